Background: an optimization exercise with open tools, aiming at small area and a short achievable clock period. Do not read the settings as production practice. RTL that was checked went through simulation tests only; none was proved equivalent to the original. The runs stand in the order in which they began. Some may have run side by side, so a run need not build on the results above it, and the first need not be the original design. Some runs may be left out. An edit can pass the tests and still lose a function that they never use. No functional check of the RTL was part of runs 2 and 5.

<file path="flow/config.mk">
export PLATFORM = sky130hd
export DESIGN_NAME = memoria_dados_nrisc
export DESIGN_NICKNAME = memoria_dados_nrisc
export VERILOG_FILES = /design/flow/design.v
export SDC_FILE = /design/flow/constraint.sdc
export NUM_CORES = 4
export LEC_CHECK = 0
export CAP_MARGIN = 20
export CORE_MARGIN = 2
export CORE_UTILIZATION = 40
export SETUP_SLACK_MARGIN = 0.3
export SLEW_MARGIN = 20
</file>
<file path="flow/constraint.sdc">
create_clock -name core_clock -period 4.0 [get_ports {Clock}]
set_input_delay 0.8000 -clock core_clock [delete_from_list [all_inputs] [get_ports {Clock}]]
set_output_delay 0.8000 -clock core_clock [all_outputs]
set_load 0.01 [all_outputs]
</file>
<file path="flow/design.v">
module memoria_dados_nrisc #(
  parameter int LARGURA_END = 8,
  parameter int LATENCIA    = 2
) (
  input  logic                   Clock,
  input  logic                   Reset_n,
  input  logic [LARGURA_END-1:0] EndMemDados,
  input  logic [7:0]             DadoEscritoMem,
  input  logic                   LerMem,
  input  logic                   EscMem,
  output logic [7:0]             DadoLidoMem,
  output logic                   Pronto,
  output logic                   Erro
  ,
  output logic [7:0]             PortaSaida
);
  typedef enum logic [1:0] {
    OCIOSO,
    ESPERA,
    RESPONDE
  } estado_t;
  localparam logic [3:0] LAT = 4'(LATENCIA);
  estado_t                estado_q, estado_d;
  logic [3:0]             cont_q, cont_d;
  logic [LARGURA_END-1:0] end_q, end_d;
  logic [7:0]             dado_q, dado_d;
  logic                   ler_q, ler_d;
  logic                   esc_q, esc_d;
  logic [7:0]             lido_q, lido_d;
  logic [7:0]             porta_q, porta_d;
  logic [7:0] mem [2**LARGURA_END];
  logic                   captura;
  logic                   entra_resp;
  logic [LARGURA_END-1:0] acc_end;
  logic [7:0]             acc_dado;
  logic                   acc_ler;
  logic                   acc_esc;
  logic                   eh_porta;
  logic                   we;
  assign captura = (estado_q == OCIOSO) && (LerMem || EscMem);
  always_comb begin
    acc_end  = end_q;
    acc_dado = dado_q;
    acc_ler  = ler_q;
    acc_esc  = esc_q;
    if (estado_q == OCIOSO) begin
      acc_end  = EndMemDados;
      acc_dado = DadoEscritoMem;
      acc_ler  = LerMem;
      acc_esc  = EscMem;
    end
  end
  assign eh_porta   = &acc_end;
  assign PortaSaida = porta_q;
  always_ff @(posedge Clock or negedge Reset_n) begin
    if (!Reset_n) begin
      estado_q <= OCIOSO;
      cont_q   <= '0;
      end_q    <= '0;
      dado_q   <= '0;
      ler_q    <= 1'b0;
      esc_q    <= 1'b0;
      lido_q   <= '0;
      porta_q  <= '0;
    end else begin
      estado_q <= estado_d;
      cont_q   <= cont_d;
      end_q    <= end_d;
      dado_q   <= dado_d;
      ler_q    <= ler_d;
      esc_q    <= esc_d;
      lido_q   <= lido_d;
      porta_q  <= porta_d;
    end
  end
  always_comb begin
    estado_d = estado_q;
    unique case (estado_q)
      OCIOSO:
        if (captura)
          estado_d = (LAT == 4'd0) ? RESPONDE : ESPERA;
      ESPERA:
        if (cont_q <= 4'd1)
          estado_d = RESPONDE;
      RESPONDE:
        estado_d = OCIOSO;
      default:
        estado_d = OCIOSO;
    endcase
  end
  assign entra_resp = (estado_d == RESPONDE) &&
                      (estado_q != RESPONDE);
  always_comb begin
    cont_d = cont_q;
    end_d  = end_q;
    dado_d = dado_q;
    ler_d  = ler_q;
    esc_d  = esc_q;
    if (captura) begin
      cont_d = LAT;
      end_d  = EndMemDados;
      dado_d = DadoEscritoMem;
      ler_d  = LerMem;
      esc_d  = EscMem;
    end else if (estado_q == ESPERA && cont_q != 4'd0) begin
      cont_d = cont_q - 4'd1;
    end else if (estado_q != ESPERA) begin
      cont_d = '0;
    end
  end
  always_comb begin
    lido_d  = '0;
    porta_d = porta_q;
    if (entra_resp && acc_ler && !acc_esc)
      lido_d = eh_porta ? porta_q : mem[acc_end];
    if (entra_resp && acc_esc && !acc_ler && eh_porta)
      porta_d = acc_dado;
  end
  assign we = Reset_n && entra_resp && acc_esc &&
              !acc_ler && !eh_porta;
  always_ff @(posedge Clock) begin
    if (we)
      mem[acc_end] <= acc_dado;
  end
  assign DadoLidoMem = lido_q;
  assign Pronto      = (estado_q == RESPONDE);
  assign Erro        = (estado_q == RESPONDE) && ler_q && esc_q;
endmodule
</file>
<file path="flow/run.sh">
#!/bin/bash
# synth_recipe.tcl (not shown) runs the flow's synth.tcl, then flattens the netlist and writes it again
# the make line also repeats each setting of config.mk as NAME=value (left out here)
make -C /OpenROAD-flow-scripts/flow DESIGN_CONFIG=/design/flow/config.mk WORK_HOME=/design/flow/orfs CLKGATE_MAP_FILE= SYNTH_SCRIPT=/design/flow/synth_recipe.tcl finish
</file>
==> results of run 1 <==
[worst max-delay path by stage]
stage | start | endpoint | slack (ps) | depth (start not counted)
after detailed placement | EndMemDados[1] | lido_q[1]$_DFF_PN0_ | -890 | 12
after global placement | EndMemDados[1] | lido_q[1]$_DFF_PN0_ | -920 | 12
final | estado_q[0]$_DFF_PN0_ | lido_q[6]$_DFF_PN0_ | 400 | 11
after global routing | cont_q[0]$_DFFE_PN0P_ | mem[204][2]$_DFFE_PP_ | 260 | 12
after CTS | estado_q[0]$_DFF_PN0_ | lido_q[1]$_DFF_PN0_ | 220 | 11
after floorplan | estado_q[1]$_DFF_PN0_ | mem[0][6]$_DFFE_PP_ | 250 | 7
[synth_stat cells (11+ instances only)]
cell / instances / area share (%)
sky130_fd_sc_hd__dfrtp_1: 40 / 1.3
sky130_fd_sc_hd__nand3_1: 49 / 0.32
sky130_fd_sc_hd__nor4_1: 16 / 0.13
sky130_fd_sc_hd__nand4_1: 11 / 0.089
sky130_fd_sc_hd__buf_4: 20 / 0.19
sky130_fd_sc_hd__a21oi_1: 42 / 0.27
sky130_fd_sc_hd__a22oi_1: 131 / 1.3
sky130_fd_sc_hd__a311oi_1: 16 / 0.18
sky130_fd_sc_hd__o21ai_1: 13 / 0.084
sky130_fd_sc_hd__a41oi_1: 79 / 0.90
sky130_fd_sc_hd__edfxtp_1: 2047 / 80
sky130_fd_sc_hd__buf_6: 14 / 0.20
sky130_fd_sc_hd__nor3_1: 50 / 0.32
sky130_fd_sc_hd__nor2_1: 279 / 1.4
sky130_fd_sc_hd__buf_2: 200 / 1.3
sky130_fd_sc_hd__o311ai_0: 13 / 0.15
sky130_fd_sc_hd__clkbuf_1: 94 / 0.46
sky130_fd_sc_hd__o21ai_0: 412 / 2.7
sky130_fd_sc_hd__nand2_1: 110 / 0.54
sky130_fd_sc_hd__o22ai_1: 908 / 7.4
[cell type report]
cell class | count | area [um^2]
clock inverters | 121 | 1020
inverters | 7 | 26.3
clock buffers | 258 | 5330
repair buffers | 785 | 7080
diodes | 6 | 15.0
well taps | 2526 | 3160
flip-flops and latches | 2087 | 62500
multi-input cells | 2239 | 13400
fillers | 16100 | 99700
[per-layer routing]
metal	track usage [%]	wire, um	up-vias
met5	0	27	-
met2	35.7	107000	2621
met4	8.99	9210	4
met1	32.6	93900	25000
met3	4.33	23000	457
li1	-	-	20600
[logic make-up after synthesis]
group                    share of synthesized area, %
AND/OR/NAND/NOR                                  3.15
multiplexers                                    0.190
adder cells (fa/ha/maj)                        0.0487
other                                         0.00486
buffers and inverters                            2.22
flip-flops                                       81.0
AO/OA/AOI/OAI                                    13.4
XOR/XNOR                                       0.0227
[layout by cell type (no fill, tap or decap), drive strengths merged, types with 3 or more instances in the layout]
master,count
clkbuf,259
nor3,50
nand3,55
nor3b,5
clkinv,96
o22ai,908
a22oi,131
mux2i,3
a311oi,16
a222oi,3
nor2,283
ha,3
nand4,11
dfrtp,40
buf,748
inv,16
diode,6
conb,7
a31oi,5
a21oi,42
a41oi,79
nand2,115
o31ai,3
or2,5
nor4,16
o32ai,3
o21ai,425
clkdlybuf4s50,36
o311ai,23
a221oi,3
mux2,10
nand2b,8
o21a,8
edfxtp,2047
bufinv,11
clkinvlp,5
[through the flow]
stage,hold slack [ps],setup slack (ps),TNS [ps]
5_1_grt,166,264,0
6_report,153,399,0
2_1_floorplan,446,250,0
4_1_cts,103,215,0
3_3_place_gp,457,-916,-4130
3_5_place_dp,463,-891,-4090
[sequential cells by signal (all words and copies together) (netlist names)]
register / cells
dado_q: 8
ler_q: 1
cont_q: 4
mem: 2047
lido_q: 8
end_q: 8
esc_q: 1
estado_q: 2
porta_q: 8
[timing repair]
action,CTS,global route
setup endpoints to repair,7,100
cloned,1,1
setup buffers,5,3
gates resized for setup,5,23
pin swaps,2,3
==> impl_metrics.csv, run 1 <==
group,metric,value,unit
outcome,run_status,"finished clean",
global_route,gr-usage-all-layers,23.1,%
clock_network,clk_transition_reported_paths,60,ps
placement,post_dp_cell_area,85900,um^2
drt,drt_pass1_iterations,8,
critical_path,cp_max_fo,8,
floorplanning,number_of_ports_placed_on_the_die_boundary,38,
worst_hold_path,holdCritPathClass,"in2async",
sta,final-hold-violation-count,0,
yosys,postSynth.asyncResetShare,1.92,%
sta,rsz0062_at_grt,"yes",
sta,fmaxAchievable,278,MHz
drt,drtIter0Drc,6564,
drt,drt.antenna.violating_nets,0,
floorplanning,area_inside_the_core_boundary,192000,um^2
critical_path,worst-endpoint-required,4720,ps
critical_path,worstPathBufferInverterCount,3,
floorplanning,floorplan.initialDensity,40.1,%
drt,wl,234000,um
yosys,syn-instance-count,4661,
clock_network,buffer_depth_of_the_longest_clock_path,3,
sta,final_max_slew_viol_count,0,
cells_and_area,share_of_cells_above_drive_strength_1,20.0,%
critical_path,crit_start_category,"flop",
yosys,syn-mean-instance-area,16.6,um^2
clock_network,hold_buf_count_cts,0,
placement,detailedPlacementHpwl,146000,um
critical_path,regToRegEndpoint,"lido_q[6]$_DFF_PN0_",
sta,finalWorstPathRequiredPeriod,3600,ps
cells_and_area,final_cells,8029,
job,timing.max_cap.violations,0,
sta,timing.final.crit_share,90.0,%
floorplanning,die_footprint,196000,um^2
sta,timing.clock.skew,58.2,ps
clock_network,cts-htree-levels,4,
critical_path,critical_path.slowest_cell,"sky130_fd_sc_hd__a311oi_1",
yosys,yosysUniqueCellTypes,58,
yosys,ys_dominant_reg_cell,"sky130_fd_sc_hd__edfxtp_1",
yosys,mappedNetlistArea,77100,um^2
clock_network,clk_latency,870,ps
sta,worst-slew-pin-transition,978,ps
floorplanning,placement_rows,161,
critical_path,critical-path-top-cell-by-count,"sky130_fd_sc_hd__buf_4",
cells_and_area,finish.instance_area,92500,um^2
floorplanning,die_w,443,um
sta,setup_viol_count_final,0,
critical_path,cp_top_family,"compound AO/OA/AOI/OAI gates",
critical_path,r2r.worst_path.cells,11,
drt,route.detailed.drc,0,
cells_and_area,finish.net_count,5348,
global_route,grt_first_pass_wirelength,332000,um
yosys,yosysSeqAreaShare,81.0,%
drt,wire_per_inst,29.1,um
critical_path,crit_path_cell_trace,"nor2_4, buf_4, mux2_2, buf_4, nand2_1, buf_12, a21oi_1, a311oi_1, o22ai_1, o21ai_0, a31oi_1",
critical_path,criticalPathCategory,"reg2reg",
clock_network,cts_tree,"built",
critical_path,ff2ff_setup_slack,400,ps
critical_path,reg2reg_from,"estado_q[0]$_DFF_PN0_",
floorplanning,die_height,443,um
cells_and_area,synthToLayoutAreaGrowth,19.9,%
placement,gpl.final_weighted_congestion,0.890,
drt,detail_route.vias_per_cell,6.07,
placement,io_buffer_count,37,
placement,placed_cells_incl_taps,7634,
clock_network,cts_buffers,205,
global_route,grt_overflow_total,0,
sta,maxSlewHeadroom,34.5,%
global_route,grt_pass1_vias,46600,
critical_path,max_stage_delay,580,ps
drt,routed-via-count,48700,
yosys,synth-edff-count,2047,
clock_network,clock_sink_count,2087,
critical_path,worst_setup_path_end_kind,"flop",
yosys,synth_seq_cells,2087,
yosys,ys.warnings.count,1,
global_route,antenna_violations_before_repair,5,
global_route,grt_max_degree,125,
clock_network,cts.root.buffer_cell,"sky130_fd_sc_hd__clkbuf_16",
critical_path,arrival,4320,ps
cells_and_area,finish.utilization,48.1,%
Power of run 1 is not shown: the default activity estimate is doubtful for this run.
==> run 2, diff against run 1 <==
==> flow/design.v (replaced) <==
module memoria_dados_nrisc #(
  parameter int LARGURA_END = 8,
  parameter int LATENCIA    = 2
) (
  input  logic                   Clock,
  input  logic                   Reset_n,
  input  logic [LARGURA_END-1:0] EndMemDados,
  input  logic [7:0]             DadoEscritoMem,
  input  logic                   LerMem,
  input  logic                   EscMem,
  output logic [7:0]             DadoLidoMem,
  output logic                   Pronto,
  output logic                   Erro
  ,
  output logic [7:0]             PortaSaida
);
  localparam int S0 = 5;            
  localparam int NG = 256 >> S0;    
  logic ocioso_q, esp1_q, esp2_q, resp_q;
  logic [7:0] end_q, dado_q;
  logic       ler_q, esc_q;
  logic [7:0] lido_q, porta_q;
  logic       erro_q;
  logic [7:0] r0_q [NG];
  logic [7:0] r1_q;
  logic        rd_q, wrp_q;
  logic [15:0] whi_q, whin_q;
  logic [7:0] mem [255];
  logic [7:0] palavra [256];
  logic        req, so_ler, so_esc, eh_porta;
  logic [15:0] lo;
  assign req      = LerMem | EscMem;
  assign so_ler   = ler_q & ~esc_q;
  assign so_esc   = esc_q & ~ler_q;
  assign eh_porta = &end_q;
  always_ff @(posedge Clock or negedge Reset_n) begin
    if (!Reset_n) begin
      ocioso_q <= 1'b1;
      esp1_q   <= 1'b0;
      esp2_q   <= 1'b0;
      resp_q   <= 1'b0;
      erro_q   <= 1'b0;
      lido_q   <= '0;
      porta_q  <= '0;
      rd_q     <= 1'b0;
      wrp_q    <= 1'b0;
      whi_q    <= '0;
      whin_q   <= '1;
    end else begin
      ocioso_q <= (ocioso_q & ~req) | resp_q;
      esp1_q   <= ocioso_q & req;
      esp2_q   <= esp1_q;
      resp_q   <= esp2_q;
      erro_q   <= esp2_q & ler_q & esc_q;
      lido_q   <= rd_q ? r1_q : 8'h00;
      if (wrp_q)
        porta_q <= dado_q;
      rd_q     <= esp1_q & so_ler;
      wrp_q    <= esp1_q & so_esc & eh_porta;
      for (int i = 0; i < 16; i++) begin
        whi_q[i]  <=   esp1_q & so_esc & (end_q[7:4] == 4'(i));
        whin_q[i] <= ~(esp1_q & so_esc & (end_q[7:4] == 4'(i)));
      end
    end
  end
  always_ff @(posedge Clock) begin
    if (ocioso_q) begin
      end_q  <= EndMemDados;
      dado_q <= DadoEscritoMem;
      ler_q  <= LerMem;
      esc_q  <= EscMem;
    end
    for (int g = 0; g < NG; g++)
      r0_q[g] <= palavra[{(8-S0)'(g), EndMemDados[S0-1:0]}];
    r1_q <= r0_q[end_q[7:S0]];
  end
  always_comb
    for (int j = 0; j < 16; j++)
      lo[j] = (end_q[3:0] == 4'(j));
  for (genvar w = 0; w < 256; w++) begin : g_palavra
    if (w == 255) begin : g_porta
      assign palavra[w] = porta_q;
    end else begin : g_mem
      logic we, keep;
      assign we   = whi_q[w >> 4] & lo[w & 15];
      assign keep = whin_q[w >> 4] | ~lo[w & 15];
      always_ff @(posedge Clock)
        mem[w] <= ({8{we}} & dado_q) | ({8{keep}} & mem[w]);
      assign palavra[w] = mem[w];
    end
  end
  assign DadoLidoMem = lido_q;
  assign Pronto      = resp_q;
  assign Erro        = erro_q;
  assign PortaSaida  = porta_q;
endmodule
==> run 2 against run 1 <==
  * Via count grew 55%
  * Sequential share of layout area shrank 19 points
  * Final area shrank 0.53%
  * First-iteration DRC count grew 54%
  * Clock skew shrank 20 ps
  * Synthesized area grew 6.5%
  * Clock-buffer cell count grew 61
  * Worst hold slack lost 89 ps
  * Register-to-register slack gained 320 ps
  * Utilization shrank 3.1 points
  * Setup slack gained 320 ps
  * Cell count grew 52%
  * Critical path type unchanged
==> impl_metrics.csv, run 2 <==
group,metric,value,unit
outcome,run_status,"finished clean",
cells_and_area,most_flops_register,"mem",
sta,setup_viol_count_final,0,
sta,timing.final.crit_share,82.0,%
drt,drt_pass1_iterations,7,
clock_network,cts_buffers,214,
global_route,grt_pass1_vias,70700,
cells_and_area,mostFrequentLayoutCell,"sky130_fd_sc_hd__nand2_1",
drt,drt.antenna.violating_nets,0,
clock_network,post_cts_resized,0,
floorplanning,number_of_ports_placed_on_the_die_boundary,38,
clock_network,clk_latency,900,ps
yosys,synth-edff-count,18,
clock_network,buffer_depth_of_the_longest_clock_path,3,
sta,final-hold-violation-count,0,
yosys,mappedNetlistArea,82200,um^2
drt,wire_per_inst,27.3,um
yosys,post_synth_main_area_contributors,"sky130_fd_sc_hd__dfxtp_1 51%, sky130_fd_sc_hd__o21ai_0 12%, sky130_fd_sc_hd__nand2_1 10%",
global_route,antenna_violations_before_repair,27,
drt,drtIter0Drc,10100,
floorplanning,area_inside_the_core_boundary,204000,um^2
sta,worst-slew-pin-transition,1130,ps
critical_path,criticalPathCategory,"reg2reg",
sta,final_max_slew_viol_count,0,
yosys,synth.top_cells.by_count,"2203 x sky130_fd_sc_hd__nand2_1, 2112 x sky130_fd_sc_hd__dfxtp_1, 1925 x sky130_fd_sc_hd__o21ai_0",
yosys,ys.warnings.count,4,
sta,finalWorstPathRequiredPeriod,3280,ps
sta,timing.clock.skew,38.2,ps
cells_and_area,finish.utilization,45.0,%
floorplanning,placement_rows,166,
drt,route.detailed.drc,0,
global_route,grt_max_degree,156,
cells_and_area,synthToLayoutAreaGrowth,12.0,%
yosys,ys_dominant_reg_cell,"sky130_fd_sc_hd__dfxtp_1",
critical_path,ff2ff_setup_slack,720,ps
cells_and_area,finish.net_count,9343,
critical_path,arrival,4000,ps
yosys,yosysUniqueCellTypes,49,
placement,placed_cells_incl_taps,11800,
clock_network,cts_tree,"built",
yosys,syn-instance-count,9860,
job,timing.max_cap.violations,0,
drt,routed-via-count,75600,
drt,wl,333000,um
cells_and_area,biggestRegsByFlops,"mem x2040, r0_q x64",
placement,post_dp_cell_area,84800,um^2
critical_path,cp_max_fo,46,
yosys,leading_area_contributor_after_synthesis,"sky130_fd_sc_hd__dfxtp_1",
cells_and_area,share_of_cells_above_drive_strength_1,9.78,%
cells_and_area,final_cells,12200,
cells_and_area,finish.instance_area,92000,um^2
placement,gpl.final_weighted_congestion,0.945,
placement,detailedPlacementHpwl,215000,um
yosys,synth_seq_cells,2185,
cells_and_area,layout.cells.most_common_list,"2193 x sky130_fd_sc_hd__nand2_1, 2112 x sky130_fd_sc_hd__dfxtp_1, 1925 x sky130_fd_sc_hd__o21ai_0",
sta,rsz0062_at_grt,"no",
sta,maxSlewHeadroom,24.5,%
critical_path,r2r.worst_path.cells,6,
floorplanning,die_footprint,209000,um^2
clock_network,hold_buf_count_cts,0,
yosys,syn-mean-instance-area,8.33,um^2
critical_path,reg2reg_from,"end_q[0]$_DFFE_PP_",
placement,io_buffer_count,37,
critical_path,cp-endpoint,"mem[161][5]$_DFF_P_",
worst_hold_path,holdCritPathClass,"in2async",
clock_network,clock_sink_count,2185,
drt,detail_route.vias_per_cell,6.20,
clock_network,cts-htree-levels,4,
critical_path,worst_setup_path_end_kind,"flop",
global_route,grt_overflow_total,0,
floorplanning,floorplan.initialDensity,40.2,%
sta,final.setup.tns,0,ps
critical_path,worst-endpoint-required,4720,ps
cells_and_area,layout.filler_cells,19800,
cells_and_area,largest_reg_flops,2040,
critical_path,crit_start_category,"flop",
clock_network,post_cts_buffers,0,
yosys,synthDominantCellAreaShare,51.5,%
floorplanning,die_height,457,um
clock_network,clk_transition_reported_paths,60,ps
clock_network,cts.root.buffer_cell,"sky130_fd_sc_hd__clkbuf_16",
global_route,grt_first_pass_wirelength,483000,um
sta,fmaxAchievable,305,MHz
yosys,yosysSeqAreaShare,53.8,%
yosys,postSynth.asyncResetShare,2.52,%
floorplanning,die_w,457,um
global_route,gr-usage-all-layers,30.7,%
critical_path,regToRegEndpoint,"mem[161][5]$_DFF_P_",
yosys,yosysMostFrequentCell,"sky130_fd_sc_hd__nand2_1",
critical_path,cp-startpoint,"end_q[0]$_DFFE_PP_",
run 2: layer usage:
metal,up-vias,GRT usage (%),part of all wire [%]
met5,-,0,0.048
met4,24,18.6,6.8
met3,1111,6.67,11
met2,4720,45.9,43
met1,36600,40.4,39
li1,33200,-,-
run 2: worst max-delay path, stage by stage, from the launching register on:
cell and delay, ps:
sky130_fd_sc_hd__edfxtp_1 620, sky130_fd_sc_hd__nor2b_1 690, sky130_fd_sc_hd__nand2_4 670, sky130_fd_sc_hd__buf_4 420, sky130_fd_sc_hd__or2_2 420, sky130_fd_sc_hd__nand2_1 130, sky130_fd_sc_hd__o21ai_0 100
run 2: cells by family (layout without fill, tap and decap cells):
family	after synthesis	after routing	synth area share, %
other	0	7	0
AO/OA/AOI/OAI	2632	2632	18.5
AND/OR/NAND/NOR	3961	3961	22.2
buffers and inverters	1050	693	4.96
multiplexers	32	32	0.591
flip-flops	2185	2185	53.8
run 2: stage by stage:
stage	hold WS (ps)	setup slack, ps
final	63.2	720
after global routing	103	671
after CTS	66.3	771
after detailed placement	381	9.61
after global placement	362	143
after floorplan	347	1160
run 2: how the worst min path moves through the flow:
stage                                   endpoint  slack [ps]  depth (start not counted)
final                     porta_q[1]$_DFFE_PN0P_          60                          1
after global routing            esp1_q$_DFF_PN0_         100                          1
after CTS                       esp1_q$_DFF_PN0_          70                          1
after detailed placement        resp_q$_DFF_PN0_         380                          0
after global placement          resp_q$_DFF_PN0_         360                          0
after floorplan                 resp_q$_DFF_PN0_         350                          0
run 2: area by class of cell:
cell class / instances / area (um^2) / share of cell area (%)
multi-input cells: 6625 / 34100 / 37.1
diodes: 7 / 17.5 / 0.0190
clock buffers: 319 / 6300 / 6.85
well taps: 2688 / 3360 / 3.66
repair buffers: 279 / 3030 / 3.29
inverters: 18 / 67.6 / 0.0734
clock inverters: 77 / 871 / 0.947
flip-flops and latches: 2185 / 44200 / 48.1
Power of run 2 is not shown: the default activity estimate is doubtful for this run.
==> run 3, diff against run 2 <==
--- a/flow/design.v
+++ b/flow/design.v
@@ -18,5 +18,7 @@
   localparam int NG = 256 >> S0;    
   logic ocioso_q, esp1_q, esp2_q, resp_q;
-  logic [7:0] end_q, dado_q;
+  logic [7:4] end_q;               
+  logic [15:0] lo_q;               
+  logic [7:0] dado_q;
   logic       ler_q, esc_q;
   logic [7:0] lido_q, porta_q;
@@ -29,9 +31,8 @@
   logic [7:0] palavra [256];
   logic        req, so_ler, so_esc, eh_porta;
-  logic [15:0] lo;
   assign req      = LerMem | EscMem;
   assign so_ler   = ler_q & ~esc_q;
   assign so_esc   = esc_q & ~ler_q;
-  assign eh_porta = &end_q;
+  assign eh_porta = (&end_q) & lo_q[15];
   always_ff @(posedge Clock or negedge Reset_n) begin
     if (!Reset_n) begin
@@ -66,5 +67,7 @@
   always_ff @(posedge Clock) begin
     if (ocioso_q) begin
-      end_q  <= EndMemDados;
+      end_q  <= EndMemDados[7:4];
+      for (int j = 0; j < 16; j++)
+        lo_q[j] <= (EndMemDados[3:0] == 4'(j));
       dado_q <= DadoEscritoMem;
       ler_q  <= LerMem;
@@ -72,10 +75,18 @@
     end
     for (int g = 0; g < NG; g++)
-      r0_q[g] <= palavra[{(8-S0)'(g), EndMemDados[S0-1:0]}];
+      r0_q[g] <= r0_d[g];
     r1_q <= r0_q[end_q[7:S0]];
   end
-  always_comb
-    for (int j = 0; j < 16; j++)
-      lo[j] = (end_q[3:0] == 4'(j));
+  logic [(1<<S0)-1:0] sel0;
+  logic [7:0]         r0_d [NG];
+  always_comb begin
+    for (int k = 0; k < (1<<S0); k++)
+      sel0[k] = (EndMemDados[S0-1:0] == S0'(k));
+    for (int g = 0; g < NG; g++) begin
+      r0_d[g] = '0;
+      for (int k = 0; k < (1<<S0); k++)
+        r0_d[g] = r0_d[g] | ({8{sel0[k]}} & palavra[g*(1<<S0) + k]);
+    end
+  end
   for (genvar w = 0; w < 256; w++) begin : g_palavra
     if (w == 255) begin : g_porta
@@ -83,6 +94,6 @@
     end else begin : g_mem
       logic we, keep;
-      assign we   = whi_q[w >> 4] & lo[w & 15];
-      assign keep = whin_q[w >> 4] | ~lo[w & 15];
+      assign we   = whi_q[w >> 4] & lo_q[w & 15];
+      assign keep = whin_q[w >> 4] | ~lo_q[w & 15];
       always_ff @(posedge Clock)
         mem[w] <= ({8{we}} & dado_q) | ({8{keep}} & mem[w]);
--- a/flow/config.mk
+++ b/flow/config.mk
@@ -8,5 +8,6 @@
 export CAP_MARGIN = 20
 export CORE_MARGIN = 2
-export CORE_UTILIZATION = 40
-export SETUP_SLACK_MARGIN = 0.3
+export CORE_UTILIZATION = 60
+export PLACE_DENSITY = 0.7
+export SETUP_SLACK_MARGIN = 1.8
 export SLEW_MARGIN = 20
==> run 3 against run 2 <==
  * Register-to-register slack gained 1000 ps
  * Setup slack improved by 980 ps
  * Synthesized cell count decreased by 22%
  * Die area is 32% lower
  * Flip-flop and latch count grew 12
  * Worst hold slack got worse by 40 ps
  * Clock-buffer cell count up 9
  * First-iteration DRC count up 15%
  * Non-clock buffer count is 55 higher
  * Utilization grew 23 points
  * Cell count decreased by 25%
  * Wire length is 0.28% lower
  * Critical path type is now in2reg
  * Critical endpoint is now r0_q[7][1]$_DFF_P_
==> impl_metrics.csv, run 3 <==
group,metric,value,unit
drt,top_layer,"met5",
sta,rsz0062_at_grt,"yes",
drt,route.detailed.drc,0,
worst_hold_path,holdCritPathClass,"in2async",
cells_and_area,mostFrequentLayoutCell,"sky130_fd_sc_hd__dfxtp_1",
floorplanning,die_w,376,um
critical_path,worst-endpoint-required,4740,ps
yosys,postSynth.asyncResetShare,2.50,%
placement,io_buffer_count,37,
yosys,ys_dominant_reg_cell,"sky130_fd_sc_hd__dfxtp_1",
clock_network,hold_buf_count_cts,0,
clock_network,cts_buffers,211,
cells_and_area,finish.net_count,7180,
clock_network,cts_tree,"built",
sta,timing.final.crit_share,57.5,%
drt,wire_per_inst,36.3,um
cells_and_area,layout.filler_cells,10300,
yosys,synth.top_cells.by_count,"2112 x sky130_fd_sc_hd__dfxtp_1, 2102 x sky130_fd_sc_hd__a22o_1, 759 x sky130_fd_sc_hd__clkbuf_1",
global_route,grt_overflow_total,0,
floorplanning,die_height,376,um
drt,route.layer.met1.wl,125000,um
cells_and_area,most_flops_register,"mem",
critical_path,regToRegEndpoint,"mem[188][7]$_DFF_P_",
yosys,yosysSeqAreaShare,53.7,%
clock_network,cts.root.buffer_cell,"sky130_fd_sc_hd__clkbuf_16",
sta,finalWorstPathRequiredPeriod,2300,ps
yosys,yosysUniqueCellTypes,58,
critical_path,crit_start_category,"input pin",
yosys,ys.warnings.count,5,
clock_network,clk_latency,870,ps
floorplanning,placement_rows,136,
drt,detail_route.vias_per_cell,7.67,
global_route,grt_pass1_vias,65700,
sta,final_max_slew_viol_count,0,
placement,detailedPlacementHpwl,200000,um
yosys,synthDominantCellAreaShare,50.9,%
critical_path,r2r.worst_path.cells,3,
yosys,synth_seq_cells,2197,
sta,timing.clock.skew,39.3,ps
drt,routed-via-count,70200,
drt,wl,332000,um
floorplanning,floorplan.initialDensity,60.4,%
yosys,post_synth_main_area_contributors,"sky130_fd_sc_hd__dfxtp_1 51%, sky130_fd_sc_hd__a22o_1 22%, sky130_fd_sc_hd__a22oi_1 4.9%",
yosys,yosysMostFrequentCell,"sky130_fd_sc_hd__dfxtp_1",
sta,final.setup.tns,0,ps
yosys,syn-instance-count,7676,
critical_path,cp-endpoint,"r0_q[7][1]$_DFF_P_",
clock_network,clk_transition_reported_paths,60,ps
critical_path,ff2ff_setup_slack,1750,ps
placement,placed_cells_incl_taps,8643,
sta,worst-slew-pin-transition,1180,ps
drt,met3RoutedLength,49100,um
cells_and_area,biggestRegsByFlops,"mem x2040, r0_q x64",
critical_path,criticalPathCategory,"in2reg",
global_route,grt_max_degree,141,
cells_and_area,layout.cells.most_common_list,"2112 x sky130_fd_sc_hd__dfxtp_1, 2102 x sky130_fd_sc_hd__a22o_1, 529 x sky130_fd_sc_hd__a22oi_1",
cells_and_area,share_of_cells_above_drive_strength_1,12.6,%
sta,final-hold-violation-count,0,
sta,hold_ws,23.3,ps
drt,drtIter0Drc,11600,
cells_and_area,synthToLayoutAreaGrowth,12.7,%
clock_network,buffer_depth_of_the_longest_clock_path,3,
drt,total_length_of_routed_met2_wires,135000,um
sta,maxSlewHeadroom,21.2,%
cells_and_area,final_cells,9141,
sta,fmaxAchievable,435,MHz
critical_path,arrival,3040,ps
yosys,mappedNetlistArea,83000,um^2
drt,drt_pass1_iterations,8,
global_route,gr-usage-all-layers,44.9,%
critical_path,worst_setup_path_end_kind,"flop",
placement,gpl.final_weighted_congestion,0.954,
clock_network,clock_sink_count,2197,
cells_and_area,largest_reg_flops,2040,
clock_network,cts-htree-levels,4,
yosys,leading_area_contributor_after_synthesis,"sky130_fd_sc_hd__dfxtp_1",
outcome,run_status,"finished clean",
global_route,antenna_violations_before_repair,24,
drt,drt.antenna.violating_nets,0,
sta,setup_viol_count_final,0,
floorplanning,area_inside_the_core_boundary,137000,um^2
yosys,syn-mean-instance-area,10.8,um^2
yosys,synth-edff-count,30,
critical_path,reg2reg_from,"lo_q[12]$_DFFE_PP_",
job,timing.max_cap.violations,0,
floorplanning,die_footprint,141000,um^2
critical_path,cp_max_fo,18,
critical_path,cp-startpoint,"EndMemDados[4]",
global_route,grt_first_pass_wirelength,470000,um
floorplanning,number_of_ports_placed_on_the_die_boundary,38,
-- run 3: area by class of cell --
| type | count | area (um^2) | area share (%) |
|---|---|---|---|
| clock buffer | 328 | 6430 | 6.88 |
| timing repair buffer | 334 | 3870 | 4.13 |
| multi-input combinational | 4402 | 35700 | 38.2 |
| clock inverter | 52 | 578 | 0.618 |
| sequential | 2197 | 44600 | 47.7 |
| inverter | 14 | 52.6 | 0.0562 |
| antenna | 20 | 50.0 | 0.0535 |
| tap | 1794 | 2240 | 2.40 |
-- run 3: cell families (layout without fill, tap and decap cells) --
family                 count (synthesis)  in the layout  share of synthesized area [%]
AND/OR/NAND/NOR                     1384           1389                           9.78
AO/OA/AOI/OAI                       2893           2893                           29.8
buffers and inverters               1082            728                           5.10
other                                  0             20                              0
multiplexers                         120            120                           1.66
flip-flops                          2197           2197                           53.7
-- run 3: repair_timing --
action | CTS | global route
pin swaps | 20 | 54
gates resized for setup | 196 | 90
gates cloned | 9 | 7
setup endpoints to repair | 594 | 74
setup buffers | 56 | 26
-- run 3: routing by layer --
layer | global-route usage (%) | vias to the layer above
met5 | 0 | -
met4 | 27.0 | 18
met3 | 15.7 | 1217
met2 | 62.6 | 5759
met1 | 59.5 | 34700
li1 | - | 28400
-- run 3: how the worst min path moves through the flow --
stage	to	from	slack, ps	depth (start not counted)
after global routing	resp_q$_DFF_PN0_	Reset_n	80	1
final	esp1_q$_DFF_PN0_	Reset_n	20	1
after detailed placement	resp_q$_DFF_PN0_	esp2_q$_DFF_PN0_	370	0
after global placement	resp_q$_DFF_PN0_	esp2_q$_DFF_PN0_	380	0
after floorplan	resp_q$_DFF_PN0_	esp2_q$_DFF_PN0_	350	0
after CTS	lido_q[6]$_DFF_PN0_	Reset_n	60	1
-- run 3: critical path, stage by stage --
cell and delay (ps):
sky130_fd_sc_hd__buf_12 180, sky130_fd_sc_hd__buf_16 220, sky130_fd_sc_hd__nand4bb_1 220, sky130_fd_sc_hd__nor2_4 80, sky130_fd_sc_hd__buf_4 250, sky130_fd_sc_hd__a22oi_1 460
sky130_fd_sc_hd__nand4_1 210, sky130_fd_sc_hd__or4_1 540
-- run 3: per-stage QoR --
step	setup slack [ps]	util, %	area (um^2)
finish	1700	68.1	93500
global route	1730	68.1	93500
global placement	-111	61.4	84300
detailed placement	-82.8	61.4	84400
CTS	1720	67.4	92600
floorplan	1490	-	84100
Power of run 3 is not shown: the default activity estimate is doubtful for this run.
==> run 4, diff against run 3 <==
--- a/flow/design.v
+++ b/flow/design.v
@@ -18,7 +18,5 @@
   localparam int NG = 256 >> S0;    
   logic ocioso_q, esp1_q, esp2_q, resp_q;
-  logic [7:4] end_q;               
-  logic [15:0] lo_q;               
-  logic [7:0] dado_q;
+  logic [7:0] end_q, dado_q;
   logic       ler_q, esc_q;
   logic [7:0] lido_q, porta_q;
@@ -31,8 +29,9 @@
   logic [7:0] palavra [256];
   logic        req, so_ler, so_esc, eh_porta;
+  logic [15:0] lo;
   assign req      = LerMem | EscMem;
   assign so_ler   = ler_q & ~esc_q;
   assign so_esc   = esc_q & ~ler_q;
-  assign eh_porta = (&end_q) & lo_q[15];
+  assign eh_porta = &end_q;
   always_ff @(posedge Clock or negedge Reset_n) begin
     if (!Reset_n) begin
@@ -67,7 +66,5 @@
   always_ff @(posedge Clock) begin
     if (ocioso_q) begin
-      end_q  <= EndMemDados[7:4];
-      for (int j = 0; j < 16; j++)
-        lo_q[j] <= (EndMemDados[3:0] == 4'(j));
+      end_q  <= EndMemDados;
       dado_q <= DadoEscritoMem;
       ler_q  <= LerMem;
@@ -78,4 +75,7 @@
     r1_q <= r0_q[end_q[7:S0]];
   end
+  always_comb
+    for (int j = 0; j < 16; j++)
+      lo[j] = (end_q[3:0] == 4'(j));
   logic [(1<<S0)-1:0] sel0;
   logic [7:0]         r0_d [NG];
@@ -94,6 +94,6 @@
     end else begin : g_mem
       logic we, keep;
-      assign we   = whi_q[w >> 4] & lo_q[w & 15];
-      assign keep = whin_q[w >> 4] | ~lo_q[w & 15];
+      assign we   = whi_q[w >> 4] & lo[w & 15];
+      assign keep = whin_q[w >> 4] | ~lo[w & 15];
       always_ff @(posedge Clock)
         mem[w] <= ({8{we}} & dado_q) | ({8{keep}} & mem[w]);
--- a/flow/config.mk
+++ b/flow/config.mk
@@ -9,4 +9,6 @@
 export CORE_MARGIN = 2
 export CORE_UTILIZATION = 60
+export CTS_CLUSTER_DIAMETER = 60
+export CTS_CLUSTER_SIZE = 30
 export PLACE_DENSITY = 0.7
 export SETUP_SLACK_MARGIN = 1.8
==> run 4 against run 3 <==
  * Still clean on timing, DRC and antenna
  * Synthesized cell count increased by 21%
  * Fmax fell by 2.1%
  * Utilization fell by 0.94 points
  * Sequential share of layout area rose by 1.8 points
  * Critical path type unchanged
  * Largest cell class unchanged
==> impl_metrics.csv, run 4 <==
group,metric,value,unit
cells_and_area,most_flops_register,"mem",
drt,route.detailed.drc,0,
yosys,leading_area_contributor_after_synthesis,"sky130_fd_sc_hd__dfxtp_1",
clock_network,cts-htree-levels,4,
cells_and_area,layout.filler_cells,10900,
critical_path,ff2ff_setup_slack,1690,ps
critical_path,worst-endpoint-required,4780,ps
yosys,syn-mean-instance-area,8.61,um^2
drt,detail_route.vias_per_cell,6.83,
critical_path,cp_top_family,"simple AND/OR/NAND/NOR gates",
global_route,grt_pass1_vias,66900,
floorplanning,number_of_ports_placed_on_the_die_boundary,38,
critical_path,cp_max_fo,24,
sta,setup_viol_count_final,0,
critical_path,crit_path_cell_trace,"buf_8, nor3b_4, and2_4, buf_12, a22oi_1, nand4_1, or4_1",
cells_and_area,biggestRegsByFlops,"mem x2040, r0_q x64",
drt,drt.antenna.violating_nets,0,
cells_and_area,layout.cells.most_common_list,"2260 x sky130_fd_sc_hd__nand2_1, 2112 x sky130_fd_sc_hd__dfxtp_1, 1973 x sky130_fd_sc_hd__o21ai_0",
global_route,antenna_violations_before_repair,31,
critical_path,critical_path.slowest_cell,"sky130_fd_sc_hd__and2_4",
global_route,gr-usage-all-layers,45.4,%
cells_and_area,largest_reg_flops,2040,
cells_and_area,share_of_cells_above_drive_strength_1,12.6,%
critical_path,criticalPathCategory,"in2reg",
placement,detailedPlacementHpwl,194000,um
sta,finalWorstPathRequiredPeriod,2350,ps
critical_path,worst_setup_path_end_kind,"flop",
drt,drt_pass1_iterations,10,
floorplanning,area_inside_the_core_boundary,133000,um^2
critical_path,worstPathBufferInverterCount,2,
floorplanning,floorplan.initialDensity,60.2,%
sta,final_max_slew_viol_count,0,
yosys,postSynth.asyncResetShare,2.52,%
sta,rsz0062_at_grt,"yes",
critical_path,max_stage_delay,610,ps
job,timing.max_cap.violations,0,
drt,wl,327000,um
yosys,yosysUniqueCellTypes,56,
yosys,mappedNetlistArea,80200,um^2
cells_and_area,mostFrequentLayoutCell,"sky130_fd_sc_hd__nand2_1",
placement,io_buffer_count,37,
cells_and_area,synthToLayoutAreaGrowth,11.5,%
clock_network,cts_tree,"built",
global_route,grt_max_degree,134,
drt,wire_per_inst,30.2,um
global_route,grt_overflow_total,0,
floorplanning,die_footprint,137000,um^2
sta,maxSlewHeadroom,16.5,%
placement,pre_cts_ws,391,ps
clock_network,clock_sink_count,2185,
clock_network,cts.root.buffer_cell,"sky130_fd_sc_hd__clkbuf_16",
placement,gpl.final_weighted_congestion,0.978,
global_route,grt_first_pass_wirelength,458000,um
yosys,synth_seq_cells,2185,
yosys,synth-edff-count,18,
critical_path,arrival,3130,ps
floorplanning,placement_rows,134,
outcome,run_status,"finished clean",
sta,timing.final.crit_share,58.7,%
clock_network,clk_transition_reported_paths,90,ps
yosys,synthDominantCellAreaShare,52.7,%
clock_network,clk_latency,850,ps
floorplanning,die_w,370,um
clock_network,buffer_depth_of_the_longest_clock_path,3,
sta,worst-slew-pin-transition,1240,ps
critical_path,crit_start_category,"input pin",
yosys,synth.top_cells.by_count,"2272 x sky130_fd_sc_hd__nand2_1, 2112 x sky130_fd_sc_hd__dfxtp_1, 1974 x sky130_fd_sc_hd__o21ai_0",
yosys,post_synth_main_area_contributors,"sky130_fd_sc_hd__dfxtp_1 53%, sky130_fd_sc_hd__o21ai_0 12%, sky130_fd_sc_hd__nand2_1 11%",
sta,timing.clock.skew,32.8,ps
clock_network,cts_buffers,141,
sta,finalWorstSetupSlack,1650,ps
yosys,ys_dominant_reg_cell,"sky130_fd_sc_hd__dfxtp_1",
sta,final-hold-violation-count,0,
yosys,yosysMostFrequentCell,"sky130_fd_sc_hd__nand2_1",
drt,drtIter0Drc,11900,
floorplanning,die_height,370,um
sta,final.setup.tns,0,ps
drt,routed-via-count,74100,
cells_and_area,finish.net_count,8959,
yosys,syn-instance-count,9314,
yosys,ys.warnings.count,5,
yosys,yosysSeqAreaShare,55.1,%
worst_hold_path,holdCritPathClass,"in2async",
sta,fmaxAchievable,426,MHz
[run 4: cell types whose count changed in the layout (fill, tap and decap cells not counted), sizes merged, moves of 99 or more]
cell | before | now
a22o | 2102 | 59
a22oi | 544 | 784
and2 | 144 | 45
and3 | 341 | 38
clkbuf | 334 | 173
nand2 | 29 | 2272
nand2b | 263 | 4
nand3 | 279 | 24
o21ai | 13 | 2056
or2 | 3 | 257
[run 4: final timing paths]
path	depth (start not counted)	startpoint	end
hold / removal	1	Reset_n	lido_q[5]$_DFF_PN0_
setup / recovery	7	EndMemDados[3]	r0_q[2][1]$_DFF_P_
setup reg to reg	6	end_q[5]$_DFFE_PP_	r1_q[7]$_DFF_P_
hold reg to reg	0	esp2_q$_DFF_PN0_	resp_q$_DFF_PN0_
min in group core_clock	1	EndMemDados[3]	end_q[3]$_DFFE_PP_
max in group asynchronous	1	Reset_n	resp_q$_DFF_PN0_
[run 4: logic make-up (layout without fill, tap and decap cells)]
logic type             Yosys count  after routing  share of synthesized area [%]
AO/OA/AOI/OAI                 3076           3076                           22.2
other                            0             26                              0
buffers and inverters          942            653                           4.61
AND/OR/NAND/NOR               2955           2978                           16.0
multiplexers                   156            156                           2.04
flip-flops                    2185           2185                           55.1
[run 4: through the flow]
stage / instance area, um^2 / hold WS (ps) / cells / utilization [%]
floorplan: 81200 / 347 / 9314 / -
global placement: 81600 / 352 / 10400 / 61.3
detailed placement: 81600 / 356 / 10400 / 61.3
CTS: 87900 / 98.4 / 10700 / 66.0
global route: 89400 / 95.3 / 10800 / 67.1
finish: 89400 / 63.2 / 10800 / 67.2
[run 4: cell type report]
cell class / count / area, um^2 / area share, %
well taps: 1768 / 2210 / 2.47
flip-flops and latches: 2185 / 44200 / 49.5
inverters: 19 / 71.3 / 0.0798
multi-input cells: 6210 / 33700 / 37.6
diodes: 26 / 65.1 / 0.0728
clock inverters: 93 / 1030 / 1.16
clock buffers: 159 / 3730 / 4.17
repair buffers: 382 / 4430 / 4.95
[run 4: metal layers]
metal / share of wire, % / track usage (%) / vias to the layer above
li1: - / - / 31600
met1: 35 / 56.4 / 35100
met2: 40 / 65.3 / 5698
met3: 15 / 16.2 / 1713
met4: 9.2 / 32.3 / 16
met5: 0.079 / 1.82 / -
[run 4: timing repair]
action | CTS | global route
setup buffers | 80 | 90
hold buffers | 0 | 0
setup endpoints to repair | 2033 | 901
resized for setup | 192 | 97
pin swaps | 25 | 26
gates cloned | 27 | 15
Power of run 4 is not shown: the default activity estimate is doubtful for this run.
==> run 5, diff against run 4 <==
--- a/flow/design.v
+++ b/flow/design.v
@@ -48,5 +48,5 @@
       whin_q   <= '1;
     end else begin
-      ocioso_q <= (ocioso_q & ~req) | resp_q;
+      ocioso_q <= ~((ocioso_q & req) | esp1_q | esp2_q);
       esp1_q   <= ocioso_q & req;
       esp2_q   <= esp1_q;
--- a/flow/config.mk
+++ b/flow/config.mk
@@ -12,4 +12,4 @@
 export CTS_CLUSTER_SIZE = 30
 export PLACE_DENSITY = 0.7
-export SETUP_SLACK_MARGIN = 1.8
+export SETUP_SLACK_MARGIN = 1.7
 export SLEW_MARGIN = 20
==> run 5 against run 4 <==
  * Still clean on timing, DRC and antenna
  * Global-route usage up 1.2 points
  * First-iteration DRC count up 5.7%
  * Register-to-register slack worse by 70 ps
  * Setup slack worse by 45 ps
  * Critical path depth up 1
  * Synthesized cell count up 2.4%
  * Clock skew up 10 ps
  * Largest cell class unchanged
==> impl_metrics.csv, run 5 <==
group,metric,value,unit
outcome,run_status,"finished clean",
sta,setup_viol_count_final,0,
global_route,gr-usage-all-layers,46.6,%
yosys,ys.warnings.count,5,
cells_and_area,finish.net_count,9122,
drt,detail_route.vias_per_cell,6.88,
global_route,grt_pass1_vias,68500,
critical_path,ff2ff_setup_slack,1620,ps
yosys,post_synth_main_area_contributors,"sky130_fd_sc_hd__dfxtp_1 52%, sky130_fd_sc_hd__o21ai_0 12%, sky130_fd_sc_hd__nand2_1 10%",
yosys,postSynth.asyncResetShare,2.52,%
floorplanning,die_footprint,139000,um^2
cells_and_area,most_flops_register,"mem",
cells_and_area,mostFrequentLayoutCell,"sky130_fd_sc_hd__nand2_1",
floorplanning,area_inside_the_core_boundary,135000,um^2
clock_network,hold_buf_count_cts,0,
clock_network,clock_sink_count,2185,
clock_network,cts-htree-levels,4,
cells_and_area,multi_input_area,35200,um^2
yosys,leading_area_contributor_after_synthesis,"sky130_fd_sc_hd__dfxtp_1",
global_route,grt_max_degree,91,
sta,final_max_slew_viol_count,0,
sta,final-hold-violation-count,0,
drt,drtIter0Drc,12500,
yosys,synth.top_cells.by_count,"2255 x sky130_fd_sc_hd__nand2_1, 2112 x sky130_fd_sc_hd__dfxtp_1, 2013 x sky130_fd_sc_hd__o21ai_0",
critical_path,cp_max_fo,8,
sta,hold_ws,48.0,ps
placement,io_buffer_count,37,
critical_path,arrival,3070,ps
sta,fmaxAchievable,418,MHz
clock_network,clk_latency,850,ps
critical_path,worst_setup_path_end_kind,"flop",
yosys,ys_dominant_reg_cell,"sky130_fd_sc_hd__dfxtp_1",
critical_path,crit_path_cell_trace,"buf_2, buf_12, and3b_2, bufbuf_16, and3_1, a2111oi_2, nand3_1, or4_1",
yosys,synth_seq_cells,2185,
critical_path,cp-startpoint,"EndMemDados[4]",
cells_and_area,biggestRegsByFlops,"mem x2040, r0_q x64",
placement,detailedPlacementHpwl,211000,um
clock_network,cts_buffers,142,
cells_and_area,largest_reg_flops,2040,
placement,gpl.final_weighted_congestion,0.994,
clock_network,buffer_depth_of_the_longest_clock_path,3,
critical_path,max_stage_delay,540,ps
cells_and_area,synthToLayoutAreaGrowth,11.1,%
critical_path,regToRegEndpoint,"mem[189][5]$_DFF_P_",
yosys,yosysMostFrequentCell,"sky130_fd_sc_hd__nand2_1",
yosys,yosysUniqueCellTypes,61,
critical_path,crit_start_category,"input pin",
sta,timing.final.crit_share,59.8,%
critical_path,critical_path.slowest_cell,"sky130_fd_sc_hd__or4_1",
yosys,syn-mean-instance-area,8.58,um^2
yosys,yosysSeqAreaShare,54.1,%
critical_path,r2r.worst_path.cells,7,
drt,route.detailed.drc,0,
drt,routed-via-count,75800,
drt,drt.antenna.violating_nets,0,
yosys,synthDominantCellAreaShare,51.7,%
floorplanning,number_of_ports_placed_on_the_die_boundary,38,
critical_path,reg2reg_from,"end_q[1]$_DFFE_PP_",
clock_network,cts_tree,"built",
sta,timing.clock.skew,43.3,ps
clock_network,clk_transition_reported_paths,90,ps
sta,finalWorstPathRequiredPeriod,2390,ps
global_route,grt_first_pass_wirelength,479000,um
critical_path,worst-endpoint-required,4680,ps
sta,worst-slew-pin-transition,934,ps
floorplanning,placement_rows,135,
yosys,synth-edff-count,18,
sta,rsz0062_at_grt,"yes",
global_route,grt_overflow_total,0,
cells_and_area,seq_area,44200,um^2
floorplanning,die_w,373,um
critical_path,cp-endpoint,"r0_q[2][7]$_DFF_P_",
cells_and_area,share_of_cells_above_drive_strength_1,12.3,%
critical_path,criticalPathCategory,"in2reg",
global_route,antenna_violations_before_repair,30,
yosys,syn-instance-count,9535,
cells_and_area,layout.filler_cells,11100,
sta,maxSlewHeadroom,37.6,%
floorplanning,die_height,373,um
clock_network,cts.root.buffer_cell,"sky130_fd_sc_hd__clkbuf_16",
yosys,mappedNetlistArea,81800,um^2
worst_hold_path,holdCritPathClass,"in2async",
drt,wire_per_inst,31.0,um
job,timing.max_cap.violations,0,
floorplanning,floorplan.initialDensity,60.5,%
sta,final.setup.tns,0,ps
drt,drt_pass1_iterations,10,
cells_and_area,layout.cells.most_common_list,"2243 x sky130_fd_sc_hd__nand2_1, 2112 x sky130_fd_sc_hd__dfxtp_1, 2013 x sky130_fd_sc_hd__o21ai_0",
drt,wl,342000,um
[run 5: cell count changes after synthesis, moves of 78 or more]
cell / before / now
sky130_fd_sc_hd__and3_1: 38 / 314
sky130_fd_sc_hd__a2111oi_0: 12 / 104
sky130_fd_sc_hd__nand3_1: 23 / 101
sky130_fd_sc_hd__mux2_2: 22 / 102
sky130_fd_sc_hd__nand4_1: 184 / 79
sky130_fd_sc_hd__a22oi_1: 784 / 499
[run 5: how the worst min path moves through the flow]
stage	start	endpoint	slack (ps)	cells past startpoint
3_5_place_dp	esp2_q$_DFF_PN0_	resp_q$_DFF_PN0_	390	0
2_1_floorplan	esp2_q$_DFF_PN0_	resp_q$_DFF_PN0_	370	0
6_report	Reset_n	whi_q[13]$_DFF_PN0_	50	1
5_1_grt	Reset_n	whi_q[13]$_DFF_PN0_	90	1
3_3_place_gp	esp2_q$_DFF_PN0_	resp_q$_DFF_PN0_	380	0
4_1_cts	Reset_n	whi_q[13]$_DFF_PN0_	80	1
[run 5: what timing repair did]
item	4_1_cts	5_1_grt
gates cloned	23	7
hold endpoints to repair	0	0
pin swaps	21	21
endpoints found under the setup margin	2010	543
setup buffers	56	31
resized for setup	220	95
[run 5: routing by layer]
layer	global-route usage (%)	wire length, um	vias to the layer above
met5	0	189	-
met4	28.7	24900	12
met3	16.7	54300	1433
met2	65.1	137000	5930
met1	61.4	126000	36300
li1	-	-	32200
[run 5: worst max-delay path, delay by kind of cell]
kind                   cells  cell delay [ps]
AOI/OAI and AO/OA          1              370
and+or+nand+nor            4             1190
buffers and inverters      3              690
[run 5: kinds of logic after synthesis]
logic type | share of synthesized area (%)
simple gates | 17.4
compound gates | 20.8
flops | 54.1
buf+inv | 4.52
mux | 3.25
[run 5: cell type report]
type	count	area share [%]
clock inverter	88	1.21
clock buffer	163	4.21
antenna	22	0.0606
multi-input combinational	6395	38.8
timing repair buffer	363	4.56
tap	1781	2.45
inverter	15	0.0620
sequential	2185	48.7
[run 5: through the flow]
step / util, % / setup WS, ps / instances / area, um^2
3_5_place_dp: 61.8 / -71.6 / 10600 / 83700
2_1_floorplan: - / 1450 / 9535 / 82300
5_1_grt: 67.1 / 1600 / 11000 / 90800
3_3_place_gp: 61.8 / -58.7 / 10600 / 83600
6_report: 67.2 / 1610 / 11000 / 90900
4_1_cts: 66.5 / 1640 / 11000 / 90000
Power of run 5 is not shown: the default activity estimate is doubtful for this run.
==> run 6, diff against run 5 <==
==> flow/design.v (replaced) <==
module memoria_dados_nrisc #(
  parameter int LARGURA_END = 8,
  parameter int LATENCIA    = 2
) (
  input  logic                   Clock,
  input  logic                   Reset_n,
  input  logic [LARGURA_END-1:0] EndMemDados,
  input  logic [7:0]             DadoEscritoMem,
  input  logic                   LerMem,
  input  logic                   EscMem,
  output logic [7:0]             DadoLidoMem,
  output logic                   Pronto,
  output logic                   Erro
  ,
  output logic [7:0]             PortaSaida
);
  logic ocioso_q, esp1_q, esp2_q, resp_q;
  logic [2:0]  grp_q;              
  logic [31:0] sel_q;              
  logic [7:0]  dado_q;
  logic        ler_q, esc_q;
  logic [7:0] lido_q, porta_q;
  logic       erro_q;
  logic [7:0] r1_q [8];
  logic       rd_q, wrp_q;
  logic [7:0] whi_q, whin_q;
  logic [7:0] mem [255];
  logic [7:0] palavra [256];
  logic [7:0] r1_d [8];
  logic req, so_ler, so_esc, eh_porta;
  assign req      = LerMem | EscMem;
  assign so_ler   = ler_q & ~esc_q;
  assign so_esc   = esc_q & ~ler_q;
  assign eh_porta = (&grp_q) & sel_q[31];
  always_ff @(posedge Clock or negedge Reset_n) begin
    if (!Reset_n) begin
      ocioso_q <= 1'b1;
      esp1_q   <= 1'b0;
      esp2_q   <= 1'b0;
      resp_q   <= 1'b0;
      erro_q   <= 1'b0;
      lido_q   <= '0;
      porta_q  <= '0;
      rd_q     <= 1'b0;
      wrp_q    <= 1'b0;
      whi_q    <= '0;
      whin_q   <= '1;
    end else begin
      ocioso_q <= ~((ocioso_q & req) | esp1_q | esp2_q);
      esp1_q   <= ocioso_q & req;
      esp2_q   <= esp1_q;
      resp_q   <= esp2_q;
      erro_q   <= esp2_q & ler_q & esc_q;
      lido_q   <= rd_q ? r1_q[grp_q] : 8'h00;
      if (wrp_q)
        porta_q <= dado_q;
      rd_q     <= esp1_q & so_ler;
      wrp_q    <= esp1_q & so_esc & eh_porta;
      for (int g = 0; g < 8; g++) begin
        whi_q[g]  <=   esp1_q & so_esc & (grp_q == 3'(g));
        whin_q[g] <= ~(esp1_q & so_esc & (grp_q == 3'(g)));
      end
    end
  end
  always_ff @(posedge Clock) begin
    if (ocioso_q) begin
      grp_q  <= EndMemDados[7:5];
      for (int k = 0; k < 32; k++)
        sel_q[k] <= (EndMemDados[4:0] == 5'(k));
      dado_q <= DadoEscritoMem;
      ler_q  <= LerMem;
      esc_q  <= EscMem;
    end
    for (int g = 0; g < 8; g++)
      r1_q[g] <= r1_d[g];
  end
  always_comb
    for (int g = 0; g < 8; g++) begin
      r1_d[g] = '0;
      for (int k = 0; k < 32; k++)
        r1_d[g] = r1_d[g] | ({8{sel_q[k]}} & palavra[g*32 + k]);
    end
  for (genvar w = 0; w < 256; w++) begin : g_palavra
    if (w == 255) begin : g_porta
      assign palavra[w] = porta_q;
    end else begin : g_mem
      logic we, keep;
      assign we   = whi_q[w >> 5] & sel_q[w & 31];
      assign keep = whin_q[w >> 5] | ~sel_q[w & 31];
      always_ff @(posedge Clock)
        mem[w] <= ({8{we}} & dado_q) | ({8{keep}} & mem[w]);
      assign palavra[w] = mem[w];
    end
  end
  assign DadoLidoMem = lido_q;
  assign Pronto      = resp_q;
  assign Erro        = erro_q;
  assign PortaSaida  = porta_q;
endmodule
--- a/flow/config.mk
+++ b/flow/config.mk
@@ -12,4 +12,4 @@
 export CTS_CLUSTER_SIZE = 30
 export PLACE_DENSITY = 0.7
-export SETUP_SLACK_MARGIN = 1.7
+export SETUP_SLACK_MARGIN = 1.8
 export SLEW_MARGIN = 20
==> run 6 against run 5 <==
  * Worst hold slack improved by 150 ps
  * Flip-flop and latch count grew 3
  * Non-clock buffer count decreased by 42
  * Wire length down 20%
  * Clock-buffer cell count is 10 lower
  * Via count down 18%
  * Clock skew fell by 12 ps
  * Highest routed layer unchanged
  * Still clean
  * Cell count fell by 24%
==> impl_metrics.csv, run 6 <==
group,metric,value,unit
outcome,run_status,"finished clean",
critical_path,crit_path_cell_trace,"buf_4, mux2i_1, nor2_1, a21oi_1, a21oi_1",
floorplanning,area_inside_the_core_boundary,132000,um^2
global_route,gr-usage-all-layers,38.9,%
yosys,leading_area_contributor_after_synthesis,"sky130_fd_sc_hd__dfxtp_1",
sta,finalWorstPathRequiredPeriod,2250,ps
floorplanning,number_of_ports_placed_on_the_die_boundary,38,
sta,rsz0062_at_grt,"yes",
cells_and_area,multi_input_area,30600,um^2
cells_and_area,most_flops_register,"mem",
yosys,syn-instance-count,7080,
yosys,synth_seq_cells,2188,
clock_network,buffer_depth_of_the_longest_clock_path,3,
cells_and_area,seq_area,44500,um^2
drt,drt.antenna.violating_nets,0,
sta,worst-slew-pin-transition,1080,ps
yosys,main_combinational_cell_family_by_area_after_synthesis,"compound AO/OA/AOI/OAI gates",
sta,final.setup.tns,0,ps
sta,maxSlewHeadroom,28.1,%
cells_and_area,finish.net_count,6534,
yosys,mappedNetlistArea,80000,um^2
critical_path,criticalPathCategory,"reg2reg",
yosys,post_synth_main_area_contributors,"sky130_fd_sc_hd__dfxtp_1 53%, sky130_fd_sc_hd__a22o_1 22%, sky130_fd_sc_hd__a22oi_1 9.6%",
cells_and_area,largest_reg_flops,2040,
yosys,synthDominantCellAreaShare,52.7,%
cells_and_area,share_of_cells_above_drive_strength_1,9.17,%
placement,placed_cells_incl_taps,8053,
critical_path,cp_max_fo,29,
clock_network,clk_latency,810,ps
placement,io_buffer_count,37,
clock_network,cts_tree,"built",
yosys,synth_compound_gate_area_share,32.3,%
yosys,yosysSeqAreaShare,55.6,%
floorplanning,die_height,369,um
cells_and_area,final_cells,8376,
floorplanning,floorplan.initialDensity,60.6,%
floorplanning,placement_rows,133,
global_route,grt_first_pass_wirelength,398000,um
sta,fmaxAchievable,444,MHz
yosys,synth_simple_gate_area_share,5.62,%
yosys,yosysMostFrequentCell,"sky130_fd_sc_hd__dfxtp_1",
clock_network,clk_transition_reported_paths,90,ps
cells_and_area,finish.utilization,64.7,%
drt,route.detailed.drc,0,
placement,post_dp_cell_area,79900,um^2
cells_and_area,synthToLayoutAreaGrowth,6.79,%
sta,setup_viol_count_final,0,
cells_and_area,layout.cells.most_common_list,"2104 x sky130_fd_sc_hd__dfxtp_1, 2040 x sky130_fd_sc_hd__a22o_1, 1017 x sky130_fd_sc_hd__a22oi_1",
drt,detail_route.vias_per_cell,7.45,
global_route,grt_pass1_vias,56800,
global_route,grt_max_degree,103,
critical_path,critical_path.slowest_cell,"sky130_fd_sc_hd__mux2i_1",
critical_path,worst_setup_path_end_kind,"flop",
floorplanning,die_footprint,136000,um^2
yosys,yosysUniqueCellTypes,41,
critical_path,crit_start_category,"flop",
yosys,synth-edff-count,45,
critical_path,r2r.worst_path.cells,5,
drt,drtIter0Drc,9016,
clock_network,cts-htree-levels,4,
yosys,synth_xor_xnor_area_share,0,%
yosys,postSynth.asyncResetShare,1.78,%
critical_path,worst-endpoint-required,4640,ps
placement,detailedPlacementHpwl,169000,um
yosys,ys_dominant_reg_cell,"sky130_fd_sc_hd__dfxtp_1",
drt,drt_pass1_iterations,6,
clock_network,cts.root.buffer_cell,"sky130_fd_sc_hd__clkbuf_16",
floorplanning,die_w,369,um
critical_path,critical-path-top-cell-by-count,"sky130_fd_sc_hd__a21oi_1",
yosys,ys.warnings.count,5,
yosys,post_synth_fa_ha_maj_area_fraction,0,%
drt,wire_per_inst,32.7,um
clock_network,clock_sink_count,2188,
clock_network,cts_buffers,140,
cells_and_area,biggestRegsByFlops,"mem x2040, r1_q x64, sel_q x32",
cells_and_area,mostFrequentLayoutCell,"sky130_fd_sc_hd__dfxtp_1",
sta,final_max_slew_viol_count,0,
yosys,synth.top_cells.by_count,"2104 x sky130_fd_sc_hd__dfxtp_1, 2040 x sky130_fd_sc_hd__a22o_1, 1023 x sky130_fd_sc_hd__a22oi_1",
cells_and_area,finish.instance_area,85400,um^2
drt,routed-via-count,62400,
cells_and_area,layout.filler_cells,10000,
sta,timing.clock.skew,31.0,ps
global_route,antenna_violations_before_repair,4,
critical_path,max_stage_delay,550,ps
yosys,post_synth_mux_area_share,0.239,%
sta,timing.final.crit_share,56.3,%
drt,wl,274000,um
global_route,grt_overflow_total,0,
yosys,syn-mean-instance-area,11.3,um^2
worst_hold_path,holdCritPathClass,"in2async",
critical_path,arrival,2890,ps
placement,gpl.final_weighted_congestion,0.905,
job,timing.max_cap.violations,0,
sta,final-hold-violation-count,0,
## run 6: worst max-delay path: cells and delay by family (launching register included)
kind | cells | cell delay, ps
AO/OA/AOI/OAI | 2 | 660
multiplexers | 1 | 550
flip-flops | 1 | 330
buffers and inverters | 1 | 460
AND/OR/NAND/NOR | 1 | 80
## run 6: kinds of logic after synthesis
group | after synthesis
AO/OA/AOI/OAI | 3111
flip-flops | 2188
buffers and inverters | 1039
AND/OR/NAND/NOR | 724
multiplexers | 18
## run 6: final cells by class
type / count / share of cell area [%]
sequential: 2188 / 52.1
clock inverter: 95 / 1.27
inverter: 10 / 0.0439
multi-input combinational: 3853 / 35.8
timing repair buffer: 321 / 3.88
clock buffer: 153 / 4.35
tap: 1755 / 2.57
antenna: 1 / 0.00293
## run 6: per-layer routing
layer  track usage (%)  vias up  part of all wire (%)
met2              57.1     4281                    43
met1              54.2    31000                    40
li1                  -    26300                     -
met4              19.0        4                   5.6
met3              8.47      746                    12
met5                 0        -                 0.011
## run 6: final timing paths
kind	from	endpoint	slack, ps
max in group asynchronous	Reset_n	whin_q[7]$_DFF_PN1_	2960
setup reg to reg	grp_q[0]$_DFFE_PP_	lido_q[6]$_DFF_PN0_	1750
hold / removal	Reset_n	erro_q$_DFF_PN0_	200
setup / recovery	grp_q[0]$_DFFE_PP_	lido_q[6]$_DFF_PN0_	1750
hold reg to reg	esp2_q$_DFF_PN0_	resp_q$_DFF_PN0_	410
min in group core_clock	esp2_q$_DFF_PN0_	resp_q$_DFF_PN0_	410
## run 6: timing repair
item	in CTS	in global routing
cloned	0	1
pin swaps	0	3
gates resized for setup	110	16
hold buffers	0	0
setup buffers	56	17
setup endpoints to repair	332	31
## run 6: per-stage QoR
step | setup WS, ps | hold slack, ps
finish | 1750 | 200
global route | 1760 | 202
CTS | 1600 | 179
detailed placement | 1460 | 400
global placement | 1500 | 390
floorplan | 2460 | 368
Power of run 6 is not shown: the default activity estimate is doubtful for this run.
==> run 7, diff against run 6 <==
--- a/flow/config.mk
+++ b/flow/config.mk
@@ -12,4 +12,4 @@
 export CTS_CLUSTER_SIZE = 30
 export PLACE_DENSITY = 0.7
-export SETUP_SLACK_MARGIN = 1.8
+export SETUP_SLACK_MARGIN = 1.95
 export SLEW_MARGIN = 20
==> run 7 against run 6 <==
  * Flip-flop and latch count unchanged
  * Largest cell class unchanged
  * Register-to-register slack worse by 70 ps
  * Global-route usage is 0.70 points higher
  * Final area grew 2.0%
  * Via count grew 2.6%
==> impl_metrics.csv, run 7 <==
group,metric,value,unit
outcome,run_status,"finished clean",
worst_hold_path,holdCritPathClass,"in2async",
critical_path,worst-endpoint-required,4710,ps
yosys,mappedNetlistArea,80000,um^2
floorplanning,number_of_ports_placed_on_the_die_boundary,38,
floorplanning,die_footprint,136000,um^2
sta,timing.final.crit_share,58.1,%
clock_network,cts_buffers,140,
critical_path,worst_setup_path_end_kind,"flop",
clock_network,hold_buf_count_cts,0,
sta,fmaxAchievable,430,MHz
critical_path,crit_path_cell_trace,"buf_12, buf_6, nand2b_1, a22o_1",
clock_network,clock_sink_count,2188,
critical_path,criticalPathCategory,"reg2reg",
cells_and_area,finish.utilization,66.0,%
yosys,synth.top_cells.by_count,"2104 x sky130_fd_sc_hd__dfxtp_1, 2040 x sky130_fd_sc_hd__a22o_1, 1023 x sky130_fd_sc_hd__a22oi_1",
global_route,grt_max_degree,103,
critical_path,arrival,3030,ps
yosys,synthDominantCellAreaShare,52.7,%
placement,io_buffer_count,37,
drt,drt_pass1_iterations,9,
clock_network,clk_transition_reported_paths,90,ps
sta,timing.clock.skew,30.6,ps
clock_network,clk_latency,800,ps
cells_and_area,share_of_cells_above_drive_strength_1,11.7,%
cells_and_area,mostFrequentLayoutCell,"sky130_fd_sc_hd__dfxtp_1",
clock_network,buffer_depth_of_the_longest_clock_path,3,
yosys,yosysMostFrequentCell,"sky130_fd_sc_hd__dfxtp_1",
placement,detailedPlacementHpwl,169000,um
critical_path,cp_max_fo,42,
floorplanning,die_w,369,um
cells_and_area,finish.net_count,6587,
cells_and_area,most_flops_register,"mem",
global_route,grt_overflow_total,0,
global_route,gr-usage-all-layers,39.6,%
yosys,yosysUniqueCellTypes,41,
sta,worst-slew-pin-transition,1060,ps
global_route,antenna_violations_before_repair,7,
yosys,syn-instance-count,7080,
cells_and_area,largest_reg_flops,2040,
drt,detail_route.vias_per_cell,7.60,
floorplanning,placement_rows,133,
job,timing.max_cap.violations,0,
floorplanning,floorplan.initialDensity,60.6,%
critical_path,critical_path.slowest_cell,"sky130_fd_sc_hd__nand2b_1",
sta,maxSlewHeadroom,29.2,%
clock_network,cts.root.buffer_cell,"sky130_fd_sc_hd__clkbuf_16",
yosys,synth_seq_cells,2188,
placement,placed_cells_incl_taps,8053,
clock_network,cts_tree,"built",
sta,final-hold-violation-count,0,
yosys,synth-edff-count,45,
cells_and_area,layout.cells.most_common_list,"2104 x sky130_fd_sc_hd__dfxtp_1, 2040 x sky130_fd_sc_hd__a22o_1, 914 x sky130_fd_sc_hd__a22oi_1",
critical_path,cp_top_family,"buffers and inverters",
critical_path,max_stage_delay,560,ps
placement,gpl.final_weighted_congestion,0.905,
yosys,ys.warnings.count,5,
drt,route.detailed.drc,0,
sta,setup_viol_count_final,0,
sta,hold_ws,175,ps
yosys,yosysSeqAreaShare,55.6,%
clock_network,cts-htree-levels,4,
sta,rsz0062_at_grt,"yes",
drt,wire_per_inst,35.4,um
drt,routed-via-count,64100,
yosys,postSynth.asyncResetShare,1.78,%
sta,final_max_slew_viol_count,0,
yosys,leading_area_contributor_after_synthesis,"sky130_fd_sc_hd__dfxtp_1",
cells_and_area,biggestRegsByFlops,"mem x2040, r1_q x64, sel_q x32",
drt,drtIter0Drc,9960,
cells_and_area,synthToLayoutAreaGrowth,8.88,%
critical_path,crit_start_category,"flop",
drt,drt.antenna.violating_nets,0,
drt,wl,299000,um
yosys,ys_dominant_reg_cell,"sky130_fd_sc_hd__dfxtp_1",
floorplanning,die_height,369,um
global_route,grt_pass1_vias,57400,
floorplanning,area_inside_the_core_boundary,132000,um^2
sta,final.setup.tns,0,ps
global_route,grt_first_pass_wirelength,404000,um
yosys,post_synth_main_area_contributors,"sky130_fd_sc_hd__dfxtp_1 53%, sky130_fd_sc_hd__a22o_1 22%, sky130_fd_sc_hd__a22oi_1 9.6%",
critical_path,worstPathBufferInverterCount,2,
sta,finalWorstPathRequiredPeriod,2320,ps
cells_and_area,final_cells,8430,
yosys,syn-mean-instance-area,11.3,um^2
run 7: cell count changes in the layout (fill, tap and decap cells not counted), moves of 4 or more:
cell | before | now
sky130_fd_sc_hd__a22oi_1 | 1017 | 914
sky130_fd_sc_hd__a22oi_2 | 7 | 110
sky130_fd_sc_hd__buf_6 | 21 | 57
sky130_fd_sc_hd__buf_4 | 215 | 199
sky130_fd_sc_hd__clkbuf_16 | 145 | 161
sky130_fd_sc_hd__or4_1 | 64 | 57
sky130_fd_sc_hd__or4_4 | 0 | 7
sky130_fd_sc_hd__buf_16 | 0 | 6
sky130_fd_sc_hd__buf_8 | 1 | 7
sky130_fd_sc_hd__bufbuf_16 | 0 | 4
run 7: layer usage:
metal | global-route usage, % | vias to the layer above | share of wire [%]
met5 | 0 | - | 0.022
met3 | 8.91 | 999 | 14
met4 | 20.1 | 6 | 6.9
li1 | - | 26500 | -
met1 | 54.8 | 31600 | 37
met2 | 58.0 | 5019 | 42
run 7: final timing paths:
kind | from | end | slack [ps] | depth (start not counted)
max | sel_q[26]$_DFFE_PP_ | mem[90][7]$_DFF_P_ | 1680 | 4
min | Reset_n | erro_q$_DFF_PN0_ | 180 | 1
max reg2reg | sel_q[26]$_DFFE_PP_ | mem[90][7]$_DFF_P_ | 1680 | 4
min reg2reg | esp2_q$_DFF_PN0_ | resp_q$_DFF_PN0_ | 420 | 0
max in group asynchronous | Reset_n | whin_q[7]$_DFF_PN1_ | 2990 | 2
min in group core_clock | esp2_q$_DFF_PN0_ | resp_q$_DFF_PN0_ | 420 | 0
run 7: logic make-up (layout without fill, tap and decap cells):
family                 count (synthesis)  count (layout)  share of synthesized area (%)
AOI/OAI and AO/OA                   3111            3111                           32.3
buffers and inverters               1039             632                           6.25
DFF                                 2188            2188                           55.6
muxes                                 18              18                          0.239
other                                  0               2                              0
and+or+nand+nor                      724             724                           5.62
run 7: layout make-up:
cell class,count,area [um^2]
Inverter,10,37.5
Clock inverter,95,1090
Fill cell,9825,44900
Antenna cell,2,5.00
Sequential cell,2188,44500
Tap cell,1755,2200
Multi-Input combinational cell,3853,31200
Clock buffer,153,3720
Timing Repair Buffer,374,4400
run 7: stage by stage:
step / worst slack, ps / cell area [um^2]
4_1_cts: 1600 / 85700
3_5_place_dp: 1460 / 79900
6_report: 1680 / 87100
3_3_place_gp: 1500 / 79800
5_1_grt: 1760 / 87100
2_1_floorplan: 2460 / 80000
run 7: what timing repair did:
action	in CTS	in global routing
pin swaps	14	69
cloned	4	24
setup buffers	77	22
endpoints found under the setup margin	800	94
gates resized for setup	154	161
Power of run 7 is not shown: the default activity estimate is doubtful for this run.
==> run 8, diff against run 7 <==
--- a/flow/design.v
+++ b/flow/design.v
@@ -16,6 +16,6 @@
 );
   logic ocioso_q, esp1_q, esp2_q, resp_q;
-  logic [2:0]  grp_q;              
-  logic [31:0] sel_q;              
+  logic [7:0]  grp_q;              
+  logic [31:0] seln_q;             
   logic [7:0]  dado_q;
   logic        ler_q, esc_q;
@@ -23,14 +23,15 @@
   logic       erro_q;
   logic [7:0] r1_q [8];
-  logic       rd_q, wrp_q;
-  logic [7:0] whi_q, whin_q;
+  logic       wrp_q;
+  logic [7:0] rdg_q, whi_q, whin_q;
   logic [7:0] mem [255];
   logic [7:0] palavra [256];
   logic [7:0] r1_d [8];
+  logic [7:0] lido_d;
   logic req, so_ler, so_esc, eh_porta;
   assign req      = LerMem | EscMem;
   assign so_ler   = ler_q & ~esc_q;
   assign so_esc   = esc_q & ~ler_q;
-  assign eh_porta = (&grp_q) & sel_q[31];
+  assign eh_porta = grp_q[7] & ~seln_q[31];
   always_ff @(posedge Clock or negedge Reset_n) begin
     if (!Reset_n) begin
@@ -42,5 +43,5 @@
       lido_q   <= '0;
       porta_q  <= '0;
-      rd_q     <= 1'b0;
+      rdg_q    <= '0;
       wrp_q    <= 1'b0;
       whi_q    <= '0;
@@ -52,12 +53,12 @@
       resp_q   <= esp2_q;
       erro_q   <= esp2_q & ler_q & esc_q;
-      lido_q   <= rd_q ? r1_q[grp_q] : 8'h00;
+      lido_q   <= lido_d;
       if (wrp_q)
         porta_q <= dado_q;
-      rd_q     <= esp1_q & so_ler;
       wrp_q    <= esp1_q & so_esc & eh_porta;
       for (int g = 0; g < 8; g++) begin
-        whi_q[g]  <=   esp1_q & so_esc & (grp_q == 3'(g));
-        whin_q[g] <= ~(esp1_q & so_esc & (grp_q == 3'(g)));
+        rdg_q[g]  <=   esp1_q & so_ler & grp_q[g];
+        whi_q[g]  <=   esp1_q & so_esc & grp_q[g];
+        whin_q[g] <= ~(esp1_q & so_esc & grp_q[g]);
       end
     end
@@ -65,7 +66,8 @@
   always_ff @(posedge Clock) begin
     if (ocioso_q) begin
-      grp_q  <= EndMemDados[7:5];
+      for (int g = 0; g < 8; g++)
+        grp_q[g] <= (EndMemDados[7:5] == 3'(g));
       for (int k = 0; k < 32; k++)
-        sel_q[k] <= (EndMemDados[4:0] == 5'(k));
+        seln_q[k] <= (EndMemDados[4:0] != 5'(k));
       dado_q <= DadoEscritoMem;
       ler_q  <= LerMem;
@@ -75,9 +77,14 @@
       r1_q[g] <= r1_d[g];
   end
+  always_comb begin
+    lido_d = '0;
+    for (int g = 0; g < 8; g++)
+      lido_d = lido_d | ({8{rdg_q[g]}} & r1_q[g]);
+  end
   always_comb
     for (int g = 0; g < 8; g++) begin
-      r1_d[g] = '0;
+      r1_d[g] = '1;
       for (int k = 0; k < 32; k++)
-        r1_d[g] = r1_d[g] | ({8{sel_q[k]}} & palavra[g*32 + k]);
+        r1_d[g] = r1_d[g] & ({8{seln_q[k]}} | palavra[g*32 + k]);
     end
   for (genvar w = 0; w < 256; w++) begin : g_palavra
@@ -86,6 +93,6 @@
     end else begin : g_mem
       logic we, keep;
-      assign we   = whi_q[w >> 5] & sel_q[w & 31];
-      assign keep = whin_q[w >> 5] | ~sel_q[w & 31];
+      assign we   = whi_q[w >> 5] & ~seln_q[w & 31];
+      assign keep = whin_q[w >> 5] | seln_q[w & 31];
       always_ff @(posedge Clock)
         mem[w] <= ({8{we}} & dado_q) | ({8{keep}} & mem[w]);
--- a/flow/config.mk
+++ b/flow/config.mk
@@ -12,4 +12,4 @@
 export CTS_CLUSTER_SIZE = 30
 export PLACE_DENSITY = 0.7
-export SETUP_SLACK_MARGIN = 1.95
+export SETUP_SLACK_MARGIN = 1.8
 export SLEW_MARGIN = 20
==> run 8 against run 7 <==
  * First-iteration DRC count down 24%
  * Synthesized area down 0.91%
  * Still clean
  * Critical path depth decreased by 3
  * Global-route usage fell by 6.7 points
  * Die area is 0.90% lower
==> impl_metrics.csv, run 8 <==
group,metric,value,unit
outcome,run_status,"finished clean",
yosys,synth.top_cells.by_count,"2148 x sky130_fd_sc_hd__nand2_1, 2104 x sky130_fd_sc_hd__dfxtp_1, 1914 x sky130_fd_sc_hd__o21ai_0",
drt,detail_route.vias_per_cell,6.13,
yosys,syn-instance-count,9415,
yosys,leading_area_contributor_after_synthesis,"sky130_fd_sc_hd__dfxtp_1",
sta,rsz0062_at_grt,"yes",
sta,hold_ws,5.75,ps
clock_network,cts_tree,"built",
yosys,syn-mean-instance-area,8.42,um^2
clock_network,cts_buffers,137,
floorplanning,number_of_ports_placed_on_the_die_boundary,38,
cells_and_area,mostFrequentLayoutCell,"sky130_fd_sc_hd__nand2_1",
job,timing.max_cap.violations,0,
yosys,synth-edff-count,50,
placement,post_dp_cell_area,78600,um^2
placement,gpl.final_weighted_congestion,0.893,
sta,fmaxAchievable,444,MHz
yosys,yosysMostFrequentCell,"sky130_fd_sc_hd__nand2_1",
cells_and_area,layout.cells.most_common_list,"2109 x sky130_fd_sc_hd__nand2_1, 2104 x sky130_fd_sc_hd__dfxtp_1, 1914 x sky130_fd_sc_hd__o21ai_0",
sta,final.setup.tns,0,ps
critical_path,worst-endpoint-required,3200,ps
sta,setup_viol_count_final,0,
global_route,grt_overflow_total,0,
floorplanning,area_inside_the_core_boundary,131000,um^2
floorplanning,placement_rows,133,
cells_and_area,biggestRegsByFlops,"mem x2040, r1_q x64, seln_q x32",
sta,timing.final.crit_share,56.3,%
sta,worst-slew-pin-transition,1080,ps
critical_path,cp_top_family,"flip-flops",
drt,routed-via-count,65200,
cells_and_area,most_flops_register,"mem",
clock_network,cts.root.buffer_cell,"sky130_fd_sc_hd__clkbuf_16",
drt,wl,228000,um
global_route,antenna_violations_before_repair,6,
sta,final-hold-violation-count,0,
yosys,post_synth_main_area_contributors,"sky130_fd_sc_hd__dfxtp_1 53%, sky130_fd_sc_hd__o21ai_0 12%, sky130_fd_sc_hd__nand2_1 10%",
placement,io_buffer_count,37,
drt,route.detailed.drc,0,
critical_path,crit_path_cell_trace,"buf_6",
critical_path,worst_setup_path_end_kind,"primary output",
yosys,ys_dominant_reg_cell,"sky130_fd_sc_hd__dfxtp_1",
cells_and_area,finish.instance_area,84000,um^2
clock_network,hold_buf_count_cts,0,
sta,timing.clock.skew,34.9,ps
sta,final_max_slew_viol_count,0,
critical_path,worstPathBufferInverterCount,1,
floorplanning,die_footprint,135000,um^2
global_route,gr-usage-all-layers,32.8,%
worst_hold_path,holdCritPathClass,"in2async",
critical_path,cp_max_fo,3,
floorplanning,floorplan.initialDensity,60.4,%
yosys,yosysUniqueCellTypes,29,
clock_network,clk_latency,810,ps
sta,maxSlewHeadroom,27.6,%
critical_path,arrival,1450,ps
floorplanning,die_height,367,um
yosys,synthDominantCellAreaShare,53.1,%
critical_path,critical_path.slowest_cell,"sky130_fd_sc_hd__dfrtp_2",
floorplanning,die_w,367,um
clock_network,clock_sink_count,2200,
cells_and_area,share_of_cells_above_drive_strength_1,8.33,%
clock_network,clk_transition_reported_paths,80,ps
drt,drtIter0Drc,7575,
sta,finalWorstPathRequiredPeriod,2250,ps
placement,detailedPlacementHpwl,143000,um
cells_and_area,finish.net_count,8796,
critical_path,criticalPathCategory,"reg2out",
yosys,synth_seq_cells,2200,
yosys,ys.warnings.count,5,
global_route,grt_first_pass_wirelength,348000,um
clock_network,buffer_depth_of_the_longest_clock_path,3,
global_route,grt_max_degree,137,
yosys,postSynth.asyncResetShare,2.09,%
cells_and_area,finish.utilization,64.0,%
global_route,grt_pass1_vias,58900,
drt,wire_per_inst,21.4,um
yosys,mappedNetlistArea,79300,um^2
yosys,yosysSeqAreaShare,56.5,%
drt,drt.antenna.violating_nets,0,
clock_network,cts-htree-levels,4,
cells_and_area,synthToLayoutAreaGrowth,6.03,%
drt,drt_pass1_iterations,6,
critical_path,max_stage_delay,490,ps
cells_and_area,largest_reg_flops,2040,
critical_path,crit_start_category,"flop",
## run 8: cell count changes in the layout (fill, tap and decap cells not counted), sizes merged, moves of 128 or more
cell,delta
nor2,+503
nand2,+2141
or2,+253
nand2b,-265
o21ai,+2032
o22ai,+1018
a22o,-2040
a22oi,-992
nand4,-128
buf,-152
## run 8: cell families after synthesis
kind of cell           Yosys count  synth area share, %
flip-flops                    2200                 56.5
AND/OR/NAND/NOR               3124                 16.2
buffers and inverters          986                 5.94
AO/OA/AOI/OAI                 3097                 21.3
multiplexers                     8                0.114
## run 8: what timing repair did
item,4_1_cts,5_1_grt
gates resized for setup,119,10
endpoints found under the setup margin,1399,963
setup buffers,32,17
hold endpoints to repair,0,0
## run 8: cell type report
type | instances | area (um^2)
Tap cell | 1755 | 2200
Fill cell | 11100 | 47200
Clock buffer | 156 | 3700
Multi-Input combinational cell | 6229 | 29900
Timing Repair Buffer | 200 | 2350
Sequential cell | 2200 | 44800
Inverter | 8 | 30.0
Clock inverter | 90 | 1090
Antenna cell | 3 | 7.51
## run 8: path summary, 6_finish.rpt
path	start	endpoint	slack [ps]	cells past startpoint
max in group asynchronous	Reset_n	whin_q[3]$_DFF_PN1_	3220	2
min in group core_clock	grp_q[2]$_DFFE_PP_	whin_q[2]$_DFF_PN1_	410	1
hold / removal	Reset_n	esp1_q$_DFF_PN0_	6	1
setup / recovery	porta_q[7]$_DFFE_PN0P_	PortaSaida[7]	1750	1
setup reg to reg	seln_q[16]$_DFFE_PP_	r1_q[2][3]$_DFF_P_	1780	5
hold reg to reg	grp_q[2]$_DFFE_PP_	whin_q[2]$_DFF_PN1_	410	1
## run 8: through the flow
step / setup WS, ps / instances
floorplan: 2530 / 9415
finish: 1750 / 10600
global route: 1710 / 10600
global placement: 1490 / 10300
detailed placement: 1460 / 10300
CTS: 1470 / 10600
## run 8: per-layer routing
layer / vias up / track usage (%) / share of wire (%)
met5: - / 0 / 0.0048
met4: 2 / 11.1 / 3.3
met3: 346 / 4.74 / 8.7
met2: 2532 / 50.0 / 43
met1: 31300 / 47.8 / 45
li1: 31000 / - / -
Power of run 8 is not shown: the default activity estimate is doubtful for this run.
==> run 9, diff against run 8 <==
--- a/flow/config.mk
+++ b/flow/config.mk
@@ -8,8 +8,8 @@
 export CAP_MARGIN = 20
 export CORE_MARGIN = 2
-export CORE_UTILIZATION = 60
+export CORE_UTILIZATION = 70
 export CTS_CLUSTER_DIAMETER = 60
 export CTS_CLUSTER_SIZE = 30
-export PLACE_DENSITY = 0.7
+export PLACE_DENSITY = 0.8
 export SETUP_SLACK_MARGIN = 1.8
 export SLEW_MARGIN = 20
==> run 9 against run 8 <==
  * Still clean
  * Setup slack worse by 34 ps
  * First-iteration DRC count is 11% higher
  * Global-route usage up 5.5 points
  * Critical path type is now reg2reg
  * Highest routed layer unchanged
==> impl_metrics.csv, run 9 <==
group,metric,value,unit
clock_network,cts_buffers,139,
yosys,synthDominantCellAreaShare,53.1,%
floorplanning,floorplan.initialDensity,70.6,%
yosys,syn-mean-instance-area,8.42,um^2
global_route,gr-usage-met3,7.25,%
cells_and_area,share_of_cells_above_drive_strength_1,8.32,%
yosys,leading_area_contributor_after_synthesis,"sky130_fd_sc_hd__dfxtp_1",
critical_path,crit_path_cell_trace,"buf_12, o22ai_1, nor2_1, nand4_1, nor2_1",
sta,worst-slew-pin-transition,1060,ps
sta,final.setup.tns,0,ps
job,timing.max_cap.violations,0,
placement,io_buffer_count,37,
yosys,yosysSeqAreaShare,56.5,%
critical_path,crit_start_category,"flop",
drt,wl,228000,um
global_route,grt_first_pass_wirelength,352000,um
global_route,grt_max_degree,137,
critical_path,max_stage_delay,680,ps
cells_and_area,seq_area,44800,um^2
sta,final_max_slew_viol_count,0,
yosys,yosysMostFrequentCell,"sky130_fd_sc_hd__nand2_1",
cells_and_area,largest_reg_flops,2040,
sta,timing.clock.skew,34.2,ps
critical_path,criticalPathCategory,"reg2reg",
floorplanning,area_inside_the_core_boundary,112000,um^2
global_route,antenna_violations_before_repair,11,
worst_hold_path,holdCritPathClass,"in2async",
yosys,postSynth.asyncResetShare,2.09,%
clock_network,buffer_depth_of_the_longest_clock_path,3,
drt,routed-via-count,66900,
floorplanning,die_w,341,um
sta,final-hold-violation-count,0,
floorplanning,placement_rows,123,
global_route,gr-usage-all-layers,38.3,%
global_route,met2_resource_use_gr,58.0,%
cells_and_area,multi_input_area,29900,um^2
clock_network,clk_latency,790,ps
placement,gpl.final_weighted_congestion,0.899,
clock_network,cts.root.buffer_cell,"sky130_fd_sc_hd__clkbuf_16",
critical_path,worst-endpoint-required,4680,ps
sta,rsz0062_at_grt,"yes",
placement,detailedPlacementHpwl,139000,um
critical_path,critical_path.slowest_cell,"sky130_fd_sc_hd__edfxtp_1",
drt,detail_route.vias_per_cell,6.46,
global_route,groute.layer.met1.usage,53.3,%
clock_network,clock_sink_count,2200,
sta,fmaxAchievable,438,MHz
critical_path,cp_max_fo,89,
clock_network,cts_tree,"built",
drt,drt_pass1_iterations,9,
cells_and_area,biggestRegsByFlops,"mem x2040, r1_q x64, seln_q x32",
outcome,run_status,"finished clean",
yosys,synth-edff-count,50,
cells_and_area,finish.net_count,8770,
critical_path,ff2ff_setup_slack,1720,ps
floorplanning,die_height,341,um
drt,drtIter0Drc,8404,
yosys,synth.top_cells.by_count,"2148 x sky130_fd_sc_hd__nand2_1, 2104 x sky130_fd_sc_hd__dfxtp_1, 1914 x sky130_fd_sc_hd__o21ai_0",
critical_path,arrival,2970,ps
sta,timing.final.crit_share,57.1,%
critical_path,worst_setup_path_end_kind,"flop",
sta,finalWorstPathRequiredPeriod,2280,ps
drt,wire_per_inst,22.0,um
cells_and_area,synthToLayoutAreaGrowth,5.40,%
yosys,synth_seq_cells,2200,
yosys,ys_dominant_reg_cell,"sky130_fd_sc_hd__dfxtp_1",
yosys,mappedNetlistArea,79300,um^2
yosys,ys.warnings.count,5,
cells_and_area,layout.filler_cells,8408,
sta,setup_viol_count_final,0,
yosys,yosysUniqueCellTypes,29,
yosys,post_synth_main_area_contributors,"sky130_fd_sc_hd__dfxtp_1 53%, sky130_fd_sc_hd__o21ai_0 12%, sky130_fd_sc_hd__nand2_1 10%",
floorplanning,die_footprint,116000,um^2
yosys,syn-instance-count,9415,
global_route,grt_pass1_vias,61000,
cells_and_area,mostFrequentLayoutCell,"sky130_fd_sc_hd__dfxtp_1",
floorplanning,number_of_ports_placed_on_the_die_boundary,38,
global_route,grt-busiest-layer,"met2",
drt,drt.antenna.violating_nets,0,
sta,maxSlewHeadroom,29.4,%
global_route,grt_overflow_total,0,
drt,route.detailed.drc,0,
critical_path,critical-path-top-cell-by-count,"sky130_fd_sc_hd__nor2_1",
clock_network,clk_transition_reported_paths,100,ps
cells_and_area,layout.cells.most_common_list,"2104 x sky130_fd_sc_hd__dfxtp_1, 2090 x sky130_fd_sc_hd__nand2_1, 1914 x sky130_fd_sc_hd__o21ai_0",
cells_and_area,most_flops_register,"mem",
clock_network,cts-htree-levels,4,
==> run 9: cell counts after synthesis <==
No cell type changed its count.
==> run 9: layer usage <==
| layer | vias to the layer above | part of all wire [%] |
|---|---|---|
| li1 | 30900 | - |
| met1 | 31900 | 40 |
| met2 | 3468 | 43 |
| met3 | 565 | 11 |
| met4 | 14 | 5.0 |
| met5 | - | 0.040 |
==> run 9: cell families (layout without fill, tap and decap cells) <==
group                  Yosys count  in the layout  share of synthesized area, %
AO/OA/AOI/OAI                 3097           3097                          21.3
buffers and inverters          986            429                          5.94
flip-flops                    2200           2200                          56.5
multiplexers                     8              8                         0.114
other                            0              4                             0
AND/OR/NAND/NOR               3124           3124                          16.2
==> run 9: stage by stage <==
step	instances	hold WS (ps)	setup WS, ps	instance area, um^2	utilization, %
3_3_place_gp	10100	385	1610	78000	69.4
3_5_place_dp	10100	386	1520	78000	69.4
5_1_grt	10400	235	1760	83500	74.4
6_report	10400	186	1720	83600	74.4
4_1_cts	10300	162	1620	83300	74.2
2_1_floorplan	9415	368	2530	79300	-
==> run 9: final cells by class <==
| class | count | area share (%) |
|---|---|---|
| antenna | 4 | 0.0120 |
| tap | 1500 | 2.25 |
| multi-input combinational | 6229 | 35.8 |
| inverter | 8 | 0.0359 |
| clock inverter | 82 | 1.24 |
| sequential | 2200 | 53.6 |
| clock buffer | 167 | 4.59 |
| timing repair buffer | 172 | 2.43 |
==> run 9: timing repair <==
action	4_1_cts	5_1_grt
setup buffers	27	16
hold buffers	0	0
resized for setup	144	8
setup endpoints to repair	1403	246
==> run 9: worst paths after layout <==
check	start	endpoint	cells past startpoint
max	seln_q[2]$_DFFE_PP_	r1_q[1][2]$_DFF_P_	5
min	Reset_n	whi_q[2]$_DFF_PN0_	1
max reg2reg	seln_q[2]$_DFFE_PP_	r1_q[1][2]$_DFF_P_	5
min reg2reg	esp2_q$_DFF_PN0_	resp_q$_DFF_PN0_	0
max in group asynchronous	Reset_n	whin_q[1]$_DFF_PN1_	2
min in group core_clock	esp2_q$_DFF_PN0_	resp_q$_DFF_PN0_	0
==> run 9: critical path: cells and delay by family (launching register included) <==
family,cells,cell delay [ps]
AND/OR/NAND/NOR,3,860
AO/OA/AOI/OAI,1,120
buffers and inverters,1,360
flip-flops,1,680
Power of run 9 is not shown: the default activity estimate is doubtful for this run.
==> run 10, diff against run 9 <==
==> flow/design.v (replaced) <==
module memoria_dados_nrisc #(
  parameter int LARGURA_END = 8,
  parameter int LATENCIA    = 2
) (
  input  logic                   Clock,
  input  logic                   Reset_n,
  input  logic [LARGURA_END-1:0] EndMemDados,
  input  logic [7:0]             DadoEscritoMem,
  input  logic                   LerMem,
  input  logic                   EscMem,
  output logic [7:0]             DadoLidoMem,
  output logic                   Pronto,
  output logic                   Erro
  ,
  output logic [7:0]             PortaSaida
);
  logic ocioso_q, esp1_q, esp2_q, resp_q;
  logic [7:0] pos_q;
  logic [31:0] seln_q;             
  logic [7:0]  grp_q;              
  logic        porta_end_q;        
  logic [6:0]  wk_q;               
  logic        tarde_q;            
  logic [7:0]  dado_q;
  logic        ler_q, esc_q;
  logic [7:0] lido_q, porta_q;
  logic       erro_q;
  logic [7:0] r1_q [8];
  logic       wrp_q, rdp_q;
  logic [7:0] rdg_q;
  logic [7:0] wh_q, whn_q;
  logic       esc_tarde_q;
  logic [7:0] anel [256];
  logic [7:0] r1_d [8];
  logic [7:0] lido_d;
  logic       req, so_ler, so_esc, esc_mem, grava;
  logic [7:0] soma, slot0, soma4;
  logic [15:0] wl;
  assign req     = LerMem | EscMem;
  assign so_ler  = ler_q & ~esc_q;
  assign so_esc  = esc_q & ~ler_q;
  assign esc_mem = so_esc & ~porta_end_q;
  assign soma  = EndMemDados + pos_q;
  assign slot0 = soma + 8'd1;
  assign soma4 = soma + 8'd4;
  always_ff @(posedge Clock or negedge Reset_n) begin
    if (!Reset_n) begin
      ocioso_q <= 1'b1;
      esp1_q   <= 1'b0;
      esp2_q   <= 1'b0;
      resp_q   <= 1'b0;
      erro_q   <= 1'b0;
      lido_q   <= '0;
      porta_q  <= '0;
      wrp_q    <= 1'b0;
      rdp_q    <= 1'b0;
      rdg_q    <= '0;
    end else begin
      ocioso_q <= ~((ocioso_q & req) | esp1_q | esp2_q);
      esp1_q   <= ocioso_q & req;
      esp2_q   <= esp1_q;
      resp_q   <= esp2_q;
      erro_q   <= esp2_q & ler_q & esc_q;
      lido_q   <= lido_d;
      if (wrp_q)
        porta_q <= dado_q;
      wrp_q    <= esp1_q & so_esc & porta_end_q;
      rdp_q    <= esp1_q & so_ler & porta_end_q;
      for (int g = 0; g < 8; g++)
        rdg_q[g] <= esp1_q & so_ler & ~porta_end_q & grp_q[g];
    end
  end
  always_ff @(posedge Clock) begin
    pos_q <= pos_q + 8'd1;
    if (ocioso_q) begin
      for (int k = 0; k < 32; k++)
        seln_q[k] <= (slot0[4:0] != 5'(k));
      for (int g = 0; g < 8; g++)
        grp_q[g] <= (slot0[7:5] == 3'(g));
      porta_end_q <= &EndMemDados;
      wk_q        <= soma4[7:1];
      tarde_q     <= ~soma[0];
      dado_q      <= DadoEscritoMem;
      ler_q       <= LerMem;
      esc_q       <= EscMem;
    end
    for (int g = 0; g < 8; g++)
      r1_q[g] <= r1_d[g];
    for (int i = 0; i < 8; i++) begin
      wh_q[i]  <=   wk_q[6:4] == 3'(i);
      whn_q[i] <= ~(wk_q[6:4] == 3'(i));
    end
    esc_tarde_q <= esp2_q & esc_mem & tarde_q;
  end
  assign grava = (esp2_q & esc_mem & ~tarde_q) | esc_tarde_q;
  always_comb
    for (int j = 0; j < 16; j++)
      wl[j] = (wk_q[3:0] == 4'(j));
  for (genvar p = 0; p < 256; p++) begin : g_anel
    if (p % 2 == 1) begin : g_passa
      always_ff @(posedge Clock)
        anel[p] <= anel[p-1];
    end else begin : g_porta_esc
      localparam int K = p / 2;
      logic we, keep;
      assign we   = (wh_q[K >> 4] & grava) & wl[K & 15];
      assign keep = (whn_q[K >> 4] | ~grava) | ~wl[K & 15];
      always_ff @(posedge Clock)
        anel[p] <= ({8{we}} & dado_q) | ({8{keep}} & anel[(p + 255) % 256]);
    end
  end
  always_comb
    for (int g = 0; g < 8; g++) begin
      r1_d[g] = '1;
      for (int k = 0; k < 32; k++)
        r1_d[g] = r1_d[g] & ({8{seln_q[k]}} | anel[g*32 + k]);
    end
  always_comb begin
    lido_d = {8{rdp_q}} & porta_q;
    for (int g = 0; g < 8; g++)
      lido_d = lido_d | ({8{rdg_q[g]}} & r1_q[g]);
  end
  assign DadoLidoMem = lido_q;
  assign Pronto      = resp_q;
  assign Erro        = erro_q;
  assign PortaSaida  = porta_q;
endmodule
--- a/flow/config.mk
+++ b/flow/config.mk
@@ -8,8 +8,8 @@
 export CAP_MARGIN = 20
 export CORE_MARGIN = 2
-export CORE_UTILIZATION = 70
+export CORE_UTILIZATION = 60
 export CTS_CLUSTER_DIAMETER = 60
 export CTS_CLUSTER_SIZE = 30
-export PLACE_DENSITY = 0.8
+export PLACE_DENSITY = 0.7
 export SETUP_SLACK_MARGIN = 1.8
 export SLEW_MARGIN = 20
==> run 10 against run 9 <==
  * Largest cell class unchanged
  * Via count down 13%
  * Setup slack worse by 270 ps
  * Cell count down 25%
  * Highest routed layer unchanged
  * Synthesized cell count down 37%
  * Utilization down 3.4 points
  * Register-to-register slack worse by 270 ps
  * Worst hold slack worse by 99 ps
==> impl_metrics.csv, run 10 <==
group,metric,value,unit
outcome,run_status,"finished clean",
yosys,post_synth_fa_ha_maj_area_fraction,0.195,%
sta,timing.final.crit_share,63.8,%
critical_path,reg2reg_from,"pos_q[0]$_DFF_P_",
critical_path,crit_path_cell_trace,"ha_4, fa_2, nand3_1, a2111oi_4, o211ai_2, nor3_2, xnor2_2, a21boi_2",
global_route,grt_first_pass_wirelength,406000,um
critical_path,arrival,3100,ps
drt,drt.antenna.violating_nets,0,
yosys,ys_dominant_reg_cell,"sky130_fd_sc_hd__dfxtp_1",
cells_and_area,finish.net_count,6181,
critical_path,regToRegEndpoint,"grp_q[5]$_DFFE_PP_",
sta,final.setup.tns,0,ps
global_route,antenna_violations_before_repair,14,
floorplanning,placement_rows,123,
clock_network,cts-htree-levels,4,
yosys,yosysMostFrequentCell,"sky130_fd_sc_hd__dfxtp_1",
yosys,post_synth_mux_area_share,0.177,%
critical_path,critical_path.slowest_cell,"sky130_fd_sc_hd__fa_2",
drt,routed-via-count,58200,
floorplanning,floorplan.initialDensity,60.5,%
sta,rsz0062_at_grt,"yes",
cells_and_area,biggestRegsByFlops,"anel x2048, r1_q x64, seln_q x32",
drt,wl,296000,um
cells_and_area,synthToLayoutAreaGrowth,17.2,%
cells_and_area,mostFrequentLayoutCell,"sky130_fd_sc_hd__dfxtp_1",
floorplanning,die_height,341,um
sta,final-hold-violation-count,0,
yosys,main_combinational_cell_family_by_area_after_synthesis,"compound AO/OA/AOI/OAI gates",
sta,finalWorstPathRequiredPeriod,2550,ps
yosys,syn-instance-count,5908,
sta,maxSlewHeadroom,20.2,%
sta,final_max_slew_viol_count,0,
floorplanning,area_inside_the_core_boundary,112000,um^2
yosys,ys.warnings.count,4,
critical_path,crit_start_category,"flop",
sta,worst-slew-pin-transition,1200,ps
yosys,postSynth.asyncResetShare,1.39,%
yosys,yosysSeqAreaShare,66.7,%
drt,wire_per_inst,38.1,um
yosys,mappedNetlistArea,68000,um^2
yosys,yosysUniqueCellTypes,57,
cells_and_area,layout.filler_cells,7974,
sta,setup_viol_count_final,0,
floorplanning,number_of_ports_placed_on_the_die_boundary,38,
sta,timing.clock.skew,32.5,ps
placement,gpl.final_weighted_congestion,1.01,
cells_and_area,most_flops_register,"anel",
global_route,grt_max_degree,130,
floorplanning,die_footprint,116000,um^2
placement,detailedPlacementHpwl,178000,um
clock_network,cts.root.buffer_cell,"sky130_fd_sc_hd__clkbuf_16",
floorplanning,die_w,341,um
yosys,synth_compound_gate_area_share,23.4,%
global_route,grt_pass1_vias,55400,
drt,drt_pass1_iterations,9,
yosys,synth_xor_xnor_area_share,0.204,%
yosys,synth-edff-count,59,
critical_path,r2r.worst_path.cells,8,
sta,fmaxAchievable,392,MHz
drt,route.detailed.drc,0,
cells_and_area,share_of_cells_above_drive_strength_1,15.9,%
cells_and_area,layout.cells.most_common_list,"2135 x sky130_fd_sc_hd__dfxtp_1, 1032 x sky130_fd_sc_hd__a22o_1, 1022 x sky130_fd_sc_hd__o22ai_1",
critical_path,max_stage_delay,560,ps
clock_network,clk_latency,810,ps
placement,io_buffer_count,37,
drt,drtIter0Drc,9970,
critical_path,worst-endpoint-required,4550,ps
drt,detail_route.vias_per_cell,7.50,
clock_network,cts_tree,"built",
yosys,synth.top_cells.by_count,"2137 x sky130_fd_sc_hd__dfxtp_1, 1032 x sky130_fd_sc_hd__a22o_1, 1022 x sky130_fd_sc_hd__o22ai_1",
yosys,syn-mean-instance-area,11.5,um^2
critical_path,ff2ff_setup_slack,1450,ps
yosys,post_synth_main_area_contributors,"sky130_fd_sc_hd__dfxtp_1 63%, sky130_fd_sc_hd__a22o_1 13%, sky130_fd_sc_hd__o22ai_1 9.4%",
critical_path,criticalPathCategory,"reg2reg",
yosys,synth_seq_cells,2227,
yosys,leading_area_contributor_after_synthesis,"sky130_fd_sc_hd__dfxtp_1",
global_route,gr-usage-all-layers,49.2,%
clock_network,cts_buffers,136,
yosys,synthDominantCellAreaShare,63.0,%
clock_network,clk_transition_reported_paths,90,ps
critical_path,worst_setup_path_end_kind,"flop",
job,timing.max_cap.violations,0,
clock_network,buffer_depth_of_the_longest_clock_path,3,
cells_and_area,largest_reg_flops,2048,
worst_hold_path,holdCritPathClass,"in2async",
global_route,grt_overflow_total,0,
clock_network,clock_sink_count,2227,
yosys,synth_simple_gate_area_share,7.18,%
critical_path,cp_max_fo,8,
==> run 10: cell count changes in the layout (fill, tap and decap cells not counted), sizes merged, moves of 33 or more <==
cell,previous run,this run
o21ai,2040,4
buf,152,452
dfxtp,2104,2137
a22o,0,1032
nand2,2148,179
or2,255,5
nand3,0,39
nor2,546,733
==> run 10: critical path: cells and delay by family, from the launching register on <==
kind	cells	cell delay, ps
compound gates	3	770
fa+ha+maj	2	720
flops	1	350
simple gates	2	310
xor+xnor	1	160
==> run 10: layout make-up <==
type / count / area, um^2 / area share [%]
clock inverter: 87 / 1100 / 1.38
clock buffer: 159 / 3730 / 4.68
antenna: 4 / 10.0 / 0.0126
tap: 1500 / 1880 / 2.36
inverter: 16 / 62.6 / 0.0785
multi-input combinational: 3295 / 22800 / 28.7
timing repair buffer: 475 / 4720 / 5.93
sequential: 2227 / 45300 / 56.9
==> run 10: per-layer routing <==
| metal | GRT usage [%] | wire length, um | vias to the layer above |
|---|---|---|---|
| met5 | 0.123 | 89 | - |
| met4 | 38.6 | 29100 | 14 |
| met3 | 19.6 | 49600 | 1735 |
| met2 | 67.1 | 116000 | 5631 |
| met1 | 62.0 | 101000 | 27900 |
| li1 | - | - | 22900 |
==> run 10: worst max-delay path by stage <==
stage | startpoint | endpoint
final | pos_q[0]$_DFF_P_ | grp_q[5]$_DFFE_PP_
after global routing | pos_q[0]$_DFF_P_ | grp_q[0]$_DFFE_PP_
after CTS | pos_q[0]$_DFF_P_ | grp_q[4]$_DFFE_PP_
after detailed placement | EndMemDados[0] | grp_q[4]$_DFFE_PP_
after global placement | EndMemDados[0] | grp_q[6]$_DFFE_PP_
after floorplan | EndMemDados[0] | grp_q[6]$_DFFE_PP_
==> run 10: kinds of logic (layout without fill, tap and decap cells) <==
logic type / after synthesis / after routing
AND/OR/NAND/NOR: 1147 / 1148
other: 0 / 4
XOR/XNOR: 15 / 15
multiplexers: 11 / 11
flip-flops: 2227 / 2227
AO/OA/AOI/OAI: 2111 / 2111
buffers and inverters: 387 / 737
adder cells (fa/ha/maj): 10 / 10
==> run 10: timing repair <==
action | 4_1_cts | 5_1_grt
endpoints found under the setup margin | 1124 | 939
gates cloned | 0 | 2
setup buffers | 84 | 31
pin swaps | 28 | 12
hold endpoints to repair | 0 | 0
resized for setup | 362 | 159
hold buffers | 0 | 0
==> run 10: per-stage QoR <==
step                utilization, %  std cells  setup WS [ps]  area, um^2  hold WS [ps]
floorplan                        -       5908           1080       68100           331
global placement              64.1       7393            319       72000           332
detailed placement            64.1       7395            321       72000           336
CTS                           70.1       7725           1420       78700           110
global route                  70.9       7759           1320       79700           134
finish                        70.9       7763           1450       79700          86.7
Power of run 10 is not shown: the default activity estimate is doubtful for this run.
==> run 11, diff against run 10 <==
--- a/flow/design.v
+++ b/flow/design.v
@@ -15,4 +15,5 @@
   output logic [7:0]             PortaSaida
 );
+  localparam int NP = 85;          
   logic ocioso_q, esp1_q, esp2_q, resp_q;
   logic [7:0] pos_q;
@@ -21,5 +22,5 @@
   logic        porta_end_q;        
   logic [6:0]  wk_q;               
-  logic        tarde_q;            
+  logic [2:0]  quando_q;           
   logic [7:0]  dado_q;
   logic        ler_q, esc_q;
@@ -29,11 +30,17 @@
   logic       wrp_q, rdp_q;
   logic [7:0] rdg_q;
-  logic [7:0] wh_q, whn_q;
-  logic       esc_tarde_q;
-  logic [7:0] anel [256];
+  logic [5:0] wh_q, whn_q;
+  logic [3:0] wkl_q;
+  logic [7:0] wdado_q;
+  logic       grava1_q, grava2a_q, grava2_q;
+  logic [7:0] anel [255];
   logic [7:0] r1_d [8];
   logic [7:0] lido_d;
   logic       req, so_ler, so_esc, esc_mem, grava;
-  logic [7:0] soma, slot0, soma4;
+  logic [8:0] soma9;
+  logic [7:0] soma, slot0, alvo2;
+  logic [6:0] alvo2_q3;
+  logic [1:0] alvo2_r3;
+  logic [6:0] wk_d;
   logic [15:0] wl;
   assign req     = LerMem | EscMem;
@@ -41,7 +48,12 @@
   assign so_esc  = esc_q & ~ler_q;
   assign esc_mem = so_esc & ~porta_end_q;
-  assign soma  = EndMemDados + pos_q;
-  assign slot0 = soma + 8'd1;
-  assign soma4 = soma + 8'd4;
+  assign soma9 = {1'b0, EndMemDados} + {1'b0, pos_q};
+  assign soma  = (soma9 >= 9'd255) ? 8'(soma9 - 9'd255) : soma9[7:0];
+  assign slot0 = (soma == 8'd254) ? 8'd0 : soma + 8'd1;
+  assign alvo2 = (soma >= 8'd252) ? soma - 8'd252 : soma + 8'd3;
+  assign alvo2_q3 = 7'(alvo2 / 8'd3);
+  assign alvo2_r3 = 2'(alvo2 % 8'd3);
+  assign wk_d = (alvo2_r3 == 2'd0) ? alvo2_q3 :
+                (alvo2_q3 == 7'(NP - 1)) ? 7'd0 : alvo2_q3 + 7'd1;
   always_ff @(posedge Clock or negedge Reset_n) begin
     if (!Reset_n) begin
@@ -72,5 +84,5 @@
   end
   always_ff @(posedge Clock) begin
-    pos_q <= pos_q + 8'd1;
+    pos_q <= (pos_q == 8'd254) ? 8'd0 : pos_q + 8'd1;
     if (ocioso_q) begin
       for (int k = 0; k < 32; k++)
@@ -79,6 +91,8 @@
         grp_q[g] <= (slot0[7:5] == 3'(g));
       porta_end_q <= &EndMemDados;
-      wk_q        <= soma4[7:1];
-      tarde_q     <= ~soma[0];
+      wk_q        <= wk_d;
+      quando_q[0] <= alvo2_r3 == 2'd0;
+      quando_q[1] <= alvo2_r3 == 2'd2;
+      quando_q[2] <= alvo2_r3 == 2'd1;
       dado_q      <= DadoEscritoMem;
       ler_q       <= LerMem;
@@ -87,25 +101,29 @@
     for (int g = 0; g < 8; g++)
       r1_q[g] <= r1_d[g];
-    for (int i = 0; i < 8; i++) begin
+    wkl_q   <= wk_q[3:0];
+    wdado_q <= dado_q;
+    for (int i = 0; i < 6; i++) begin
       wh_q[i]  <=   wk_q[6:4] == 3'(i);
       whn_q[i] <= ~(wk_q[6:4] == 3'(i));
     end
-    esc_tarde_q <= esp2_q & esc_mem & tarde_q;
+    grava1_q  <= esp2_q & esc_mem & quando_q[1];
+    grava2a_q <= esp2_q & esc_mem & quando_q[2];
+    grava2_q  <= grava2a_q;
   end
-  assign grava = (esp2_q & esc_mem & ~tarde_q) | esc_tarde_q;
+  assign grava = (esp2_q & esc_mem & quando_q[0]) | grava1_q | grava2_q;
   always_comb
     for (int j = 0; j < 16; j++)
-      wl[j] = (wk_q[3:0] == 4'(j));
-  for (genvar p = 0; p < 256; p++) begin : g_anel
-    if (p % 2 == 1) begin : g_passa
+      wl[j] = (wkl_q == 4'(j));
+  for (genvar p = 0; p < 255; p++) begin : g_anel
+    if (p % 3 != 0) begin : g_passa
       always_ff @(posedge Clock)
         anel[p] <= anel[p-1];
     end else begin : g_porta_esc
-      localparam int K = p / 2;
+      localparam int K = p / 3;
       logic we, keep;
       assign we   = (wh_q[K >> 4] & grava) & wl[K & 15];
       assign keep = (whn_q[K >> 4] | ~grava) | ~wl[K & 15];
       always_ff @(posedge Clock)
-        anel[p] <= ({8{we}} & dado_q) | ({8{keep}} & anel[(p + 255) % 256]);
+        anel[p] <= ({8{we}} & wdado_q) | ({8{keep}} & anel[(p + 254) % 255]);
     end
   end
@@ -114,5 +132,6 @@
       r1_d[g] = '1;
       for (int k = 0; k < 32; k++)
-        r1_d[g] = r1_d[g] & ({8{seln_q[k]}} | anel[g*32 + k]);
+        if (g*32 + k < 255)
+          r1_d[g] = r1_d[g] & ({8{seln_q[k]}} | anel[g*32 + k]);
     end
   always_comb begin
==> run 11 against run 10 <==
  * The layout now fails its checks (capacitance limit, slew limit, setup timing)
  * Flip-flop and latch count rose by 4
  * Fmax fell by 61%
  * Register-to-register slack got worse by 4000 ps
  * Via count fell by 4.5%
  * Global-route usage fell by 4.3 points
  * Worst hold slack got worse by 3.5 ps
  * Setup slack got worse by 4000 ps
  * Sequential share of layout area grew 0.97 points
  * Clock skew up 6.2 ps
  * Clock-buffer cell count up 6
  * Critical path depth increased by 24
==> impl_metrics.csv, run 11 <==
group,metric,value,unit
yosys,post_synth_main_area_contributors,"sky130_fd_sc_hd__dfxtp_1 65%, sky130_fd_sc_hd__o22ai_1 9.6%, sky130_fd_sc_hd__o21ai_0 5.2%",
clock_network,cts_tree,"built",
sta,timing.final.crit_share,163,%
sta,timing.clock.skew,38.7,ps
sta,finalWorstSetupSlack,-2520,ps
critical_path,worst-endpoint-required,4550,ps
critical_path,critical_path.slowest_cell,"sky130_fd_sc_hd__fa_2",
critical_path,arrival,7070,ps
global_route,gr-usage-all-layers,45.0,%
yosys,ys.warnings.count,4,
placement,placed_cells_incl_taps,7727,
drt,drt_pass1_iterations,8,
yosys,synth-edff-count,61,
floorplanning,floorplan.initialDensity,60.6,%
drt,wl,263000,um
drt,wire_per_inst,32.4,um
sta,worst-slew-pin-transition,1690,ps
global_route,grt_overflow_total,0,
clock_network,cts-htree-levels,4,
sta,rsz0062_at_grt,"yes",
cells_and_area,finish.net_count,6631,
drt,route.detailed.drc,0,
placement,pre_cts_ws,-3480,ps
drt,drt.antenna.violating_nets,0,
sta,finalWorstPathRequiredPeriod,6520,ps
yosys,synthDominantCellAreaShare,64.8,%
clock_network,clk_transition_reported_paths,90,ps
floorplanning,placement_rows,121,
clock_network,clock_sink_count,2231,
outcome,run_status,"failed layout checks",
clock_network,cts.root.buffer_cell,"sky130_fd_sc_hd__clkbuf_16",
yosys,ys_dominant_reg_cell,"sky130_fd_sc_hd__dfxtp_1",
clock_network,clk_latency,820,ps
global_route,grt_pass1_vias,53000,
cells_and_area,finish.instance_area,78500,um^2
yosys,syn-instance-count,6329,
outcome,so.violations,"capacitance limit, slew limit, setup timing",
sta,final-hold-violation-count,0,
yosys,leading_area_contributor_after_synthesis,"sky130_fd_sc_hd__dfxtp_1",
clock_network,buffer_depth_of_the_longest_clock_path,3,
yosys,syn-mean-instance-area,10.4,um^2
global_route,grt_max_degree,65,
drt,detail_route.vias_per_cell,6.84,
cells_and_area,finish.utilization,72.1,%
sta,setup_viol_count_final,10,
cells_and_area,biggestRegsByFlops,"anel x2040, r1_q x64, seln_q x32",
sta,maxSlewHeadroom,-13.0,%
worst_hold_path,holdCritPathClass,"in2async",
clock_network,cts_buffers,134,
drt,drtIter0Drc,8542,
critical_path,worst_setup_path_end_kind,"flop",
cells_and_area,most_flops_register,"anel",
critical_path,crit_start_category,"flop",
cells_and_area,share_of_cells_above_drive_strength_1,16.5,%
floorplanning,area_inside_the_core_boundary,109000,um^2
sta,final_max_slew_viol_count,32,
drt,routed-via-count,55600,
cells_and_area,final_cells,8127,
cells_and_area,mostFrequentLayoutCell,"sky130_fd_sc_hd__dfxtp_1",
yosys,yosysUniqueCellTypes,90,
floorplanning,die_w,336,um
yosys,synth_seq_cells,2231,
critical_path,r2r.worst_path.cells,32,
placement,detailedPlacementHpwl,151000,um
yosys,mappedNetlistArea,66100,um^2
cells_and_area,synthToLayoutAreaGrowth,18.9,%
sta,fmaxAchievable,153,MHz
floorplanning,die_footprint,113000,um^2
yosys,yosysSeqAreaShare,68.8,%
placement,gpl.final_weighted_congestion,0.946,
floorplanning,die_height,336,um
job,timing.max_cap.violations,4,
global_route,antenna_violations_before_repair,17,
cells_and_area,layout.cells.most_common_list,"2132 x sky130_fd_sc_hd__dfxtp_1, 1015 x sky130_fd_sc_hd__o22ai_1, 752 x sky130_fd_sc_hd__nand2_1",
placement,io_buffer_count,37,
global_route,grt_first_pass_wirelength,364000,um
critical_path,criticalPathCategory,"reg2reg",
critical_path,max_stage_delay,460,ps
cells_and_area,largest_reg_flops,2040,
placement,post_dp_cell_area,70100,um^2
yosys,postSynth.asyncResetShare,1.39,%
yosys,yosysMostFrequentCell,"sky130_fd_sc_hd__dfxtp_1",
critical_path,cp_max_fo,5,
yosys,synth.top_cells.by_count,"2139 x sky130_fd_sc_hd__dfxtp_1, 1016 x sky130_fd_sc_hd__o22ai_1, 900 x sky130_fd_sc_hd__nand2_1",
floorplanning,number_of_ports_placed_on_the_die_boundary,38,
## run 11: changes by cell type in the layout (fill, tap and decap cells not counted), moves of 16 or more
cell,previous run,this run
sky130_fd_sc_hd__nor2_2,31,9
sky130_fd_sc_hd__nand2_8,6,37
sky130_fd_sc_hd__nor2_4,49,16
sky130_fd_sc_hd__o21ai_1,1,54
sky130_fd_sc_hd__buf_6,34,50
sky130_fd_sc_hd__nand2_1,46,752
sky130_fd_sc_hd__nor2_1,653,588
sky130_fd_sc_hd__o21ai_2,0,60
sky130_fd_sc_hd__a22o_1,1032,8
sky130_fd_sc_hd__o21ai_0,2,582
sky130_fd_sc_hd__buf_12,82,55
## run 11: cell type report
class / instances / area (um^2)
Clock buffer: 165 / 3700
Tap cell: 1414 / 1770
Antenna cell: 9 / 22.5
Fill cell: 7701 / 30500
Clock inverter: 83 / 1100
Sequential cell: 2231 / 45500
Timing Repair Buffer: 488 / 4680
Inverter: 22 / 82.6
Multi-Input combinational cell: 3715 / 21700
## run 11: final timing paths
kind / start / end / slack (ps)
max: pos_q[0]$_SDFF_PN0_ / wk_q[2]$_DFFE_PP_ / -2520
min: Reset_n / lido_q[7]$_DFF_PN0_ / 80
max reg2reg: pos_q[0]$_SDFF_PN0_ / wk_q[2]$_DFFE_PP_ / -2520
min reg2reg: anel[145][0]$_DFF_P_ / anel[146][0]$_DFF_P_ / 330
max in group asynchronous: Reset_n / porta_q[7]$_DFFE_PN0P_ / 3350
min in group core_clock: anel[145][0]$_DFF_P_ / anel[146][0]$_DFF_P_ / 330
## run 11: cell families (layout without fill, tap and decap cells)
| logic type | count (synthesis) | in the layout | share of synthesized area (%) |
|---|---|---|---|
| AO/OA/AOI/OAI | 1830 | 1830 | 16.5 |
| XOR/XNOR | 26 | 26 | 0.356 |
| adder cells (fa/ha/maj) | 19 | 19 | 0.371 |
| buffers and inverters | 391 | 758 | 2.27 |
| flip-flops | 2231 | 2231 | 68.8 |
| multiplexers | 19 | 19 | 0.316 |
| other | 0 | 9 | 0 |
| AND/OR/NAND/NOR | 1813 | 1821 | 11.4 |
## run 11: critical path: cells and delay by family (launching register included)
family | cells | cell delay [ps]
AOI/OAI and AO/OA | 13 | 2360
and+or+nand+nor | 7 | 1210
adders and majority gates | 5 | 1150
buffers and inverters | 4 | 560
muxes | 2 | 440
DFF | 1 | 340
xor gates and xnor gates | 1 | 210
## run 11: metrics by stage
step,setup TNS (ps),hold WS (ps)
after floorplan,-30790,310
after global placement,-65200,312
after detailed placement,-67980,316
after CTS,-21270,92.3
after global routing,-27630,129
final,-21940,83.2
## run 11: timing repair
action / CTS / global route
setup buffers: 16 / 112
pin swaps: 37 / 92
gates cloned: 0 / 11
gates resized for setup: 190 / 523
setup endpoints to repair: 800 / 803
hold buffers: 0 / 0
## run 11: metal layers
layer	vias up	share of wire [%]	GRT usage, %
met5	-	0.034	0
met4	12	8.2	28.1
met3	1472	16	15.4
met2	4762	41	64.8
met1	26300	35	58.1
li1	23000	-	-
Power of run 11 is not shown: the default activity estimate is doubtful for this run.
==> run 12, diff against run 11 <==
==> flow/design.v (replaced) <==
module memoria_dados_nrisc #(
  parameter int LARGURA_END = 8,
  parameter int LATENCIA    = 2
) (
  input  logic                   Clock,
  input  logic                   Reset_n,
  input  logic [LARGURA_END-1:0] EndMemDados,
  input  logic [7:0]             DadoEscritoMem,
  input  logic                   LerMem,
  input  logic                   EscMem,
  output logic [7:0]             DadoLidoMem,
  output logic                   Pronto,
  output logic                   Erro
  ,
  output logic [7:0]             PortaSaida
);
  logic ocioso_q, esp1_q, esp2_q, resp_q;
  logic [7:0] pos_q;
  logic [31:0] seln_q;             
  logic [7:0]  grp_q;              
  logic        porta_end_q;        
  logic [7:0]  slot_q;             
  logic [7:0]  dado_q;
  logic        ler_q, esc_q;
  logic [7:0] lido_q, porta_q;
  logic       erro_q;
  logic [7:0] r1_q [8];
  logic       wrp_q, rdp_q;
  logic [7:0] rdg_q;
  logic [7:0]  wga_q, wgan_q, wgb_q, wgbn_q;
  logic [15:0] wl_q, wln_q;
  logic [7:0] anel [256];
  logic [7:0] r1_d [8];
  logic [7:0] lido_d;
  logic       req, so_ler, so_esc, esc_mem, tarde;
  logic [5:0] soma_b;
  logic [2:0] soma_a0, soma_a1;
  logic [7:0] slot0;
  logic [7:0] grp_d;
  logic [6:0] wk;
  logic [7:0] wf, wfn;
  assign req     = LerMem | EscMem;
  assign so_ler  = ler_q & ~esc_q;
  assign so_esc  = esc_q & ~ler_q;
  assign esc_mem = so_esc & ~porta_end_q;
  assign soma_b  = {1'b0, EndMemDados[4:0]} + {1'b0, pos_q[4:0]};
  assign soma_a0 = EndMemDados[7:5] + pos_q[7:5];
  assign soma_a1 = EndMemDados[7:5] + pos_q[7:5] + 3'd1;
  assign slot0   = {soma_b[5] ? soma_a1 : soma_a0, soma_b[4:0]};
  always_comb
    for (int g = 0; g < 8; g++)
      grp_d[g] = soma_b[5] ? (soma_a1 == 3'(g)) : (soma_a0 == 3'(g));
  assign tarde = slot_q[0];
  assign wk    = 7'((9'(slot_q) + 9'd3) >> 1);
  always_ff @(posedge Clock or negedge Reset_n) begin
    if (!Reset_n) begin
      ocioso_q <= 1'b1;
      esp1_q   <= 1'b0;
      esp2_q   <= 1'b0;
      resp_q   <= 1'b0;
      erro_q   <= 1'b0;
      lido_q   <= '0;
      porta_q  <= '0;
      wrp_q    <= 1'b0;
      rdp_q    <= 1'b0;
      rdg_q    <= '0;
      wga_q    <= '0;
      wgan_q   <= '1;
    end else begin
      ocioso_q <= ~((ocioso_q & req) | esp1_q | esp2_q);
      esp1_q   <= ocioso_q & req;
      esp2_q   <= esp1_q;
      resp_q   <= esp2_q;
      erro_q   <= esp2_q & ler_q & esc_q;
      lido_q   <= lido_d;
      if (wrp_q)
        porta_q <= dado_q;
      wrp_q    <= esp1_q & so_esc & porta_end_q;
      rdp_q    <= esp1_q & so_ler & porta_end_q;
      for (int g = 0; g < 8; g++)
        rdg_q[g] <= esp1_q & so_ler & ~porta_end_q & grp_q[g];
      for (int i = 0; i < 8; i++) begin
        wga_q[i]  <=   esp1_q & esc_mem & ~tarde & (wk[6:4] == 3'(i));
        wgan_q[i] <= ~(esp1_q & esc_mem & ~tarde & (wk[6:4] == 3'(i)));
      end
    end
  end
  always_ff @(posedge Clock) begin
    pos_q <= pos_q + 8'd1;
    if (ocioso_q) begin
      for (int k = 0; k < 32; k++)
        seln_q[k] <= (slot0[4:0] != 5'(k));
      grp_q       <= grp_d;
      slot_q      <= slot0;
      porta_end_q <= &EndMemDados;
      dado_q      <= DadoEscritoMem;
      ler_q       <= LerMem;
      esc_q       <= EscMem;
    end
    for (int g = 0; g < 8; g++)
      r1_q[g] <= r1_d[g];
    for (int i = 0; i < 8; i++) begin
      wgb_q[i]  <=   esp2_q & esc_mem & tarde & (wk[6:4] == 3'(i));
      wgbn_q[i] <= ~(esp2_q & esc_mem & tarde & (wk[6:4] == 3'(i)));
    end
    for (int j = 0; j < 16; j++) begin
      wl_q[j]  <=   wk[3:0] == 4'(j);
      wln_q[j] <= ~(wk[3:0] == 4'(j));
    end
  end
  assign wf  = wga_q | wgb_q;
  assign wfn = wgan_q & wgbn_q;
  for (genvar p = 0; p < 256; p++) begin : g_anel
    if (p % 2 == 1) begin : g_passa
      always_ff @(posedge Clock)
        anel[p] <= anel[p-1];
    end else begin : g_porta_esc
      localparam int K = p / 2;
      logic we, keep;
      assign we   = wf[K >> 4] & wl_q[K & 15];
      assign keep = wfn[K >> 4] | wln_q[K & 15];
      always_ff @(posedge Clock)
        anel[p] <= ({8{we}} & dado_q) | ({8{keep}} & anel[(p + 255) % 256]);
    end
  end
  always_comb
    for (int g = 0; g < 8; g++) begin
      r1_d[g] = '1;
      for (int k = 0; k < 32; k++)
        r1_d[g] = r1_d[g] & ({8{seln_q[k]}} | anel[g*32 + k]);
    end
  always_comb begin
    lido_d = {8{rdp_q}} & porta_q;
    for (int g = 0; g < 8; g++)
      lido_d = lido_d | ({8{rdg_q[g]}} & r1_q[g]);
  end
  assign DadoLidoMem = lido_q;
  assign Pronto      = resp_q;
  assign Erro        = erro_q;
  assign PortaSaida  = porta_q;
endmodule
==> run 12 against run 11 <==
  * Register-to-register slack better by 4100 ps
  * Flip-flop and latch count up 43
  * Non-clock buffer count down 303
  * Worst hold slack better by 54 ps
  * Utilization down 5.9 points
  * Critical path type unchanged
  * The run now finishes clean
==> impl_metrics.csv, run 12 <==
group,metric,value,unit
global_route,antenna_violations_before_repair,23,
clock_network,cts.root.buffer_cell,"sky130_fd_sc_hd__clkbuf_16",
job,timing.max_cap.violations,0,
floorplanning,die_footprint,121000,um^2
drt,drtIter0Drc,10100,
floorplanning,die_w,348,um
yosys,postSynth.asyncResetShare,2.07,%
critical_path,worst_setup_path_end_kind,"flop",
critical_path,cp_top_family,"flip-flops",
cells_and_area,most_flops_register,"anel",
floorplanning,floorplan.initialDensity,60.3,%
yosys,synth_seq_cells,2274,
drt,drt_pass1_iterations,7,
yosys,synthDominantCellAreaShare,61.2,%
cells_and_area,biggestRegsByFlops,"anel x2048, r1_q x64, seln_q x32",
yosys,ys_dominant_reg_cell,"sky130_fd_sc_hd__dfxtp_1",
yosys,yosysMostFrequentCell,"sky130_fd_sc_hd__dfxtp_1",
yosys,post_synth_main_area_contributors,"sky130_fd_sc_hd__dfxtp_1 61%, sky130_fd_sc_hd__a22o_1 13%, sky130_fd_sc_hd__o22ai_1 9.1%",
yosys,synth.top_cells.by_count,"2168 x sky130_fd_sc_hd__dfxtp_1, 1033 x sky130_fd_sc_hd__o22ai_1, 1032 x sky130_fd_sc_hd__a22o_1",
clock_network,buffer_depth_of_the_longest_clock_path,3,
critical_path,reg2reg_from,"wl_q[2]$_DFF_P_",
sta,finalWorstPathRequiredPeriod,2440,ps
clock_network,clk_latency,810,ps
cells_and_area,finish.net_count,5936,
clock_network,clk_transition_reported_paths,90,ps
yosys,ys.warnings.count,4,
global_route,grt_overflow_total,0,
floorplanning,area_inside_the_core_boundary,118000,um^2
cells_and_area,share_of_cells_above_drive_strength_1,9.03,%
sta,fmaxAchievable,409,MHz
drt,wire_per_inst,38.1,um
sta,final_max_slew_viol_count,0,
yosys,yosysUniqueCellTypes,59,
floorplanning,die_height,348,um
sta,final.setup.tns,0,ps
clock_network,cts_buffers,133,
floorplanning,number_of_ports_placed_on_the_die_boundary,38,
critical_path,worstPathBufferInverterCount,0,
critical_path,cp-startpoint,"wl_q[2]$_DFF_P_",
global_route,grt_first_pass_wirelength,397000,um
critical_path,arrival,3180,ps
yosys,yosysSeqAreaShare,65.3,%
cells_and_area,layout.cells.most_common_list,"2160 x sky130_fd_sc_hd__dfxtp_1, 1033 x sky130_fd_sc_hd__o22ai_1, 1032 x sky130_fd_sc_hd__a22o_1",
cells_and_area,largest_reg_flops,2048,
critical_path,crit_start_category,"flop",
global_route,grt_max_degree,130,
placement,io_buffer_count,37,
cells_and_area,mostFrequentLayoutCell,"sky130_fd_sc_hd__dfxtp_1",
sta,timing.final.crit_share,61.1,%
worst_hold_path,holdCritPathClass,"in2async",
drt,drt.antenna.violating_nets,0,
placement,detailedPlacementHpwl,160000,um
placement,pre_cts_ws,771,ps
sta,timing.clock.skew,40.1,ps
global_route,gr-usage-all-layers,46.3,%
yosys,syn-instance-count,6216,
outcome,run_status,"finished clean",
placement,gpl.final_weighted_congestion,0.965,
sta,final-hold-violation-count,0,
sta,finalWorstSetupSlack,1560,ps
critical_path,cp_max_fo,11,
yosys,synth-edff-count,59,
drt,detail_route.vias_per_cell,7.52,
drt,route.detailed.drc,0,
yosys,mappedNetlistArea,71000,um^2
sta,worst-slew-pin-transition,1410,ps
clock_network,clock_sink_count,2274,
yosys,leading_area_contributor_after_synthesis,"sky130_fd_sc_hd__dfxtp_1",
sta,rsz0062_at_grt,"yes",
sta,setup_viol_count_final,0,
clock_network,cts-htree-levels,4,
critical_path,criticalPathCategory,"reg2reg",
critical_path,worst-endpoint-required,4730,ps
critical_path,crit_path_cell_trace,"nor2b_1, a22o_1",
yosys,syn-mean-instance-area,11.4,um^2
drt,wl,291000,um
cells_and_area,synthToLayoutAreaGrowth,9.69,%
critical_path,max_stage_delay,1110,ps
sta,maxSlewHeadroom,5.92,%
clock_network,cts_tree,"built",
global_route,grt_pass1_vias,54000,
critical_path,critical_path.slowest_cell,"sky130_fd_sc_hd__dfxtp_1",
floorplanning,placement_rows,126,
drt,routed-via-count,57400,
[run 12: changes by cell type after synthesis, moves of 101 or more]
cell                       before   now
sky130_fd_sc_hd__a22o_1         8  1032
sky130_fd_sc_hd__clkbuf_1     229   359
sky130_fd_sc_hd__nand2_1      900    35
sky130_fd_sc_hd__nand2b_1       7   141
sky130_fd_sc_hd__nor2b_1       10   111
sky130_fd_sc_hd__o21ai_0      693     2
[run 12: kinds of logic after synthesis]
kind of cell    count (synthesis)  share of synthesized area, %
fa+ha+maj                      13                         0.250
buf+inv                       643                          3.65
xor+xnor                       21                         0.342
flops                        2274                          65.3
mux                             9                         0.143
compound gates               2113                          22.4
simple gates                 1143                          7.83
[run 12: metrics by stage]
stage / utilization, % / std cells / instance area [um^2] / hold WS, ps
final: 66.2 / 7634 / 77800 / 137
after global routing: 66.0 / 7570 / 77700 / 162
after CTS: 65.7 / 7525 / 77200 / 135
after detailed placement: 61.4 / 7263 / 72200 / 336
after global placement: 61.3 / 7260 / 72100 / 333
after floorplan: - / 6216 / 71100 / 331
[run 12: what timing repair did]
action / in CTS / in global routing
hold buffers: 0 / 0
setup buffers: 19 / 19
resized for setup: 124 / 49
endpoints found under the setup margin: 383 / 220
cloned: 0 / 2
endpoints found under the hold margin: 0 / 0
pin swaps: 3 / 6
[run 12: area by class of cell]
| cell class | instances | area (um^2) |
|---|---|---|
| clock inverters | 83 | 1070 |
| multi-input cells | 3299 | 22400 |
| flip-flops and latches | 2274 | 46400 |
| inverters | 10 | 45.0 |
| clock buffers | 160 | 3710 |
| well taps | 1536 | 1920 |
| diodes | 87 | 218 |
| fillers | 8937 | 39800 |
| repair buffers | 185 | 2050 |
[run 12: worst paths after layout]
check	endpoint	slack (ps)	cells after the start
max	anel[68][4]$_DFF_P_	1560	2
min	erro_q$_DFF_PN0_	140	1
max reg2reg	anel[68][4]$_DFF_P_	1560	2
min reg2reg	anel[169][2]$_DFF_P_	330	0
max in group asynchronous	porta_q[3]$_DFFE_PN0P_	2980	2
min in group core_clock	anel[169][2]$_DFF_P_	330	0
[run 12: routing by layer]
layer / track usage, % / up-vias / share of wire (%)
met5: 0.160 / - / 0.067
met1: 58.4 / 27600 / 35
met4: 28.5 / 6 / 7.9
li1: - / 22600 / -
met3: 21.0 / 1610 / 17
met2: 64.7 / 5611 / 40
Power of run 12 is not shown: the default activity estimate is doubtful for this run.
==> run 13, diff against run 12 <==
--- a/flow/config.mk
+++ b/flow/config.mk
@@ -8,8 +8,8 @@
 export CAP_MARGIN = 20
 export CORE_MARGIN = 2
-export CORE_UTILIZATION = 60
+export CORE_UTILIZATION = 55
 export CTS_CLUSTER_DIAMETER = 60
 export CTS_CLUSTER_SIZE = 30
-export PLACE_DENSITY = 0.7
-export SETUP_SLACK_MARGIN = 1.8
+export PLACE_DENSITY = 0.65
+export SETUP_SLACK_MARGIN = 1.85
 export SLEW_MARGIN = 20
==> run 13 against run 12 <==
  * Still clean
  * Utilization is 5.2 points lower
  * Worst hold slack worse by 28 ps
  * Critical path depth is 1 higher
  * Flip-flop and latch count stayed put
  * Synthesized area stayed put
  * Critical endpoint is now anel[244][6]$_DFF_P_
  * Highest routed layer unchanged
==> impl_metrics.csv, run 13 <==
group,metric,value,unit
outcome,run_status,"finished clean",
clock_network,clock_sink_count,2274,
cells_and_area,largest_reg_flops,2048,
yosys,yosysMostFrequentCell,"sky130_fd_sc_hd__dfxtp_1",
clock_network,cts.root.buffer_cell,"sky130_fd_sc_hd__clkbuf_16",
yosys,postSynth.asyncResetShare,2.07,%
sta,final-hold-violation-count,0,
cells_and_area,final_cells,7780,
critical_path,worst-endpoint-required,4760,ps
global_route,grt_max_degree,130,
yosys,yosysSeqAreaShare,65.3,%
clock_network,clk_latency,820,ps
yosys,ys_dominant_reg_cell,"sky130_fd_sc_hd__dfxtp_1",
placement,placed_cells_incl_taps,7412,
global_route,grt_pass1_vias,53900,
yosys,leading_area_contributor_after_synthesis,"sky130_fd_sc_hd__dfxtp_1",
cells_and_area,seq_area,46400,um^2
drt,drt.antenna.violating_nets,0,
sta,finalWorstPathRequiredPeriod,2400,ps
yosys,yosysUniqueCellTypes,59,
placement,io_buffer_count,37,
floorplanning,die_height,363,um
sta,setup_viol_count_final,0,
clock_network,hold_buf_count_cts,0,
cells_and_area,most_flops_register,"anel",
drt,route.detailed.drc,0,
drt,wl,300000,um
sta,worst-slew-pin-transition,1410,ps
clock_network,clk_transition_reported_paths,90,ps
clock_network,cts-htree-levels,4,
floorplanning,area_inside_the_core_boundary,128000,um^2
yosys,syn-instance-count,6216,
placement,detailedPlacementHpwl,165000,um
global_route,grt_first_pass_wirelength,408000,um
yosys,synth_simple_gate_area_share,7.83,%
clock_network,cts_tree,"built",
yosys,mappedNetlistArea,71000,um^2
sta,timing.final.crit_share,60.1,%
yosys,post_synth_main_area_contributors,"sky130_fd_sc_hd__dfxtp_1 61%, sky130_fd_sc_hd__a22o_1 13%, sky130_fd_sc_hd__o22ai_1 9.1%",
yosys,synth_seq_cells,2274,
cells_and_area,multi_input_area,22400,um^2
job,timing.max_cap.violations,0,
clock_network,cts_buffers,136,
worst_hold_path,holdCritPathClass,"in2async",
global_route,antenna_violations_before_repair,21,
global_route,gr-usage-all-layers,44.2,%
cells_and_area,biggestRegsByFlops,"anel x2048, r1_q x64, seln_q x32",
yosys,synth_compound_gate_area_share,22.4,%
drt,wire_per_inst,38.5,um
yosys,synth-edff-count,59,
critical_path,criticalPathCategory,"reg2reg",
sta,fmaxAchievable,416,MHz
cells_and_area,synthToLayoutAreaGrowth,9.95,%
sta,maxSlewHeadroom,6.18,%
placement,gpl.final_weighted_congestion,0.957,
global_route,grt_overflow_total,0,
floorplanning,placement_rows,131,
yosys,syn-mean-instance-area,11.4,um^2
yosys,synth_xor_xnor_area_share,0.342,%
floorplanning,die_w,363,um
yosys,post_synth_mux_area_share,0.143,%
cells_and_area,layout.filler_cells,10300,
yosys,synthDominantCellAreaShare,61.2,%
clock_network,buffer_depth_of_the_longest_clock_path,3,
yosys,main_combinational_cell_family_by_area_after_synthesis,"compound AO/OA/AOI/OAI gates",
sta,hold_ws,109,ps
critical_path,crit_start_category,"flop",
floorplanning,number_of_ports_placed_on_the_die_boundary,38,
drt,detail_route.vias_per_cell,7.37,
yosys,ys.warnings.count,4,
cells_and_area,mostFrequentLayoutCell,"sky130_fd_sc_hd__dfxtp_1",
sta,timing.clock.skew,37.1,ps
drt,drt_pass1_iterations,9,
drt,drtIter0Drc,9638,
critical_path,worst_setup_path_end_kind,"flop",
yosys,synth.top_cells.by_count,"2168 x sky130_fd_sc_hd__dfxtp_1, 1033 x sky130_fd_sc_hd__o22ai_1, 1032 x sky130_fd_sc_hd__a22o_1",
floorplanning,die_footprint,132000,um^2
sta,final_max_slew_viol_count,0,
sta,final.setup.tns,0,ps
sta,finalWorstSetupSlack,1600,ps
cells_and_area,finish.net_count,5968,
yosys,post_synth_fa_ha_maj_area_fraction,0.250,%
critical_path,cp_max_fo,8,
cells_and_area,share_of_cells_above_drive_strength_1,9.62,%
sta,rsz0062_at_grt,"yes",
drt,routed-via-count,57400,
floorplanning,floorplan.initialDensity,55.5,%
placement,pre_cts_ws,638,ps
cells_and_area,layout.cells.most_common_list,"2156 x sky130_fd_sc_hd__dfxtp_1, 1033 x sky130_fd_sc_hd__o22ai_1, 1032 x sky130_fd_sc_hd__a22o_1",
critical_path,arrival,3160,ps
critical_path,ff2ff_setup_slack,1600,ps
==> run 13: critical path, cell delays in order (launching register included) <==
cell and delay, ps:
sky130_fd_sc_hd__dfxtp_1 620, sky130_fd_sc_hd__buf_4 380, sky130_fd_sc_hd__nor2b_1 1070, sky130_fd_sc_hd__a22o_1 270
==> run 13: per-stage QoR <==
| stage | area, um^2 | utilization [%] |
|---|---|---|
| CTS | 77500 | 60.7 |
| finish | 78000 | 61.0 |
| floorplan | 71100 | - |
| global placement | 72400 | 56.6 |
| global route | 77900 | 60.9 |
| detailed placement | 72400 | 56.6 |
==> run 13: cell families (layout without fill, tap and decap cells) <==
logic type,count (synthesis),count (layout)
AOI/OAI and AO/OA,2113,2113
DFF,2274,2274
adders and majority gates,13,13
and+or+nand+nor,1143,1143
other,0,77
xor gates and xnor gates,21,21
muxes,9,9
buffers and inverters,643,468
==> run 13: path summary, 6_finish.rpt <==
check,endpoint,cells after the start,startpoint
worst max-delay path,anel[244][6]$_DFF_P_,3,wl_q[10]$_DFF_P_
max in group asynchronous,lido_q[6]$_DFF_PN0_,2,Reset_n
min in group core_clock,anel[171][1]$_DFF_P_,0,anel[170][1]$_DFF_P_
worst min register to register,anel[171][1]$_DFF_P_,0,anel[170][1]$_DFF_P_
worst min-delay path,erro_q$_DFF_PN0_,1,Reset_n
worst max register to register,anel[244][6]$_DFF_P_,3,wl_q[10]$_DFF_P_
==> run 13: cell type report <==
| cell class | instances | area share [%] |
|---|---|---|
| clock buffers | 151 | 4.58 |
| well taps | 1662 | 2.67 |
| diodes | 77 | 0.247 |
| flip-flops and latches | 2274 | 59.5 |
| inverters | 10 | 0.0513 |
| clock inverters | 93 | 1.43 |
| repair buffers | 214 | 2.79 |
| multi-input cells | 3299 | 28.8 |
==> run 13: layer usage <==
layer / up-vias / wire (um) / GRT usage (%)
met3: 1407 / 48100 / 18.9
met2: 5290 / 121000 / 61.5
li1: 22600 / - / -
met1: 28000 / 108000 / 56.5
met4: 4 / 21700 / 26.9
met5: - / 34 / 0.581
==> run 13: what timing repair did <==
action / in CTS / in global routing
hold endpoints to repair: 0 / 0
resized for setup: 130 / 45
gates cloned: 0 / 0
endpoints found under the setup margin: 450 / 207
setup buffers: 34 / 11
pin swaps: 4 / 4
Power of run 13 is not shown: the default activity estimate is doubtful for this run.
==> run 14, diff against run 13 <==
--- a/flow/config.mk
+++ b/flow/config.mk
@@ -8,8 +8,8 @@
 export CAP_MARGIN = 20
 export CORE_MARGIN = 2
-export CORE_UTILIZATION = 55
+export CORE_UTILIZATION = 60
 export CTS_CLUSTER_DIAMETER = 60
 export CTS_CLUSTER_SIZE = 30
-export PLACE_DENSITY = 0.65
-export SETUP_SLACK_MARGIN = 1.85
-export SLEW_MARGIN = 20
+export PLACE_DENSITY = 0.7
+export SETUP_SLACK_MARGIN = 1.8
+export SLEW_MARGIN = 65
==> run 14 against run 13 <==
  * Clock-buffer cell count rose by 5
  * Wire length fell by 2.5%
  * Synthesized area did not move
  * Cell count fell by 1.5%
  * Critical path depth fell by 2
  * Critical endpoint is now PortaSaida[7]
  * Register-to-register slack improved by 200 ps
  * Highest routed layer unchanged
  * Non-clock buffer count rose by 27
  * First-iteration DRC count rose by 7.3%
  * Utilization rose by 6.7 points
  * Worst hold slack improved by 230 ps
==> impl_metrics.csv, run 14 <==
group,metric,value,unit
drt,route.detailed.drc,0,
floorplanning,placement_rows,126,
yosys,yosysMostFrequentCell,"sky130_fd_sc_hd__dfxtp_1",
cells_and_area,layout.filler_cells,8668,
cells_and_area,seq_area,46500,um^2
yosys,synth_seq_cells,2274,
outcome,run_status,"finished clean",
drt,drt.antenna.violating_nets,0,
drt,wl,292000,um
yosys,ys.warnings.count,4,
global_route,grt_pass1_vias,54700,
yosys,leading_area_contributor_after_synthesis,"sky130_fd_sc_hd__dfxtp_1",
global_route,grt_first_pass_wirelength,402000,um
critical_path,cp_top_family,"flip-flops",
yosys,yosysUniqueCellTypes,59,
floorplanning,die_footprint,121000,um^2
cells_and_area,finish.net_count,5992,
critical_path,max_stage_delay,450,ps
yosys,ys_dominant_reg_cell,"sky130_fd_sc_hd__dfxtp_1",
floorplanning,number_of_ports_placed_on_the_die_boundary,38,
cells_and_area,share_of_cells_above_drive_strength_1,13.2,%
sta,finalWorstPathRequiredPeriod,2210,ps
yosys,synth.top_cells.by_count,"2168 x sky130_fd_sc_hd__dfxtp_1, 1033 x sky130_fd_sc_hd__o22ai_1, 1032 x sky130_fd_sc_hd__a22o_1",
critical_path,crit_path_cell_trace,"buf_2",
floorplanning,floorplan.initialDensity,60.3,%
sta,rsz0062_at_grt,"yes",
sta,final_max_slew_viol_count,0,
clock_network,clk_transition_reported_paths,110,ps
yosys,post_synth_fa_ha_maj_area_fraction,0.250,%
clock_network,cts_buffers,133,
drt,wire_per_inst,38.1,um
worst_hold_path,holdCritPathClass,"reg2reg",
yosys,synth_xor_xnor_area_share,0.342,%
cells_and_area,synthToLayoutAreaGrowth,12.3,%
clock_network,cts.root.buffer_cell,"sky130_fd_sc_hd__clkbuf_16",
clock_network,buffer_depth_of_the_longest_clock_path,3,
critical_path,arrival,1410,ps
cells_and_area,multi_input_area,23400,um^2
drt,routed-via-count,57700,
critical_path,worst_setup_path_end_kind,"primary output",
global_route,gr-usage-all-layers,46.9,%
yosys,synth-edff-count,59,
yosys,syn-mean-instance-area,11.4,um^2
global_route,grt_overflow_total,0,
critical_path,criticalPathCategory,"reg2out",
job,timing.max_cap.violations,0,
cells_and_area,mostFrequentLayoutCell,"sky130_fd_sc_hd__dfxtp_1",
yosys,synthDominantCellAreaShare,61.2,%
sta,timing.clock.skew,36.1,ps
cells_and_area,most_flops_register,"anel",
cells_and_area,largest_reg_flops,2048,
yosys,synth_simple_gate_area_share,7.83,%
yosys,syn-instance-count,6216,
placement,gpl.final_weighted_congestion,0.965,
sta,timing.final.crit_share,55.4,%
sta,maxSlewHeadroom,56.2,%
clock_network,clk_latency,820,ps
sta,final-hold-violation-count,0,
sta,final.setup.tns,0,ps
critical_path,cp_max_fo,3,
floorplanning,die_height,348,um
critical_path,worstPathBufferInverterCount,1,
drt,drtIter0Drc,10300,
yosys,post_synth_mux_area_share,0.143,%
yosys,main_combinational_cell_family_by_area_after_synthesis,"compound AO/OA/AOI/OAI gates",
critical_path,worst-endpoint-required,3200,ps
sta,setup_viol_count_final,0,
placement,io_buffer_count,37,
yosys,synth_compound_gate_area_share,22.4,%
critical_path,crit_start_category,"flop",
drt,detail_route.vias_per_cell,7.53,
cells_and_area,biggestRegsByFlops,"anel x2048, r1_q x64, seln_q x32",
yosys,post_synth_main_area_contributors,"sky130_fd_sc_hd__dfxtp_1 61%, sky130_fd_sc_hd__a22o_1 13%, sky130_fd_sc_hd__o22ai_1 9.1%",
sta,worst-slew-pin-transition,657,ps
clock_network,cts_tree,"built",
global_route,antenna_violations_before_repair,28,
clock_network,cts-htree-levels,4,
sta,fmaxAchievable,452,MHz
cells_and_area,layout.cells.most_common_list,"2136 x sky130_fd_sc_hd__dfxtp_1, 1033 x sky130_fd_sc_hd__o22ai_1, 1032 x sky130_fd_sc_hd__a22o_1",
floorplanning,die_w,348,um
global_route,grt_max_degree,73,
yosys,postSynth.asyncResetShare,2.07,%
placement,detailedPlacementHpwl,171000,um
clock_network,clock_sink_count,2274,
drt,drt_pass1_iterations,6,
critical_path,critical_path.slowest_cell,"sky130_fd_sc_hd__dfrtp_1",
yosys,mappedNetlistArea,71000,um^2
yosys,yosysSeqAreaShare,65.3,%
floorplanning,area_inside_the_core_boundary,118000,um^2
-- run 14: logic make-up after synthesis --
| kind of cell | count (synthesis) |
|---|---|
| XOR/XNOR | 21 |
| multiplexers | 9 |
| AO/OA/AOI/OAI | 2113 |
| flip-flops | 2274 |
| adder cells (fa/ha/maj) | 13 |
| AND/OR/NAND/NOR | 1143 |
| buffers and inverters | 643 |
-- run 14: final timing paths --
path,startpoint,to,slack (ps),cells past startpoint
min in group asynchronous,Reset_n,resp_q$_DFF_PN0_,460,2
max in group asynchronous,Reset_n,porta_q[3]$_DFFE_PN0P_,2870,3
worst min register to register,anel[146][5]$_DFF_P_,anel[147][5]$_DFF_P_,340,0
worst max-delay path,porta_q[7]$_DFFE_PN0P_,PortaSaida[7],1790,1
worst min-delay path,anel[146][5]$_DFF_P_,anel[147][5]$_DFF_P_,340,0
worst max register to register,seln_q[21]$_DFFE_PP_,r1_q[4][1]$_DFF_P_,1800,7
-- run 14: area by class of cell --
cell class | instances | share of cell area [%]
inverters | 10 | 0.0565
flip-flops and latches | 2274 | 58.3
diodes | 57 | 0.179
well taps | 1536 | 2.41
clock buffers | 156 | 4.63
repair buffers | 241 | 3.68
multi-input cells | 3299 | 29.3
clock inverters | 88 | 1.37
-- run 14: layer usage --
layer / vias to the layer above / wire length (um) / GRT usage, %
li1: 22700 / - / -
met2: 5626 / 117000 / 65.2
met3: 1594 / 48700 / 20.1
met1: 27800 / 103000 / 59.5
met4: 28 / 22800 / 29.7
met5: - / 212 / 1.00
-- run 14: per-stage QoR --
step           instance area [um^2]  hold slack, ps  setup WS, ps  utilization, %  instances
2_1_floorplan                 71100             331          1490               -       6216
3_3_place_gp                  72100             333           796            61.3       7260
3_5_place_dp                  74600             336           761            63.4       7343
4_1_cts                       79400             342          1790            67.5       7598
5_1_grt                       79600             341          1790            67.7       7627
6_report                      79700             341          1790            67.7       7661
-- run 14: what timing repair did --
item / 4_1_cts / 5_1_grt
hold buffers: 1 / 0
endpoints found under the hold margin: 22 / 0
gates resized for setup: 77 / 10
setup buffers: 10 / 3
setup endpoints to repair: 59 / 42
pin swaps: 3 / 2
Power of run 14 is not shown: the default activity estimate is doubtful for this run.
==> run 15, diff against run 14 <==
==> flow/design.v: back to that of run 8 <==
==> run 15 against run 14 <==
  * Synthesized area increased by 12%
  * Register-to-register slack got worse by 60 ps
  * Global-route usage decreased by 14 points
  * Synthesized cell count increased by 51%
  * Via count increased by 14%
  * Utilization decreased by 3.1 points
  * Worst hold slack improved by 83 ps
  * Non-clock buffer count decreased by 7
  * First-iteration DRC count decreased by 30%
  * Cell count increased by 39%
  * Largest cell class unchanged
==> impl_metrics.csv, run 15 <==
group,metric,value,unit
outcome,run_status,"finished clean",
critical_path,reg2reg_from,"seln_q[4]$_DFFE_PP_",
clock_network,clk_transition_reported_paths,80,ps
drt,drtIter0Drc,7285,
sta,hold_ws,424,ps
yosys,leading_area_contributor_after_synthesis,"sky130_fd_sc_hd__dfxtp_1",
global_route,grt_max_degree,86,
worst_hold_path,worst_hold_path.num_cells,0,
critical_path,worstPathBufferInverterCount,3,
yosys,post_synth_main_area_contributors,"sky130_fd_sc_hd__dfxtp_1 53%, sky130_fd_sc_hd__o21ai_0 12%, sky130_fd_sc_hd__nand2_1 10%",
critical_path,critical_path.slowest_cell,"sky130_fd_sc_hd__edfxtp_1",
yosys,syn-mean-instance-area,8.42,um^2
worst_hold_path,holdCritPathClass,"reg2reg",
yosys,synth_seq_cells,2200,
critical_path,cp_max_fo,22,
yosys,syn-instance-count,9415,
sta,timing.clock.skew,37.0,ps
sta,finalWorstPathRequiredPeriod,2260,ps
placement,pre_cts_ws,1630,ps
drt,wl,227000,um
sta,timing.final.crit_share,56.4,%
critical_path,cp-endpoint,"r1_q[2][3]$_DFF_P_",
floorplanning,placement_rows,133,
sta,maxSlewHeadroom,63.8,%
floorplanning,area_inside_the_core_boundary,131000,um^2
cells_and_area,finish.net_count,8832,
global_route,grt_first_pass_wirelength,349000,um
sta,setup_viol_count_final,0,
sta,fmaxAchievable,443,MHz
critical_path,critical_path_stages,7,
drt,drt.antenna.violating_nets,0,
clock_network,cts-htree-levels,4,
critical_path,arrival,2980,ps
critical_path,crit_start_category,"flop",
cells_and_area,largest_reg_flops,2040,
drt,routed-via-count,65600,
sta,worst-slew-pin-transition,543,ps
drt,drt_pass1_iterations,6,
yosys,ys_dominant_reg_cell,"sky130_fd_sc_hd__dfxtp_1",
sta,final_max_slew_viol_count,0,
critical_path,max_stage_delay,460,ps
cells_and_area,mostFrequentLayoutCell,"sky130_fd_sc_hd__dfxtp_1",
cells_and_area,final_cells,10700,
clock_network,clk_latency,800,ps
drt,detail_route.vias_per_cell,6.15,
critical_path,cp_top_family,"simple AND/OR/NAND/NOR gates",
clock_network,cts.root.buffer_cell,"sky130_fd_sc_hd__clkbuf_16",
yosys,yosysMostFrequentCell,"sky130_fd_sc_hd__nand2_1",
sta,finalWorstSetupSlack,1740,ps
floorplanning,die_height,367,um
yosys,yosysUniqueCellTypes,29,
yosys,synthDominantCellAreaShare,53.1,%
yosys,postSynth.asyncResetShare,2.09,%
yosys,synth.top_cells.by_count,"2148 x sky130_fd_sc_hd__nand2_1, 2104 x sky130_fd_sc_hd__dfxtp_1, 1914 x sky130_fd_sc_hd__o21ai_0",
critical_path,ff2ff_setup_slack,1740,ps
global_route,grt_overflow_total,0,
clock_network,cts_tree,"built",
yosys,ys.warnings.count,5,
critical_path,critical-path-top-cell-by-count,"sky130_fd_sc_hd__buf_4",
cells_and_area,share_of_cells_above_drive_strength_1,9.04,%
placement,detailedPlacementHpwl,150000,um
critical_path,crit_path_cell_trace,"buf_4, buf_4, buf_4, o22ai_1, nor2_1, nand4_1, nor2_1",
placement,placed_cells_incl_taps,10400,
cells_and_area,synthToLayoutAreaGrowth,7.12,%
placement,io_buffer_count,37,
sta,final.setup.tns,0,ps
floorplanning,number_of_ports_placed_on_the_die_boundary,38,
floorplanning,floorplan.initialDensity,60.4,%
drt,wire_per_inst,21.3,um
yosys,synth-edff-count,50,
global_route,gr-usage-all-layers,32.8,%
critical_path,criticalPathCategory,"reg2reg",
global_route,antenna_violations_before_repair,10,
floorplanning,die_footprint,135000,um^2
yosys,mappedNetlistArea,79300,um^2
clock_network,cts_buffers,139,
global_route,grt_pass1_vias,58900,
drt,route.detailed.drc,0,
critical_path,cp-startpoint,"seln_q[4]$_DFFE_PP_",
clock_network,buffer_depth_of_the_longest_clock_path,3,
cells_and_area,most_flops_register,"mem",
floorplanning,die_w,367,um
cells_and_area,biggestRegsByFlops,"mem x2040, r1_q x64, seln_q x32",
placement,gpl.final_weighted_congestion,0.893,
sta,final-hold-violation-count,0,
critical_path,r2r.worst_path.cells,7,
clock_network,clock_sink_count,2200,
sta,rsz0062_at_grt,"yes",
yosys,yosysSeqAreaShare,56.5,%
critical_path,worst_setup_path_end_kind,"flop",
cells_and_area,layout.cells.most_common_list,"2104 x sky130_fd_sc_hd__dfxtp_1, 2098 x sky130_fd_sc_hd__nand2_1, 1914 x sky130_fd_sc_hd__o21ai_0",
critical_path,regToRegEndpoint,"r1_q[2][3]$_DFF_P_",
job,timing.max_cap.violations,0,
critical_path,worst-endpoint-required,4720,ps
-- run 15: changes by cell type after synthesis, moves of 58 or more --
cell                       delta
sky130_fd_sc_hd__nand3_1     -63
sky130_fd_sc_hd__clkbuf_1   +138
sky130_fd_sc_hd__o21ai_1    +124
sky130_fd_sc_hd__a22o_1    -1032
sky130_fd_sc_hd__buf_2      +305
sky130_fd_sc_hd__nor2b_1    -109
sky130_fd_sc_hd__o21ai_0   +1912
sky130_fd_sc_hd__buf_4       +88
sky130_fd_sc_hd__or2_2      +253
sky130_fd_sc_hd__dfxtp_1     -64
sky130_fd_sc_hd__nand2_1   +2113
sky130_fd_sc_hd__buf_1      -152
sky130_fd_sc_hd__clkbuf_2    -58
sky130_fd_sc_hd__nand2b_1   -141
-- run 15: cell families after synthesis --
logic type      Yosys count  synth area share (%)
simple gates           3124                  16.2
compound gates         3097                  21.3
flops                  2200                  56.5
buf+inv                 986                  5.94
mux                       8                 0.114
-- run 15: worst min path at each step --
| stage | startpoint | endpoint | slack [ps] |
|---|---|---|---|
| after floorplan | esp2_q$_DFF_PN0_ | resp_q$_DFF_PN0_ | 370 |
| after CTS | grp_q[2]$_DFFE_PP_ | whin_q[2]$_DFF_PN1_ | 420 |
| final | esp2_q$_DFF_PN0_ | resp_q$_DFF_PN0_ | 420 |
| after global routing | esp2_q$_DFF_PN0_ | resp_q$_DFF_PN0_ | 440 |
| after global placement | grp_q[2]$_DFFE_PP_ | whin_q[2]$_DFF_PN1_ | 390 |
| after detailed placement | esp2_q$_DFF_PN0_ | resp_q$_DFF_PN0_ | 400 |
-- run 15: area by class of cell --
| cell class | count | area (um^2) |
|---|---|---|
| flip-flops and latches | 2200 | 44800 |
| clock buffers | 153 | 3650 |
| fillers | 11100 | 46400 |
| well taps | 1755 | 2200 |
| inverters | 8 | 30.0 |
| diodes | 5 | 12.5 |
| clock inverters | 95 | 1230 |
| repair buffers | 234 | 2770 |
| multi-input cells | 6229 | 30200 |
-- run 15: metal layers --
metal	vias to the layer above	part of all wire, %	global-route usage (%)
met5	-	0.018	0
met4	6	3.1	10.9
li1	31100	-	-
met1	31600	44	47.9
met2	2683	44	49.6
met3	348	9.2	5.18
-- run 15: metrics by stage --
step,utilization (%),instance area (um^2)
after global routing,64.7,84900
after detailed placement,60.8,79900
after floorplan,-,79300
after global placement,59.9,78600
after CTS,64.6,84800
final,64.7,84900
-- run 15: timing repair --
action                                  4_1_cts  5_1_grt
gates resized for setup                      90       10
hold endpoints to repair                     24        0
hold buffers                                  1        0
endpoints found under the setup margin       18       22
setup buffers                                 8        4
Power of run 15 is not shown: the default activity estimate is doubtful for this run.
==> run 16, diff against run 15 <==
==> flow/design.v: back to that of run 12 <==
--- a/flow/config.mk
+++ b/flow/config.mk
@@ -13,3 +13,3 @@
 export PLACE_DENSITY = 0.7
 export SETUP_SLACK_MARGIN = 1.8
-export SLEW_MARGIN = 65
+export SLEW_MARGIN = 50
==> run 16 against run 15 <==
  * Critical path depth down 1
  * Wire length up 28%
  * Clock skew is 6.7 ps lower
  * Synthesized cell count fell by 34%
  * Synthesized area decreased by 10%
  * Setup slack worse by 44 ps
  * First-iteration DRC count is 43% higher
  * Clock-buffer cell count is 7 higher
  * Largest cell class unchanged
  * Final area down 8.0%
  * Sequential share of layout area up 6.6 points
==> impl_metrics.csv, run 16 <==
group,metric,value,unit
sta,fmaxAchievable,435,MHz
drt,detail_route.vias_per_cell,7.57,
cells_and_area,layout.cells.most_common_list,"2136 x sky130_fd_sc_hd__dfxtp_1, 1033 x sky130_fd_sc_hd__o22ai_1, 1032 x sky130_fd_sc_hd__a22o_1",
floorplanning,floorplan.initialDensity,60.3,%
drt,routed-via-count,57900,
floorplanning,die_height,348,um
worst_hold_path,worst_hold_path.num_cells,0,
yosys,synth.top_cells.by_count,"2168 x sky130_fd_sc_hd__dfxtp_1, 1033 x sky130_fd_sc_hd__o22ai_1, 1032 x sky130_fd_sc_hd__a22o_1",
critical_path,cp_max_fo,37,
global_route,gr-usage-all-layers,46.6,%
yosys,synthDominantCellAreaShare,61.2,%
yosys,postSynth.asyncResetShare,2.07,%
critical_path,arrival,2960,ps
critical_path,crit_start_category,"flop",
drt,drt.antenna.violating_nets,0,
yosys,syn-mean-instance-area,11.4,um^2
global_route,grt_first_pass_wirelength,399000,um
critical_path,critical_path.slowest_cell,"sky130_fd_sc_hd__edfxtp_1",
drt,drtIter0Drc,10400,
sta,final-hold-violation-count,0,
floorplanning,number_of_ports_placed_on_the_die_boundary,38,
clock_network,clk_latency,810,ps
placement,detailedPlacementHpwl,161000,um
worst_hold_path,holdCritPathClass,"reg2reg",
cells_and_area,synthToLayoutAreaGrowth,10.1,%
yosys,yosysUniqueCellTypes,59,
cells_and_area,finish.net_count,5953,
yosys,ys_dominant_reg_cell,"sky130_fd_sc_hd__dfxtp_1",
floorplanning,die_w,348,um
clock_network,buffer_depth_of_the_longest_clock_path,3,
sta,finalWorstPathRequiredPeriod,2300,ps
placement,io_buffer_count,37,
global_route,grt_pass1_vias,54100,
cells_and_area,largest_reg_flops,2048,
sta,timing.clock.skew,30.3,ps
global_route,antenna_violations_before_repair,29,
cells_and_area,mostFrequentLayoutCell,"sky130_fd_sc_hd__dfxtp_1",
global_route,grt_max_degree,130,
cells_and_area,biggestRegsByFlops,"anel x2048, r1_q x64, seln_q x32",
sta,worst-slew-pin-transition,863,ps
job,timing.max_cap.violations,0,
critical_path,worst-endpoint-required,4660,ps
critical_path,r2r.worst_path.cells,6,
critical_path,critical-path-top-cell-by-count,"sky130_fd_sc_hd__nor2_1",
clock_network,clock_sink_count,2274,
yosys,syn-instance-count,6216,
clock_network,clk_transition_reported_paths,110,ps
critical_path,crit_path_cell_trace,"buf_4, buf_12, o22ai_1, nor2_1, nand4_1, nor2_1",
floorplanning,area_inside_the_core_boundary,118000,um^2
clock_network,cts-htree-levels,4,
critical_path,criticalPathCategory,"reg2reg",
sta,maxSlewHeadroom,42.5,%
drt,wl,292000,um
floorplanning,placement_rows,126,
global_route,grt_overflow_total,0,
clock_network,cts_buffers,136,
cells_and_area,layout.filler_cells,8845,
sta,timing.final.crit_share,57.5,%
yosys,post_synth_main_area_contributors,"sky130_fd_sc_hd__dfxtp_1 61%, sky130_fd_sc_hd__a22o_1 13%, sky130_fd_sc_hd__o22ai_1 9.1%",
yosys,yosysMostFrequentCell,"sky130_fd_sc_hd__dfxtp_1",
drt,route.detailed.drc,0,
clock_network,cts.root.buffer_cell,"sky130_fd_sc_hd__clkbuf_16",
yosys,synth_seq_cells,2274,
cells_and_area,share_of_cells_above_drive_strength_1,10.3,%
sta,rsz0062_at_grt,"yes",
cells_and_area,most_flops_register,"anel",
drt,wire_per_inst,38.2,um
outcome,run_status,"finished clean",
yosys,ys.warnings.count,4,
drt,drt_pass1_iterations,7,
sta,final.setup.tns,0,ps
sta,setup_viol_count_final,0,
critical_path,max_stage_delay,650,ps
clock_network,cts_tree,"built",
yosys,synth-edff-count,59,
sta,final_max_slew_viol_count,0,
yosys,leading_area_contributor_after_synthesis,"sky130_fd_sc_hd__dfxtp_1",
placement,gpl.final_weighted_congestion,0.965,
yosys,mappedNetlistArea,71000,um^2
critical_path,worst_setup_path_end_kind,"flop",
yosys,yosysSeqAreaShare,65.3,%
floorplanning,die_footprint,121000,um^2
==> run 16: cell types whose count changed in the layout (fill, tap and decap cells not counted), sizes merged, moves of 90 or more <==
cell and delta:
nand2b +141, nor2b +109, o21ai -2036, a22o +1033, nand2 -2113, or2 -251
diode +90
==> run 16: area by class of cell <==
type | instances | area [um^2] | area share [%]
Tap cell | 1536 | 1920 | 2.46
Timing Repair Buffer | 199 | 2240 | 2.87
Sequential cell | 2274 | 46400 | 59.4
Clock buffer | 160 | 3710 | 4.75
Clock inverter | 85 | 1020 | 1.30
Inverter | 10 | 45.0 | 0.0576
Antenna cell | 95 | 238 | 0.304
Multi-Input combinational cell | 3299 | 22600 | 28.9
==> run 16: what timing repair did <==
item / CTS / global route
setup buffers: 11 / 9
pin swaps: 3 / 8
endpoints found under the hold margin: 17 / 0
gates resized for setup: 74 / 22
gates cloned: 0 / 1
setup endpoints to repair: 58 / 57
hold buffers: 1 / 0
==> run 16: worst paths after layout <==
kind                       slack, ps                endpoint                  from
max                             1700      r1_q[4][1]$_DFF_P_  seln_q[21]$_DFFE_PP_
min                              330    anel[173][4]$_DFF_P_  anel[172][4]$_DFF_P_
max in group asynchronous       2740  porta_q[1]$_DFFE_PN0P_               Reset_n
max reg2reg                     1700      r1_q[4][1]$_DFF_P_  seln_q[21]$_DFFE_PP_
min in group asynchronous        510        erro_q$_DFF_PN0_               Reset_n
min reg2reg                      330    anel[173][4]$_DFF_P_  anel[172][4]$_DFF_P_
==> run 16: metrics by stage <==
| step | area, um^2 | hold WS (ps) | setup WS, ps | std cells | utilization, % |
|---|---|---|---|---|---|
| CTS | 77500 | 341 | 1720 | 7542 | 65.9 |
| detailed placement | 72700 | 336 | 782 | 7285 | 61.8 |
| global route | 78000 | 340 | 1790 | 7602 | 66.3 |
| global placement | 72100 | 333 | 796 | 7260 | 61.3 |
| floorplan | 71100 | 331 | 1490 | 6216 | - |
| finish | 78100 | 335 | 1700 | 7658 | 66.4 |
==> run 16: cells by family (layout without fill, tap and decap cells) <==
kind of cell / Yosys count / in the layout / synth area share (%)
compound gates: 2113 / 2113 / 22.4
xor+xnor: 21 / 21 / 0.342
fa+ha+maj: 13 / 13 / 0.250
buf+inv: 643 / 454 / 3.65
flops: 2274 / 2274 / 65.3
mux: 9 / 9 / 0.143
other cells: 0 / 95 / 0
simple gates: 1143 / 1143 / 7.83
==> run 16: critical path, delay by kind of cell, from the launching register on <==
kind	cells	cell delay (ps)
DFF	1	650
buffers and inverters	2	710
and+or+nand+nor	3	630
AOI/OAI and AO/OA	1	130
==> run 16: per-layer routing <==
metal | vias up | share of wire, % | GRT usage, %
met5 | - | 0.051 | 0.360
met4 | 8 | 7.5 | 28.5
met3 | 1574 | 17 | 21.2
met2 | 5907 | 40 | 64.5
met1 | 27800 | 35 | 59.2
li1 | 22600 | - | -
Power of run 16 is not shown: the default activity estimate is doubtful for this run.
==> run 17, diff against run 16 <==
--- a/flow/config.mk
+++ b/flow/config.mk
@@ -8,8 +8,8 @@
 export CAP_MARGIN = 20
 export CORE_MARGIN = 2
-export CORE_UTILIZATION = 60
+export CORE_UTILIZATION = 55
 export CTS_CLUSTER_DIAMETER = 60
 export CTS_CLUSTER_SIZE = 30
-export PLACE_DENSITY = 0.7
+export PLACE_DENSITY = 0.65
 export SETUP_SLACK_MARGIN = 1.8
-export SLEW_MARGIN = 50
+export SLEW_MARGIN = 65
==> run 17 against run 16 <==
  * Worst hold slack got worse by 7.1 ps
  * Still clean
  * Wire length increased by 2.2%
  * Die area increased by 9.0%
  * Flip-flop and latch count unchanged
==> impl_metrics.csv, run 17 <==
group,metric,value,unit
outcome,run_status,"finished clean",
cells_and_area,share_of_cells_above_drive_strength_1,13.6,%
drt,wl,299000,um
yosys,yosysSeqAreaShare,65.3,%
sta,maxSlewHeadroom,56.3,%
critical_path,reg2reg_from,"seln_q[18]$_DFFE_PP_",
clock_network,clock_sink_count,2274,
drt,drt.antenna.violating_nets,0,
floorplanning,floorplan.initialDensity,55.5,%
placement,gpl.final_weighted_congestion,0.963,
floorplanning,die_footprint,132000,um^2
sta,final.setup.tns,0,ps
floorplanning,placement_rows,131,
drt,wire_per_inst,38.1,um
yosys,ys.warnings.count,4,
cells_and_area,multi_input_area,23300,um^2
critical_path,worst_setup_path_end_kind,"flop",
yosys,synthDominantCellAreaShare,61.2,%
clock_network,cts.root.buffer_cell,"sky130_fd_sc_hd__clkbuf_16",
drt,route.detailed.drc,0,
sta,finalWorstPathRequiredPeriod,2220,ps
drt,routed-via-count,57700,
cells_and_area,finish.net_count,6026,
clock_network,clk_transition_reported_paths,100,ps
sta,final_max_slew_viol_count,0,
yosys,mappedNetlistArea,71000,um^2
yosys,ys_dominant_reg_cell,"sky130_fd_sc_hd__dfxtp_1",
placement,io_buffer_count,37,
critical_path,crit_start_category,"flop",
cells_and_area,layout.filler_cells,10000,
yosys,synth-edff-count,59,
global_route,grt_max_degree,72,
floorplanning,die_w,363,um
sta,rsz0062_at_grt,"yes",
yosys,leading_area_contributor_after_synthesis,"sky130_fd_sc_hd__dfxtp_1",
cells_and_area,largest_reg_flops,2048,
clock_network,cts-htree-levels,4,
clock_network,buffer_depth_of_the_longest_clock_path,3,
cells_and_area,layout.cells.most_common_list,"2135 x sky130_fd_sc_hd__dfxtp_1, 1033 x sky130_fd_sc_hd__o22ai_1, 1032 x sky130_fd_sc_hd__a22o_1",
clock_network,cts_buffers,136,
placement,detailedPlacementHpwl,178000,um
yosys,syn-mean-instance-area,11.4,um^2
drt,detail_route.vias_per_cell,7.36,
cells_and_area,synthToLayoutAreaGrowth,12.9,%
yosys,synth_seq_cells,2274,
clock_network,cts_tree,"built",
critical_path,worst-endpoint-required,4720,ps
sta,timing.clock.skew,38.6,ps
yosys,synth.top_cells.by_count,"2168 x sky130_fd_sc_hd__dfxtp_1, 1033 x sky130_fd_sc_hd__o22ai_1, 1032 x sky130_fd_sc_hd__a22o_1",
yosys,yosysUniqueCellTypes,59,
floorplanning,number_of_ports_placed_on_the_die_boundary,38,
critical_path,r2r.worst_path.cells,8,
cells_and_area,mostFrequentLayoutCell,"sky130_fd_sc_hd__dfxtp_1",
global_route,grt_first_pass_wirelength,406000,um
yosys,yosysMostFrequentCell,"sky130_fd_sc_hd__dfxtp_1",
global_route,gr-usage-all-layers,43.9,%
critical_path,cp-startpoint,"seln_q[18]$_DFFE_PP_",
sta,fmaxAchievable,451,MHz
placement,placed_cells_incl_taps,7498,
sta,setup_viol_count_final,0,
job,timing.max_cap.violations,0,
global_route,grt_pass1_vias,53700,
sta,final-hold-violation-count,0,
worst_hold_path,hp-start,"anel[156][5]$_DFF_P_",
critical_path,regToRegEndpoint,"r1_q[0][3]$_DFF_P_",
cells_and_area,most_flops_register,"anel",
critical_path,criticalPathCategory,"reg2reg",
drt,drtIter0Drc,9926,
cells_and_area,biggestRegsByFlops,"anel x2048, r1_q x64, seln_q x32",
global_route,antenna_violations_before_repair,15,
global_route,grt_overflow_total,0,
yosys,syn-instance-count,6216,
clock_network,clk_latency,830,ps
cells_and_area,seq_area,46500,um^2
sta,timing.final.crit_share,55.5,%
floorplanning,die_height,363,um
worst_hold_path,holdCritPathClass,"reg2reg",
critical_path,arrival,2940,ps
cells_and_area,final_cells,7831,
critical_path,cp_max_fo,17,
critical_path,cp-endpoint,"r1_q[0][3]$_DFF_P_",
sta,hold_ws,328,ps
yosys,post_synth_main_area_contributors,"sky130_fd_sc_hd__dfxtp_1 61%, sky130_fd_sc_hd__a22o_1 13%, sky130_fd_sc_hd__o22ai_1 9.1%",
floorplanning,area_inside_the_core_boundary,128000,um^2
yosys,postSynth.asyncResetShare,2.07,%
sta,worst-slew-pin-transition,656,ps
critical_path,ff2ff_setup_slack,1780,ps
drt,drt_pass1_iterations,9,
-- run 17: changes by cell type in the layout (fill, tap and decap cells not counted), sizes merged, moves of 3 or more --
| cell | delta |
|---|---|
| buf | +79 |
| diode | -26 |
| clkinvlp | -3 |
| clkbuf | -14 |
| clkinv | +11 |
-- run 17: what timing repair did --
item,CTS,global route
pin swaps,3,7
setup buffers,11,5
hold endpoints to repair,18,0
resized for setup,80,16
endpoints found under the setup margin,61,52
hold buffers,1,0
-- run 17: critical path, stage by stage (launching register included) --
cell,delay [ps]
sky130_fd_sc_hd__edfxtp_1,500
sky130_fd_sc_hd__buf_4,200
sky130_fd_sc_hd__buf_4,180
sky130_fd_sc_hd__buf_4,210
sky130_fd_sc_hd__buf_4,430
sky130_fd_sc_hd__o22ai_1,150
sky130_fd_sc_hd__nor2_1,160
sky130_fd_sc_hd__nand4_1,130
sky130_fd_sc_hd__nor2_1,170
-- run 17: cells by family (layout without fill, tap and decap cells) --
family                     count (synthesis)  after routing  share of synthesized area (%)
adders and majority gates                 13             13                          0.250
and+or+nand+nor                         1143           1143                           7.83
buffers and inverters                    643            527                           3.65
xor gates and xnor gates                  21             21                          0.342
DFF                                     2274           2274                           65.3
other                                      0             69                              0
AOI/OAI and AO/OA                       2113           2113                           22.4
muxes                                      9              9                          0.143
-- run 17: layout make-up --
type	count	area share (%)
diodes	69	0.215
repair buffers	272	4.07
clock inverters	93	1.33
multi-input cells	3299	29.1
clock buffers	152	4.59
flip-flops and latches	2274	58.0
inverters	10	0.0500
well taps	1662	2.60
-- run 17: through the flow --
stage / area (um^2) / setup slack, ps / util [%]
floorplan: 71100 / 1490 / -
global placement: 72500 / 794 / 56.7
detailed placement: 75000 / 782 / 58.7
CTS: 79800 / 1720 / 62.4
global route: 80000 / 1800 / 62.6
finish: 80100 / 1780 / 62.7
-- run 17: metal layers --
layer	vias up	GRT usage (%)	part of all wire [%]
met2	5328	60.2	40
met1	28200	58.2	37
li1	22800	-	-
met3	1335	18.1	16
met4	12	24.7	6.6
met5	-	0	0.046
-- run 17: worst min path at each step --
stage | end | slack [ps] | cells after the start
after detailed placement | anel[47][3]$_DFF_P_ | 340 | 0
final | anel[157][5]$_DFF_P_ | 330 | 0
after global routing | anel[93][0]$_DFF_P_ | 340 | 0
after CTS | anel[17][7]$_DFF_P_ | 330 | 0
after floorplan | anel[225][6]$_DFF_P_ | 330 | 0
after global placement | anel[221][0]$_DFF_P_ | 330 | 0
Power of run 17 is not shown: the default activity estimate is doubtful for this run.
==> run 18, diff against run 17 <==
--- a/flow/config.mk
+++ b/flow/config.mk
@@ -8,8 +8,9 @@
 export CAP_MARGIN = 20
 export CORE_MARGIN = 2
-export CORE_UTILIZATION = 55
+export CORE_UTILIZATION = 60
 export CTS_CLUSTER_DIAMETER = 60
 export CTS_CLUSTER_SIZE = 30
-export PLACE_DENSITY = 0.65
+export PLACE_DENSITY = 0.7
 export SETUP_SLACK_MARGIN = 1.8
 export SLEW_MARGIN = 65
+export TNS_END_PERCENT = 20
==> run 18 against run 17 <==
  * Non-clock buffer count shrank 20
  * Via count shrank 0.17%
  * Flip-flop and latch count is the same
  * Critical path type is now reg2out
  * Critical endpoint is now Pronto
  * Largest cell class unchanged
==> impl_metrics.csv, run 18 <==
group,metric,value,unit
clock_network,cts-htree-levels,4,
yosys,yosysUniqueCellTypes,59,
yosys,yosysMostFrequentCell,"sky130_fd_sc_hd__dfxtp_1",
critical_path,cp_top_family,"flip-flops",
yosys,ys.warnings.count,4,
critical_path,crit_start_category,"flop",
floorplanning,die_w,348,um
cells_and_area,mostFrequentLayoutCell,"sky130_fd_sc_hd__dfxtp_1",
critical_path,arrival,1420,ps
yosys,synth_xor_xnor_area_share,0.342,%
yosys,post_synth_fa_ha_maj_area_fraction,0.250,%
drt,wl,293000,um
critical_path,max_stage_delay,380,ps
placement,io_buffer_count,37,
critical_path,worstPathBufferInverterCount,1,
placement,gpl.final_weighted_congestion,0.980,
drt,drt_pass1_iterations,9,
outcome,run_status,"finished clean",
yosys,syn-mean-instance-area,11.4,um^2
global_route,antenna_violations_before_repair,25,
cells_and_area,most_flops_register,"anel",
floorplanning,area_inside_the_core_boundary,118000,um^2
sta,final-hold-violation-count,0,
critical_path,criticalPathCategory,"reg2out",
yosys,synth_compound_gate_area_share,22.4,%
yosys,synth.top_cells.by_count,"2168 x sky130_fd_sc_hd__dfxtp_1, 1033 x sky130_fd_sc_hd__o22ai_1, 1032 x sky130_fd_sc_hd__a22o_1",
critical_path,cp_max_fo,1,
sta,final.setup.tns,0,ps
yosys,leading_area_contributor_after_synthesis,"sky130_fd_sc_hd__dfxtp_1",
placement,detailedPlacementHpwl,171000,um
yosys,synth_simple_gate_area_share,7.83,%
sta,finalWorstPathRequiredPeriod,2220,ps
global_route,grt_first_pass_wirelength,401000,um
worst_hold_path,holdCritPathClass,"reg2reg",
clock_network,clock_sink_count,2274,
yosys,synthDominantCellAreaShare,61.2,%
floorplanning,die_footprint,121000,um^2
sta,rsz0062_at_grt,"yes",
yosys,syn-instance-count,6216,
floorplanning,placement_rows,126,
sta,timing.final.crit_share,55.5,%
sta,setup_viol_count_final,0,
sta,timing.clock.skew,36.4,ps
yosys,ys_dominant_reg_cell,"sky130_fd_sc_hd__dfxtp_1",
yosys,synth_seq_cells,2274,
clock_network,cts.root.buffer_cell,"sky130_fd_sc_hd__clkbuf_16",
cells_and_area,largest_reg_flops,2048,
global_route,grt_max_degree,81,
sta,final_max_slew_viol_count,0,
cells_and_area,synthToLayoutAreaGrowth,12.2,%
cells_and_area,finish.net_count,6004,
drt,route.detailed.drc,0,
cells_and_area,seq_area,46500,um^2
cells_and_area,finish.utilization,67.7,%
critical_path,critical_path.slowest_cell,"sky130_fd_sc_hd__dfrtp_1",
yosys,synth-edff-count,59,
cells_and_area,multi_input_area,23300,um^2
floorplanning,number_of_ports_placed_on_the_die_boundary,38,
critical_path,worst_setup_path_end_kind,"primary output",
drt,detail_route.vias_per_cell,7.50,
yosys,main_combinational_cell_family_by_area_after_synthesis,"compound AO/OA/AOI/OAI gates",
global_route,grt_overflow_total,0,
job,timing.max_cap.violations,0,
drt,routed-via-count,57600,
yosys,postSynth.asyncResetShare,2.07,%
global_route,gr-usage-all-layers,46.9,%
yosys,mappedNetlistArea,71000,um^2
drt,drtIter0Drc,10100,
cells_and_area,layout.cells.most_common_list,"2137 x sky130_fd_sc_hd__dfxtp_1, 1032 x sky130_fd_sc_hd__a22o_1, 1032 x sky130_fd_sc_hd__o22ai_1",
clock_network,buffer_depth_of_the_longest_clock_path,3,
sta,hold_ws,323,ps
yosys,post_synth_main_area_contributors,"sky130_fd_sc_hd__dfxtp_1 61%, sky130_fd_sc_hd__a22o_1 13%, sky130_fd_sc_hd__o22ai_1 9.1%",
sta,maxSlewHeadroom,56.3,%
sta,worst-slew-pin-transition,656,ps
cells_and_area,share_of_cells_above_drive_strength_1,13.3,%
clock_network,cts_buffers,134,
yosys,post_synth_mux_area_share,0.143,%
clock_network,clk_transition_reported_paths,100,ps
global_route,grt_pass1_vias,54200,
critical_path,worst-endpoint-required,3200,ps
cells_and_area,biggestRegsByFlops,"anel x2048, r1_q x64, seln_q x32",
yosys,yosysSeqAreaShare,65.3,%
cells_and_area,layout.filler_cells,8631,
critical_path,crit_path_cell_trace,"clkdlybuf4s15_1",
clock_network,clk_latency,810,ps
floorplanning,floorplan.initialDensity,60.3,%
drt,wire_per_inst,38.2,um
floorplanning,die_height,348,um
drt,drt.antenna.violating_nets,0,
critical_path,ff2ff_setup_slack,1800,ps
clock_network,cts_tree,"built",
sta,fmaxAchievable,450,MHz
## run 18: final timing paths
check                                         start             endpoint  cells after the start
worst min register to register  anel[70][3]$_DFF_P_  anel[71][3]$_DFF_P_                      0
min in group asynchronous                   Reset_n     resp_q$_DFF_PN0_                      2
worst max-delay path               resp_q$_DFF_PN0_               Pronto                      1
worst max register to register     pos_q[0]$_DFF_P_  seln_q[6]$_DFFE_PP_                      7
max in group asynchronous                   Reset_n  wgan_q[5]$_DFF_PN1_                      3
worst min-delay path            anel[70][3]$_DFF_P_  anel[71][3]$_DFF_P_                      0
## run 18: cell families (layout without fill, tap and decap cells)
group / Yosys count / in the layout
other cells: 0 / 51
flops: 2274 / 2274
fa+ha+maj: 13 / 13
mux: 9 / 9
xor+xnor: 21 / 21
compound gates: 2113 / 2113
buf+inv: 643 / 511
simple gates: 1143 / 1143
## run 18: routing by layer
metal	wire length, um	vias to the layer above	global-route usage [%]	part of all wire (%)
li1	-	22700	-	-
met1	103000	27700	60.0	35
met2	116000	5630	63.9	40
met3	51500	1549	21.5	18
met4	22400	27	28.9	7.6
met5	298	-	0.360	0.10
## run 18: cell type report
type                       instances  share of cell area [%]
multi-input combinational       3299                    29.2
clock buffer                     154                    4.55
sequential                      2274                    58.4
antenna                           51                   0.160
clock inverter                    95                    1.37
tap                             1536                    2.41
inverter                          10                  0.0503
timing repair buffer             252                    3.87
## run 18: stage by stage
stage          setup WS (ps)  cell area [um^2]  std cells
6_report                1780             79600       7671
5_1_grt                 1740             79600       7645
4_1_cts                 1760             79200       7608
3_5_place_dp             737             74400       7348
3_3_place_gp             791             72100       7272
2_1_floorplan           1490             71000       6216
## run 18: what timing repair did
item | in CTS | in global routing
setup endpoints to repair | 62 | 71
gates resized for setup | 74 | 11
setup buffers | 9 | 10
hold buffers | 1 | 0
hold endpoints to repair | 25 | 0
pin swaps | 3 | 6
gates cloned | 1 | 0
Power of run 18 is not shown: the default activity estimate is doubtful for this run.
==> run 19, diff against run 18 <==
--- a/flow/config.mk
+++ b/flow/config.mk
@@ -6,5 +6,5 @@
 export NUM_CORES = 4
 export LEC_CHECK = 0
-export CAP_MARGIN = 20
+export CAP_MARGIN = 40
 export CORE_MARGIN = 2
 export CORE_UTILIZATION = 60
@@ -14,3 +14,2 @@
 export SETUP_SLACK_MARGIN = 1.8
 export SLEW_MARGIN = 65
-export TNS_END_PERCENT = 20
==> run 19 against run 18 <==
  * Fmax is 0.64% higher
  * Synthesized area stayed put
  * Worst hold slack better by 16 ps
  * Cell count is 0.13% lower
  * Via count is 0.32% higher
  * Global-route usage hardly changed
==> impl_metrics.csv, run 19 <==
group,metric,value,unit
clock_network,clk_latency,790,ps
placement,detailedPlacementHpwl,171000,um
drt,drt.antenna.violating_nets,0,
floorplanning,number_of_ports_placed_on_the_die_boundary,38,
floorplanning,die_w,348,um
floorplanning,floorplan.initialDensity,60.3,%
critical_path,worstPathBufferInverterCount,1,
clock_network,clk_transition_reported_paths,100,ps
yosys,main_combinational_cell_family_by_area_after_synthesis,"compound AO/OA/AOI/OAI gates",
critical_path,max_stage_delay,450,ps
floorplanning,area_inside_the_core_boundary,118000,um^2
yosys,synthDominantCellAreaShare,61.2,%
sta,final_max_slew_viol_count,0,
cells_and_area,layout.filler_cells,8624,
drt,route.detailed.drc,0,
clock_network,cts-htree-levels,4,
critical_path,cp_max_fo,3,
clock_network,cts_tree,"built",
global_route,antenna_violations_before_repair,21,
yosys,leading_area_contributor_after_synthesis,"sky130_fd_sc_hd__dfxtp_1",
yosys,synth.top_cells.by_count,"2168 x sky130_fd_sc_hd__dfxtp_1, 1033 x sky130_fd_sc_hd__o22ai_1, 1032 x sky130_fd_sc_hd__a22o_1",
drt,drtIter0Drc,10200,
yosys,synth_simple_gate_area_share,7.83,%
yosys,yosysMostFrequentCell,"sky130_fd_sc_hd__dfxtp_1",
placement,pre_cts_ws,759,ps
global_route,grt_overflow_total,0,
placement,io_buffer_count,37,
critical_path,worst-endpoint-required,3200,ps
drt,wl,292000,um
cells_and_area,biggestRegsByFlops,"anel x2048, r1_q x64, seln_q x32",
cells_and_area,most_flops_register,"anel",
sta,timing.final.crit_share,55.2,%
sta,setup_viol_count_final,0,
critical_path,critical_path.slowest_cell,"sky130_fd_sc_hd__dfrtp_1",
sta,final.setup.tns,0,ps
yosys,postSynth.asyncResetShare,2.07,%
clock_network,cts.root.buffer_cell,"sky130_fd_sc_hd__clkbuf_16",
sta,rsz0062_at_grt,"yes",
critical_path,arrival,1410,ps
critical_path,criticalPathCategory,"reg2out",
yosys,synth_xor_xnor_area_share,0.342,%
cells_and_area,layout.cells.most_common_list,"2136 x sky130_fd_sc_hd__dfxtp_1, 1033 x sky130_fd_sc_hd__o22ai_1, 1032 x sky130_fd_sc_hd__a22o_1",
placement,gpl.final_weighted_congestion,0.965,
yosys,ys_dominant_reg_cell,"sky130_fd_sc_hd__dfxtp_1",
critical_path,cp_top_family,"flip-flops",
drt,wire_per_inst,38.2,um
sta,timing.clock.skew,34.1,ps
critical_path,crit_start_category,"flop",
floorplanning,die_footprint,121000,um^2
critical_path,worst_setup_path_end_kind,"primary output",
global_route,gr-usage-all-layers,46.9,%
yosys,synth_seq_cells,2274,
job,timing.max_cap.violations,0,
floorplanning,placement_rows,126,
global_route,grt_max_degree,73,
clock_network,cts_buffers,134,
cells_and_area,finish.net_count,5996,
cells_and_area,share_of_cells_above_drive_strength_1,13.2,%
cells_and_area,synthToLayoutAreaGrowth,12.3,%
clock_network,clock_sink_count,2274,
floorplanning,die_height,348,um
global_route,grt_first_pass_wirelength,402000,um
sta,maxSlewHeadroom,57.2,%
yosys,post_synth_mux_area_share,0.143,%
yosys,synth_compound_gate_area_share,22.4,%
yosys,post_synth_main_area_contributors,"sky130_fd_sc_hd__dfxtp_1 61%, sky130_fd_sc_hd__a22o_1 13%, sky130_fd_sc_hd__o22ai_1 9.1%",
yosys,syn-mean-instance-area,11.4,um^2
yosys,syn-instance-count,6216,
clock_network,buffer_depth_of_the_longest_clock_path,3,
yosys,post_synth_fa_ha_maj_area_fraction,0.250,%
sta,worst-slew-pin-transition,642,ps
drt,routed-via-count,57700,
outcome,run_status,"finished clean",
drt,detail_route.vias_per_cell,7.54,
yosys,ys.warnings.count,4,
sta,finalWorstPathRequiredPeriod,2210,ps
yosys,yosysSeqAreaShare,65.3,%
yosys,synth-edff-count,59,
yosys,mappedNetlistArea,71000,um^2
drt,drt_pass1_iterations,9,
sta,finalWorstSetupSlack,1790,ps
critical_path,crit_path_cell_trace,"buf_2",
sta,fmaxAchievable,453,MHz
cells_and_area,largest_reg_flops,2048,
global_route,grt_pass1_vias,54800,
worst_hold_path,holdCritPathClass,"reg2reg",
sta,final-hold-violation-count,0,
yosys,yosysUniqueCellTypes,59,
cells_and_area,mostFrequentLayoutCell,"sky130_fd_sc_hd__dfxtp_1",
run 19: cell types whose count changed in the layout (fill, tap and decap cells not counted), sizes merged:
cell / change
clkinvlp: -7
inv: +4
clkbuf: +1
diode: +6
clkinv: -9
buf: -4
clkdlybuf4s15: -4
bufinv: +3
run 19: layout make-up:
cell class	count	area (um^2)	share of cell area (%)
inverter	10	45.0	0.0565
antenna	57	143	0.179
tap	1536	1920	2.41
sequential	2274	46500	58.3
timing repair buffer	244	3050	3.83
multi-input combinational	3299	23400	29.3
clock inverter	86	1030	1.29
clock buffer	155	3690	4.63
run 19: path summary, 6_finish.rpt:
kind	startpoint	end	slack [ps]	depth (start not counted)
max reg2reg	seln_q[21]$_DFFE_PP_	r1_q[4][5]$_DFF_P_	1870	7
min in group asynchronous	Reset_n	erro_q$_DFF_PN0_	480	2
min	anel[252][1]$_DFF_P_	anel[253][1]$_DFF_P_	340	0
min reg2reg	anel[252][1]$_DFF_P_	anel[253][1]$_DFF_P_	340	0
max	porta_q[4]$_DFFE_PN0P_	PortaSaida[4]	1790	1
max in group asynchronous	Reset_n	porta_q[3]$_DFFE_PN0P_	2820	3
run 19: what timing repair did:
item / CTS / global route
setup buffers: 8 / 7
cloned: 0 / 0
pin swaps: 3 / 4
hold buffers: 1 / 0
endpoints found under the setup margin: 58 / 40
hold endpoints to repair: 22 / 0
resized for setup: 77 / 8
run 19: through the flow:
step / cells / hold slack [ps] / instance area [um^2] / utilization, %
floorplan: 6216 / 331 / 71100 / -
global placement: 7260 / 333 / 72100 / 61.3
detailed placement: 7343 / 336 / 74600 / 63.4
CTS: 7593 / 336 / 79300 / 67.5
global route: 7626 / 347 / 79600 / 67.7
finish: 7661 / 339 / 79700 / 67.8
run 19: logic make-up after synthesis:
group,count (synthesis)
fa+ha+maj,13
buf+inv,643
simple gates,1143
mux,9
flops,2274
compound gates,2113
xor+xnor,21
run 19: layer usage:
metal / part of all wire (%) / global-route usage (%)
met2: 40 / 65.0
met5: 0.074 / 1.24
met4: 7.8 / 29.3
met3: 17 / 20.6
met1: 35 / 59.5
Power of run 19 is not shown: the default activity estimate is doubtful for this run.
==> run 20, diff against run 19 <==
--- a/flow/config.mk
+++ b/flow/config.mk
@@ -6,5 +6,5 @@
 export NUM_CORES = 4
 export LEC_CHECK = 0
-export CAP_MARGIN = 40
+export CAP_MARGIN = 60
 export CORE_MARGIN = 2
 export CORE_UTILIZATION = 60
==> run 20 against run 19 <==
  * Synthesized cell count did not move
  * Sequential share of layout area down 0.060 points
  * Wire length decreased by 0.26%
  * Synthesized area is the same
  * Fmax down 0.19%
  * Clock-buffer cell count is the same
  * Setup slack worse by 4.3 ps
  * Critical path depth is 6 higher
  * Flip-flop and latch count did not move
  * Final area up 0.11%
  * Cell count rose by 0.25%
  * Worst hold slack gained 4.1 ps
  * Largest cell class unchanged
  * Highest routed layer unchanged
==> impl_metrics.csv, run 20 <==
group,metric,value,unit
clock_network,cts.root.buffer_cell,"sky130_fd_sc_hd__clkbuf_16",
cells_and_area,largest_reg_flops,2048,
critical_path,criticalPathCategory,"reg2reg",
clock_network,cts_tree,"built",
floorplanning,die_w,348,um
floorplanning,placement_rows,126,
yosys,postSynth.asyncResetShare,2.07,%
clock_network,clk_transition_reported_paths,110,ps
critical_path,crit_start_category,"flop",
yosys,yosysUniqueCellTypes,59,
floorplanning,die_footprint,121000,um^2
critical_path,crit_path_cell_trace,"buf_4, buf_4, buf_12, o22ai_1, nor2_1, nand4_1, nor2_1",
global_route,grt_max_degree,73,
cells_and_area,share_of_cells_above_drive_strength_1,13.2,%
sta,timing.clock.skew,45.5,ps
critical_path,max_stage_delay,490,ps
clock_network,cts_buffers,134,
cells_and_area,layout.cells.most_common_list,"2136 x sky130_fd_sc_hd__dfxtp_1, 1032 x sky130_fd_sc_hd__a22o_1, 1032 x sky130_fd_sc_hd__o22ai_1",
yosys,post_synth_mux_area_share,0.143,%
drt,detail_route.vias_per_cell,7.50,
yosys,yosysMostFrequentCell,"sky130_fd_sc_hd__dfxtp_1",
clock_network,buffer_depth_of_the_longest_clock_path,3,
sta,fmaxAchievable,452,MHz
yosys,ys.warnings.count,4,
cells_and_area,biggestRegsByFlops,"anel x2048, r1_q x64, seln_q x32",
yosys,mappedNetlistArea,71000,um^2
yosys,syn-mean-instance-area,11.4,um^2
yosys,synth-edff-count,59,
critical_path,cp_top_family,"buffers and inverters",
clock_network,clock_sink_count,2274,
worst_hold_path,holdCritPathClass,"reg2reg",
global_route,grt_first_pass_wirelength,401000,um
sta,final.setup.tns,0,ps
floorplanning,number_of_ports_placed_on_the_die_boundary,38,
yosys,main_combinational_cell_family_by_area_after_synthesis,"compound AO/OA/AOI/OAI gates",
floorplanning,area_inside_the_core_boundary,118000,um^2
global_route,gr-usage-all-layers,46.8,%
sta,timing.final.crit_share,55.3,%
global_route,antenna_violations_before_repair,22,
drt,drtIter0Drc,10600,
floorplanning,floorplan.initialDensity,60.3,%
sta,rsz0062_at_grt,"yes",
critical_path,critical_path.slowest_cell,"sky130_fd_sc_hd__edfxtp_1",
yosys,synthDominantCellAreaShare,61.2,%
critical_path,worst-endpoint-required,4680,ps
yosys,syn-instance-count,6216,
yosys,yosysSeqAreaShare,65.3,%
global_route,grt_overflow_total,0,
yosys,leading_area_contributor_after_synthesis,"sky130_fd_sc_hd__dfxtp_1",
drt,route.detailed.drc,0,
sta,worst-slew-pin-transition,619,ps
cells_and_area,most_flops_register,"anel",
critical_path,worstPathBufferInverterCount,3,
placement,io_buffer_count,37,
cells_and_area,mostFrequentLayoutCell,"sky130_fd_sc_hd__dfxtp_1",
cells_and_area,finish.net_count,5997,
critical_path,cp_max_fo,37,
yosys,synth_simple_gate_area_share,7.83,%
sta,finalWorstPathRequiredPeriod,2210,ps
outcome,run_status,"finished clean",
clock_network,clk_latency,830,ps
placement,detailedPlacementHpwl,171000,um
sta,maxSlewHeadroom,58.7,%
placement,gpl.final_weighted_congestion,0.965,
drt,wire_per_inst,38.0,um
sta,final-hold-violation-count,0,
drt,routed-via-count,57600,
cells_and_area,synthToLayoutAreaGrowth,12.5,%
critical_path,arrival,2890,ps
drt,drt_pass1_iterations,10,
clock_network,cts-htree-levels,4,
sta,final_max_slew_viol_count,0,
yosys,synth.top_cells.by_count,"2168 x sky130_fd_sc_hd__dfxtp_1, 1033 x sky130_fd_sc_hd__o22ai_1, 1032 x sky130_fd_sc_hd__a22o_1",
drt,drt.antenna.violating_nets,0,
yosys,ys_dominant_reg_cell,"sky130_fd_sc_hd__dfxtp_1",
drt,wl,292000,um
yosys,post_synth_fa_ha_maj_area_fraction,0.250,%
sta,setup_viol_count_final,0,
yosys,synth_compound_gate_area_share,22.4,%
floorplanning,die_height,348,um
job,timing.max_cap.violations,0,
critical_path,worst_setup_path_end_kind,"flop",
yosys,post_synth_main_area_contributors,"sky130_fd_sc_hd__dfxtp_1 61%, sky130_fd_sc_hd__a22o_1 13%, sky130_fd_sc_hd__o22ai_1 9.1%",
yosys,synth_xor_xnor_area_share,0.342,%
yosys,synth_seq_cells,2274,
global_route,grt_pass1_vias,54700,
-- run 20: worst reg2reg max path: cells and delay by family (launching register included) --
family                 cells  cell delay, ps
AOI/OAI and AO/OA          1             200
buffers and inverters      3             840
DFF                        1             490
and+or+nand+nor            3             580
-- run 20: area by class of cell --
cell class / count / area [um^2]
sequential: 2274 / 46500
fill: 8575 / 37800
multi-input combinational: 3299 / 23400
clock buffer: 155 / 3680
timing repair buffer: 245 / 2990
tap: 1536 / 1920
clock inverter: 89 / 1120
antenna: 72 / 180
inverter: 10 / 45.0
-- run 20: layer usage --
metal	vias to the layer above	global-route usage [%]	routed length (um)
met4	12	30.7	23500
met3	1599	21.1	47800
li1	22700	-	-
met1	27800	59.1	104000
met5	-	0.160	144
met2	5472	64.1	117000
-- run 20: cells by family (layout without fill, tap and decap cells) --
| family | count (synthesis) | in the layout |
|---|---|---|
| simple gates | 1143 | 1143 |
| fa+ha+maj | 13 | 13 |
| compound gates | 2113 | 2113 |
| mux | 9 | 9 |
| buf+inv | 643 | 499 |
| flops | 2274 | 2274 |
| xor+xnor | 21 | 21 |
| other cells | 0 | 72 |
-- run 20: what timing repair did --
item | in CTS | in global routing
gates resized for setup | 77 | 11
hold endpoints to repair | 22 | 0
pin swaps | 3 | 5
setup endpoints to repair | 56 | 57
hold buffers | 1 | 0
setup buffers | 5 | 12
-- run 20: stage by stage --
stage	utilization (%)	setup WS (ps)	area (um^2)	std cells	hold WS, ps
2_1_floorplan	-	1490	71100	6216	331
3_3_place_gp	61.3	796	72100	7260	333
3_5_place_dp	63.4	763	74600	7343	336
4_1_cts	67.5	1780	79400	7593	341
5_1_grt	67.7	1760	79700	7630	344
6_report	67.8	1790	79800	7680	343
-- run 20: path summary, 6_finish.rpt --
| path | startpoint | end | slack (ps) | cells past startpoint |
|---|---|---|---|---|
| max in group asynchronous | Reset_n | lido_q[2]$_DFF_PN0_ | 2860 | 3 |
| worst max-delay path | seln_q[21]$_DFFE_PP_ | r1_q[4][5]$_DFF_P_ | 1790 | 7 |
| worst min register to register | anel[112][4]$_DFF_P_ | anel[113][4]$_DFF_P_ | 340 | 0 |
| min in group asynchronous | Reset_n | rdg_q[3]$_DFF_PN0_ | 460 | 2 |
| worst min-delay path | anel[112][4]$_DFF_P_ | anel[113][4]$_DFF_P_ | 340 | 0 |
| worst max register to register | seln_q[21]$_DFFE_PP_ | r1_q[4][5]$_DFF_P_ | 1790 | 7 |
Power of run 20 is not shown: the default activity estimate is doubtful for this run.
==> run 21, diff against run 20 <==
--- a/flow/config.mk
+++ b/flow/config.mk
@@ -6,5 +6,5 @@
 export NUM_CORES = 4
 export LEC_CHECK = 0
-export CAP_MARGIN = 60
+export CAP_MARGIN = 40
 export CORE_MARGIN = 2
 export CORE_UTILIZATION = 60
@@ -14,2 +14,3 @@
 export SETUP_SLACK_MARGIN = 1.8
 export SLEW_MARGIN = 65
+export TNS_END_PERCENT = 20
==> run 21 against run 20 <==
  * Die area unchanged
  * Via count up 0.79%
  * Wire length up 0.67%
  * Final area down 0.11%
  * Register-to-register slack better by 40 ps
  * Synthesized area unchanged
  * Non-clock buffer count up 8
  * Setup slack worse by 35 ps
  * Flip-flop and latch count unchanged
==> impl_metrics.csv, run 21 <==
group,metric,value,unit
outcome,run_status,"finished clean",
cells_and_area,synthToLayoutAreaGrowth,12.3,%
placement,detailedPlacementHpwl,170000,um
critical_path,worst-endpoint-required,3200,ps
sta,setup_viol_count_final,0,
drt,drtIter0Drc,10200,
worst_hold_path,holdCritPathClass,"reg2reg",
drt,wl,294000,um
yosys,synthDominantCellAreaShare,61.2,%
sta,rsz0062_at_grt,"yes",
cells_and_area,mostFrequentLayoutCell,"sky130_fd_sc_hd__dfxtp_1",
clock_network,buffer_depth_of_the_longest_clock_path,3,
floorplanning,number_of_ports_placed_on_the_die_boundary,38,
yosys,syn-instance-count,6216,
yosys,synth.top_cells.by_count,"2168 x sky130_fd_sc_hd__dfxtp_1, 1033 x sky130_fd_sc_hd__o22ai_1, 1032 x sky130_fd_sc_hd__a22o_1",
cells_and_area,most_flops_register,"anel",
floorplanning,die_w,348,um
critical_path,crit_path_cell_trace,"dlygate4sd2_1",
sta,fmaxAchievable,445,MHz
critical_path,cp_top_family,"flip-flops",
clock_network,clk_transition_reported_paths,110,ps
critical_path,arrival,1450,ps
yosys,yosysSeqAreaShare,65.3,%
clock_network,cts_buffers,134,
global_route,grt_first_pass_wirelength,400000,um
cells_and_area,layout.filler_cells,8675,
cells_and_area,share_of_cells_above_drive_strength_1,13.2,%
floorplanning,area_inside_the_core_boundary,118000,um^2
cells_and_area,largest_reg_flops,2048,
global_route,gr-usage-all-layers,46.9,%
sta,finalWorstPathRequiredPeriod,2250,ps
sta,final-hold-violation-count,0,
drt,route.detailed.drc,0,
placement,gpl.final_weighted_congestion,0.980,
critical_path,worstPathBufferInverterCount,1,
drt,routed-via-count,58100,
floorplanning,floorplan.initialDensity,60.3,%
job,timing.max_cap.violations,0,
yosys,yosysMostFrequentCell,"sky130_fd_sc_hd__dfxtp_1",
floorplanning,die_height,348,um
yosys,mappedNetlistArea,71000,um^2
clock_network,cts_tree,"built",
cells_and_area,finish.net_count,6005,
placement,io_buffer_count,37,
clock_network,cts-htree-levels,4,
critical_path,max_stage_delay,380,ps
clock_network,cts.root.buffer_cell,"sky130_fd_sc_hd__clkbuf_16",
yosys,synth_seq_cells,2274,
global_route,grt_overflow_total,0,
yosys,yosysUniqueCellTypes,59,
floorplanning,die_footprint,121000,um^2
critical_path,critical_path.slowest_cell,"sky130_fd_sc_hd__dfrtp_1",
global_route,grt_max_degree,81,
yosys,leading_area_contributor_after_synthesis,"sky130_fd_sc_hd__dfxtp_1",
sta,maxSlewHeadroom,56.9,%
clock_network,clock_sink_count,2274,
sta,timing.clock.skew,34.7,ps
yosys,post_synth_main_area_contributors,"sky130_fd_sc_hd__dfxtp_1 61%, sky130_fd_sc_hd__a22o_1 13%, sky130_fd_sc_hd__o22ai_1 9.1%",
cells_and_area,layout.cells.most_common_list,"2137 x sky130_fd_sc_hd__dfxtp_1, 1033 x sky130_fd_sc_hd__o22ai_1, 1032 x sky130_fd_sc_hd__a22o_1",
yosys,syn-mean-instance-area,11.4,um^2
critical_path,worst_setup_path_end_kind,"primary output",
yosys,synth-edff-count,59,
yosys,ys_dominant_reg_cell,"sky130_fd_sc_hd__dfxtp_1",
drt,drt_pass1_iterations,9,
sta,timing.final.crit_share,56.1,%
critical_path,crit_start_category,"flop",
drt,detail_route.vias_per_cell,7.54,
sta,worst-slew-pin-transition,647,ps
yosys,ys.warnings.count,4,
cells_and_area,biggestRegsByFlops,"anel x2048, r1_q x64, seln_q x32",
sta,final.setup.tns,0,ps
clock_network,clk_latency,810,ps
critical_path,criticalPathCategory,"reg2out",
critical_path,cp_max_fo,1,
floorplanning,placement_rows,126,
sta,final_max_slew_viol_count,0,
global_route,antenna_violations_before_repair,24,
drt,wire_per_inst,38.2,um
global_route,grt_pass1_vias,54100,
drt,drt.antenna.violating_nets,0,
yosys,postSynth.asyncResetShare,2.07,%
-- run 21: metal layers --
metal | global-route usage [%] | vias to the layer above | share of wire, %
li1 | - | 22800 | -
met4 | 31.2 | 20 | 8.1
met3 | 21.0 | 1628 | 17
met1 | 59.9 | 27800 | 35
met5 | 0.280 | - | 0.091
met2 | 63.5 | 5804 | 39
-- run 21: area by class of cell --
class	instances	area (um^2)	area share, %
diodes	82	205	0.257
repair buffers	253	3090	3.87
well taps	1536	1920	2.41
flip-flops and latches	2274	46500	58.3
inverters	10	40.0	0.0502
clock inverters	79	941	1.18
multi-input cells	3299	23300	29.2
clock buffers	162	3780	4.74
-- run 21: path summary, 6_finish.rpt --
path / start / slack (ps) / end / cells past startpoint
max in group asynchronous: Reset_n / 2830 / wgan_q[5]$_DFF_PN1_ / 3
min in group asynchronous: Reset_n / 460 / erro_q$_DFF_PN0_ / 2
setup / recovery: lido_q[6]$_DFF_PN0_ / 1750 / DadoLidoMem[6] / 1
hold / removal: anel[188][0]$_DFF_P_ / 320 / anel[189][0]$_DFF_P_ / 0
setup reg to reg: seln_q[15]$_DFFE_PP_ / 1830 / r1_q[0][5]$_DFF_P_ / 8
hold reg to reg: anel[188][0]$_DFF_P_ / 320 / anel[189][0]$_DFF_P_ / 0
-- run 21: metrics by stage --
| stage | instances | area, um^2 | utilization (%) | hold WS (ps) | setup slack [ps] |
|---|---|---|---|---|---|
| CTS | 7601 | 79200 | 67.4 | 334 | 1730 |
| global route | 7629 | 79500 | 67.6 | 330 | 1690 |
| detailed placement | 7348 | 74400 | 63.3 | 337 | 743 |
| finish | 7695 | 79700 | 67.8 | 320 | 1750 |
| global placement | 7272 | 72100 | 61.3 | 332 | 791 |
| floorplan | 6216 | 71000 | - | 331 | 1490 |
-- run 21: what timing repair did --
item / in CTS / in global routing
setup buffers: 10 / 8
gates resized for setup: 67 / 15
cloned: 1 / 0
pin swaps: 3 / 6
hold buffers: 1 / 0
endpoints found under the setup margin: 60 / 75
endpoints found under the hold margin: 25 / 0
-- run 21: kinds of logic after synthesis --
kind of cell,Yosys count,share of synthesized area [%]
AOI/OAI and AO/OA,2113,22.4
xor gates and xnor gates,21,0.342
adders and majority gates,13,0.250
buffers and inverters,643,3.65
DFF,2274,65.3
muxes,9,0.143
and+or+nand+nor,1143,7.83
Power of run 21 is not shown: the default activity estimate is doubtful for this run.

[what the ideal ports hide]
In the flow no input, the clock included, has a driving cell. The finished layouts below were timed again as built, in two steps. Step 1 assumes that a clkbuf_16 drives the clock port and a buf_2 every other input. Step 2 moves the port delays by t, midway between the first and last clock arrival at a register: inputs arrive t later, outputs are due t later. That takes back most of the time a late clock gives input paths. a / b / c = ideal / step 1 / step 2; a / b = the first two.
run | shift t [ns] | slack for setup (ns) | hold slack, ns | worst setup path after step 2 | pins driven straight from the clock port
run 1 | 0.934 | 0.399 / 0.399 / -0.470 | 0.153 / 0.092 / 0.479 | input to register | 1
run 2 | 0.978 | 0.720 / 0.720 / -0.113 | 0.063 / -0.006 / 0.386 | input to register | 1
run 3 | 0.934 | 1.702 / 1.636 / 0.784 | 0.023 / -0.032 / 0.402 | input to register | 1
run 4 | 0.913 | 1.652 / 1.633 / 0.720 | 0.063 / 0.011 / 0.385 | input to register | 1
run 5 | 0.905 | 1.607 / 1.570 / 0.665 | 0.048 / -0.010 / 0.409 | input to register | 1
run 6 | 0.873 | 1.747 / 1.688 / 1.572 | 0.200 / 0.136 / 0.415 | input to register | 1
run 7 | 0.883 | 1.676 / 1.676 / 1.452 | 0.175 / 0.111 / 0.418 | input to register | 1
run 8 | 0.876 | 1.750 / 1.670 / 1.575 | 0.006 / -0.047 / 0.412 | input to register | 1
run 9 | 0.850 | 1.716 / 1.697 / 1.582 | 0.186 / 0.134 / 0.401 | input to register | 1
run 10 | 0.871 | 1.448 / 1.448 / 0.671 | 0.087 / 0.033 / 0.333 | input to register | 1
run 11 | 0.873 | -2.522 / -2.522 / -3.312 | 0.083 / 0.030 / 0.326 | input to register | 1
run 12 | 0.871 | 1.556 / 1.556 / 0.982 | 0.137 / 0.081 / 0.334 | input to register | 1
run 13 | 0.889 | 1.596 / 1.596 / 1.021 | 0.109 / 0.047 / 0.312 | input to register | 1
run 14 | 0.875 | 1.786 / 1.710 / 1.039 | 0.341 / 0.341 / 0.341 | input to register | 1
run 15 | 0.862 | 1.744 / 1.692 / 1.744 | 0.424 / 0.424 / 0.424 | register to register | 1
run 16 | 0.875 | 1.699 / 1.699 / 1.042 | 0.335 / 0.335 / 0.335 | input to register | 1
run 17 | 0.889 | 1.782 / 1.717 / 1.051 | 0.328 / 0.328 / 0.328 | input to register | 1
run 18 | 0.875 | 1.780 / 1.698 / 1.035 | 0.323 / 0.323 / 0.323 | input to register | 1
run 19 | 0.851 | 1.794 / 1.720 / 1.035 | 0.339 / 0.339 / 0.339 | input to register | 1
run 20 | 0.885 | 1.790 / 1.716 / 1.023 | 0.343 / 0.343 / 0.343 | input to register | 1
run 21 | 0.864 | 1.754 / 1.682 / 1.026 | 0.320 / 0.320 / 0.320 | input to register | 1
Met with ideal ports but missed after step 2: setup timing in run 1 and run 2. The setup slack of run 5, which loses most, moves by -0.037 ns with the drivers and by -0.942 ns with both steps.
